What follows belongs to an exercise in optimizing a design on an open flow for small area; a production flow would make more cautious choices. RTL that was checked went through simulation tests only; none was proved equivalent to the original. The runs stand in the order in which they began. Some may have run side by side, so a run need not build on the results above it, and the first need not be the original design. Some runs may be left out. An edit can pass the tests and still lose a function that they never use. No functional check of the RTL was part of runs 1, 3 to 6 and 11. Power figures rest on the tool's default switching activity, not on a simulated workload.

===== flow/design.v =====
package id_stage_pkg;
  localparam int DW      = 32;
  localparam int REG_CNT = 32;
  localparam int RW      = $clog2(REG_CNT);
  localparam logic [31:0] NOP = 32'h0;
  localparam int OP_LSB = 26;
  localparam int RS_LSB = 21;
  localparam int RT_LSB = 16;
  localparam int RD_LSB = 11;
  localparam logic [5:0] OP_ADD  = 6'b000001;
  localparam logic [5:0] OP_SUB  = 6'b000011;
  localparam logic [5:0] OP_AND  = 6'b000101;
  localparam logic [5:0] OP_OR   = 6'b000110;
  localparam logic [5:0] OP_NOR  = 6'b000111;
  localparam logic [5:0] OP_XOR  = 6'b001000;
  localparam logic [5:0] OP_SLA  = 6'b001001;
  localparam logic [5:0] OP_SLL  = 6'b001010;
  localparam logic [5:0] OP_SRA  = 6'b001011;
  localparam logic [5:0] OP_SRL  = 6'b001100;
  localparam logic [5:0] OP_ADDI = 6'b100000;
  localparam logic [5:0] OP_SUBI = 6'b100001;
  localparam logic [5:0] OP_LD   = 6'b100100;
  localparam logic [5:0] OP_ST   = 6'b100101;
  localparam logic [5:0] OP_BEZ  = 6'b101000;
  localparam logic [5:0] OP_BNE  = 6'b101001;
  localparam logic [5:0] OP_JMP  = 6'b101010;
  localparam logic [3:0] ALU_ADD = 4'b0001;
  localparam logic [3:0] ALU_SUB = 4'b0011;
  typedef struct packed {
    logic [DW-1:0] pc;
    logic [3:0]    alu_cmd;
    logic [DW-1:0] val1;
    logic [DW-1:0] val2;
    logic [DW-1:0] st_val;
    logic [RW-1:0] dest;
    logic          wb_en;
    logic          mem_r;
    logic          mem_w;
  } id_ex_t;
  function automatic logic [DW-1:0] sext16(input logic [15:0] v);
    sext16 = {{(DW-16){v[15]}}, v};
  endfunction
endpackage
module id_stage_reg_file #(
  parameter  int REG_CNT = 32,
  parameter  int DW      = 32,
  localparam int AW      = $clog2(REG_CNT)
) (
  input  logic          clk,
  input  logic          rst,
  input  logic [AW-1:0] ra1,
  input  logic [AW-1:0] ra2,
  output logic [DW-1:0] rd1,
  output logic [DW-1:0] rd2,
  input  logic          we,
  input  logic [AW-1:0] wa,
  input  logic [DW-1:0] wd
);
  logic [DW-1:0] regs [REG_CNT];
  always_ff @(posedge clk or posedge rst) begin
    if (rst) begin
      for (int i = 0; i < REG_CNT; i++) regs[i] <= '0;
    end else if (we && wa != '0) begin
      regs[wa] <= wd;
    end
  end
  assign rd1 = (ra1 == '0)           ? '0 :
               (we && wa == ra1)     ? wd :
                                       regs[ra1];
  assign rd2 = (ra2 == '0)           ? '0 :
               (we && wa == ra2)     ? wd :
                                       regs[ra2];
endmodule
import id_stage_pkg::*;
module id_stage (
  input  logic          clk,
  input  logic          rst,
  input  logic [DW-1:0] pc_in,
  input  logic [DW-1:0] instr_in,
  input  logic          wb_en,
  input  logic [RW-1:0] wb_dest,
  input  logic [DW-1:0] wb_val,
  input  logic          exe_wb_en,
  input  logic [RW-1:0] exe_dest,
  input  logic          mem_wb_en,
  input  logic [RW-1:0] mem_dest,
  output logic          freez,
  output logic          br_taken,
  output logic [DW-1:0] br_addr,
  output logic [DW-1:0] pc_out,
  output logic [3:0]    alu_cmd,
  output logic [DW-1:0] val1,
  output logic [DW-1:0] val2,
  output logic [DW-1:0] st_val,
  output logic [RW-1:0] dest,
  output logic          wb_en_out,
  output logic          mem_r,
  output logic          mem_w
);
  logic [5:0]    op;
  logic [RW-1:0] rs, rt, rd;
  logic [DW-1:0] imm, rv1, rv2;
  logic          is_r, is_ai, is_ld, is_st;
  logic          is_bez, is_bne, is_jmp;
  logic          use1, use2, br_cond;
  logic          haz1, haz2;
  id_stage_pkg::id_ex_t d, q;
  assign op  = instr_in[OP_LSB +: 6];
  assign rs  = instr_in[RS_LSB +: RW];
  assign rt  = instr_in[RT_LSB +: RW];
  assign rd  = instr_in[RD_LSB +: RW];
  assign imm = {{(DW-16){instr_in[15]}}, instr_in[15:0]};
  id_stage_reg_file #(
    .REG_CNT(REG_CNT),
    .DW     (DW)
  ) u_rf (
    .clk(clk),
    .rst(rst),
    .ra1(rs),
    .ra2(rt),
    .rd1(rv1),
    .rd2(rv2),
    .we (wb_en),
    .wa (wb_dest),
    .wd (wb_val)
  );
  always_comb begin
    is_r   = (op == OP_ADD) || (op == OP_SUB) || (op == OP_AND) ||
             (op == OP_OR)  || (op == OP_NOR) || (op == OP_XOR) ||
             (op == OP_SLA) || (op == OP_SLL) || (op == OP_SRA) ||
             (op == OP_SRL);
    is_ai  = (op == OP_ADDI) || (op == OP_SUBI);
    is_ld  = (op == OP_LD);
    is_st  = (op == OP_ST);
    is_bez = (op == OP_BEZ);
    is_bne = (op == OP_BNE);
    is_jmp = (op == OP_JMP);
    d       = '0;
    use1    = 1'b0;
    use2    = 1'b0;
    br_cond = 1'b0;
    unique case (1'b1)
      is_r: begin
        use1      = 1'b1;
        use2      = 1'b1;
        d.alu_cmd = op[3:0];
        d.pc      = pc_in;
        d.val1    = rv1;
        d.val2    = rv2;
        d.dest    = rd;
        d.wb_en   = 1'b1;
      end
      is_ai, is_ld: begin
        use1      = 1'b1;
        d.alu_cmd = (op == OP_SUBI) ? ALU_SUB : ALU_ADD;
        d.pc      = pc_in;
        d.val1    = rv1;
        d.val2    = imm;
        d.dest    = rt;
        d.wb_en   = 1'b1;
        d.mem_r   = is_ld;
      end
      is_st: begin
        use1      = 1'b1;
        use2      = 1'b1;
        d.alu_cmd = ALU_ADD;
        d.pc      = pc_in;
        d.val1    = rv1;
        d.val2    = imm;
        d.st_val  = rv2;
        d.mem_w   = 1'b1;
      end
      is_bez: begin
        use1    = 1'b1;
        br_cond = (rv1 == '0);
      end
      is_bne: begin
        use1    = 1'b1;
        use2    = 1'b1;
        br_cond = (rv1 != rv2);
      end
      is_jmp: br_cond = 1'b1;
      default: ;
    endcase
  end
  assign haz1 = (rs != '0) &&
                ((exe_wb_en && rs == exe_dest) ||
                 (mem_wb_en && rs == mem_dest));
  assign haz2 = (rt != '0) &&
                ((exe_wb_en && rt == exe_dest) ||
                 (mem_wb_en && rt == mem_dest));
  assign freez = (use1 && haz1) || (use2 && haz2);
  assign br_taken = br_cond && !freez;
  assign br_addr  = pc_in + {imm[DW-3:0], 2'b00};
  always_ff @(posedge clk or posedge rst) begin
    if (rst)        q <= '0;
    else if (freez) q <= '0;
    else            q <= d;
  end
  assign pc_out    = q.pc;
  assign alu_cmd   = q.alu_cmd;
  assign val1      = q.val1;
  assign val2      = q.val2;
  assign st_val    = q.st_val;
  assign dest      = q.dest;
  assign wb_en_out = q.wb_en;
  assign mem_r     = q.mem_r;
  assign mem_w     = q.mem_w;
endmodule

===== flow/config.mk =====
export PLATFORM = sky130hd
export DESIGN_NAME = id_stage
export DESIGN_NICKNAME = id_stage
export VERILOG_FILES = /design/flow/design.v
export SDC_FILE = /design/flow/constraint.sdc
export NUM_CORES = 4
export LEC_CHECK = 0
export CAP_MARGIN = 20
export CORE_MARGIN = 2
export CORE_UTILIZATION = 40
export SETUP_SLACK_MARGIN = 0.2
export SLEW_MARGIN = 20

===== flow/constraint.sdc =====
create_clock -name core_clock -period 9.0 [get_ports {clk}]
set_input_delay 1.8000 -clock core_clock [delete_from_list [all_inputs] [get_ports {clk}]]
set_output_delay 1.8000 -clock core_clock [all_outputs]
set_load 0.01 [all_outputs]

===== flow/run.sh =====
#!/bin/bash
# synth_recipe.tcl (not shown) runs the flow's synth.tcl, then flattens the netlist and writes it again
# the make line also repeats each setting of config.mk as NAME=value (left out here)
make -C /OpenROAD-flow-scripts/flow DESIGN_CONFIG=/design/flow/config.mk WORK_HOME=/design/flow/orfs CLKGATE_MAP_FILE= SYNTH_SCRIPT=/design/flow/synth_recipe.tcl finish

==> flow_summary.toml, run 1 <==
[run_status]
status = "complete, no violations"

[critical_path]
startpoint = "instr_in[18]"
cp_num_buf_inv = 5
arrival_ns = 7.03
cp_cell_sequence = "buf_2 -> buf_4 -> nand3b_2 -> nor2_4 -> buf_4 -> a22oi_1 -> and3_1 -> nand4_1 -> o21ai_1 -> xor2_1 -> nor4_1 -> nand4_1 -> buf_4 -> nor4_2 -> o41ai_2 -> clkdlybuf4s50_1"
crit_top_cell = "buf_4"
cp.required_ns = 7.20
r2r_setup_slack_ns = 5.88
critPathCaptureType = "output pin"
cpMaxStageDelayCell = "nor2_4"
r2r_start = "u_rf.regs[7][18]"
critical_path.top_delay_family = "simple AND/OR/NAND/NOR gates"
worstSetupPathType = "in2out"
max_stage_delay_ns = 0.86
worst-path-stages = 16
crit_fanout = 22
start_kind = "primary input"
worstRegToRegCells = 9

[die]
die_w_um = 383.2
io_pins = 290
coreArea_um2 = 143100
initial_utilization_pct = 40.18
fp-row-count = 139
die-area_um2 = 146800
dieHeight_um = 383.2

[layout]
final_util_pct = 49.05
fin_area_um2 = 70210
layout-drive-gt1-share_pct = 32.65
fin_nets = 5596
area_growth_pct = 22.09

[synth]
netlist_area_um2 = 57510
synthFlopType = "dfrtp_1"
synth_common_cells = "1,132 x dfrtp_1, 987 x mux2_2, 652 x a22oi_1"
async_flop_share_pct = 100.0
synthTopCellsByArea = "dfrtp_1 49%, mux2_2 19%, a22oi_1 8.5%, clkbuf_1 2.1%, and3_1 1.8%"
syn_avg_cell_area_um2 = 11.39
synth_edf_count = 0
synth_seq_cells = 1132
postSynthCellCount = 5049
yosys.area.top_type = "dfrtp_1"
synth.most_common_cell = "dfrtp_1"
yosys_warnings = 3
synth-seq-area-share_pct = 49.26
synth_cell_type_count = 76
synth_top_area_share_pct = 49.26

[timing]
rsz0062_at_grt = "no"
max_freq_mhz = 113.2
hold_slack_ns = 0.5198
fin_crit_sh_pct = 98.15
maxSlewHeadroom_pct = 13.62
clock-skew-final_ns = 0.02228
hold_violations = 0
fin_crit_ns = 8.833
worst_slew_pin_slew_ns = 1.290
finalMaxSlewViolations = 0
setup-violations-final = 0

[min_path]
hp-class = "reg2reg"
min_from = "u_rf.regs[1][18]"
min_path_cells = 1

[routing]
first_pass_iters = 9
wl_per_cell_um = 45.23
final_antenna_net_count = 0
vias = 53578
drt_first_iter_violations = 9007
drt_wl_total_mm = 338.1
drc = 0
viasPerCell = 7.168

[clock_tree]
cts_max_level = 4
clk_pin_slew_ns = 0.06
cts_hold_buf = 0
tritoncts = "built"
cts_made_buffers = 134
cts-root-buf = "clkbuf_16"
ctsLongestPathBuffers = 3
clock_sinks = 1132
clk_latency_ns = 0.80

[global_route]
grt_use_met2_pct = 64.08
grt_busiest_layer = "met2"
grt_pass1_vias = 51364
grtUsageMet3_pct = 16.22
use_met1_pct = 57.49
overflow = 0
grt_max_degree = 172
antenna_found_initial = 23
grt_pass1_wl_mm = 453.3
track_usage_pct = 45.13

[place]
placed_cell_area_um2 = 65390
dp_hpwl_mm = 225.0
port_buffers = 289
gp_congestion = 1.020

[power]
ir_drop_v = 0.0001677
p_total_mw = 15.46
powerDensity_nw_per_um2 = 220.2
power.leakage_nw = 30.85

[job]
cap_violations = 0
## cell families after synthesis
logic type | share of synthesized area (%)
buf+inv | 3.649
flops | 49.26
simple gates | 10.65
xor+xnor | 1.203
mux | 19.50
compound gates | 15.07
fa+ha+maj | 0.6658
## per-layer routing
| layer | routed length (um) | part of all wire (%) |
|---|---|---|
| met5 | 217 | 0.064 |
| met4 | 27810 | 8.2 |
| met3 | 44320 | 13 |
| met2 | 138500 | 41 |
| met1 | 127300 | 38 |
## placed cells by master (no fill, tap or decap), types with 94 or more instances in the layout
| cell | Yosys | routed |
|---|---|---|
| nor2_1 | 257 | 192 |
| and3_1 | 161 | 160 |
| nand2_1 | 132 | 123 |
| clkdlybuf4s50_1 | 0 | 279 |
| o21ai_0 | 102 | 98 |
| nand4_1 | 135 | 135 |
| dfrtp_1 | 1132 | 1132 |
| clkbuf_16 | 0 | 138 |
| a22oi_1 | 652 | 651 |
| buf_4 | 17 | 388 |
| a21oi_1 | 94 | 94 |
| nand3_1 | 182 | 180 |
| mux2_2 | 987 | 987 |
## metrics by stage
step | worst slack [ns] | std cells | setup TNS, ns
detailed placement | 0.1845 | 7203 | 0
CTS | 0.2271 | 7453 | 0
global placement | 0.08956 | 7203 | 0
finish | 0.1669 | 7475 | 0
floorplan | -8.425 | 5049 | -9536.63
global route | 0.2054 | 7462 | 0
## flip-flops by register name (all words and copies together), names as in the netlist
name / flops
u_rf.regs: 992
q: 140
## path summary, 6_finish.rpt
path	to
worst max-delay path	br_taken
worst min-delay path	u_rf.regs[1][18]
worst max register to register	q[58]
worst min register to register	u_rf.regs[1][18]
max in group asynchronous	u_rf.regs[5][27]
min in group asynchronous	q[130]
## power breakdown
part	total, mW	switching, mW	internal, mW
Sequential	7.07	1.08	5.99
Combinational	2.64	1.44	1.20
Clock	5.75	2.35	3.39
Total	15.5	4.87	10.6
## cell type report
type / instances / area, um^2
Tap cell: 1903 / 2381
Clock buffer: 193 / 3930
Inverter: 29 / 112.6
Multi-Input combinational cell: 3416 / 27810
Sequential cell: 1132 / 28330
Fill cell: 13014 / 72930
Antenna cell: 13 / 32.53
Clock inverter: 52 / 659.4
Timing Repair Buffer: 737 / 6954
## what timing repair did
action	4_1_cts	5_1_grt
resized for setup	1	14
setup buffers	5	6
pin swaps	1	3
setup endpoints to repair	1	1
==> run 2, diff against run 1 <==
--- a/flow/design.v
+++ b/flow/design.v
@@ -56,20 +56,95 @@
   input  logic [AW-1:0] wa,
   input  logic [DW-1:0] wd
 );
-  logic [DW-1:0] regs [REG_CNT];
+  logic [REG_CNT-1:1][DW-1:0] regs;
+  logic [REG_CNT-1:1]         vld;
+  logic [REG_CNT-1:1]         wsel;
+  always_comb begin
+    for (int i = 1; i < REG_CNT; i++) wsel[i] = we && (wa == AW'(i));
+  end
+  always_ff @(posedge clk) begin
+    for (int i = 1; i < REG_CNT; i++)
+      if (wsel[i]) regs[i] <= wd;
+  end
   always_ff @(posedge clk or posedge rst) begin
-    if (rst) begin
-      for (int i = 0; i < REG_CNT; i++) regs[i] <= '0;
-    end else if (we && wa != '0) begin
-      regs[wa] <= wd;
+    if (rst) vld <= '0;
+    else     vld <= vld | wsel;
+  end
+  id_stage_rd_port #(.REG_CNT(REG_CNT), .DW(DW)) u_rd1 (
+    .ra(ra1), .we(we), .wa(wa), .wd(wd), .vld(vld), .regs(regs), .rd(rd1)
+  );
+  id_stage_rd_port #(.REG_CNT(REG_CNT), .DW(DW)) u_rd2 (
+    .ra(ra2), .we(we), .wa(wa), .wd(wd), .vld(vld), .regs(regs), .rd(rd2)
+  );
+endmodule
+module id_stage_rd_port #(
+  parameter  int REG_CNT = 32,
+  parameter  int DW      = 32,
+  localparam int AW      = $clog2(REG_CNT)
+) (
+  input  logic [AW-1:0]              ra,
+  input  logic                       we,
+  input  logic [AW-1:0]              wa,
+  input  logic [DW-1:0]              wd,
+  input  logic [REG_CNT-1:1]         vld,
+  input  logic [REG_CNT-1:1][DW-1:0] regs,
+  output logic [DW-1:0]              rd
+);
+  logic [REG_CNT-1:0] sel;
+  id_stage_rd_dec #(.REG_CNT(REG_CNT)) u_dec (
+    .ra(ra), .we(we), .wa(wa), .vld(vld), .sel(sel)
+  );
+  for (genvar b = 0; b < DW; b++) begin : g_bit
+    logic [REG_CNT-1:0] src;
+    always_comb begin
+      src[0] = wd[b];
+      for (int i = 1; i < REG_CNT; i++) src[i] = regs[i][b];
     end
-  end
-  assign rd1 = (ra1 == '0)           ? '0 :
-               (we && wa == ra1)     ? wd :
-                                       regs[ra1];
-  assign rd2 = (ra2 == '0)           ? '0 :
-               (we && wa == ra2)     ? wd :
-                                       regs[ra2];
+    id_stage_ao_n #(.N(REG_CNT)) u_ao (.sel(sel), .src(src), .y(rd[b]));
+  end
+endmodule
+module id_stage_rd_dec #(
+  parameter  int REG_CNT = 32,
+  localparam int AW      = $clog2(REG_CNT)
+) (
+  input  logic [AW-1:0]      ra,
+  input  logic               we,
+  input  logic [AW-1:0]      wa,
+  input  logic [REG_CNT-1:1] vld,
+  output logic [REG_CNT-1:0] sel
+);
+  logic hit;
+  always_comb begin
+    hit    = we && (wa == ra) && (ra != '0);
+    sel[0] = hit;
+    for (int i = 1; i < REG_CNT; i++)
+      sel[i] = (ra == AW'(i)) && vld[i] && !hit;
+  end
+endmodule
+module id_stage_ao_n #(
+  parameter int N = 32
+) (
+  input  logic [N-1:0] sel,
+  input  logic [N-1:0] src,
+  output logic         y
+);
+  localparam int G = (N + 2) / 3;
+  logic [G-1:0] n;
+  for (genvar g = 0; g < G; g++) begin : g_grp
+    if (3*g + 3 <= N) begin : g_full
+      id_stage_aoi3 u_aoi (.s(sel[3*g +: 3]), .d(src[3*g +: 3]), .y(n[g]));
+    end else begin : g_part
+      assign n[g] = ~|(sel[N-1:3*g] & src[N-1:3*g]);
+    end
+  end
+  assign y = ~&n;
+endmodule
+module id_stage_aoi3 (
+  input  logic [2:0] s,
+  input  logic [2:0] d,
+  output logic       y
+);
+  assign y = ~|(s & d);
 endmodule
 import id_stage_pkg::*;
 module id_stage (
--- a/flow/config.mk
+++ b/flow/config.mk
@@ -10,3 +10,5 @@
 export CORE_UTILIZATION = 40
 export SETUP_SLACK_MARGIN = 0.2
 export SLEW_MARGIN = 20
+export SYNTH_HIERARCHICAL = 1
+export SYNTH_MINIMUM_KEEP_SIZE = 0
==> run 2 against run 1 <==
Net effect:
- total power down 19%
- flip-flop and latch count grew 31
- critical path depth is 3 higher
- cell count shrank 28%
- area after synthesis fell by 16%
- sequential share of layout area increased by 15 points
- critical endpoint unchanged
- largest cell class unchanged
- highest routed layer unchanged
==> flow_summary.toml, run 2 <==
[run_status]
status = "complete, no violations"

[clock_tree]
clk_pin_slew_ns = 0.06
cts_made_buffers = 120
ctsLongestPathBuffers = 3
tritoncts = "built"
cts_max_level = 3
cts_hold_buf = 0
clock_sinks = 1163
clk_latency_ns = 0.74
cts-root-buf = "clkbuf_16"

[routing]
drc = 0
final_antenna_net_count = 0
drt_first_iter_violations = 9073
viasPerCell = 6.974
vias = 37571
wl_per_cell_um = 35.21
first_pass_iters = 13
drt_wl_total_mm = 189.7

[timing]
fin_crit_sh_pct = 98.09
hold_slack_ns = 0.5088
hold_violations = 0
setup-violations-final = 0
finalMaxSlewViolations = 0
max_freq_mhz = 113.3
clock-skew-final_ns = 0.05693
fin_crit_ns = 8.828
maxSlewHeadroom_pct = 15.23
fin_tns_setup_ns = 0
rsz0062_at_grt = "no"
worst_slew_pin_slew_ns = 1.262

[global_route]
antenna_found_initial = 4
grt_pass1_vias = 35528
overflow = 0
track_usage_pct = 29.91
grt_pass1_wl_mm = 263.4
grt_max_degree = 76

[die]
die-area_um2 = 123400
io_pins = 290
initial_utilization_pct = 40.26
die_w_um = 351.3
coreArea_um2 = 119800
fp-row-count = 127
dieHeight_um = 351.3

[layout]
top_register = "u_rf.regs"
largest_reg_flops = 992
area_growth_pct = 26.75
fin_nets = 3810
final_cell_mix = "992 x edfxtp_1, 640 x a222oi_1, 306 x buf_4, 287 x clkdlybuf4s50_1, 171 x dfrtp_1"
final_common_cell = "edfxtp_1"
fill_cells = 9978
reg_top3 = "u_rf.regs (992), q (140), u_rf.vld (31)"
stdcell_count = 5387
layout-drive-gt1-share_pct = 19.92

[place]
dp_hpwl_mm = 127.8
gp_congestion = 1.016
port_buffers = 289
place_inst = 5136

[critical_path]
cp_cell_sequence = "clkdlybuf4s50_1 -> buf_4 -> xor2_1 -> nor4_2 -> and3_4 -> bufbuf_16 -> nor4_4 -> buf_4 -> a222oi_1 -> nand4_1 -> or4_4 -> xnor2_4 -> nand4_1 -> nor4_4 -> a21oi_2 -> a21oi_2 -> buf_4 -> nor4b_2 -> clkbuf_2"
worstSetupPathType = "in2out"
max_stage_delay_ns = 0.65
cpMaxStageDelayCell = "or4_4"
start_kind = "primary input"
arrival_ns = 7.03
cp_num_buf_inv = 6
crit_top_cell = "buf_4"
critical_path.top_delay_family = "simple AND/OR/NAND/NOR gates"
cp.required_ns = 7.20
crit_fanout = 10
critPathCaptureType = "output pin"

[synth]
postSynthCellCount = 2961
synth_common_cells = "992 x edfxtp_1, 640 x a222oi_1, 171 x dfrtp_1"
netlist_area_um2 = 48240
synth.most_common_cell = "edfxtp_1"
yosys_warnings = 10
syn_avg_cell_area_um2 = 16.29
synth_cell_type_count = 70
synth_top_area_share_pct = 61.75
synth_edf_count = 992
async_flop_share_pct = 14.70
synthTopCellsByArea = "edfxtp_1 62%, a222oi_1 13%, dfrtp_1 8.9%, nand4_1 1.9%, or4_4 1.5%"
synthFlopType = "edfxtp_1"
synth_seq_cells = 1163
synth-seq-area-share_pct = 70.62
yosys.area.top_type = "edfxtp_1"

[power]
clkPwrFrac_pct = 41.0
swShare_pct = 24.44
p_total_mw = 12.54
power.leakage_nw = 20.68
seqPwrFrac_pct = 48.1
comb_power_share_pct = 10.9
intPower_mw = 9.477
powerDensity_nw_per_um2 = 205.1
p_switching_mw = 3.066
ir_drop_v = 0.0001550

[min_path]
hp-class = "reg2reg"

[job]
cap_violations = 0
run 2: changes by cell type after synthesis, moves of 64 or more:
cell / previous run / this run
edfxtp_1: 0 / 992
mux2_2: 987 / 0
dfrtp_1: 1132 / 171
a222oi_1: 3 / 640
a22oi_1: 652 / 20
clkbuf_1: 317 / 32
nor2_1: 257 / 82
nand3_1: 182 / 17
and3_1: 161 / 3
and2_1: 7 / 97
o21ai_0: 102 / 26
a221oi_1: 65 / 1
run 2: power by group through the flow:
stage / Sequential, mW / Combinational (mW) / Clock [mW]
detailed placement: 6.14 / 1.28 / 0
finish: 6.03 / 1.36 / 5.15
global route: 6.04 / 1.40 / 5.42
CTS: 6.03 / 1.31 / 5.20
global placement: 6.14 / 1.27 / 0
floorplan: 6.13 / 0.536 / 0
run 2: final cells by class:
| class | instances | area [um^2] | share of cell area, % |
|---|---|---|---|
| clock inverter | 74 | 850.8 | 1.391 |
| tap | 1612 | 2017 | 3.299 |
| antenna | 4 | 10.01 | 0.01637 |
| multi-input combinational | 1713 | 14660 | 23.97 |
| timing repair buffer | 651 | 6227 | 10.18 |
| inverter | 15 | 61.31 | 0.1003 |
| clock buffer | 155 | 3256 | 5.324 |
| sequential | 1163 | 34070 | 55.72 |
run 2: worst register-to-register path: cells and delay by family, from the launching register on:
kind	cells	cell delay [ns]
AO/OA/AOI/OAI	2	0.71
buffers and inverters	2	0.45
flip-flops	1	0.40
AND/OR/NAND/NOR	4	1.56
run 2: Yosys stat by module (local to each module, per instance), excerpt:
| module | times used | cells inside | flip-flops and latches |
|---|---|---|---|
| id_stage | 1 | 708 | 140 |
| id_stage_aoi3 | 640 | 1 | 0 |
run 2: repair_timing:
| item | 4_1_cts | 5_1_grt |
|---|---|---|
| gates resized for setup | 21 | 14 |
| setup buffers | 4 | 10 |
| pin swaps | 22 | 22 |
| cloned | 2 | 0 |
| endpoints found under the setup margin | 1 | 1 |
run 2: final timing paths:
kind                              start            to  slack [ns]  cells after the start
max                          wb_dest[1]      br_taken        0.17                     19
min                        u_rf.vld[18]  u_rf.vld[18]        0.51                      1
max reg2reg                u_rf.vld[16]         q[77]        5.79                      8
min reg2reg                u_rf.vld[18]  u_rf.vld[18]        0.51                      1
max in group asynchronous           rst         q[94]        5.90                      3
min in group asynchronous           rst          q[8]        1.62                      2
run 2: cells by family (layout without fill, tap and decap cells):
| family | after synthesis | after routing | synth area share, % |
|---|---|---|---|
| flops | 1163 | 1163 | 70.62 |
| compound gates | 888 | 889 | 16.89 |
| simple gates | 704 | 704 | 9.106 |
| xor+xnor | 89 | 89 | 1.616 |
| buf+inv | 86 | 895 | 0.9493 |
| fa+ha+maj | 30 | 30 | 0.7937 |
| mux | 1 | 1 | 0.02075 |
| other cells | 0 | 4 | 0 |
run 2: per-stage QoR:
stage	cell area [um^2]	util, %	setup slack (ns)
after global placement	56570	47.22	-0.7326
after CTS	60960	50.88	0.2575
after global routing	61140	51.03	0.1691
final	61150	51.03	0.1716
after floorplan	48240	-	0.7914
after detailed placement	56650	47.29	-0.7016
run 2: layer usage:
layer	vias up	global-route usage [%]	wire [um]
met3	514	7.197	25740
met2	3305	44.50	82400
met4	2	16.76	12310
met1	18730	40.27	69200
li1	15020	-	-
met5	-	0	8
==> run 3, diff against run 2 <==
--- a/flow/design.v
+++ b/flow/design.v
@@ -113,13 +113,28 @@
   input  logic [REG_CNT-1:1] vld,
   output logic [REG_CNT-1:0] sel
 );
-  logic hit;
+  localparam int LW = 2;
+  localparam int HW = AW - LW;
+  logic              hit;
+  logic [2**LW-1:0]  lo;
+  logic [2**HW-1:0]  hi;
+  assign hit = we && (wa == ra) && (ra != '0);
   always_comb begin
-    hit    = we && (wa == ra) && (ra != '0);
-    sel[0] = hit;
-    for (int i = 1; i < REG_CNT; i++)
-      sel[i] = (ra == AW'(i)) && vld[i] && !hit;
-  end
+    for (int j = 0; j < 2**LW; j++) lo[j] = (ra[LW-1:0] == LW'(j));
+    for (int j = 0; j < 2**HW; j++) hi[j] = (ra[AW-1:LW] == HW'(j)) && !hit;
+  end
+  assign sel[0] = hit;
+  for (genvar i = 1; i < REG_CNT; i++) begin : g_sel
+    id_stage_and3 u_and (.a(lo[i % 2**LW]), .b(hi[i / 2**LW]), .c(vld[i]), .y(sel[i]));
+  end
+endmodule
+module id_stage_and3 (
+  input  logic a,
+  input  logic b,
+  input  logic c,
+  output logic y
+);
+  assign y = a & b & c;
 endmodule
 module id_stage_ao_n #(
   parameter int N = 32
--- a/flow/config.mk
+++ b/flow/config.mk
@@ -5,10 +5,11 @@
 export SDC_FILE = /design/flow/constraint.sdc
 export NUM_CORES = 4
 export LEC_CHECK = 0
-export CAP_MARGIN = 20
+export CAP_MARGIN = 0
 export CORE_MARGIN = 2
 export CORE_UTILIZATION = 40
+export CTS_BUF_LIST = sky130_fd_sc_hd__clkbuf_4
 export SETUP_SLACK_MARGIN = 0.2
-export SLEW_MARGIN = 20
+export SLEW_MARGIN = 0
 export SYNTH_HIERARCHICAL = 1
 export SYNTH_MINIMUM_KEEP_SIZE = 0
==> run 3 against run 2 <==
Net effect:
- highest routed layer is now met4
- first-iteration DRC count up 1.0%
- hold slack worse by 0.0045 ns
- critical path type unchanged
- worst setup slack gained 0.15 ns
- critical endpoint unchanged
- combinational power rose by 9%
- synthesized cell count decreased by 1.6%
- global-route usage shrank 0.44 points
==> flow_summary.toml, run 3 <==
[timing]
fin_crit_sh_pct = 96.48
clock-skew-final_ns = 0.1085
finalMaxSlewViolations = 0
max_freq_mhz = 115.2
maxSlewHeadroom_pct = 13.83
worst_slew_pin_slew_ns = 1.289
fin_crit_ns = 8.683
setup_slack_ns = 0.3172
rsz0062_at_grt = "no"
hold_violations = 0
setup-violations-final = 0
hold_slack_ns = 0.5043

[layout]
top_register = "u_rf.regs"
fin_nets = 4153
multi_input_area_um2 = 14070
layout-drive-gt1-share_pct = 28.25
largest_reg_flops = 992
seqCellArea_um2 = 34070
final_cell_mix = "992 x edfxtp_1, 640 x a222oi_1, 482 x buf_4, 460 x clkbuf_4, 280 x clkdlybuf4s50_1"
final_common_cell = "edfxtp_1"
area_growth_pct = 28.87
final_util_pct = 52.05
fill_cells = 9887
reg_top3 = "u_rf.regs (992), q (140), u_rf.vld (31)"
fin_area_um2 = 61630

[clock_tree]
clk_pin_slew_ns = 0.06
tritoncts = "built"
clk_latency_ns = 1.24
cts-root-buf = "clkbuf_4"
clock_sinks = 1163
cts_made_buffers = 323
ctsLongestPathBuffers = 4
cts_max_level = 5

[die]
coreArea_um2 = 118400
dieHeight_um = 349.8
die_w_um = 349.8
die-area_um2 = 122300
io_pins = 290
initial_utilization_pct = 40.39
fp-row-count = 126

[run_status]
status = "complete, no violations"

[routing]
drt_first_iter_violations = 9168
wl_per_cell_um = 31.77
drt_wl_total_mm = 184.9
final_antenna_net_count = 0
vias = 38622
drc = 0
viasPerCell = 6.636
first_pass_iters = 22

[synth]
synth_seq_cells = 1163
netlist_area_um2 = 47820
synthTopCellsByArea = "edfxtp_1 62%, a222oi_1 13%, dfrtp_1 8.9%, nand4_1 1.9%, or4_4 1.5%"
yosys.area.top_type = "edfxtp_1"
synth_cell_type_count = 69
syn_avg_cell_area_um2 = 16.41
synth_common_cells = "992 x edfxtp_1, 640 x a222oi_1, 171 x dfrtp_1"
async_flop_share_pct = 14.70
synthFlopType = "edfxtp_1"
synth_top_area_share_pct = 62.29
synth_edf_count = 992
synth-seq-area-share_pct = 71.23
postSynthCellCount = 2915
synth.most_common_cell = "edfxtp_1"
yosys_warnings = 10

[place]
dp_hpwl_mm = 123.7
place_worst_setup_slack_ns = -0.7635
placed_cell_area_um2 = 57270
gp_congestion = 0.9695
port_buffers = 289

[power]
clkPwrFrac_pct = 38.3
p_switching_mw = 3.074
seqPwrFrac_pct = 49.5
p_total_mw = 12.17
intPower_mw = 9.100
comb_power_share_pct = 12.2
power.leakage_nw = 22.19
swShare_pct = 25.25
ir_drop_v = 0.0001249
powerDensity_nw_per_um2 = 197.5

[global_route]
antenna_found_initial = 7
grt_pass1_wl_mm = 259.8
track_usage_pct = 29.47
overflow = 0
grt_max_degree = 81
grt_pass1_vias = 37737

[critical_path]
arrival_ns = 6.88
start_kind = "primary input"
worstSetupPathType = "in2out"
r2r_setup_slack_ns = 5.96
critPathCaptureType = "output pin"
crit_fanout = 7
cp.required_ns = 7.20

[min_path]
hp-class = "reg2reg"

[job]
cap_violations = 0
run 3: layout make-up:
cell class,count,share of cell area [%]
Clock inverter,70,0.7166
Multi-Input combinational cell,1679,22.83
Sequential cell,1163,55.28
Clock buffer,460,5.603
Tap cell,1600,3.248
Timing Repair Buffer,823,12.19
Inverter,17,0.1117
Antenna cell,8,0.03248
run 3: timing repair:
action / in CTS / in global routing
endpoints found under the setup margin: 1 / 1
pin swaps: 36 / 11
setup buffers: 5 / 0
hold buffers: 0 / 0
cloned: 1 / 0
resized for setup: 57 / 12
run 3: power by group through the flow:
stage	sequential, mW	clock [mW]	combinational (mW)
after floorplan	6.13	0	0.528
after global placement	6.14	0	1.37
after detailed placement	6.14	0	1.37
after CTS	6.03	4.74	1.43
after global routing	6.04	5.05	1.53
final	6.03	4.66	1.48
run 3: final timing paths:
| kind | start | to | cells past startpoint |
|---|---|---|---|
| worst min-delay path | u_rf.vld[1] | u_rf.vld[1] | 1 |
| max in group asynchronous | rst | q[21] | 3 |
| worst min register to register | u_rf.vld[1] | u_rf.vld[1] | 1 |
| worst max-delay path | wb_dest[0] | br_taken | 21 |
| worst max register to register | u_rf.vld[8] | q[65] | 9 |
| min in group asynchronous | rst | u_rf.vld[4] | 3 |
run 3: critical path: stages:
cell             delay [ns]
clkdlybuf4s50_1        0.54
xnor2_1                0.14
and2_1                 0.29
buf_4                  0.21
a211oi_1               0.14
and3_2                 0.28
buf_4                  0.17
a222oi_1               0.58
nand4_1                0.26
or4_4                  0.55
xnor2_1                0.18
buf_4                  0.18
nand4_1                0.26
nor4_2                 0.34
buf_4                  0.15
a21oi_2                0.07
buf_4                  0.16
a21oi_2                0.17
nor4b_2                0.07
buf_4                  0.15
dlymetal6s2s_1         0.16
run 3: through the flow:
step,TNS [ns],std cells
detailed placement,-0.7635,5276
global route,0,5819
finish,0,5820
CTS,0,5812
floorplan,0,2915
global placement,-0.8116,5276
run 3: modules after synthesis (local to each module, per instance), a selection:
module / flip-flops and latches / times used / cells inside / area, um^2
id_stage: 140 / 1 / 708 / 7124
id_stage_and3: 0 / 62 / 1 / 6.256
id_stage_aoi3: 0 / 640 / 1 / 10.01
run 3: logic make-up after synthesis:
logic type	synth area share, %
mux	0.02093
buf+inv	0.7168
xor+xnor	1.630
compound gates	17.23
fa+ha+maj	0.8006
flops	71.23
simple gates	8.369
run 3: per-layer routing:
| layer | GRT usage (%) | part of all wire [%] | wire length [um] | vias up |
|---|---|---|---|---|
| met5 | 0 | 0 | 0 | - |
| met4 | 18.03 | 6.0 | 11120 | 0 |
| met3 | 6.804 | 13 | 24260 | 481 |
| met2 | 43.93 | 44 | 81220 | 3341 |
| met1 | 39.20 | 37 | 68310 | 19016 |
| li1 | - | - | - | 15784 |
==> run 4, diff against run 3 <==
--- a/flow/config.mk
+++ b/flow/config.mk
@@ -8,7 +8,6 @@
 export CAP_MARGIN = 0
 export CORE_MARGIN = 2
 export CORE_UTILIZATION = 40
-export CTS_BUF_LIST = sky130_fd_sc_hd__clkbuf_4
 export SETUP_SLACK_MARGIN = 0.2
 export SLEW_MARGIN = 0
 export SYNTH_HIERARCHICAL = 1
==> run 4 against run 3 <==
Net effect:
- still clean on timing, DRC and antenna
- first-iteration DRC count rose by 1.4%
- area after synthesis did not move
- utilization barely moved
- die area is the same
- hold slack worse by 0.0063 ns
- critical path depth rose by 1
- sequential share of layout area is essentially flat
- largest cell class unchanged
- largest power group unchanged
==> flow_summary.toml, run 4 <==
[place]
dp_hpwl_mm = 123.7
port_buffers = 289
gp_congestion = 0.9695

[synth]
synth_cell_type_count = 69
syn_avg_cell_area_um2 = 16.41
synthFlopType = "edfxtp_1"
synth.most_common_cell = "edfxtp_1"
synth_top_area_share_pct = 62.29
synth_common_cells = "992 x edfxtp_1, 640 x a222oi_1, 171 x dfrtp_1"
postSynthCellCount = 2915
synth_seq_cells = 1163
netlist_area_um2 = 47820
yosys_warnings = 10
yosys.area.top_type = "edfxtp_1"
synth-seq-area-share_pct = 71.23
async_flop_share_pct = 14.70
synth_edf_count = 992
synthTopCellsByArea = "edfxtp_1 62%, a222oi_1 13%, dfrtp_1 8.9%, nand4_1 1.9%, or4_4 1.5%"

[die]
fp-row-count = 126
io_pins = 290
dieHeight_um = 349.8
coreArea_um2 = 118400
die-area_um2 = 122300
die_w_um = 349.8
initial_utilization_pct = 40.39

[critical_path]
worstRegToRegCells = 9
max_stage_delay_ns = 0.56
cpMaxStageDelayCell = "or4_4"
crit_fanout = 16
start_kind = "primary input"
r2r_start = "u_rf.vld[8]"
arrival_ns = 6.82
critPathCaptureType = "output pin"
r2r-end = "q[53]"
r2r_setup_slack_ns = 6.00
crit_top_cell = "buf_4"
worstSetupPathType = "in2out"
cp_cell_sequence = "clkdlybuf4s50_1 -> xnor2_1 -> and2_0 -> buf_12 -> a21oi_1 -> and3_1 -> buf_12 -> buf_4 -> a222oi_1 -> nand4_1 -> or4_4 -> buf_4 -> xnor2_4 -> nand4_1 -> nor4_2 -> buf_4 -> a21oi_2 -> buf_4 -> a21oi_2 -> nor4b_2 -> buf_4 -> dlymetal6s2s_1"
cp.required_ns = 7.20

[clock_tree]
tritoncts = "built"
clock_sinks = 1163
ctsLongestPathBuffers = 3
clk_pin_slew_ns = 0.06
clk_latency_ns = 0.73
cts_hold_buf = 0
cts-root-buf = "clkbuf_16"
cts_max_level = 3
cts_made_buffers = 119

[timing]
hold_slack_ns = 0.4980
clock-skew-final_ns = 0.03884
hold_violations = 0
max_freq_mhz = 116.0
worst_slew_pin_slew_ns = 1.272
maxSlewHeadroom_pct = 15.01
fin_crit_ns = 8.624
finalMaxSlewViolations = 0
rsz0062_at_grt = "no"
setup-violations-final = 0
fin_tns_setup_ns = 0
fin_crit_sh_pct = 95.82

[min_path]
hp-class = "reg2reg"
min_to = "u_rf.vld[1]"
min_path_cells = 1
min_from = "u_rf.vld[1]"

[run_status]
status = "complete, no violations"

[global_route]
grt_pass1_vias = 35882
track_usage_pct = 28.99
grt_max_degree = 81
overflow = 0
antenna_found_initial = 7
grt_pass1_wl_mm = 255.9

[routing]
routed-wl-met3_mm = 23.04
vias = 37587
wl_per_cell_um = 33.17
met2_length_mm = 80.22
first_pass_iters = 10
drc = 0
top_layer = "met5"
met1_length_mm = 68.03
drt_wl_total_mm = 182.6
final_antenna_net_count = 0
viasPerCell = 6.829
drt_first_iter_violations = 9294

[layout]
layout-drive-gt1-share_pct = 22.71
area_growth_pct = 28.96
top_register = "u_rf.regs"
final_cell_mix = "992 x edfxtp_1, 640 x a222oi_1, 480 x buf_4, 280 x clkdlybuf4s50_1, 171 x dfrtp_1"
final_util_pct = 52.09
reg_top3 = "u_rf.regs (992), q (140), u_rf.vld (31)"
largest_reg_flops = 992
final_common_cell = "edfxtp_1"
fin_nets = 3950

[power]
ir_drop_v = 0.0001597
powerDensity_nw_per_um2 = 202.2
p_total_mw = 12.47
power.leakage_nw = 21.75

[job]
cap_violations = 0
run 4: worst max-delay path by stage:
stage / startpoint / end / slack [ns]
final: wb_dest[0] / br_taken / 0.38
after CTS: instr_in[17] / br_taken / 0.20
after detailed placement: wb_dest[4] / br_taken / -0.76
after global routing: wb_dest[2] / br_taken / 0.30
after floorplan: instr_in[24] / br_taken / 1.95
after global placement: wb_dest[4] / br_taken / -0.81
run 4: power breakdown:
part	switching [mW]	internal, mW
clock network	2.12	2.83
registers	0.0651	5.97
logic	0.847	0.638
total	3.03	9.43
run 4: metrics by stage:
step           std cells  worst slack [ns]  instance area [um^2]
2_1_floorplan       2915             1.945                 47820
3_3_place_gp        5276           -0.8116                 57270
3_5_place_dp        5276           -0.7635                 57270
4_1_cts             5501            0.2037                 61550
5_1_grt             5502            0.2999                 61670
6_report            5504            0.3759                 61680
run 4: routing by layer:
layer / vias to the layer above / global-route usage, %
li1: 15210 / -
met1: 18717 / 39.41
met2: 3173 / 43.91
met3: 483 / 5.714
met4: 4 / 15.69
met5: - / 0
run 4: what timing repair did:
item	in CTS	in global routing
endpoints found under the hold margin	0	0
resized for setup	56	18
setup endpoints to repair	1	1
gates cloned	1	0
setup buffers	5	1
pin swaps	26	23
run 4: cells by family (layout without fill, tap and decap cells):
family | count (synthesis) | after routing | synth area share [%]
buffers and inverters | 74 | 1060 | 0.7168
XOR/XNOR | 89 | 89 | 1.630
flip-flops | 1163 | 1163 | 71.23
adder cells (fa/ha/maj) | 30 | 30 | 0.8006
AND/OR/NAND/NOR | 658 | 659 | 8.369
multiplexers | 1 | 1 | 0.02093
AO/OA/AOI/OAI | 900 | 900 | 17.23
other | 0 | 2 | 0
run 4: worst max-delay path: cells and delay by family:
kind            cells  cell delay [ns]
simple gates        7             1.88
buf+inv             9             1.87
xor+xnor            2             0.39
compound gates      4             0.84
run 4: modules after synthesis (local to each module, per instance), a selection:
| module | cells | times used | flops+latches |
|---|---|---|---|
| id_stage_and3 | 1 | 62 | 0 |
| id_stage | 708 | 1 | 140 |
| id_stage_aoi3 | 1 | 640 | 0 |
run 4: cell type report:
class                      count  area, um^2
clock buffer                 145        3148
clock inverter                74       752.0
inverter                      17       68.82
fill                        9681       56720
sequential                  1163       34070
antenna                        2       5.005
tap                         1600        2002
timing repair buffer         824        7537
multi-input combinational   1679       14090
==> run 5, diff against run 4 <==
--- a/flow/config.mk
+++ b/flow/config.mk
@@ -5,10 +5,11 @@
 export SDC_FILE = /design/flow/constraint.sdc
 export NUM_CORES = 4
 export LEC_CHECK = 0
-export CAP_MARGIN = 0
+export CAP_MARGIN = 20
 export CORE_MARGIN = 2
 export CORE_UTILIZATION = 40
+export GPL_TIMING_DRIVEN = 0
 export SETUP_SLACK_MARGIN = 0.2
-export SLEW_MARGIN = 0
+export SLEW_MARGIN = 20
 export SYNTH_HIERARCHICAL = 1
 export SYNTH_MINIMUM_KEEP_SIZE = 0
==> run 5 against run 4 <==
Net effect:
- still clean
- non-clock buffer count shrank 342
- total power is 2.4% lower
- combinational power decreased by 13%
- worst setup slack got worse by 0.071 ns
- die area unchanged
==> flow_summary.toml, run 5 <==
[synth]
async_flop_share_pct = 14.70
netlist_area_um2 = 47820
synth_common_cells = "992 x edfxtp_1, 640 x a222oi_1, 171 x dfrtp_1"
synthFlopType = "edfxtp_1"
synthTopCellsByArea = "edfxtp_1 62%, a222oi_1 13%, dfrtp_1 8.9%, nand4_1 1.9%, or4_4 1.5%"
synth.most_common_cell = "edfxtp_1"
synth_seq_cells = 1163
synth_cell_type_count = 69
synth_top_area_share_pct = 62.29
postSynthCellCount = 2915
synth_edf_count = 992
synth-seq-area-share_pct = 71.23
syn_avg_cell_area_um2 = 16.41
yosys.area.top_type = "edfxtp_1"
yosys_warnings = 10

[die]
initial_utilization_pct = 40.39
fp-row-count = 126
dieHeight_um = 349.8
die_w_um = 349.8
coreArea_um2 = 118400
io_pins = 290
die-area_um2 = 122300

[global_route]
grt_pass1_wl_mm = 247.2
track_usage_pct = 28.22
overflow = 0
grt_max_degree = 85
antenna_found_initial = 9
grt_pass1_vias = 33965

[timing]
rsz0062_at_grt = "no"
setup-violations-final = 0
hold_violations = 0
finalMaxSlewViolations = 0
fin_crit_sh_pct = 96.61
worst_slew_pin_slew_ns = 1.293
max_freq_mhz = 115.0
hold_slack_ns = 0.5094
fin_crit_ns = 8.695
clock-skew-final_ns = 0.02504
fin_tns_setup_ns = 0
maxSlewHeadroom_pct = 13.64

[clock_tree]
clk_pin_slew_ns = 0.06
clk_latency_ns = 0.73
cts_hold_buf = 0
cts_made_buffers = 118
clock_sinks = 1163
ctsLongestPathBuffers = 3
tritoncts = "built"
cts-root-buf = "clkbuf_16"
cts_max_level = 3

[routing]
drt_first_iter_violations = 8391
drc = 0
vias = 35895
first_pass_iters = 12
final_antenna_net_count = 0
drt_wl_total_mm = 179.6
viasPerCell = 6.948
wl_per_cell_um = 34.77

[critical_path]
critical_path.top_delay_family = "simple AND/OR/NAND/NOR gates"
cp.required_ns = 7.20
cp_num_buf_inv = 5
worst-path-stages = 18
cp_cell_sequence = "clkbuf_2 -> buf_6 -> xor2_1 -> nor4_4 -> buf_4 -> a21oi_2 -> and3_4 -> buf_12 -> a222oi_1 -> nand4_1 -> or4_4 -> xnor2_2 -> nand4_1 -> nor4_4 -> a21oi_2 -> a21oi_2 -> nor4b_2 -> buf_2"
worstRegToRegCells = 8
critPathCaptureType = "output pin"
cpMaxStageDelayCell = "nor4_4"
crit_top_cell = "a21oi_2"
arrival_ns = 6.90
start_kind = "primary input"
worstSetupPathType = "in2out"
crit_fanout = 19
max_stage_delay_ns = 0.68

[layout]
multi_input_area_um2 = 14140
fill_cells = 9691
final_cell_mix = "992 x edfxtp_1, 640 x a222oi_1, 239 x clkdlybuf4s50_1, 171 x dfrtp_1, 146 x nand4_1"
reg_top3 = "u_rf.regs (992), q (140), u_rf.vld (31)"
layout-drive-gt1-share_pct = 16.33
seqCellArea_um2 = 34070
largest_reg_flops = 992
fin_nets = 3608
final_common_cell = "edfxtp_1"
area_growth_pct = 25.30
top_register = "u_rf.regs"

[place]
gp_congestion = 0.9487
port_buffers = 286
dp_hpwl_mm = 121.8

[run_status]
status = "complete, no violations"

[job]
cap_violations = 0

[power]
powerDensity_nw_per_um2 = 203.1
ir_drop_v = 0.0001478
power.leakage_nw = 20.12

[min_path]
hp-class = "reg2reg"
min_path_cells = 1
[run 5: layout make-up]
cell class	count	share of cell area [%]
diodes	3	0.01253
plain buffers	57	0.5032
clock buffers	162	5.441
clock inverters	59	0.8894
inverters	17	0.1190
multi-input cells	1680	23.59
flip-flops and latches	1163	56.85
well taps	1600	3.341
repair buffers	425	9.256
[run 5: metrics by stage]
step	cell area [um^2]	util, %	setup slack, ns	cells	total power [mW]
finish	59930	50.62	0.3049	5166	12.17
detailed placement	55500	46.87	-1.325	4908	7.315
floorplan	47820	-	1.945	2915	6.658
CTS	59690	50.41	0.2121	5147	12.13
global route	59920	50.61	0.2272	5163	12.46
global placement	52690	44.50	-1.840	4801	7.267
[run 5: routing by layer]
layer | up-vias | global-route usage (%) | wire, um
met1 | 17877 | 38.58 | 65690
met2 | 3052 | 41.11 | 76070
met5 | - | 0 | 48
met4 | 8 | 13.59 | 9949
met3 | 437 | 8.404 | 27890
li1 | 14521 | - | -
[run 5: path summary, 6_finish.rpt]
path / startpoint / endpoint / slack [ns]
worst min-delay path: u_rf.vld[30] / u_rf.vld[30] / 0.51
max in group asynchronous: rst / q[103] / 6.61
worst min register to register: u_rf.vld[30] / u_rf.vld[30] / 0.51
worst max register to register: u_rf.vld[28] / q[48] / 6.07
min in group asynchronous: rst / q[77] / 1.65
worst max-delay path: instr_in[20] / br_taken / 0.30
[run 5: cell families (layout without fill, tap and decap cells)]
| kind of cell | Yosys count | count (layout) | synth area share [%] |
|---|---|---|---|
| AOI/OAI and AO/OA | 900 | 900 | 17.23 |
| xor gates and xnor gates | 89 | 89 | 1.630 |
| adders and majority gates | 30 | 30 | 0.8006 |
| buffers and inverters | 74 | 720 | 0.7168 |
| DFF | 1163 | 1163 | 71.23 |
| muxes | 1 | 1 | 0.02093 |
| other | 0 | 3 | 0 |
| and+or+nand+nor | 658 | 660 | 8.369 |
[run 5: timing repair]
item | CTS | global route
setup buffers | 18 | 14
cloned | 0 | 2
pin swaps | 33 | 32
setup endpoints to repair | 1 | 1
resized for setup | 60 | 59
[run 5: power by group]
| group | switching, mW | total (mW) | internal [mW] | leakage, nW |
|---|---|---|---|---|
| Clock | 2.08 | 4.84 | 2.75 | 1.86 |
| Sequential | 0.0654 | 6.03 | 5.97 | 11.2 |
| Combinational | 0.808 | 1.30 | 0.489 | 7.05 |
[run 5: per-module statistics from Yosys (local to each module, per instance), a selection]
module         cells  times used
id_stage_aoi3      1         640
id_stage         708           1
id_stage_and3      1          62
==> run 6, diff against run 5 <==
--- a/flow/design.v
+++ b/flow/design.v
@@ -59,6 +59,7 @@
   logic [REG_CNT-1:1][DW-1:0] regs;
   logic [REG_CNT-1:1]         vld;
   logic [REG_CNT-1:1]         wsel;
+  logic [REG_CNT-1:1]         rdv;
   always_comb begin
     for (int i = 1; i < REG_CNT; i++) wsel[i] = we && (wa == AW'(i));
   end
@@ -70,11 +71,12 @@
     if (rst) vld <= '0;
     else     vld <= vld | wsel;
   end
+  assign rdv = vld & ~wsel;
   id_stage_rd_port #(.REG_CNT(REG_CNT), .DW(DW)) u_rd1 (
-    .ra(ra1), .we(we), .wa(wa), .wd(wd), .vld(vld), .regs(regs), .rd(rd1)
+    .ra(ra1), .we(we), .wa(wa), .wd(wd), .rdv(rdv), .regs(regs), .rd(rd1)
   );
   id_stage_rd_port #(.REG_CNT(REG_CNT), .DW(DW)) u_rd2 (
-    .ra(ra2), .we(we), .wa(wa), .wd(wd), .vld(vld), .regs(regs), .rd(rd2)
+    .ra(ra2), .we(we), .wa(wa), .wd(wd), .rdv(rdv), .regs(regs), .rd(rd2)
   );
 endmodule
 module id_stage_rd_port #(
@@ -86,13 +88,13 @@
   input  logic                       we,
   input  logic [AW-1:0]              wa,
   input  logic [DW-1:0]              wd,
-  input  logic [REG_CNT-1:1]         vld,
+  input  logic [REG_CNT-1:1]         rdv,
   input  logic [REG_CNT-1:1][DW-1:0] regs,
   output logic [DW-1:0]              rd
 );
   logic [REG_CNT-1:0] sel;
   id_stage_rd_dec #(.REG_CNT(REG_CNT)) u_dec (
-    .ra(ra), .we(we), .wa(wa), .vld(vld), .sel(sel)
+    .ra(ra), .we(we), .wa(wa), .rdv(rdv), .sel(sel)
   );
   for (genvar b = 0; b < DW; b++) begin : g_bit
     logic [REG_CNT-1:0] src;
@@ -110,22 +112,20 @@
   input  logic [AW-1:0]      ra,
   input  logic               we,
   input  logic [AW-1:0]      wa,
-  input  logic [REG_CNT-1:1] vld,
+  input  logic [REG_CNT-1:1] rdv,
   output logic [REG_CNT-1:0] sel
 );
   localparam int LW = 2;
   localparam int HW = AW - LW;
-  logic              hit;
   logic [2**LW-1:0]  lo;
   logic [2**HW-1:0]  hi;
-  assign hit = we && (wa == ra) && (ra != '0);
   always_comb begin
     for (int j = 0; j < 2**LW; j++) lo[j] = (ra[LW-1:0] == LW'(j));
-    for (int j = 0; j < 2**HW; j++) hi[j] = (ra[AW-1:LW] == HW'(j)) && !hit;
-  end
-  assign sel[0] = hit;
+    for (int j = 0; j < 2**HW; j++) hi[j] = (ra[AW-1:LW] == HW'(j));
+  end
+  assign sel[0] = we && (wa == ra) && (ra != '0);
   for (genvar i = 1; i < REG_CNT; i++) begin : g_sel
-    id_stage_and3 u_and (.a(lo[i % 2**LW]), .b(hi[i / 2**LW]), .c(vld[i]), .y(sel[i]));
+    id_stage_and3 u_and (.a(lo[i % 2**LW]), .b(hi[i / 2**LW]), .c(rdv[i]), .y(sel[i]));
   end
 endmodule
 module id_stage_and3 (
==> flow/flow/run.sh (new file) <==
#!/bin/bash
# Layout flow: the standard ORFS flow (standard.sh, which runs the
# standard synthesis unchanged), with two changes to how the layout is made:
#  - the port buffers are sky130_fd_sc_hd__buf_1 instead of the cell
#    buffer_ports picks by default (every port still gets its buffer);
#  - clock tree synthesis inserts no dummy loads.
# Each make run's full output goes to a log file in the work folder; ORFS's
# per-step logs are under orfs/logs/.
set -euo pipefail
cd "$(dirname "${BASH_SOURCE[0]}")/.."
bash standard.sh \
  "BUFFER_PORTS_ARGS=-buffer_cell sky130_fd_sc_hd__buf_1" \
  "CTS_ARGS=-sink_clustering_enable -repair_clock_nets -dont_use_dummy_load" \
  finish > flow_make.log 2>&1
==> flow/standard.sh (new file) <==
#!/bin/bash
# synth_recipe.tcl (not shown) runs the flow's synth.tcl, then flattens the netlist and writes it again
# the make line also repeats each setting of config.mk as NAME=value (left out here)
make -C /OpenROAD-flow-scripts/flow DESIGN_CONFIG=/design/flow/config.mk WORK_HOME=/design/flow/orfs CLKGATE_MAP_FILE= SYNTH_SCRIPT=/design/flow/synth_recipe.tcl "${@:-finish}"
removed: flow/run.sh
==> run 6 against run 5 <==
Net effect:
- still clean on timing, DRC and antenna
- first-iteration DRC count up 6.5%
- largest cell class unchanged
- total power down 7.2%
- wire length down 1.5%
- highest routed layer unchanged
- sequential power about the same
- critical path type unchanged
- maximum frequency down 1.2%
- combinational power down 11%
- clock skew up 0.074 ns
==> flow_summary.toml, run 6 <==
[timing]
setup_slack_ns = 0.1988
fin_crit_ns = 8.801
clock-skew-final_ns = 0.09943
rsz0062_at_grt = "no"
max_freq_mhz = 113.6
fin_crit_sh_pct = 97.79
maxSlewHeadroom_pct = 28.01
hold_slack_ns = 0.4674
setup-violations-final = 0
fin_tns_setup_ns = 0
worst_slew_pin_slew_ns = 1.080
finalMaxSlewViolations = 0
hold_violations = 0

[synth]
synth_top_area_share_pct = 62.11
synth-seq-area-share_pct = 71.03
syn_avg_cell_area_um2 = 16.37
yosys_warnings = 10
synthTopCellsByArea = "edfxtp_1 62%, a222oi_1 13%, dfrtp_1 8.9%, nand4_1 1.9%, or4_4 1.5%"
synth_edf_count = 992
synth_common_cells = "992 x edfxtp_1, 640 x a222oi_1, 171 x dfrtp_1"
async_flop_share_pct = 14.70
synth_cell_type_count = 66
yosys.area.top_type = "edfxtp_1"
netlist_area_um2 = 47960
synth_seq_cells = 1163
synthFlopType = "edfxtp_1"
postSynthCellCount = 2930
synth.most_common_cell = "edfxtp_1"

[place]
gp_congestion = 0.9243
place_worst_setup_slack_ns = -0.3247
dp_hpwl_mm = 122.5
port_buffers = 286

[critical_path]
start_kind = "primary input"
crit_fanout = 17
critPathCaptureType = "output pin"
r2r_setup_slack_ns = 5.93
cp.required_ns = 7.20
worstSetupPathType = "in2out"
arrival_ns = 7.00

[global_route]
grt_pass1_wl_mm = 244.7
track_usage_pct = 27.83
grt_max_degree = 72
overflow = 0
grt_pass1_vias = 33952
antenna_found_initial = 5

[job]
cap_violations = 0

[routing]
drc = 0
drt_wl_total_mm = 177.0
drt_first_iter_violations = 8940
viasPerCell = 7.049
vias = 35654
wl_per_cell_um = 34.99
final_antenna_net_count = 0
first_pass_iters = 13

[power]
power.leakage_nw = 18.88
ir_drop_v = 0.0001636
powerDensity_nw_per_um2 = 198.0
p_total_mw = 11.29

[die]
initial_utilization_pct = 40.14
dieHeight_um = 350.3
die_w_um = 350.3
die-area_um2 = 122700
io_pins = 290
coreArea_um2 = 119500
fp-row-count = 127

[layout]
area_growth_pct = 18.91
final_cell_mix = "992 x edfxtp_1, 640 x a222oi_1, 251 x buf_1, 171 x dfrtp_1, 148 x nand4_1"
fin_nets = 3593
largest_reg_flops = 992
layout-drive-gt1-share_pct = 14.19
final_common_cell = "edfxtp_1"
final_util_pct = 47.73
top_register = "u_rf.regs"
reg_top3 = "u_rf.regs (992), q (140), u_rf.vld (31)"

[clock_tree]
clock_sinks = 1163
cts_made_buffers = 117
cts-root-buf = "clkbuf_16"
ctsLongestPathBuffers = 3
clk_latency_ns = 0.75
clk_pin_slew_ns = 0.05
cts_max_level = 3
tritoncts = "built"

[min_path]
hp-class = "reg2reg"

[run_status]
status = "complete, no violations"
run 6: final timing paths:
path,start,endpoint,cells after the start
min in group asynchronous,rst,q[54],2
min,u_rf.vld[3],u_rf.vld[3],2
max in group asynchronous,rst,q[62],3
max reg2reg,u_rf.vld[6],q[98],8
max,wb_dest[4],br_taken,17
min reg2reg,u_rf.vld[3],u_rf.vld[3],2
run 6: area by class of cell:
class	count	area, um^2
fill	10208	62460
sequential	1163	34070
inverter	16	67.56
buffer	55	295.3
multi-input combinational	1696	13990
clock buffer	117	2928
timing repair buffer	398	3664
antenna	1	2.502
tap	1612	2017
run 6: repair_timing:
item                                    in CTS  in global routing
hold buffers                                 0                  0
endpoints found under the setup margin       1                  1
pin swaps                                    3                 11
resized for setup                           19                 37
setup buffers                                0                  1
run 6: metal layers:
layer  part of all wire [%]  GRT usage (%)
met2                     42          39.78
met5                  0.080              0
met1                     37          38.17
met3                     16          9.336
met4                    5.2          13.03
run 6: worst max-delay path: stages:
cell and delay, ns:
clkbuf_2 0.19, or4b_1 0.54, buf_2 0.25, o21a_1 0.23, and3_4 0.30, buf_16 0.22
a222oi_1 0.34, nand4_1 0.32, or4_4 0.68, nor4_1 0.34, nand4_1 0.57, nor2_2 0.42
o21ai_0 0.12, nor2_1 0.09, a21oi_1 0.06, nor4b_2 0.30, buf_1 0.19
run 6: cell families after synthesis:
group | Yosys count | share of synthesized area [%]
compound gates | 915 | 17.43
xor+xnor | 89 | 1.625
fa+ha+maj | 30 | 0.7983
buf+inv | 71 | 0.6965
flops | 1163 | 71.03
mux | 1 | 0.02087
simple gates | 661 | 8.392
run 6: per-module statistics from Yosys, one instance, submodules excluded, a selection:
module / flops+latches / cells
id_stage_and3: 0 / 1
id_stage: 140 / 708
id_stage_aoi3: 0 / 1
run 6: through the flow:
stage          instances  cell area [um^2]
2_1_floorplan       2930             47960
5_1_grt             5057             57030
3_5_place_dp        4939             53970
3_3_place_gp        4828             51050
6_report            5058             57030
4_1_cts             5056             56960
run 6: report_power, final:
| group | internal, mW | switching (mW) |
|---|---|---|
| clock network | 2.25 | 1.87 |
| registers | 5.97 | 0.0482 |
| logic | 0.377 | 0.780 |
==> run 7, diff against run 6 <==
--- a/flow/design.v
+++ b/flow/design.v
@@ -143,16 +143,35 @@
   input  logic [N-1:0] src,
   output logic         y
 );
-  localparam int G = (N + 2) / 3;
-  logic [G-1:0] n;
-  for (genvar g = 0; g < G; g++) begin : g_grp
-    if (3*g + 3 <= N) begin : g_full
-      id_stage_aoi3 u_aoi (.s(sel[3*g +: 3]), .d(src[3*g +: 3]), .y(n[g]));
-    end else begin : g_part
-      assign n[g] = ~|(sel[N-1:3*g] & src[N-1:3*g]);
-    end
+  logic [9:0] n;
+  logic [2:0] t;
+  for (genvar g = 0; g < 10; g++) begin : g_grp
+    id_stage_aoi3 u_aoi (.s(sel[3*g +: 3]), .d(src[3*g +: 3]), .y(n[g]));
   end
-  assign y = ~&n;
+  id_stage_nand4 u_t0 (.a(n[3:0]), .y(t[0]));
+  id_stage_nand4 u_t1 (.a(n[7:4]), .y(t[1]));
+  id_stage_ao_tail u_t2 (.n(n[9:8]), .s(sel[31:30]), .d(src[31:30]), .y(t[2]));
+  id_stage_or3 u_or (.a(t), .y(y));
+endmodule
+module id_stage_nand4 (
+  input  logic [3:0] a,
+  output logic       y
+);
+  assign y = ~&a;
+endmodule
+module id_stage_or3 (
+  input  logic [2:0] a,
+  output logic       y
+);
+  assign y = |a;
+endmodule
+module id_stage_ao_tail (
+  input  logic [1:0] n,
+  input  logic [1:0] s,
+  input  logic [1:0] d,
+  output logic       y
+);
+  assign y = ~&n | |(s & d);
 endmodule
 module id_stage_aoi3 (
   input  logic [2:0] s,
==> flow/flow/run.sh (replaced) <==
#!/bin/bash
# Layout flow: the standard ORFS flow (standard.sh, which runs the
# standard synthesis unchanged), with these changes to how the layout is
# made:
#  - the port buffers are sky130_fd_sc_hd__buf_1 instead of the cell
#    buffer_ports picks by default (every port still gets its buffer);
#  - clock tree synthesis inserts no dummy loads, and clusters up to 30
#    flip-flops on each clkbuf_16 leaf buffer;
#  - after global routing, gates off the critical paths are sized down
#    (ORFS's power recovery step).
# The make run's full output goes to flow_make.log in the work folder;
# ORFS's per-step logs are under orfs/logs/.
set -euo pipefail
cd "$(dirname "${BASH_SOURCE[0]}")/.."
bash standard.sh \
  "BUFFER_PORTS_ARGS=-buffer_cell sky130_fd_sc_hd__buf_1" \
  "CTS_ARGS=-sink_clustering_enable -repair_clock_nets -dont_use_dummy_load -buf_list sky130_fd_sc_hd__clkbuf_16 -sink_clustering_size 30 -sink_clustering_max_diameter 100" \
  "RECOVER_POWER=100" \
  finish > flow_make.log 2>&1
--- a/flow/config.mk
+++ b/flow/config.mk
@@ -5,11 +5,11 @@
 export SDC_FILE = /design/flow/constraint.sdc
 export NUM_CORES = 4
 export LEC_CHECK = 0
-export CAP_MARGIN = 20
+export CAP_MARGIN = 0
 export CORE_MARGIN = 2
 export CORE_UTILIZATION = 40
 export GPL_TIMING_DRIVEN = 0
 export SETUP_SLACK_MARGIN = 0.2
-export SLEW_MARGIN = 20
+export SLEW_MARGIN = 0
 export SYNTH_HIERARCHICAL = 1
 export SYNTH_MINIMUM_KEEP_SIZE = 0
==> run 7 against run 6 <==
Net effect:
- the layout now fails its checks (max-capacitance violations, max-slew violations)
- utilization is 2.9 points lower
- count of clock-buffer cells in the layout fell by 70
- worst setup slack worse by 0.046 ns
==> flow_summary.toml, run 7 <==
[run_status]
status = "failed layout checks"
so.violations = "max-capacitance violations, max-slew violations"

[synth]
synthTopCellsByArea = "edfxtp_1 63%, a222oi_1 13%, dfrtp_1 9.0%, nand4_1 1.9%, xnor2_1 1.4%"
synth-seq-area-share_pct = 71.51
async_flop_share_pct = 14.70
yosys_warnings = 10
synth_seq_cells = 1163
synth.most_common_cell = "edfxtp_1"
postSynthCellCount = 2930
synth_edf_count = 992
synth_top_area_share_pct = 62.53
synth_common_cells = "992 x edfxtp_1, 640 x a222oi_1, 171 x dfrtp_1"
syn_avg_cell_area_um2 = 16.26
synth_cell_type_count = 65
yosys.area.top_type = "edfxtp_1"
netlist_area_um2 = 47640
synthFlopType = "edfxtp_1"

[power]
p_total_mw = 9.609
power.leakage_nw = 16.85
ir_drop_v = 0.0001400
powerDensity_nw_per_um2 = 181.6

[clock_tree]
clk_latency_ns = 0.70
cts_max_level = 2
ctsLongestPathBuffers = 3
cts-root-buf = "clkbuf_16"
clock_sinks = 1163
clk_pin_slew_ns = 0.12
tritoncts = "built"
cts_made_buffers = 47
post-cts-setup-buffer-count = 0

[die]
initial_utilization_pct = 40.35
io_pins = 290
fp-row-count = 126
die-area_um2 = 121900
dieHeight_um = 349.1
die_w_um = 349.1
coreArea_um2 = 118100

[layout]
reg_top3 = "u_rf.regs (992), q (140), u_rf.vld (31)"
fin_area_um2 = 52910
stdcell_count = 4884
fill_cells = 10476
top_register = "u_rf.regs"
final_cell_mix = "992 x edfxtp_1, 640 x a222oi_1, 242 x buf_1, 171 x dfrtp_1, 148 x nand4_1"
seqCellArea_um2 = 34070
layout-drive-gt1-share_pct = 5.738
area_growth_pct = 11.06
fin_nets = 3494
multi_input_area_um2 = 13400
largest_reg_flops = 992
final_common_cell = "edfxtp_1"

[critical_path]
cp.required_ns = 7.20
start_kind = "primary input"
crit_fanout = 18
critPathCaptureType = "output pin"
arrival_ns = 7.05
worstSetupPathType = "in2out"

[place]
gp_congestion = 0.9910
placed_cell_area_um2 = 52530
port_buffers = 286
dp_hpwl_mm = 114.6
place_worst_setup_slack_ns = -0.7601
place_inst = 4830

[routing]
first_pass_iters = 11
wl_per_cell_um = 35.62
viasPerCell = 7.172
final_antenna_net_count = 0
drc = 0
drt_first_iter_violations = 8179
vias = 35027
drt_wl_total_mm = 174.0

[timing]
fin_tns_setup_ns = 0
finalMaxSlewViolations = 1170
fin_crit_ns = 8.848
max_freq_mhz = 113.0
setup-violations-final = 0
rsz0062_at_grt = "no"
clock-skew-final_ns = 0.1098
hold_violations = 0
worst_slew_pin_slew_ns = 4.442
fin_crit_sh_pct = 98.31
maxSlewHeadroom_pct = -196.1
setup_slack_ns = 0.1525

[global_route]
overflow = 0
grt_max_degree = 73
grt_pass1_wl_mm = 240.2
track_usage_pct = 27.41
antenna_found_initial = 8
grt_pass1_vias = 33047

[min_path]
hp-class = "reg2reg"

[job]
cap_violations = 53
run 7: final timing paths:
path | depth (start not counted) | endpoint | start | slack, ns
worst max-delay path | 16 | br_taken | wb_dest[4] | 0.15
worst min-delay path | 2 | u_rf.vld[2] | u_rf.vld[2] | 0.49
worst max register to register | 8 | q[53] | u_rf.vld[12] | 5.72
worst min register to register | 2 | u_rf.vld[2] | u_rf.vld[2] | 0.49
max in group asynchronous | 3 | q[24] | rst | 1.67
min in group asynchronous | 2 | u_rf.vld[8] | rst | 1.25
run 7: critical path: stages:
cell,delay [ns]
clkbuf_2,0.21
or4b_1,0.54
buf_2,0.22
o21a_1,0.23
and3_2,0.44
buf_16,0.26
a222oi_1,0.30
nand4_1,0.33
or3_1,0.67
xnor2_2,0.40
nand4_1,0.33
nor4_4,0.66
a21oi_1,0.16
a21oi_1,0.21
nor4b_2,0.09
buf_1,0.13
run 7: cell families (layout without fill, tap and decap cells):
| group | Yosys count | after routing | share of synthesized area, % |
|---|---|---|---|
| AOI/OAI and AO/OA | 915 | 915 | 17.38 |
| xor gates and xnor gates | 89 | 89 | 1.636 |
| adders and majority gates | 30 | 30 | 0.8037 |
| buffers and inverters | 71 | 487 | 0.7012 |
| DFF | 1163 | 1163 | 71.51 |
| muxes | 1 | 1 | 0.02101 |
| other | 0 | 2 | 0 |
| and+or+nand+nor | 661 | 661 | 7.945 |
run 7: layout make-up:
cell class                 count  area share (%)
antenna                        2        0.009459
timing repair buffer         369           3.777
clock buffer                  47           2.223
inverter                      16          0.1159
sequential                  1163           64.39
tap                         1536           3.632
multi-input combinational   1696           25.33
buffer                        55          0.5203
run 7: repair_timing:
action,4_1_cts,5_1_grt
hold buffers,0,0
resized for setup,16,22
endpoints found under the setup margin,1,1
pin swaps,4,4
run 7: modules after synthesis (local to each module, per instance), a selection:
module / flops+latches / times used / cells / area [um^2]
id_stage_ao_tail: 0 / 64 / 2 / 12.51
id_stage_aoi3: 0 / 640 / 1 / 10.01
id_stage_and3: 0 / 62 / 1 / 6.256
id_stage_nand4: 0 / 128 / 1 / 6.256
id_stage_or3: 0 / 64 / 1 / 6.256
id_stage: 140 / 1 / 708 / 7124
run 7: power by group:
group	switching [mW]	internal, mW	leakage [nW]
registers	0.0479	5.96	11.2
clock network	1.60	0.942	0.579
logic	0.759	0.306	5.06
total	2.40	7.21	16.9
run 7: layer usage:
metal	routed length, um	global-route usage [%]
met4	10460	13.93
met3	26730	8.905
met1	64070	36.68
met2	72650	39.87
met5	77	0
run 7: metrics by stage:
step | hold WS, ns | util (%)
finish | 0.4878 | 44.81
global placement | 0.4503 | 42.88
CTS | 0.4829 | 45.54
floorplan | 0.4365 | -
detailed placement | 0.4545 | 44.49
global route | 0.5029 | 44.80
==> run 8, diff against run 7 <==
==> flow/flow/run.sh (replaced) <==
#!/bin/bash
# Layout flow: the standard ORFS flow (standard.sh, which runs the
# standard synthesis unchanged), with these changes to how the layout is
# made:
#  - the port buffers are sky130_fd_sc_hd__buf_1 instead of the cell
#    buffer_ports picks by default (every port still gets its buffer);
#  - clock tree synthesis inserts no dummy loads, and clusters up to 25
#    flip-flops on each clkbuf_16 leaf buffer.
# The make run's full output goes to flow_make.log in the work folder;
# ORFS's per-step logs are under orfs/logs/.
set -euo pipefail
cd "$(dirname "${BASH_SOURCE[0]}")/.."
bash standard.sh \
  "BUFFER_PORTS_ARGS=-buffer_cell sky130_fd_sc_hd__buf_1" \
  "CTS_ARGS=-sink_clustering_enable -repair_clock_nets -dont_use_dummy_load -buf_list sky130_fd_sc_hd__clkbuf_16 -sink_clustering_size 25 -sink_clustering_max_diameter 100" \
  finish > flow_make.log 2>&1
--- a/flow/config.mk
+++ b/flow/config.mk
@@ -5,11 +5,11 @@
 export SDC_FILE = /design/flow/constraint.sdc
 export NUM_CORES = 4
 export LEC_CHECK = 0
-export CAP_MARGIN = 0
+export CAP_MARGIN = 20
 export CORE_MARGIN = 2
 export CORE_UTILIZATION = 40
 export GPL_TIMING_DRIVEN = 0
 export SETUP_SLACK_MARGIN = 0.2
-export SLEW_MARGIN = 0
+export SLEW_MARGIN = 20
 export SYNTH_HIERARCHICAL = 1
 export SYNTH_MINIMUM_KEEP_SIZE = 0
==> run 8 against run 7 <==
Net effect:
- now clean on timing, DRC and antenna
- largest cell class unchanged
- sequential share of layout area fell by 2.5 points
- global-route usage grew 0.39 points
- hold slack got worse by 0.0087 ns
- die area unchanged
- worst setup slack worse by 0.087 ns
- clock skew decreased by 0.046 ns
- maximum frequency fell by 0.98%
- utilization up 1.8 points
- critical path type unchanged
- largest power group unchanged
==> flow_summary.toml, run 8 <==
[global_route]
overflow = 0
antenna_found_initial = 10
grt_pass1_vias = 33763
grt_max_degree = 73
track_usage_pct = 27.80
grt_pass1_wl_mm = 243.8

[place]
port_buffers = 286
place_worst_setup_slack_ns = -0.3484
gp_congestion = 0.9910
dp_hpwl_mm = 122.0

[power]
comb_power_share_pct = 11.3
seqPwrFrac_pct = 61.1
powerDensity_nw_per_um2 = 178.3
ir_drop_v = 0.0001445
p_total_mw = 9.817
swShare_pct = 25.04
power.leakage_nw = 17.86
p_switching_mw = 2.459
clkPwrFrac_pct = 27.5
intPower_mw = 7.359

[synth]
syn_avg_cell_area_um2 = 16.26
async_flop_share_pct = 14.70
synth_edf_count = 992
synth_top_area_share_pct = 62.53
synth_seq_cells = 1163
synth_cell_type_count = 65
netlist_area_um2 = 47640
synthTopCellsByArea = "edfxtp_1 63%, a222oi_1 13%, dfrtp_1 9.0%, nand4_1 1.9%, xnor2_1 1.4%"
synth-seq-area-share_pct = 71.51
synth.most_common_cell = "edfxtp_1"
yosys_warnings = 10
synth_common_cells = "992 x edfxtp_1, 640 x a222oi_1, 171 x dfrtp_1"
yosys.area.top_type = "edfxtp_1"
synthFlopType = "edfxtp_1"
postSynthCellCount = 2930

[min_path]
min_from = "u_rf.vld[2]"
min_path_cells = 2
hp-class = "reg2reg"
min_to = "u_rf.vld[2]"

[routing]
first_pass_iters = 14
vias = 35584
drt_first_iter_violations = 8471
met1_length_mm = 63.87
routed-wl-met3_mm = 27.98
viasPerCell = 7.216
wl_per_cell_um = 35.71
drc = 0
met2_length_mm = 74.82
top_layer = "met5"
final_antenna_net_count = 0
drt_wl_total_mm = 176.1

[critical_path]
crit_fanout = 18
worstSetupPathType = "in2out"
worstRegToRegCells = 8
r2r-end = "q[53]"
r2r_setup_slack_ns = 5.67
max_stage_delay_ns = 0.71
start_kind = "primary input"
cp.required_ns = 7.20
arrival_ns = 7.13
cp_cell_sequence = "clkbuf_2 -> or4b_1 -> buf_2 -> o21a_1 -> and3_2 -> buf_16 -> a222oi_1 -> nand4_1 -> or3_1 -> xnor2_2 -> nand4_1 -> nor4_4 -> a21oi_1 -> a21oi_1 -> nor4b_2 -> buf_1"
r2r_start = "u_rf.vld[12]"
cpMaxStageDelayCell = "nor4_4"
critical_path.top_delay_family = "simple AND/OR/NAND/NOR gates"
critPathCaptureType = "output pin"
cp_num_buf_inv = 4

[timing]
maxSlewHeadroom_pct = 30.95
rsz0062_at_grt = "no"
fin_crit_ns = 8.935
setup_slack_ns = 0.06506
fin_tns_setup_ns = 0
hold_slack_ns = 0.4791
setup-violations-final = 0
fin_crit_sh_pct = 99.28
hold_violations = 0
finalMaxSlewViolations = 0
clock-skew-final_ns = 0.06370
max_freq_mhz = 111.9
worst_slew_pin_slew_ns = 1.036

[layout]
top_register = "u_rf.regs"
area_growth_pct = 15.57
multi_input_area_um2 = 13670
reg_top3 = "u_rf.regs (992), q (140), u_rf.vld (31)"
fin_nets = 3540
largest_reg_flops = 992
final_common_cell = "edfxtp_1"
layout-drive-gt1-share_pct = 10.91
final_cell_mix = "992 x edfxtp_1, 640 x a222oi_1, 251 x buf_1, 171 x dfrtp_1, 148 x nand4_1"
fill_cells = 10153
seqCellArea_um2 = 34070
final_util_pct = 46.63

[clock_tree]
tritoncts = "built"
clock_sinks = 1163
cts-root-buf = "clkbuf_16"
cts_made_buffers = 54
cts_max_level = 2
cts_hold_buf = 0
clk_latency_ns = 0.69
clk_pin_slew_ns = 0.08
post-cts-setup-buffer-count = 0
ctsLongestPathBuffers = 3

[job]
cap_violations = 0

[run_status]
status = "complete, no violations"

[die]
fp-row-count = 126
die-area_um2 = 121900
die_w_um = 349.1
dieHeight_um = 349.1
io_pins = 290
coreArea_um2 = 118100
initial_utilization_pct = 40.35
## run 8: cell counts after synthesis
No cell type changed its count.
## run 8: cell families (layout without fill, tap and decap cells)
logic type / count (synthesis) / count (layout) / synth area share, %
buffers and inverters: 71 / 533 / 0.7012
xor gates and xnor gates: 89 / 89 / 1.636
and+or+nand+nor: 661 / 661 / 7.945
other: 0 / 3 / 0
adders and majority gates: 30 / 30 / 0.8037
muxes: 1 / 1 / 0.02101
AOI/OAI and AO/OA: 915 / 915 / 17.38
DFF: 1163 / 1163 / 71.51
## run 8: area by class of cell
cell class	count	area share (%)
Inverter	16	0.1227
Timing Repair Buffer	408	6.699
Clock buffer	54	2.454
Sequential cell	1163	61.88
Multi-Input combinational cell	1696	24.83
Buffer	55	0.5181
Antenna cell	3	0.01364
Tap cell	1536	3.491
## run 8: repair_timing
item / in CTS / in global routing
pin swaps: 5 / 8
setup endpoints to repair: 1 / 1
resized for setup: 12 / 28
cloned: 0 / 0
## run 8: power by group through the flow
stage	Sequential (mW)	Combinational, mW	Clock [mW]
floorplan	6.12	0.489	0
global placement	6.12	0.981	0
detailed placement	6.12	1.04	0
CTS	6.00	1.05	2.74
global route	6.01	1.15	2.90
finish	6.00	1.11	2.70
## run 8: tightest hold or removal path: stages (launching register included)
cell and delay, ns:
dfrtp_1 0.35, inv_1 0.04, o31ai_1 0.05
## run 8: worst max path at each step
stage | cells after the start | slack, ns | endpoint | startpoint
final | 16 | 0.07 | br_taken | wb_dest[4]
after global routing | 18 | 0.24 | br_taken | wb_dest[3]
after CTS | 17 | 0.21 | br_taken | wb_dest[0]
after detailed placement | 18 | -0.35 | br_taken | wb_dest[3]
after global placement | 13 | -1.72 | br_taken | instr_in[17]
after floorplan | 14 | 2.07 | br_taken | wb_dest[4]
## run 8: per-stage QoR
step / std cells / area [um^2]
6_report: 4931 / 55060
5_1_grt: 4928 / 55050
4_1_cts: 4927 / 54950
3_5_place_dp: 4873 / 53560
3_3_place_gp: 4752 / 50640
2_1_floorplan: 2930 / 47640
## run 8: per-module statistics from Yosys, one instance, submodules excluded, excerpt
module	cell area [um^2]	flops+latches
id_stage	7124	140
id_stage_ao_tail	12.51	0
id_stage_aoi3	10.01	0
id_stage_and3	6.256	0
id_stage_nand4	6.256	0
id_stage_or3	6.256	0
## run 8: metal layers
layer / global-route usage [%] / up-vias
met5: 0 / -
met4: 12.58 / 12
met3: 9.251 / 432
met2: 41.32 / 3073
met1: 36.91 / 17770
li1: - / 14297
==> run 9, diff against run 8 <==
--- a/flow/flow/run.sh
+++ b/flow/flow/run.sh
@@ -5,7 +5,10 @@
 #  - the port buffers are sky130_fd_sc_hd__buf_1 instead of the cell
 #    buffer_ports picks by default (every port still gets its buffer);
 #  - clock tree synthesis inserts no dummy loads, and clusters up to 25
-#    flip-flops on each clkbuf_16 leaf buffer.
+#    flip-flops on each clkbuf_16 leaf buffer;
+#  - after global routing, gates off the critical paths are sized down
+#    (ORFS's power recovery step), and flow/post_grt.tcl then repairs the
+#    slew, capacitance and setup limits again.
 # The make run's full output goes to flow_make.log in the work folder;
 # ORFS's per-step logs are under orfs/logs/.
 set -euo pipefail
@@ -13,4 +16,6 @@
 bash standard.sh \
   "BUFFER_PORTS_ARGS=-buffer_cell sky130_fd_sc_hd__buf_1" \
   "CTS_ARGS=-sink_clustering_enable -repair_clock_nets -dont_use_dummy_load -buf_list sky130_fd_sc_hd__clkbuf_16 -sink_clustering_size 25 -sink_clustering_max_diameter 100" \
+  "RECOVER_POWER=100" \
+  "POST_GLOBAL_ROUTE_TCL=$PWD/flow/post_grt.tcl" \
   finish > flow_make.log 2>&1
==> flow/flow/post_grt.tcl (new file) <==
# Run at the end of ORFS's global route step, after its power recovery
# (RECOVER_POWER), which sizes gates down without regard to the slew and
# capacitance limits: repair those limits again, then legalise and reroute
# what changed, and repair setup timing.
global_route -start_incremental
repair_design -slew_margin 20 -cap_margin 20 -verbose
detailed_placement
global_route -end_incremental
estimate_parasitics -global_routing
global_route -start_incremental
repair_timing -setup -setup_margin 0.2 -verbose
detailed_placement
global_route -end_incremental
estimate_parasitics -global_routing
==> run 9 against run 8 <==
Net effect:
- highest routed layer unchanged
- critical endpoint unchanged
- clock power barely moved
- clock skew rose by 0.0075 ns
- utilization fell by 0.62 points
- still clean on timing, DRC and antenna
==> flow_summary.toml, run 9 <==
[run_status]
status = "complete, no violations"

[die]
die_w_um = 349.1
io_pins = 290
dieHeight_um = 349.1
fp-row-count = 126
initial_utilization_pct = 40.35
die-area_um2 = 121900
coreArea_um2 = 118100

[layout]
fill_cells = 10269
seqCellArea_um2 = 34070
final_cell_mix = "992 x edfxtp_1, 640 x a222oi_1, 243 x buf_1, 171 x dfrtp_1, 148 x nand4_1"
multi_input_area_um2 = 13500
area_growth_pct = 14.03
top_register = "u_rf.regs"
final_common_cell = "edfxtp_1"
fin_nets = 3554
largest_reg_flops = 992
layout-drive-gt1-share_pct = 9.924
reg_top3 = "u_rf.regs (992), q (140), u_rf.vld (31)"

[min_path]
min_to = "u_rf.vld[3]"
min_from = "u_rf.vld[3]"
min_path_cells = 2
hp-class = "reg2reg"

[power]
power.leakage_nw = 17.61
intPower_mw = 7.351
comb_power_share_pct = 11.2
seqPwrFrac_pct = 61.3
clkPwrFrac_pct = 27.5
p_switching_mw = 2.450
p_total_mw = 9.801
ir_drop_v = 0.0001451
powerDensity_nw_per_um2 = 180.4
swShare_pct = 25.00

[clock_tree]
clk_pin_slew_ns = 0.08
cts_max_level = 2
ctsLongestPathBuffers = 3
cts_made_buffers = 54
clock_sinks = 1163
clk_latency_ns = 0.69
cts-root-buf = "clkbuf_16"
cts_resized = 12
post-cts-setup-buffer-count = 0
cts_hold_buf = 0
tritoncts = "built"

[timing]
clock-skew-final_ns = 0.07120
max_freq_mhz = 112.6
setup-violations-final = 0
hold_violations = 0
worst_slew_pin_slew_ns = 1.149
finalMaxSlewViolations = 0
maxSlewHeadroom_pct = 23.41
fin_crit_sh_pct = 98.65
setup_slack_ns = 0.1218
fin_crit_ns = 8.878

[synth]
synthFlopType = "edfxtp_1"
synth_top_area_share_pct = 62.53
synth_edf_count = 992
syn_avg_cell_area_um2 = 16.26
synth.most_common_cell = "edfxtp_1"
synth_cell_type_count = 65
postSynthCellCount = 2930
yosys_warnings = 10
synthTopCellsByArea = "edfxtp_1 63%, a222oi_1 13%, dfrtp_1 9.0%, nand4_1 1.9%, xnor2_1 1.4%"
async_flop_share_pct = 14.70
yosys.area.top_type = "edfxtp_1"
synth_seq_cells = 1163
synth_common_cells = "992 x edfxtp_1, 640 x a222oi_1, 171 x dfrtp_1"
netlist_area_um2 = 47640
synth-seq-area-share_pct = 71.51

[critical_path]
cp_num_buf_inv = 4
r2r-end = "q[53]"
critical_path.top_delay_family = "simple AND/OR/NAND/NOR gates"
cp.required_ns = 7.20
cp_cell_sequence = "clkbuf_2 -> or4b_1 -> buf_2 -> o21a_1 -> and3_2 -> buf_16 -> a222oi_1 -> nand4_1 -> or3_1 -> xnor2_2 -> nand4_1 -> nor4_4 -> a21oi_1 -> a21oi_1 -> nor4b_2 -> buf_1"
start_kind = "primary input"
crit_fanout = 18
worstSetupPathType = "in2out"
arrival_ns = 7.08
worstRegToRegCells = 8
critPathCaptureType = "output pin"
max_stage_delay_ns = 0.69
startpoint = "wb_dest[4]"
r2r_start = "u_rf.vld[12]"
r2r_setup_slack_ns = 5.71
cpMaxStageDelayCell = "nor4_4"

[routing]
first_pass_iters = 12
drt_wl_total_mm = 176.3
vias = 35471
drt_first_iter_violations = 8202
drc = 0
final_antenna_net_count = 0
wl_per_cell_um = 35.64
viasPerCell = 7.170

[global_route]
track_usage_pct = 27.80
antenna_found_initial = 9
grt_max_degree = 73
grt_pass1_wl_mm = 243.8
grt_pass1_vias = 33763
overflow = 0

[place]
port_buffers = 286
dp_hpwl_mm = 122.0
place_worst_setup_slack_ns = -0.3484
gp_congestion = 0.9910

[job]
cap_violations = 0
-- run 9: cell counts after synthesis --
No cell type changed its count.
-- run 9: cells by family after synthesis --
logic type,share of synthesized area [%]
DFF,71.51
AOI/OAI and AO/OA,17.38
and+or+nand+nor,7.945
xor gates and xnor gates,1.636
buffers and inverters,0.7012
adders and majority gates,0.8037
muxes,0.02101
-- run 9: layout make-up --
type / instances / share of cell area, %
Antenna cell: 5 / 0.02303
Clock buffer: 54 / 2.488
Tap cell: 1536 / 3.538
Inverter: 16 / 0.1175
Buffer: 55 / 0.5136
Multi-Input combinational cell: 1696 / 24.86
Timing Repair Buffer: 422 / 5.751
Sequential cell: 1163 / 62.71
-- run 9: power groups by stage --
stage,combinational (mW),clock [mW],sequential [mW]
floorplan,0.489,0,6.12
global placement,0.981,0,6.12
detailed placement,1.04,0,6.12
CTS,1.05,2.74,6.00
finish,1.10,2.70,6.00
-- run 9: worst min-delay path, delay by kind of cell, from the launching register on --
family,cells,cell delay (ns)
flops,1,0.36
compound gates,1,0.05
buf+inv,1,0.04
-- run 9: metal layers --
metal	track usage (%)	wire [um]	vias to the layer above
met5	0	64	-
met4	12.58	9979	10
met3	9.251	27930	454
met2	41.32	74500	2970
met1	36.91	63830	17733
li1	-	-	14304
-- run 9: through the flow --
step / instances / area (um^2) / hold slack (ns) / utilization (%) / setup TNS, ns
after floorplan: 2930 / 47640 / 0.4365 / - / 0
after global placement: 4752 / 50640 / 0.4503 / 42.88 / -1.719
after detailed placement: 4873 / 53560 / 0.4544 / 45.36 / -0.3484
after CTS: 4927 / 54950 / 0.4735 / 46.54 / 0
final: 4947 / 54320 / 0.4836 / 46.01 / 0
-- run 9: per-module statistics from Yosys (local to each module, per instance), a selection --
| module | flip-flops and latches | copies in the design | cells |
|---|---|---|---|
| id_stage | 140 | 1 | 708 |
| id_stage_aoi3 | 0 | 640 | 1 |
| id_stage_nand4 | 0 | 128 | 1 |
| id_stage_or3 | 0 | 64 | 1 |
| id_stage_ao_tail | 0 | 64 | 2 |
| id_stage_and3 | 0 | 62 | 1 |
-- run 9: how the worst max path moves through the flow --
stage                           to  slack, ns  depth (start not counted)
after floorplan           br_taken       2.07                         14
after global placement    br_taken      -1.72                         13
after detailed placement  br_taken      -0.35                         18
after CTS                 br_taken       0.21                         17
final                     br_taken       0.12                         16
==> run 10, diff against run 9 <==
--- a/flow/design.v
+++ b/flow/design.v
@@ -92,17 +92,20 @@
   input  logic [REG_CNT-1:1][DW-1:0] regs,
   output logic [DW-1:0]              rd
 );
-  logic [REG_CNT-1:0] sel;
-  id_stage_rd_dec #(.REG_CNT(REG_CNT)) u_dec (
-    .ra(ra), .we(we), .wa(wa), .rdv(rdv), .sel(sel)
-  );
+  localparam int HB = DW / 2;
+  logic [1:0][REG_CNT-1:0] sel;
+  for (genvar h = 0; h < 2; h++) begin : g_half
+    id_stage_rd_dec #(.REG_CNT(REG_CNT)) u_dec (
+      .ra(ra), .we(we), .wa(wa), .rdv(rdv), .sel(sel[h])
+    );
+  end
   for (genvar b = 0; b < DW; b++) begin : g_bit
     logic [REG_CNT-1:0] src;
     always_comb begin
       src[0] = wd[b];
       for (int i = 1; i < REG_CNT; i++) src[i] = regs[i][b];
     end
-    id_stage_ao_n #(.N(REG_CNT)) u_ao (.sel(sel), .src(src), .y(rd[b]));
+    id_stage_ao_n #(.N(REG_CNT)) u_ao (.sel(sel[b / HB]), .src(src), .y(rd[b]));
   end
 endmodule
 module id_stage_rd_dec #(
==> run 10 against run 9 <==
Net effect:
- critical path type unchanged
- flip-flop and latch count unchanged
- still clean on timing, DRC and antenna
- wire length increased by 5.5%
- largest power group unchanged
- combinational power about the same
- hold slack got worse by 0.0013 ns
==> flow_summary.toml, run 10 <==
[power]
p_switching_mw = 2.517
powerDensity_nw_per_um2 = 184.1
seqPwrFrac_pct = 60.9
intPower_mw = 7.339
comb_power_share_pct = 11.5
power.leakage_nw = 17.44
clkPwrFrac_pct = 27.6
swShare_pct = 25.54
ir_drop_v = 0.0001607

[min_path]
min_path_cells = 1
hp-class = "reg2reg"

[synth]
yosys_warnings = 10
postSynthCellCount = 3040
netlist_area_um2 = 48400
syn_avg_cell_area_um2 = 15.92
synth_common_cells = "992 x edfxtp_1, 640 x a222oi_1, 171 x dfrtp_1"
synth_top_area_share_pct = 61.54
synthTopCellsByArea = "edfxtp_1 62%, a222oi_1 13%, dfrtp_1 8.8%, nand4_1 1.9%, and3_1 1.7%"
yosys.area.top_type = "edfxtp_1"
synth-seq-area-share_pct = 70.39
synth_edf_count = 992
async_flop_share_pct = 14.70
synth_cell_type_count = 65
synth.most_common_cell = "edfxtp_1"
synthFlopType = "edfxtp_1"
synth_seq_cells = 1163

[clock_tree]
post-cts-setup-buffer-count = 0
ctsLongestPathBuffers = 3
tritoncts = "built"
clk_pin_slew_ns = 0.10
clk_latency_ns = 0.72
cts_resized = 8
cts_max_level = 2
clock_sinks = 1163
cts_hold_buf = 0
cts_made_buffers = 54
cts-root-buf = "clkbuf_16"

[die]
initial_utilization_pct = 40.34
die-area_um2 = 123800
die_w_um = 351.9
dieHeight_um = 351.9
coreArea_um2 = 120000
fp-row-count = 127
io_pins = 290

[timing]
fin_crit_ns = 8.689
fin_crit_sh_pct = 96.54
setup_slack_ns = 0.3114
hold_violations = 0
finalMaxSlewViolations = 0
max_freq_mhz = 115.1
clock-skew-final_ns = 0.06149
maxSlewHeadroom_pct = 9.099
setup-violations-final = 0
worst_slew_pin_slew_ns = 1.364

[critical_path]
max_stage_delay_ns = 0.60
worstSetupPathType = "in2out"
worstRegToRegCells = 7
arrival_ns = 6.89
start_kind = "primary input"
cpMaxStageDelayCell = "or3_1"
cp.required_ns = 7.20
cp_cell_sequence = "clkbuf_2 -> or4b_1 -> clkbuf_1 -> o21a_1 -> and3_2 -> a222oi_1 -> nand4_1 -> or3_1 -> nor4_1 -> nand4_1 -> nor2_1 -> o21ai_0 -> nor2_1 -> a21oi_1 -> nor4b_1 -> buf_1"
critPathCaptureType = "output pin"
crit_fanout = 16

[layout]
fill_cells = 10689
fin_nets = 3601
multi_input_area_um2 = 14120
final_common_cell = "edfxtp_1"
top_register = "u_rf.regs"
final_util_pct = 44.62
final_cell_mix = "992 x edfxtp_1, 640 x a222oi_1, 242 x buf_1, 171 x dfrtp_1, 150 x nand4_1"
layout-drive-gt1-share_pct = 6.429
largest_reg_flops = 992
fin_area_um2 = 53530
seqCellArea_um2 = 34070
reg_top3 = "u_rf.regs (992), q (140), u_rf.vld (31)"
area_growth_pct = 10.60

[global_route]
grt_pass1_wl_mm = 254.9
grtUsageMet3_pct = 7.859
track_usage_pct = 29.09
grt_max_degree = 102
overflow = 0
grt_busiest_layer = "met2"
grt_use_met2_pct = 44.55
grt_pass1_vias = 34163
antenna_found_initial = 24
use_met1_pct = 37.47

[routing]
drc = 0
viasPerCell = 7.200
final_antenna_net_count = 0
vias = 36570
drt_first_iter_violations = 8752
wl_per_cell_um = 36.62
first_pass_iters = 14
drt_wl_total_mm = 186.0

[place]
placed_cell_area_um2 = 53110
place_worst_setup_slack_ns = -0.07558
port_buffers = 286
gp_congestion = 0.8873
dp_hpwl_mm = 120.6

[run_status]
status = "complete, no violations"

[job]
cap_violations = 0
run 10: metrics by stage:
step	power, mW	std cells	setup TNS, ns	hold WS, ns
floorplan	6.638	3040	0	0.4365
global placement	7.178	4938	0	0.4499
detailed placement	7.205	5003	-0.07558	0.4577
CTS	9.830	5057	0	0.4814
finish	9.856	5079	0	0.4823
run 10: worst max-delay path: cells and delay by family:
kind	cells	cell delay (ns)
compound gates	4	0.96
simple gates	9	3.35
buf+inv	3	0.76
run 10: routing by layer:
layer | vias up | wire (um)
li1 | 14632 | -
met1 | 18139 | 64190
met2 | 3216 | 81030
met3 | 573 | 27790
met4 | 10 | 12900
met5 | - | 67
run 10: cells by family after synthesis:
family                     after synthesis  synth area share (%)
xor gates and xnor gates                99                 1.791
buffers and inverters                   77                0.8298
and+or+nand+nor                        753                 9.019
AOI/OAI and AO/OA                      917                 17.16
muxes                                    1               0.02068
DFF                                   1163                 70.39
adders and majority gates               30                0.7910
run 10: power groups by stage:
stage / logic (mW) / registers [mW] / clock network (mW)
after floorplan: 0.515 / 6.12 / 0
after global placement: 1.05 / 6.12 / 0
after detailed placement: 1.09 / 6.12 / 0
after CTS: 1.09 / 6.00 / 2.74
final: 1.13 / 6.00 / 2.72
run 10: path summary, 6_finish.rpt:
path	startpoint	endpoint	slack [ns]
setup reg to reg	u_rf.vld[6]	q[46]	5.83
min in group asynchronous	rst	q[82]	1.16
hold / removal	u_rf.vld[23]	u_rf.vld[23]	0.48
setup / recovery	wb_dest[4]	br_taken	0.31
max in group asynchronous	rst	q[32]	6.33
hold reg to reg	u_rf.vld[23]	u_rf.vld[23]	0.48
run 10: layout make-up:
cell class / instances / area share [%]
Antenna cell: 14 / 0.06544
Clock buffer: 54 / 2.524
Multi-Input combinational cell: 1800 / 26.37
Buffer: 61 / 0.6147
Sequential cell: 1163 / 63.64
Timing Repair Buffer: 359 / 2.896
Inverter: 16 / 0.1192
Tap cell: 1612 / 3.768
run 10: modules after synthesis, one instance, submodules excluded, excerpt:
module	flip-flops and latches	cells inside
id_stage_ao_tail	0	2
id_stage_or3	0	1
id_stage_nand4	0	1
id_stage	140	708
id_stage_and3	0	1
id_stage_aoi3	0	1
==> run 11, diff against run 10 <==
--- a/flow/design.v
+++ b/flow/design.v
@@ -58,20 +58,22 @@
 );
   logic [REG_CNT-1:1][DW-1:0] regs;
   logic [REG_CNT-1:1]         vld;
-  logic [REG_CNT-1:1]         wsel;
+  logic [1:0][REG_CNT-1:1]    wsel;
   logic [REG_CNT-1:1]         rdv;
-  always_comb begin
-    for (int i = 1; i < REG_CNT; i++) wsel[i] = we && (wa == AW'(i));
+  for (genvar h = 0; h < 2; h++) begin : g_half
+    id_stage_wr_dec #(.REG_CNT(REG_CNT)) u_wdec (.we(we), .wa(wa), .wsel(wsel[h]));
   end
   always_ff @(posedge clk) begin
-    for (int i = 1; i < REG_CNT; i++)
-      if (wsel[i]) regs[i] <= wd;
+    for (int i = 1; i < REG_CNT; i++) begin
+      if (wsel[0][i]) regs[i][DW/2-1:0]  <= wd[DW/2-1:0];
+      if (wsel[1][i]) regs[i][DW-1:DW/2] <= wd[DW-1:DW/2];
+    end
   end
   always_ff @(posedge clk or posedge rst) begin
     if (rst) vld <= '0;
-    else     vld <= vld | wsel;
+    else     vld <= vld | wsel[0];
   end
-  assign rdv = vld & ~wsel;
+  assign rdv = vld & ~wsel[0];
   id_stage_rd_port #(.REG_CNT(REG_CNT), .DW(DW)) u_rd1 (
     .ra(ra1), .we(we), .wa(wa), .wd(wd), .rdv(rdv), .regs(regs), .rd(rd1)
   );
@@ -79,6 +81,18 @@
     .ra(ra2), .we(we), .wa(wa), .wd(wd), .rdv(rdv), .regs(regs), .rd(rd2)
   );
 endmodule
+module id_stage_wr_dec #(
+  parameter  int REG_CNT = 32,
+  localparam int AW      = $clog2(REG_CNT)
+) (
+  input  logic               we,
+  input  logic [AW-1:0]      wa,
+  output logic [REG_CNT-1:1] wsel
+);
+  always_comb begin
+    for (int i = 1; i < REG_CNT; i++) wsel[i] = we && (wa == AW'(i));
+  end
+endmodule
 module id_stage_rd_port #(
   parameter  int REG_CNT = 32,
   parameter  int DW      = 32,
==> run 11 against run 10 <==
Net effect:
- flip-flop and latch count unchanged
- critical endpoint unchanged
- first-iteration DRC count down 3.0%
- still clean on timing, DRC and antenna
- worst setup slack worse by 0.22 ns
- combinational power up 4%
- critical path type unchanged
==> flow_summary.toml, run 11 <==
[place]
gp_congestion = 0.9509
placed_cell_area_um2 = 52580
port_buffers = 286
dp_hpwl_mm = 122.7
place_worst_setup_slack_ns = -0.9388

[clock_tree]
ctsLongestPathBuffers = 3
tritoncts = "built"
cts_hold_buf = 0
post-cts-setup-buffer-count = 22
cts_made_buffers = 52
clock_sinks = 1163
clk_pin_slew_ns = 0.10
clk_latency_ns = 0.70
cts_max_level = 2
cts-root-buf = "clkbuf_16"
cts_resized = 38

[routing]
wl_per_cell_um = 35.50
drt_wl_total_mm = 181.5
viasPerCell = 7.042
final_antenna_net_count = 0
drc = 0
drt_first_iter_violations = 8489
first_pass_iters = 14
vias = 36000

[timing]
setup_slack_ns = 0.08752
worst_slew_pin_slew_ns = 1.121
clock-skew-final_ns = 0.07330
maxSlewHeadroom_pct = 25.27
setup-violations-final = 0
hold_violations = 0
finalMaxSlewViolations = 0
max_freq_mhz = 112.2
fin_tns_setup_ns = 0
fin_crit_ns = 8.912
fin_crit_sh_pct = 99.03

[global_route]
grt_max_degree = 89
grt_pass1_vias = 33653
grt_pass1_wl_mm = 252.0
overflow = 0
track_usage_pct = 28.05
antenna_found_initial = 19

[synth]
synth_top_area_share_pct = 61.36
synth_seq_cells = 1163
syn_avg_cell_area_um2 = 15.83
synth_common_cells = "992 x edfxtp_1, 640 x a222oi_1, 171 x dfrtp_1"
synth_edf_count = 992
netlist_area_um2 = 48550
yosys_warnings = 11
synthFlopType = "edfxtp_1"
postSynthCellCount = 3066
async_flop_share_pct = 14.70
yosys.area.top_type = "edfxtp_1"
synthTopCellsByArea = "edfxtp_1 61%, a222oi_1 13%, dfrtp_1 8.8%, nand4_1 1.9%, and3_1 1.7%"
synth_cell_type_count = 67
synth-seq-area-share_pct = 70.18
synth.most_common_cell = "edfxtp_1"

[power]
seqPwrFrac_pct = 61.1
ir_drop_v = 0.0001619
powerDensity_nw_per_um2 = 182.0
swShare_pct = 25.50
intPower_mw = 7.322
power.leakage_nw = 17.64
comb_power_share_pct = 11.9
p_switching_mw = 2.506
clkPwrFrac_pct = 27.0
p_total_mw = 9.828

[layout]
fin_area_um2 = 54000
final_cell_mix = "992 x edfxtp_1, 640 x a222oi_1, 240 x buf_1, 171 x dfrtp_1, 151 x nand4_1"
top_register = "u_rf.regs"
fill_cells = 10713
final_common_cell = "edfxtp_1"
largest_reg_flops = 992
fin_nets = 3642
layout-drive-gt1-share_pct = 8.214
reg_top3 = "u_rf.regs (992), q (140), u_rf.vld (31)"
area_growth_pct = 11.23

[die]
die-area_um2 = 124200
coreArea_um2 = 120100
dieHeight_um = 352.4
die_w_um = 352.4
fp-row-count = 127
io_pins = 290
initial_utilization_pct = 40.41

[critical_path]
cp.required_ns = 7.20
worstSetupPathType = "in2out"
r2r_setup_slack_ns = 5.72
crit_fanout = 16
critPathCaptureType = "output pin"
start_kind = "primary input"
arrival_ns = 7.11

[min_path]
hp-class = "reg2reg"

[job]
cap_violations = 0

[run_status]
status = "complete, no violations"
run 11: cell count changes in the layout (fill, tap and decap cells not counted), moves of 9 or more:
cell	delta
buf_4	+9
nor2_1	+27
or2_1	+31
nor2_4	+16
and2b_2	+25
and3_2	+11
nor2_2	-9
o21a_1	-28
clkbuf_2	-13
o21bai_1	-28
and3_1	-11
run 11: cell families (layout without fill, tap and decap cells):
family | Yosys count | after routing | synth area share (%)
AND/OR/NAND/NOR | 855 | 855 | 10.37
XOR/XNOR | 99 | 99 | 1.786
flip-flops | 1163 | 1163 | 70.18
buffers and inverters | 63 | 491 | 0.7191
multiplexers | 1 | 1 | 0.02062
other | 0 | 6 | 0
AO/OA/AOI/OAI | 855 | 855 | 16.14
adder cells (fa/ha/maj) | 30 | 30 | 0.7887
run 11: worst paths after layout:
path,from,endpoint,depth (start not counted)
worst min register to register,u_rf.vld[18],u_rf.vld[18],1
worst max register to register,u_rf.vld[15],q[45],7
worst max-delay path,wb_dest[0],br_taken,17
min in group asynchronous,rst,q[90],2
max in group asynchronous,rst,q[120],5
worst min-delay path,u_rf.vld[18],u_rf.vld[18],1
run 11: worst max-delay path, stage by stage:
cell	delay [ns]
clkdlybuf4s15_2	0.40
nand2b_1	0.25
buf_2	0.26
nor2_1	0.38
and2b_2	0.31
and3_1	0.55
a222oi_1	0.58
nand4_1	0.45
or3_1	0.58
nor4_2	0.32
nand4_1	0.29
nor2_1	0.20
o21ai_0	0.09
nor2_1	0.12
a21oi_1	0.05
nor4b_1	0.25
buf_1	0.22
run 11: through the flow:
stage	hold WS, ns	instances	utilization [%]
final	0.4686	5112	44.95
after CTS	0.4713	5079	45.11
after detailed placement	0.4446	5006	43.77
after global placement	0.4394	4964	42.98
after floorplan	0.4245	3066	-
run 11: power groups by stage:
stage / Combinational, mW / Sequential, mW / Clock (mW)
after floorplan: 0.527 / 6.12 / 0
after global placement: 1.09 / 6.12 / 0
after detailed placement: 1.12 / 6.12 / 0
after CTS: 1.13 / 6.00 / 2.67
final: 1.17 / 6.00 / 2.65
run 11: metal layers:
metal / wire (um) / vias to the layer above / GRT usage, %
li1: - / 14672 / -
met1: 68100 / 18237 / 38.96
met2: 81300 / 2693 / 43.65
met3: 22990 / 376 / 5.252
met4: 8942 / 22 / 11.04
met5: 147 / - / 0
run 11: area by class of cell:
cell class              instances  area [um^2]  share of cell area [%]
diodes                          6        15.01                 0.02781
plain buffers                  49        295.3                  0.5468
flip-flops and latches       1163        34070                   63.09
clock buffers                  52         1301                   2.410
multi-input cells            1840        14500                   26.85
inverters                      13        52.55                 0.09732
repair buffers                377         1749                   3.239
well taps                    1612         2017                   3.735
run 11: Yosys stat by module, one instance, submodules excluded, a selection:
| module | cells | area, um^2 |
|---|---|---|
| id_stage_and3 | 1 | 6.256 |
| id_stage | 708 | 7124 |
| id_stage_ao_tail | 2 | 12.51 |
| id_stage_aoi3 | 1 | 10.01 |
| id_stage_or3 | 1 | 6.256 |
| id_stage_nand4 | 1 | 6.256 |
==> run 12, diff against run 11 <==
--- a/flow/design.v
+++ b/flow/design.v
@@ -58,22 +58,20 @@
 );
   logic [REG_CNT-1:1][DW-1:0] regs;
   logic [REG_CNT-1:1]         vld;
-  logic [1:0][REG_CNT-1:1]    wsel;
+  logic [REG_CNT-1:1]         wsel;
   logic [REG_CNT-1:1]         rdv;
-  for (genvar h = 0; h < 2; h++) begin : g_half
-    id_stage_wr_dec #(.REG_CNT(REG_CNT)) u_wdec (.we(we), .wa(wa), .wsel(wsel[h]));
+  always_comb begin
+    for (int i = 1; i < REG_CNT; i++) wsel[i] = we && (wa == AW'(i));
   end
   always_ff @(posedge clk) begin
-    for (int i = 1; i < REG_CNT; i++) begin
-      if (wsel[0][i]) regs[i][DW/2-1:0]  <= wd[DW/2-1:0];
-      if (wsel[1][i]) regs[i][DW-1:DW/2] <= wd[DW-1:DW/2];
-    end
+    for (int i = 1; i < REG_CNT; i++)
+      if (wsel[i]) regs[i] <= wd;
   end
   always_ff @(posedge clk or posedge rst) begin
     if (rst) vld <= '0;
-    else     vld <= vld | wsel[0];
+    else     vld <= vld | wsel;
   end
-  assign rdv = vld & ~wsel[0];
+  assign rdv = vld & ~wsel;
   id_stage_rd_port #(.REG_CNT(REG_CNT), .DW(DW)) u_rd1 (
     .ra(ra1), .we(we), .wa(wa), .wd(wd), .rdv(rdv), .regs(regs), .rd(rd1)
   );
@@ -81,18 +79,6 @@
     .ra(ra2), .we(we), .wa(wa), .wd(wd), .rdv(rdv), .regs(regs), .rd(rd2)
   );
 endmodule
-module id_stage_wr_dec #(
-  parameter  int REG_CNT = 32,
-  localparam int AW      = $clog2(REG_CNT)
-) (
-  input  logic               we,
-  input  logic [AW-1:0]      wa,
-  output logic [REG_CNT-1:1] wsel
-);
-  always_comb begin
-    for (int i = 1; i < REG_CNT; i++) wsel[i] = we && (wa == AW'(i));
-  end
-endmodule
 module id_stage_rd_port #(
   parameter  int REG_CNT = 32,
   parameter  int DW      = 32,
--- a/flow/flow/run.sh
+++ b/flow/flow/run.sh
@@ -2,6 +2,8 @@
 # Layout flow: the standard ORFS flow (standard.sh, which runs the
 # standard synthesis unchanged), with these changes to how the layout is
 # made:
+#  - the buffers that synthesis (ABC) inserted are removed at floorplan
+#    (ORFS's REMOVE_ABC_BUFFERS), leaving buffering to the resizer;
 #  - the port buffers are sky130_fd_sc_hd__buf_1 instead of the cell
 #    buffer_ports picks by default (every port still gets its buffer);
 #  - clock tree synthesis inserts no dummy loads, and clusters up to 25
@@ -17,5 +19,6 @@
   "BUFFER_PORTS_ARGS=-buffer_cell sky130_fd_sc_hd__buf_1" \
   "CTS_ARGS=-sink_clustering_enable -repair_clock_nets -dont_use_dummy_load -buf_list sky130_fd_sc_hd__clkbuf_16 -sink_clustering_size 25 -sink_clustering_max_diameter 100" \
   "RECOVER_POWER=100" \
+  "REMOVE_ABC_BUFFERS=1" \
   "POST_GLOBAL_ROUTE_TCL=$PWD/flow/post_grt.tcl" \
   finish > flow_make.log 2>&1
==> run 12 against run 11 <==
Net effect:
- worst setup slack gained 0.20 ns
- wire length shrank 3.7%
- non-clock buffer count shrank 39
- register-to-register slack gained 0.08 ns
- via count grew 0.40%
- hold slack gained 0.018 ns
- flip-flop and latch count is the same
- count of clock-buffer cells in the layout grew 1
- die area shrank 0.29%
- combinational power shrank 5%
==> flow_summary.toml, run 12 <==
[run_status]
status = "complete, no violations"

[clock_tree]
clk_latency_ns = 0.68
cts-root-buf = "clkbuf_16"
cts_made_buffers = 53
cts_resized = 43
clk_pin_slew_ns = 0.10
clock_sinks = 1163
tritoncts = "built"
cts_hold_buf = 0
cts_max_level = 2
ctsLongestPathBuffers = 3
post-cts-setup-buffer-count = 15

[critical_path]
arrival_ns = 6.91
critPathCaptureType = "output pin"
max_stage_delay_ns = 0.63
worstRegToRegCells = 7
cp_cell_sequence = "buf_2 -> nand4bb_4 -> o21a_1 -> and3_1 -> a222oi_1 -> nand4_1 -> or3_1 -> xnor2_1 -> nand4_1 -> nor4_4 -> a21oi_1 -> a21oi_1 -> nor4b_1 -> buf_1"
critical_path.top_delay_family = "simple AND/OR/NAND/NOR gates"
worstSetupPathType = "in2out"
r2r-end = "q[54]"
cpMaxStageDelayCell = "or3_1"
cp.required_ns = 7.20
r2r_start = "u_rf.vld[9]"
r2r_setup_slack_ns = 5.80
start_kind = "primary input"
cp_num_buf_inv = 2
crit_fanout = 16
crit_end = "br_taken"
startpoint = "wb_dest[0]"
worst-path-stages = 14

[min_path]
hp-class = "reg2reg"

[synth]
syn_avg_cell_area_um2 = 15.92
async_flop_share_pct = 14.70
synthTopCellsByArea = "edfxtp_1 62%, a222oi_1 13%, dfrtp_1 8.8%, nand4_1 1.9%, and3_1 1.7%"
synth_seq_cells = 1163
yosys.area.top_type = "edfxtp_1"
netlist_area_um2 = 48400
synth.most_common_cell = "edfxtp_1"
synth_cell_type_count = 65
synth_common_cells = "992 x edfxtp_1, 640 x a222oi_1, 171 x dfrtp_1"
synth_top_area_share_pct = 61.54
yosys_warnings = 10
synthFlopType = "edfxtp_1"
postSynthCellCount = 3040
synth_edf_count = 992
synth-seq-area-share_pct = 70.39

[die]
die-area_um2 = 123800
dieHeight_um = 351.9
die_w_um = 351.9
initial_utilization_pct = 40.34
coreArea_um2 = 120000
io_pins = 290
fp-row-count = 127

[layout]
stdcell_count = 5040
area_growth_pct = 10.59
final_cell_mix = "992 x edfxtp_1, 640 x a222oi_1, 235 x buf_1, 171 x dfrtp_1, 150 x nand4_1"
layout-drive-gt1-share_pct = 7.020
final_common_cell = "edfxtp_1"
fin_nets = 3567
fin_area_um2 = 53530
top_register = "u_rf.regs"
reg_top3 = "u_rf.regs (992), q (140), u_rf.vld (31)"
largest_reg_flops = 992

[global_route]
grt_pass1_wl_mm = 243.2
grt_max_degree = 90
overflow = 0
track_usage_pct = 27.24
antenna_found_initial = 29
grt_pass1_vias = 33741

[power]
comb_power_share_pct = 11.3
clkPwrFrac_pct = 27.3
p_total_mw = 9.782
seqPwrFrac_pct = 61.4
ir_drop_v = 0.0001528
intPower_mw = 7.318
powerDensity_nw_per_um2 = 182.8
swShare_pct = 25.20
p_switching_mw = 2.465
power.leakage_nw = 17.42

[routing]
final_antenna_net_count = 0
vias = 36144
first_pass_iters = 14
wl_per_cell_um = 34.69
drt_wl_total_mm = 174.9
drt_first_iter_violations = 8765
viasPerCell = 7.171
drc = 0

[place]
place_inst = 4948
place_worst_setup_slack_ns = -1.140
gp_congestion = 0.9484
placed_cell_area_um2 = 52800
port_buffers = 289
dp_hpwl_mm = 113.8

[timing]
clock-skew-final_ns = 0.03716
fin_crit_ns = 8.714
setup_slack_ns = 0.2862
maxSlewHeadroom_pct = 18.37
finalMaxSlewViolations = 0
fin_crit_sh_pct = 96.82
max_freq_mhz = 114.8
hold_violations = 0
setup-violations-final = 0
worst_slew_pin_slew_ns = 1.224

[job]
cap_violations = 0
run 12: cell count changes after synthesis, moves of 11 or more:
| cell | previous run | this run |
|---|---|---|
| nor2_1 | 117 | 83 |
| and2b_2 | 30 | 0 |
| or2_1 | 31 | 0 |
| o21a_1 | 4 | 32 |
| o21bai_1 | 4 | 32 |
| clkbuf_1 | 20 | 31 |
run 12: cells by family (layout without fill, tap and decap cells):
| logic type | Yosys count | count (layout) | share of synthesized area, % |
|---|---|---|---|
| AO/OA/AOI/OAI | 917 | 917 | 17.16 |
| multiplexers | 1 | 1 | 0.02068 |
| XOR/XNOR | 99 | 99 | 1.791 |
| AND/OR/NAND/NOR | 753 | 753 | 9.019 |
| flip-flops | 1163 | 1163 | 70.39 |
| other | 0 | 9 | 0 |
| buffers and inverters | 77 | 456 | 0.8298 |
| adder cells (fa/ha/maj) | 30 | 30 | 0.7910 |
run 12: final cells by class:
class / count / area [um^2]
Inverter: 16 / 63.81
Clock buffer: 53 / 1326
Tap cell: 1612 / 2017
Multi-Input combinational cell: 1800 / 14280
Antenna cell: 9 / 22.52
Sequential cell: 1163 / 34070
Fill cell: 10655 / 66450
Timing Repair Buffer: 387 / 1747
run 12: worst min-delay path by stage:
| stage | from | to | slack (ns) | cells past startpoint |
|---|---|---|---|---|
| 4_1_cts | u_rf.vld[1] | u_rf.vld[1] | 0.48 | 2 |
| 2_1_floorplan | u_rf.vld[1] | u_rf.vld[1] | 0.44 | 2 |
| 3_3_place_gp | u_rf.vld[1] | u_rf.vld[1] | 0.45 | 2 |
| 6_report | u_rf.vld[15] | u_rf.vld[15] | 0.49 | 1 |
| 3_5_place_dp | u_rf.vld[1] | u_rf.vld[1] | 0.46 | 2 |
run 12: power groups by stage:
stage	clock, mW	combinational [mW]	sequential (mW)
final	2.67	1.11	6.01
after CTS	2.70	1.08	6.00
after detailed placement	0	1.06	6.12
after global placement	0	1.02	6.12
after floorplan	0	0.497	6.12
run 12: stage by stage:
stage / utilization, % / hold slack, ns / TNS [ns]
after floorplan: - / 0.4365 / 0
after global placement: 42.64 / 0.4478 / -57.99
after detailed placement: 44.01 / 0.4590 / -1.140
after CTS: 45.36 / 0.4832 / 0
final: 44.62 / 0.4867 / 0
run 12: routing by layer:
layer / GRT usage, % / vias up / share of wire [%]
met5: 0 / - / 0.059
met3: 8.412 / 390 / 15
met4: 7.666 / 18 / 3.5
li1: - / 14545 / -
met1: 36.87 / 18211 / 37
met2: 42.35 / 2980 / 45
run 12: Yosys stat by module (local to each module, per instance), excerpt:
module	flops+latches	area, um^2	cells	copies in the design
id_stage_or3	0	6.256	1	64
id_stage_ao_tail	0	12.51	2	64
id_stage_and3	0	6.256	1	124
id_stage_aoi3	0	10.01	1	640
id_stage_nand4	0	6.256	1	128
id_stage	140	7124	708	1
==> run 13, diff against run 12 <==
--- a/flow/design.v
+++ b/flow/design.v
@@ -94,11 +94,9 @@
 );
   localparam int HB = DW / 2;
   logic [1:0][REG_CNT-1:0] sel;
-  for (genvar h = 0; h < 2; h++) begin : g_half
-    id_stage_rd_dec #(.REG_CNT(REG_CNT)) u_dec (
-      .ra(ra), .we(we), .wa(wa), .rdv(rdv), .sel(sel[h])
-    );
-  end
+  id_stage_rd_dec #(.REG_CNT(REG_CNT)) u_dec (
+    .ra(ra), .we(we), .wa(wa), .rdv(rdv), .sel(sel)
+  );
   for (genvar b = 0; b < DW; b++) begin : g_bit
     logic [REG_CNT-1:0] src;
     always_comb begin
@@ -112,25 +110,37 @@
   parameter  int REG_CNT = 32,
   localparam int AW      = $clog2(REG_CNT)
 ) (
-  input  logic [AW-1:0]      ra,
-  input  logic               we,
-  input  logic [AW-1:0]      wa,
-  input  logic [REG_CNT-1:1] rdv,
-  output logic [REG_CNT-1:0] sel
+  input  logic [AW-1:0]                ra,
+  input  logic                         we,
+  input  logic [AW-1:0]                wa,
+  input  logic [REG_CNT-1:1]           rdv,
+  output logic [1:0][REG_CNT-1:0]      sel
 );
   localparam int LW = 2;
   localparam int HW = AW - LW;
   logic [2**LW-1:0]  lo;
   logic [2**HW-1:0]  hi;
+  logic              wmatch, nz;
   always_comb begin
     for (int j = 0; j < 2**LW; j++) lo[j] = (ra[LW-1:0] == LW'(j));
     for (int j = 0; j < 2**HW; j++) hi[j] = (ra[AW-1:LW] == HW'(j));
   end
-  assign sel[0] = we && (wa == ra) && (ra != '0);
-  for (genvar i = 1; i < REG_CNT; i++) begin : g_sel
-    id_stage_and3 u_and (.a(lo[i % 2**LW]), .b(hi[i / 2**LW]), .c(rdv[i]), .y(sel[i]));
+  assign wmatch = we && (wa == ra);
+  assign nz     = (ra != '0);
+  for (genvar h = 0; h < 2; h++) begin : g_half
+    id_stage_and2 u_hit (.a(wmatch), .b(nz), .y(sel[h][0]));
+    for (genvar i = 1; i < REG_CNT; i++) begin : g_sel
+      id_stage_and3 u_and (.a(lo[i % 2**LW]), .b(hi[i / 2**LW]), .c(rdv[i]), .y(sel[h][i]));
+    end
   end
 endmodule
+module id_stage_and2 (
+  input  logic a,
+  input  logic b,
+  output logic y
+);
+  assign y = a & b;
+endmodule
 module id_stage_and3 (
   input  logic a,
   input  logic b,
--- a/flow/flow/run.sh
+++ b/flow/flow/run.sh
@@ -2,8 +2,6 @@
 # Layout flow: the standard ORFS flow (standard.sh, which runs the
 # standard synthesis unchanged), with these changes to how the layout is
 # made:
-#  - the buffers that synthesis (ABC) inserted are removed at floorplan
-#    (ORFS's REMOVE_ABC_BUFFERS), leaving buffering to the resizer;
 #  - the port buffers are sky130_fd_sc_hd__buf_1 instead of the cell
 #    buffer_ports picks by default (every port still gets its buffer);
 #  - clock tree synthesis inserts no dummy loads, and clusters up to 25
@@ -19,6 +17,5 @@
   "BUFFER_PORTS_ARGS=-buffer_cell sky130_fd_sc_hd__buf_1" \
   "CTS_ARGS=-sink_clustering_enable -repair_clock_nets -dont_use_dummy_load -buf_list sky130_fd_sc_hd__clkbuf_16 -sink_clustering_size 25 -sink_clustering_max_diameter 100" \
   "RECOVER_POWER=100" \
-  "REMOVE_ABC_BUFFERS=1" \
   "POST_GLOBAL_ROUTE_TCL=$PWD/flow/post_grt.tcl" \
   finish > flow_make.log 2>&1
--- a/flow/flow/post_grt.tcl
+++ b/flow/flow/post_grt.tcl
@@ -8,7 +8,7 @@
 global_route -end_incremental
 estimate_parasitics -global_routing
 global_route -start_incremental
-repair_timing -setup -setup_margin 0.2 -verbose
+repair_timing -setup -setup_margin 0.4 -verbose
 detailed_placement
 global_route -end_incremental
 estimate_parasitics -global_routing
--- a/flow/config.mk
+++ b/flow/config.mk
@@ -9,7 +9,7 @@
 export CORE_MARGIN = 2
 export CORE_UTILIZATION = 40
 export GPL_TIMING_DRIVEN = 0
-export SETUP_SLACK_MARGIN = 0.2
+export SETUP_SLACK_MARGIN = 0.4
 export SLEW_MARGIN = 20
 export SYNTH_HIERARCHICAL = 1
 export SYNTH_MINIMUM_KEEP_SIZE = 0
==> run 13 against run 12 <==
Net effect:
- cell area down 0.19%
- via count is 0.67% lower
- total power up 0.49%
- global-route usage rose by 1.0 points
- sequential share of layout area rose by 0.12 points
- register-to-register slack lost 0.09 ns
- utilization is 0.093 points higher
- critical path depth up 2
- highest routed layer unchanged
- wire length is 3.0% higher
- critical path type unchanged
==> flow_summary.toml, run 13 <==
[critical_path]
cp.required_ns = 7.20
worstSetupPathType = "in2out"
cp_num_buf_inv = 4
critical_path.top_delay_family = "simple AND/OR/NAND/NOR gates"
start_kind = "primary input"
max_stage_delay_ns = 0.59
arrival_ns = 6.75
critPathCaptureType = "output pin"
crit_fanout = 16
cpMaxStageDelayCell = "and3_1"
cp_cell_sequence = "buf_2 -> clkbuf_2 -> nand2_1 -> clkbuf_2 -> o21a_1 -> and3_1 -> a222oi_1 -> nand4_1 -> or3_1 -> xnor2_1 -> nand4_1 -> nor4_1 -> a21oi_1 -> a21oi_1 -> nor4b_2 -> buf_2"

[layout]
stdcell_count = 5046
fin_nets = 3573
reg_top3 = "u_rf.regs (992), q (140), u_rf.vld (31)"
final_common_cell = "edfxtp_1"
layout-drive-gt1-share_pct = 7.883
largest_reg_flops = 992
area_growth_pct = 11.26
final_cell_mix = "992 x edfxtp_1, 640 x a222oi_1, 234 x buf_1, 171 x dfrtp_1, 146 x nand4_1"
fill_cells = 10661
final_util_pct = 44.71
top_register = "u_rf.regs"

[place]
port_buffers = 286
gp_congestion = 0.9888
place_inst = 4961
dp_hpwl_mm = 116.9

[min_path]
hp-class = "reg2reg"

[clock_tree]
cts-root-buf = "clkbuf_16"
cts_hold_buf = 0
post-cts-setup-buffer-count = 1
cts_resized = 42
cts_made_buffers = 54
ctsLongestPathBuffers = 3
tritoncts = "built"
clock_sinks = 1163
clk_pin_slew_ns = 0.08
cts_max_level = 2
clk_latency_ns = 0.71

[job]
cap_violations = 0

[global_route]
overflow = 0
track_usage_pct = 28.24
grt_pass1_wl_mm = 248.2
grt_pass1_vias = 33915
grt_max_degree = 92
antenna_found_initial = 15

[power]
comb_power_share_pct = 11.4
clkPwrFrac_pct = 27.5
intPower_mw = 7.346
p_switching_mw = 2.484
ir_drop_v = 0.0001479
p_total_mw = 9.830
seqPwrFrac_pct = 61.1
swShare_pct = 25.27
power.leakage_nw = 17.44
powerDensity_nw_per_um2 = 184.0

[synth]
synth_cell_type_count = 64
syn_avg_cell_area_um2 = 16.03
netlist_area_um2 = 48020
postSynthCellCount = 2996
synth_seq_cells = 1163
synth_edf_count = 992
synthFlopType = "edfxtp_1"
synth_common_cells = "992 x edfxtp_1, 640 x a222oi_1, 171 x dfrtp_1"
synth.most_common_cell = "edfxtp_1"
async_flop_share_pct = 14.70
yosys.area.top_type = "edfxtp_1"
synth_top_area_share_pct = 62.04
yosys_warnings = 10
synthTopCellsByArea = "edfxtp_1 62%, a222oi_1 13%, dfrtp_1 8.9%, nand4_1 1.9%, and3_1 1.7%"
synth-seq-area-share_pct = 70.95

[timing]
fin_tns_setup_ns = 0
maxSlewHeadroom_pct = 13.57
worst_slew_pin_slew_ns = 1.296
clock-skew-final_ns = 0.05473
fin_crit_ns = 8.549
setup-violations-final = 0
hold_violations = 0
finalMaxSlewViolations = 0
max_freq_mhz = 117.0
fin_crit_sh_pct = 94.99

[routing]
viasPerCell = 7.115
wl_per_cell_um = 35.68
first_pass_iters = 14
drt_wl_total_mm = 180.0
vias = 35902
final_antenna_net_count = 0
drt_first_iter_violations = 8311
drc = 0

[die]
io_pins = 290
die_w_um = 350.5
dieHeight_um = 350.5
initial_utilization_pct = 40.18
die-area_um2 = 122800
fp-row-count = 127
coreArea_um2 = 119500

[run_status]
status = "complete, no violations"
## run 13: changes by cell type in the layout (fill, tap and decap cells not counted), sizes merged, moves of 5 or more
cell    before  now
nor3b       15    9
xnor2       86   68
buf        270  275
xor2        13   21
clkbuf     168  208
## run 13: final timing paths
| check | startpoint | end | slack [ns] | cells after the start |
|---|---|---|---|---|
| min in group asynchronous | rst | q[92] | 1.27 | 2 |
| hold reg to reg | u_rf.vld[3] | u_rf.vld[3] | 0.48 | 2 |
| hold / removal | u_rf.vld[3] | u_rf.vld[3] | 0.48 | 2 |
| max in group asynchronous | rst | q[133] | 6.68 | 4 |
| setup / recovery | wb_dest[2] | br_taken | 0.45 | 16 |
| setup reg to reg | u_rf.vld[7] | q[61] | 5.71 | 8 |
## run 13: per-module statistics from Yosys, one instance, submodules excluded, excerpt
module	times used	area [um^2]	cells inside
id_stage	1	7124	708
id_stage_nand4	128	6.256	1
id_stage_or3	64	6.256	1
id_stage_and3	124	6.256	1
id_stage_ao_tail	64	12.51	2
id_stage_and2	4	6.256	1
id_stage_aoi3	640	10.01	1
## run 13: worst reg2reg max path, stage by stage, from the launching register on
cell and delay (ns):
dfrtp_1 0.39, o21a_1 0.16, and3_1 0.56, a222oi_1 0.47
nand4_1 0.63, or3_4 0.63, buf_4 0.19, nand2_1 0.06
a21oi_1 0.07
## run 13: routing by layer
layer	routed length, um	GRT usage [%]	vias to the layer above
met5	75	0	-
met4	11880	14.85	12
met3	29070	9.448	515
met2	75660	41.57	3085
met1	63360	37.02	17796
li1	-	-	14494
## run 13: kinds of logic after synthesis
kind of cell | after synthesis | share of synthesized area [%]
AOI/OAI and AO/OA | 913 | 17.19
and+or+nand+nor | 729 | 8.747
adders and majority gates | 30 | 0.7973
buffers and inverters | 71 | 0.6696
muxes | 1 | 0.02085
DFF | 1163 | 70.95
xor gates and xnor gates | 89 | 1.623
## run 13: power by group through the flow
stage               sequential, mW  combinational [mW]  clock, mW
CTS                           6.00                1.07       2.74
floorplan                     6.12               0.500          0
finish                        6.00                1.12       2.70
detailed placement            6.12                1.05          0
global placement              6.12                1.01          0
## run 13: final cells by class
class / count / area, um^2 / area share (%)
buffer: 55 / 280.3 / 0.5246
sequential: 1163 / 34070 / 63.77
tap: 1612 / 2017 / 3.775
multi-input combinational: 1763 / 13970 / 26.15
antenna: 9 / 22.52 / 0.04216
timing repair buffer: 374 / 1652 / 3.091
clock buffer: 54 / 1351 / 2.529
inverter: 16 / 63.81 / 0.1194
## run 13: per-stage QoR
step / cell area [um^2] / setup slack, ns / hold slack [ns]
after floorplan: 48020 / 2.219 / 0.4365
after global placement: 51110 / -0.9933 / 0.4506
after detailed placement: 52830 / -0.3611 / 0.4576
after CTS: 54320 / 0.4003 / 0.4782
final: 53430 / 0.4507 / 0.4766
==> run 14, diff against run 13 <==
--- a/flow/config.mk
+++ b/flow/config.mk
@@ -7,9 +7,9 @@
 export LEC_CHECK = 0
 export CAP_MARGIN = 20
 export CORE_MARGIN = 2
-export CORE_UTILIZATION = 40
+export CORE_UTILIZATION = 50
 export GPL_TIMING_DRIVEN = 0
-export SETUP_SLACK_MARGIN = 0.4
+export SETUP_SLACK_MARGIN = 0.2
 export SLEW_MARGIN = 20
 export SYNTH_HIERARCHICAL = 1
 export SYNTH_MINIMUM_KEEP_SIZE = 0
==> run 14 against run 13 <==
Net effect:
- flip-flop and latch count stayed put
- hold slack improved by 0.012 ns
- critical path type unchanged
- still clean
- largest power group unchanged
- cell area down 1.3%
- maximum frequency fell by 0.72%
- die area decreased by 20%
- wire length shrank 0.58%
==> flow_summary.toml, run 14 <==
[critical_path]
worstSetupPathType = "in2out"
cp_num_buf_inv = 3
arrival_ns = 6.81
worstRegToRegCells = 7
critical_path.top_delay_family = "simple AND/OR/NAND/NOR gates"
r2r_start = "u_rf.vld[20]"
cp.required_ns = 7.20
startpoint = "wb_dest[0]"
max_stage_delay_ns = 0.63
r2r_setup_slack_ns = 5.87
cp_cell_sequence = "buf_2 -> or4b_1 -> clkbuf_2 -> o21a_1 -> and3_1 -> a222oi_1 -> nand4_1 -> or3_1 -> xnor2_1 -> nand4_1 -> nor4_1 -> a21oi_1 -> a21oi_1 -> nor4b_1 -> clkbuf_2"
critPathCaptureType = "output pin"
start_kind = "primary input"
r2r-end = "q[54]"
crit_fanout = 16
cpMaxStageDelayCell = "xnor2_1"

[layout]
top_register = "u_rf.regs"
layout-drive-gt1-share_pct = 7.491
largest_reg_flops = 992
reg_top3 = "u_rf.regs (992), q (140), u_rf.vld (31)"
stdcell_count = 4674
fin_nets = 3552
area_growth_pct = 9.808
final_cell_mix = "992 x edfxtp_1, 640 x a222oi_1, 239 x buf_1, 171 x dfrtp_1, 146 x nand4_1"
final_util_pct = 55.41
fin_area_um2 = 52730
final_common_cell = "edfxtp_1"

[global_route]
grt_max_degree = 90
grt_pass1_wl_mm = 248.9
antenna_found_initial = 13
overflow = 0
grt_pass1_vias = 35114
track_usage_pct = 35.26

[timing]
setup-violations-final = 0
max_freq_mhz = 116.1
fin_crit_sh_pct = 95.68
maxSlewHeadroom_pct = 19.98
fin_tns_setup_ns = 0
fin_crit_ns = 8.611
hold_slack_ns = 0.4882
clock-skew-final_ns = 0.06395
hold_violations = 0
finalMaxSlewViolations = 0
worst_slew_pin_slew_ns = 1.196
setup_slack_ns = 0.3890

[synth]
synth_edf_count = 992
synth_fa_ha_area_share_pct = 0.7973
synth-xor-area-share_pct = 1.623
syn_avg_cell_area_um2 = 16.03
postSynthCellCount = 2996
synthMuxAreaShare_pct = 0.02085
synth_seq_cells = 1163
netlist_area_um2 = 48020
synth_common_cells = "992 x edfxtp_1, 640 x a222oi_1, 171 x dfrtp_1"
yosys.area.top_type = "edfxtp_1"
synth_cell_type_count = 64
synthSimpleGateAreaFrac_pct = 8.747
synth_compound_area_share_pct = 17.19
synth.most_common_cell = "edfxtp_1"
synth_comb_area_leader = "compound AO/OA/AOI/OAI gates"
synthTopCellsByArea = "edfxtp_1 62%, a222oi_1 13%, dfrtp_1 8.9%, nand4_1 1.9%, and3_1 1.7%"
synthFlopType = "edfxtp_1"
yosys_warnings = 10
synth-seq-area-share_pct = 70.95
synth_top_area_share_pct = 62.04
async_flop_share_pct = 14.70

[die]
io_pins = 290
initial_utilization_pct = 50.46
fp-row-count = 113
die_w_um = 313.9
die-area_um2 = 98530
coreArea_um2 = 95150
dieHeight_um = 313.9

[routing]
top_layer = "met5"
final_antenna_net_count = 0
met2_length_mm = 79.52
vias = 36133
drc = 0
first_pass_iters = 13
met1_length_mm = 62.74
drt_first_iter_violations = 8375
routed-wl-met3_mm = 24.82
drt_wl_total_mm = 179.0
wl_per_cell_um = 38.30
viasPerCell = 7.731

[min_path]
min_from = "u_rf.vld[3]"
min_to = "u_rf.vld[3]"
hp-class = "reg2reg"
min_path_cells = 2

[run_status]
status = "complete, no violations"

[clock_tree]
cts_hold_buf = 0
post-cts-setup-buffer-count = 0
tritoncts = "built"
cts_resized = 33
clk_latency_ns = 0.70
cts_max_level = 2
cts-root-buf = "clkbuf_16"
ctsLongestPathBuffers = 3
cts_made_buffers = 52
clk_pin_slew_ns = 0.11
clock_sinks = 1163

[power]
ir_drop_v = 0.0001397
powerDensity_nw_per_um2 = 184.5
power.leakage_nw = 17.28
p_total_mw = 9.728

[place]
placed_cell_area_um2 = 52270
port_buffers = 286
place_inst = 4608
place_worst_setup_slack_ns = -0.6365
gp_congestion = 0.9459
dp_hpwl_mm = 115.2

[job]
cap_violations = 0
-- run 14: per-layer routing --
metal	vias to the layer above	track usage [%]
li1	14447	-
met1	17926	45.89
met2	3191	54.55
met3	557	9.137
met4	12	18.89
met5	-	0
-- run 14: worst reg2reg max path, stage by stage (launching register included) --
cell and delay, ns:
dfrtp_1 0.41, o21a_1 0.16, and3_1 0.55, a222oi_1 0.51, nand4_1 0.37, or3_1 0.66
a22oi_1 0.24, nor2_1 0.06
-- run 14: power by group --
part / leakage [nW] / total [mW] / switching [mW] / internal [mW]
combinational: 5.43 / 1.09 / 0.781 / 0.306
clock: 0.641 / 2.64 / 1.60 / 1.03
sequential: 11.2 / 6.01 / 0.0498 / 5.96
total: 17.3 / 9.73 / 2.43 / 7.30
-- run 14: logic make-up (layout without fill, tap and decap cells) --
family                     Yosys count  after routing
muxes                                1              1
other                                0              5
adders and majority gates           30             30
DFF                               1163           1163
AOI/OAI and AO/OA                  913            913
and+or+nand+nor                    729            729
buffers and inverters               71            479
xor gates and xnor gates            89             89
-- run 14: area by class of cell --
type / count / area (um^2)
well taps: 1265 / 1583
flip-flops and latches: 1163 / 34070
fillers: 7622 / 42420
repair buffers: 356 / 1503
multi-input cells: 1762 / 13930
plain buffers: 55 / 267.8
inverters: 16 / 63.81
clock buffers: 52 / 1301
diodes: 5 / 12.51
-- run 14: worst max-delay path by stage --
| stage | cells past startpoint | to |
|---|---|---|
| global placement | 14 | br_taken |
| detailed placement | 14 | br_taken |
| finish | 15 | br_taken |
| CTS | 16 | br_taken |
| floorplan | 14 | br_taken |
-- run 14: modules after synthesis, one instance, submodules excluded, excerpt --
module,cells,flip-flops and latches,times used
id_stage,708,140,1
id_stage_and2,1,0,4
id_stage_or3,1,0,64
id_stage_aoi3,1,0,640
id_stage_ao_tail,2,0,64
id_stage_nand4,1,0,128
id_stage_and3,1,0,124
==> run 15, diff against run 14 <==
--- a/flow/config.mk
+++ b/flow/config.mk
@@ -7,7 +7,7 @@
 export LEC_CHECK = 0
 export CAP_MARGIN = 20
 export CORE_MARGIN = 2
-export CORE_UTILIZATION = 50
+export CORE_UTILIZATION = 60
 export GPL_TIMING_DRIVEN = 0
 export SETUP_SLACK_MARGIN = 0.2
 export SLEW_MARGIN = 20
==> run 15 against run 14 <==
Net effect:
- global-route usage rose by 5.2 points
- register-to-register slack about the same
- count of clock-buffer cells in the layout did not move
- synthesized cell count is the same
- largest cell class unchanged
==> flow_summary.toml, run 15 <==
[run_status]
status = "complete, no violations"

[routing]
drt_first_iter_violations = 8430
met1_length_mm = 56.00
drc = 0
vias = 36473
first_pass_iters = 14
met2_length_mm = 76.33
drt_wl_total_mm = 170.2
wl_per_cell_um = 38.18
top_layer = "met5"
final_antenna_net_count = 0
routed-wl-met3_mm = 25.92
viasPerCell = 8.183

[clock_tree]
clk_pin_slew_ns = 0.10
cts_made_buffers = 52
clock_sinks = 1163
cts_hold_buf = 0
clk_latency_ns = 0.68
post-cts-setup-buffer-count = 0
tritoncts = "built"
cts_max_level = 2
cts-root-buf = "clkbuf_16"
ctsLongestPathBuffers = 3
cts_resized = 17

[die]
die_w_um = 286.9
fp-row-count = 103
io_pins = 290
dieHeight_um = 286.9
initial_utilization_pct = 60.68
coreArea_um2 = 79130
die-area_um2 = 82310

[synth]
synth_seq_cells = 1163
yosys.area.top_type = "edfxtp_1"
syn_avg_cell_area_um2 = 16.03
synth-seq-area-share_pct = 70.95
synth.most_common_cell = "edfxtp_1"
async_flop_share_pct = 14.70
synth_common_cells = "992 x edfxtp_1, 640 x a222oi_1, 171 x dfrtp_1"
synthTopCellsByArea = "edfxtp_1 62%, a222oi_1 13%, dfrtp_1 8.9%, nand4_1 1.9%, and3_1 1.7%"
netlist_area_um2 = 48020
synth_top_area_share_pct = 62.04
postSynthCellCount = 2996
synth_edf_count = 992
synth_cell_type_count = 64
yosys_warnings = 10
synthFlopType = "edfxtp_1"

[global_route]
grt_max_degree = 91
grt_pass1_vias = 35356
grt_pass1_wl_mm = 239.8
track_usage_pct = 40.44
overflow = 0
antenna_found_initial = 10

[power]
powerDensity_nw_per_um2 = 184.9
ir_drop_v = 0.0001744
power.leakage_nw = 17.28

[critical_path]
critPathCaptureType = "output pin"
cp.required_ns = 7.20
r2r_setup_slack_ns = 5.86
worstSetupPathType = "in2out"
max_stage_delay_ns = 0.65
r2r-end = "q[46]"
r2r_start = "u_rf.vld[21]"
worstRegToRegCells = 7
start_kind = "primary input"
arrival_ns = 6.88
cp_cell_sequence = "buf_2 -> nand4bb_1 -> clkbuf_1 -> o21a_1 -> and3_1 -> a222oi_1 -> nand4_1 -> or3_1 -> xnor2_1 -> nand4_1 -> nor4_4 -> a21oi_1 -> a21oi_1 -> nor4b_2 -> buf_1"
crit_fanout = 16
cpMaxStageDelayCell = "or3_1"

[place]
dp_hpwl_mm = 109.4
place_inst = 4387
gp_congestion = 1.015
port_buffers = 286
place_worst_setup_slack_ns = -0.3952

[min_path]
min_path_cells = 1
hp-class = "reg2reg"
min_from = "u_rf.vld[10]"
min_to = "u_rf.vld[10]"

[layout]
largest_reg_flops = 992
area_growth_pct = 9.367
stdcell_count = 4457
final_common_cell = "edfxtp_1"
final_cell_mix = "992 x edfxtp_1, 640 x a222oi_1, 243 x buf_1, 171 x dfrtp_1, 146 x nand4_1"
layout-drive-gt1-share_pct = 7.006
fin_nets = 3545
top_register = "u_rf.regs"
reg_top3 = "u_rf.regs (992), q (140), u_rf.vld (31)"

[timing]
worst_slew_pin_slew_ns = 1.184
hold_violations = 0
setup-violations-final = 0
max_freq_mhz = 115.2
fin_crit_sh_pct = 96.49
setup_slack_ns = 0.3159
maxSlewHeadroom_pct = 20.77
clock-skew-final_ns = 0.04404
finalMaxSlewViolations = 0
fin_crit_ns = 8.684
hold_slack_ns = 0.4828

[job]
cap_violations = 0
## run 15: through the flow
step / area [um^2] / util, % / power [mW] / TNS (ns)
floorplan: 48020 / - / 6.623 / 0
CTS: 53160 / 67.18 / 9.655 / 0
detailed placement: 51810 / 65.47 / 7.137 / -0.3952
global placement: 50410 / 63.70 / 7.090 / -0.1508
finish: 52520 / 66.37 / 9.710 / 0
## run 15: per-layer routing
metal | vias to the layer above | GRT usage, %
met5 | - | 0
met4 | 6 | 22.16
met1 | 17919 | 52.98
li1 | 14438 | -
met3 | 601 | 11.21
met2 | 3509 | 61.76
## run 15: final cells by class
type,instances,area [um^2]
Antenna cell,10,25.02
Buffer,55,266.5
Clock buffer,52,1301
Fill cell,5658,26610
Inverter,16,63.81
Multi-Input combinational cell,1762,14000
Sequential cell,1163,34070
Tap cell,1050,1314
Timing Repair Buffer,349,1483
## run 15: logic make-up (layout without fill, tap and decap cells)
group	Yosys count	count (layout)	synth area share (%)
AO/OA/AOI/OAI	913	913	17.19
XOR/XNOR	89	89	1.623
adder cells (fa/ha/maj)	30	30	0.7973
buffers and inverters	71	472	0.6696
flip-flops	1163	1163	70.95
multiplexers	1	1	0.02085
other	0	10	0
AND/OR/NAND/NOR	729	729	8.747
## run 15: worst max-delay path by stage
stage | startpoint | endpoint | slack (ns) | cells past startpoint
6_report | wb_dest[1] | br_taken | 0.32 | 15
4_1_cts | wb_en | br_taken | 0.22 | 15
3_5_place_dp | wb_dest[2] | br_taken | -0.40 | 16
3_3_place_gp | wb_dest[0] | br_taken | -0.15 | 15
2_1_floorplan | wb_dest[4] | br_taken | 2.22 | 14
## run 15: power by group
part	switching, mW	total [mW]	internal [mW]
Sequential	0.0490	6.00	5.96
Clock	1.58	2.61	1.03
Combinational	0.786	1.10	0.311
Total	2.41	9.71	7.30
## run 15: modules after synthesis (local to each module, per instance), a selection
module,area [um^2],copies in the design,cells inside
id_stage,7124,1,708
id_stage_aoi3,10.01,640,1
id_stage_and3,6.256,124,1
id_stage_nand4,6.256,128,1
id_stage_or3,6.256,64,1
id_stage_ao_tail,12.51,64,2
id_stage_and2,6.256,4,1
## run 15: worst max-delay path, delay by kind of cell
family          cells  cell delay (ns)
xor+xnor            1             0.25
simple gates        7             2.86
compound gates      4             1.22
buf+inv             3             0.73
==> run 16, diff against run 15 <==
--- a/flow/design.v
+++ b/flow/design.v
@@ -27,16 +27,18 @@
   localparam logic [3:0] ALU_ADD = 4'b0001;
   localparam logic [3:0] ALU_SUB = 4'b0011;
   typedef struct packed {
-    logic [DW-1:0] pc;
     logic [3:0]    alu_cmd;
-    logic [DW-1:0] val1;
     logic [DW-1:0] val2;
-    logic [DW-1:0] st_val;
     logic [RW-1:0] dest;
     logic          wb_en;
     logic          mem_r;
     logic          mem_w;
   } id_ex_t;
+  typedef struct packed {
+    logic [DW-1:0] pc;
+    logic [DW-1:0] val1;
+    logic [DW-1:0] st_val;
+  } id_ex_raw_t;
   function automatic logic [DW-1:0] sext16(input logic [15:0] v);
     sext16 = {{(DW-16){v[15]}}, v};
   endfunction
@@ -226,7 +228,8 @@
   logic          is_bez, is_bne, is_jmp;
   logic          use1, use2, br_cond;
   logic          haz1, haz2;
-  id_stage_pkg::id_ex_t d, q;
+  id_stage_pkg::id_ex_t     d, q;
+  id_stage_pkg::id_ex_raw_t raw_d, raw_q;
   assign op  = instr_in[OP_LSB +: 6];
   assign rs  = instr_in[RS_LSB +: RW];
   assign rt  = instr_in[RT_LSB +: RW];
@@ -266,8 +269,6 @@
         use1      = 1'b1;
         use2      = 1'b1;
         d.alu_cmd = op[3:0];
-        d.pc      = pc_in;
-        d.val1    = rv1;
         d.val2    = rv2;
         d.dest    = rd;
         d.wb_en   = 1'b1;
@@ -275,8 +276,6 @@
       is_ai, is_ld: begin
         use1      = 1'b1;
         d.alu_cmd = (op == OP_SUBI) ? ALU_SUB : ALU_ADD;
-        d.pc      = pc_in;
-        d.val1    = rv1;
         d.val2    = imm;
         d.dest    = rt;
         d.wb_en   = 1'b1;
@@ -286,10 +285,7 @@
         use1      = 1'b1;
         use2      = 1'b1;
         d.alu_cmd = ALU_ADD;
-        d.pc      = pc_in;
-        d.val1    = rv1;
         d.val2    = imm;
-        d.st_val  = rv2;
         d.mem_w   = 1'b1;
       end
       is_bez: begin
@@ -319,11 +315,17 @@
     else if (freez) q <= '0;
     else            q <= d;
   end
-  assign pc_out    = q.pc;
+  assign raw_d.pc     = pc_in;
+  assign raw_d.val1   = rv1;
+  assign raw_d.st_val = rv2;
+  always_ff @(posedge clk) raw_q <= raw_d;
+  logic alu_q;
+  assign alu_q = q.wb_en || q.mem_w;
+  assign pc_out    = raw_q.pc & {DW{alu_q}};
   assign alu_cmd   = q.alu_cmd;
-  assign val1      = q.val1;
+  assign val1      = raw_q.val1 & {DW{alu_q}};
   assign val2      = q.val2;
-  assign st_val    = q.st_val;
+  assign st_val    = raw_q.st_val & {DW{q.mem_w}};
   assign dest      = q.dest;
   assign wb_en_out = q.wb_en;
   assign mem_r     = q.mem_r;
--- a/flow/config.mk
+++ b/flow/config.mk
@@ -7,7 +7,7 @@
 export LEC_CHECK = 0
 export CAP_MARGIN = 20
 export CORE_MARGIN = 2
-export CORE_UTILIZATION = 60
+export CORE_UTILIZATION = 50
 export GPL_TIMING_DRIVEN = 0
 export SETUP_SLACK_MARGIN = 0.2
 export SLEW_MARGIN = 20
==> run 16 against run 15 <==
Net effect:
- area after synthesis decreased by 1.0%
- highest routed layer unchanged
- critical path type unchanged
- sequential power is 0.8% higher
- still clean
- hold slack got worse by 0.0015 ns
==> flow_summary.toml, run 16 <==
[layout]
stdcell_count = 4678
final_cell_mix = "992 x edfxtp_1, 640 x a222oi_1, 245 x buf_1, 144 x nand4_1, 96 x dfxtp_1"
fin_nets = 3553
largest_reg_flops = 992
top_register = "u_rf.regs"
layout-drive-gt1-share_pct = 7.166
final_util_pct = 55.29
reg_top3 = "u_rf.regs (992), raw_q (96), q (44)"
area_growth_pct = 10.05
final_common_cell = "edfxtp_1"

[critical_path]
crit_end = "br_taken"
startpoint = "instr_in[16]"
cp.required_ns = 7.20
r2r_start = "u_rf.vld[5]"
worstSetupPathType = "in2out"
arrival_ns = 6.98
crit_fanout = 16
r2r-end = "q[9]"
critPathCaptureType = "output pin"
worstRegToRegCells = 7
start_kind = "primary input"
r2r_setup_slack_ns = 5.86

[die]
die-area_um2 = 97520
initial_utilization_pct = 50.24
dieHeight_um = 312.3
die_w_um = 312.3
fp-row-count = 113
coreArea_um2 = 94590
io_pins = 290

[timing]
max_freq_mhz = 113.9
fin_crit_ns = 8.780
worst_slew_pin_slew_ns = 1.182
setup-violations-final = 0
finalMaxSlewViolations = 0
fin_tns_setup_ns = 0
fin_crit_sh_pct = 97.56
hold_violations = 0
clock-skew-final_ns = 0.03841
maxSlewHeadroom_pct = 21.23

[global_route]
track_usage_pct = 33.92
antenna_found_initial = 8
grt_pass1_vias = 33986
grt_pass1_wl_mm = 238.9
overflow = 0
grt_max_degree = 34

[clock_tree]
clk_pin_slew_ns = 0.10
clock_sinks = 1163
cts-root-buf = "clkbuf_16"
cts_hold_buf = 0
cts_made_buffers = 53
clk_latency_ns = 0.68
cts_max_level = 2
ctsLongestPathBuffers = 3
post-cts-setup-buffer-count = 0
cts_resized = 35
tritoncts = "built"

[routing]
vias = 35782
wl_per_cell_um = 36.78
drt_wl_total_mm = 172.1
final_antenna_net_count = 0
drc = 0
viasPerCell = 7.649
drt_first_iter_violations = 8267
first_pass_iters = 13

[synth]
netlist_area_um2 = 47520
synth-seq-area-share_pct = 70.68
postSynthCellCount = 3001
synth_top_area_share_pct = 62.69
yosys_warnings = 10
syn_avg_cell_area_um2 = 15.83
synthTopCellsByArea = "edfxtp_1 63%, a222oi_1 13%, dfxtp_1 4.0%, dfrtp_1 3.9%, nand4_1 1.9%"
synth_edf_count = 992
yosys.area.top_type = "edfxtp_1"
synth_seq_cells = 1163
synthFlopType = "edfxtp_1"
synth.most_common_cell = "edfxtp_1"
async_flop_share_pct = 6.449
synth_common_cells = "992 x edfxtp_1, 640 x a222oi_1, 144 x nand4_1"
synth_cell_type_count = 59

[power]
ir_drop_v = 0.0001580
power.leakage_nw = 16.77
powerDensity_nw_per_um2 = 187.2

[place]
place_inst = 4608
dp_hpwl_mm = 111.1
gp_congestion = 0.9853
port_buffers = 286

[run_status]
status = "complete, no violations"

[min_path]
hp-class = "reg2reg"

[job]
cap_violations = 0
==> run 16: power breakdown <==
| part | internal (mW) | switching (mW) | leakage [nW] |
|---|---|---|---|
| combinational | 0.317 | 0.775 | 5.43 |
| sequential | 5.99 | 0.0581 | 10.7 |
| clock | 1.05 | 1.59 | 0.653 |
==> run 16: metrics by stage <==
| step | instance area (um^2) | worst slack (ns) | hold slack (ns) | power (mW) |
|---|---|---|---|---|
| after floorplan | 47520 | 2.423 | 0.4365 | 6.668 |
| after global placement | 50180 | -0.3328 | 0.4546 | 7.151 |
| after detailed placement | 51600 | -0.6775 | 0.4586 | 7.194 |
| after CTS | 53010 | 0.2018 | 0.4808 | 9.760 |
| final | 52300 | 0.2196 | 0.4814 | 9.792 |
==> run 16: logic make-up after synthesis <==
family | after synthesis | synth area share (%)
AND/OR/NAND/NOR | 738 | 8.900
multiplexers | 2 | 0.04476
XOR/XNOR | 89 | 1.640
flip-flops | 1163 | 70.68
adder cells (fa/ha/maj) | 30 | 0.8057
AO/OA/AOI/OAI | 903 | 17.21
buffers and inverters | 76 | 0.7135
==> run 16: worst min-delay path by stage <==
stage / start / to / slack, ns / cells after the start
after floorplan: u_rf.vld[1] / u_rf.vld[1] / 0.44 / 2
after global placement: u_rf.vld[2] / u_rf.vld[2] / 0.45 / 2
after detailed placement: u_rf.vld[1] / u_rf.vld[1] / 0.46 / 2
after CTS: u_rf.vld[1] / u_rf.vld[1] / 0.48 / 2
final: u_rf.vld[1] / u_rf.vld[1] / 0.48 / 2
==> run 16: final cells by class <==
class,count,area [um^2]
diodes,8,20.02
flip-flops and latches,1163,33590
repair buffers,351,1469
fillers,7603,42290
multi-input cells,1762,13970
clock buffers,53,1326
plain buffers,58,270.3
inverters,18,67.56
well taps,1265,1583
==> run 16: per-module statistics from Yosys (local to each module, per instance), a selection <==
module | flops+latches | copies in the design
id_stage_and2 | 0 | 4
id_stage_nand4 | 0 | 128
id_stage | 140 | 1
id_stage_aoi3 | 0 | 640
id_stage_ao_tail | 0 | 64
id_stage_or3 | 0 | 64
id_stage_and3 | 0 | 124
==> run 16: per-layer routing <==
metal | global-route usage [%] | share of wire, % | vias to the layer above
li1 | - | - | 14428
met1 | 44.82 | 34 | 17725
met2 | 52.67 | 45 | 3102
met3 | 8.494 | 14 | 515
met4 | 16.53 | 6.0 | 12
met5 | 0.5803 | 0.082 | -
==> run 16: worst max-delay path: stages <==
cell      delay [ns]
clkbuf_1        0.51
nor2b_2         0.89
and3_1          1.05
a222oi_1        0.27
nand4_1         0.23
or3_1           0.52
xnor2_2         0.24
nand4_1         0.19
nor4_4          0.42
nand2_1         0.27
a31oi_2         0.34
nor4_4          0.06
buf_1           0.15
==> run 17, diff against run 16 <==
--- a/flow/design.v
+++ b/flow/design.v
@@ -28,16 +28,17 @@
   localparam logic [3:0] ALU_SUB = 4'b0011;
   typedef struct packed {
     logic [3:0]    alu_cmd;
-    logic [DW-1:0] val2;
     logic [RW-1:0] dest;
     logic          wb_en;
     logic          mem_r;
     logic          mem_w;
+    logic          is_r;
   } id_ex_t;
   typedef struct packed {
     logic [DW-1:0] pc;
     logic [DW-1:0] val1;
-    logic [DW-1:0] st_val;
+    logic [DW-1:0] rv2;
+    logic [15:0]   imm;
   } id_ex_raw_t;
   function automatic logic [DW-1:0] sext16(input logic [15:0] v);
     sext16 = {{(DW-16){v[15]}}, v};
@@ -269,14 +270,13 @@
         use1      = 1'b1;
         use2      = 1'b1;
         d.alu_cmd = op[3:0];
-        d.val2    = rv2;
+        d.is_r    = 1'b1;
         d.dest    = rd;
         d.wb_en   = 1'b1;
       end
       is_ai, is_ld: begin
         use1      = 1'b1;
         d.alu_cmd = (op == OP_SUBI) ? ALU_SUB : ALU_ADD;
-        d.val2    = imm;
         d.dest    = rt;
         d.wb_en   = 1'b1;
         d.mem_r   = is_ld;
@@ -285,7 +285,6 @@
         use1      = 1'b1;
         use2      = 1'b1;
         d.alu_cmd = ALU_ADD;
-        d.val2    = imm;
         d.mem_w   = 1'b1;
       end
       is_bez: begin
@@ -315,17 +314,20 @@
     else if (freez) q <= '0;
     else            q <= d;
   end
-  assign raw_d.pc     = pc_in;
-  assign raw_d.val1   = rv1;
-  assign raw_d.st_val = rv2;
+  assign raw_d.pc   = pc_in;
+  assign raw_d.val1 = rv1;
+  assign raw_d.rv2  = rv2;
+  assign raw_d.imm  = instr_in[15:0];
   always_ff @(posedge clk) raw_q <= raw_d;
-  logic alu_q;
+  logic alu_q, imm_q;
   assign alu_q = q.wb_en || q.mem_w;
+  assign imm_q = (q.wb_en && !q.is_r) || q.mem_w;
   assign pc_out    = raw_q.pc & {DW{alu_q}};
   assign alu_cmd   = q.alu_cmd;
   assign val1      = raw_q.val1 & {DW{alu_q}};
-  assign val2      = q.val2;
-  assign st_val    = raw_q.st_val & {DW{q.mem_w}};
+  assign val2      = (raw_q.rv2 & {DW{q.is_r}}) |
+                     ({{(DW-16){raw_q.imm[15]}}, raw_q.imm} & {DW{imm_q}});
+  assign st_val    = raw_q.rv2 & {DW{q.mem_w}};
   assign dest      = q.dest;
   assign wb_en_out = q.wb_en;
   assign mem_r     = q.mem_r;
==> run 17 against run 16 <==
Net effect:
- still clean
- utilization about the same
- cell count fell by 1.5%
- hold slack lost 0.0027 ns
- clock skew grew 0.0053 ns
- global-route usage up 0.079 points
- critical path type unchanged
- critical endpoint unchanged
- largest cell class unchanged
- largest power group unchanged
==> flow_summary.toml, run 17 <==
[run_status]
status = "complete, no violations"

[layout]
reg_top3 = "u_rf.regs (992), raw_q (112), u_rf.vld (31)"
layout-drive-gt1-share_pct = 6.934
fin_nets = 3494
stdcell_count = 4606
final_cell_mix = "992 x edfxtp_1, 640 x a222oi_1, 247 x buf_1, 146 x nand4_1, 112 x dfxtp_1"
final_common_cell = "edfxtp_1"
fin_area_um2 = 51620
area_growth_pct = 9.652
top_register = "u_rf.regs"
largest_reg_flops = 992

[clock_tree]
clk_pin_slew_ns = 0.07
post-cts-setup-buffer-count = 0
cts_hold_buf = 0
cts_resized = 20
tritoncts = "built"
clk_latency_ns = 0.67
clock_sinks = 1148
cts_made_buffers = 52
cts_max_level = 2
ctsLongestPathBuffers = 3
cts-root-buf = "clkbuf_16"

[synth]
synth_top_area_share_pct = 63.27
synthFlopType = "edfxtp_1"
yosys.area.top_type = "edfxtp_1"
synth_edf_count = 992
synthTopCellsByArea = "edfxtp_1 63%, a222oi_1 14%, dfxtp_1 4.8%, dfrtp_1 2.3%, nand4_1 1.9%"
synth_common_cells = "992 x edfxtp_1, 640 x a222oi_1, 146 x nand4_1"
synth_seq_cells = 1148
synth_cell_type_count = 72
syn_avg_cell_area_um2 = 15.98
yosys_warnings = 10
async_flop_share_pct = 3.833
synth.most_common_cell = "edfxtp_1"
postSynthCellCount = 2946
netlist_area_um2 = 47080
synth-seq-area-share_pct = 70.37

[timing]
fin_crit_sh_pct = 95.62
setup_slack_ns = 0.3939
hold_slack_ns = 0.4787
max_freq_mhz = 116.2
clock-skew-final_ns = 0.04370
hold_violations = 0
finalMaxSlewViolations = 0
maxSlewHeadroom_pct = 20.93
setup-violations-final = 0
worst_slew_pin_slew_ns = 1.182
fin_crit_ns = 8.606

[die]
die-area_um2 = 96630
die_w_um = 310.9
io_pins = 290
dieHeight_um = 310.9
fp-row-count = 112
initial_utilization_pct = 50.45
coreArea_um2 = 93330

[global_route]
overflow = 0
grt_pass1_wl_mm = 238.3
track_usage_pct = 34.00
grt_pass1_vias = 33690
antenna_found_initial = 10
grt_max_degree = 34

[place]
place_worst_setup_slack_ns = -0.3777
dp_hpwl_mm = 110.2
placed_cell_area_um2 = 51100
port_buffers = 289
place_inst = 4543
gp_congestion = 0.9586

[routing]
drt_wl_total_mm = 170.9
vias = 35160
wl_per_cell_um = 37.11
first_pass_iters = 14
drt_first_iter_violations = 8127
viasPerCell = 7.634
final_antenna_net_count = 0
drc = 0

[power]
powerDensity_nw_per_um2 = 187.5
ir_drop_v = 0.0001634
power.leakage_nw = 16.45

[min_path]
min_from = "u_rf.vld[12]"
min_path_cells = 1
hp-class = "reg2reg"
min_to = "u_rf.vld[12]"

[critical_path]
crit_fanout = 16
critical_path.top_delay_family = "simple AND/OR/NAND/NOR gates"
critPathCaptureType = "output pin"
arrival_ns = 6.81
r2r_start = "u_rf.vld[14]"
cp_num_buf_inv = 3
start_kind = "primary input"
crit_top_cell = "nand4_1"
cp_cell_sequence = "buf_2 -> nand4b_1 -> clkbuf_1 -> o21a_1 -> and3_1 -> a222oi_1 -> nand4_1 -> or3_1 -> xnor2_1 -> nand4_1 -> nor4_1 -> nand2_1 -> a21oi_1 -> nor4b_2 -> buf_1"
worstSetupPathType = "in2out"
cpMaxStageDelayCell = "or3_1"
worstRegToRegCells = 5
max_stage_delay_ns = 0.60
r2r-end = "raw_q[23]"
r2r_setup_slack_ns = 6.17
cp.required_ns = 7.20

[job]
cap_violations = 0
## run 17: cell families (layout without fill, tap and decap cells)
| logic type | Yosys count | after routing | synth area share [%] |
|---|---|---|---|
| flip-flops | 1148 | 1148 | 70.37 |
| XOR/XNOR | 89 | 89 | 1.656 |
| buffers and inverters | 75 | 475 | 0.7946 |
| other | 0 | 6 | 0 |
| AO/OA/AOI/OAI | 888 | 888 | 17.55 |
| adder cells (fa/ha/maj) | 30 | 30 | 0.8132 |
| AND/OR/NAND/NOR | 716 | 716 | 8.810 |
## run 17: layout make-up
cell class / instances / area, um^2
Clock buffer: 52 / 1301
Inverter: 19 / 71.32
Sequential cell: 1148 / 33130
Multi-Input combinational cell: 1723 / 13810
Fill cell: 7572 / 41710
Timing Repair Buffer: 348 / 1425
Buffer: 56 / 301.5
Antenna cell: 6 / 15.01
Tap cell: 1254 / 1569
## run 17: per-module statistics from Yosys, one instance, submodules excluded, excerpt
module            flops+latches  copies in the design  cells  area [um^2]
id_stage_and2                 0                     4      1        6.256
id_stage                    125                     1    658         6186
id_stage_ao_tail              0                    64      2        12.51
id_stage_or3                  0                    64      1        6.256
id_stage_nand4                0                   128      1        6.256
id_stage_and3                 0                   124      1        6.256
id_stage_aoi3                 0                   640      1        10.01
## run 17: layer usage
metal	routed length, um	global-route usage (%)	vias up
li1	-	-	14252
met1	60230	44.78	17422
met2	76580	52.45	2953
met3	22850	7.965	525
met4	11190	18.54	8
met5	49	0	-
## run 17: worst max path at each step
stage,slack [ns],end,depth (start not counted),startpoint
detailed placement,-0.38,br_taken,17,wb_dest[3]
CTS,0.21,br_taken,16,wb_dest[4]
floorplan,2.19,br_taken,14,wb_dest[4]
global placement,-0.03,br_taken,17,wb_dest[3]
finish,0.39,br_taken,15,wb_dest[1]
## run 17: power by group
part	total, mW	switching, mW	internal [mW]	leakage (nW)
Clock	2.61	1.57	1.03	0.641
Sequential	6.00	0.0787	5.92	10.4
Combinational	1.07	0.755	0.317	5.42
## run 17: per-stage QoR
stage	power, mW	setup TNS, ns	util [%]
detailed placement	7.147	-0.3777	54.75
CTS	9.666	0	56.17
finish	9.681	0	55.31
global placement	7.110	-0.02984	53.29
floorplan	6.609	0	-
==> run 18, diff against run 17 <==
--- a/flow/flow/post_grt.tcl
+++ b/flow/flow/post_grt.tcl
@@ -8,7 +8,7 @@
 global_route -end_incremental
 estimate_parasitics -global_routing
 global_route -start_incremental
-repair_timing -setup -setup_margin 0.4 -verbose
+repair_timing -setup -setup_margin 0.3 -verbose
 detailed_placement
 global_route -end_incremental
 estimate_parasitics -global_routing
==> run 18 against run 17 <==
Net effect:
- utilization barely moved
- global-route usage did not move
- first-iteration DRC count rose by 1.5%
- largest power group unchanged
- flip-flop and latch count did not move
- hold slack barely moved
- non-clock buffer count did not move
- die area did not move
- worst setup slack got worse by 0.076 ns
- largest cell class unchanged
- sequential power barely moved
- sequential share of layout area barely moved
- register-to-register slack barely moved
==> flow_summary.toml, run 18 <==
[synth]
synth-seq-area-share_pct = 70.37
synthTopCellsByArea = "edfxtp_1 63%, a222oi_1 14%, dfxtp_1 4.8%, dfrtp_1 2.3%, nand4_1 1.9%"
synth_cell_type_count = 72
syn_avg_cell_area_um2 = 15.98
yosys_warnings = 10
synth_common_cells = "992 x edfxtp_1, 640 x a222oi_1, 146 x nand4_1"
yosys.area.top_type = "edfxtp_1"
netlist_area_um2 = 47080
synth_top_area_share_pct = 63.27
synth.most_common_cell = "edfxtp_1"
async_flop_share_pct = 3.833
synthFlopType = "edfxtp_1"
synth_edf_count = 992
synth_seq_cells = 1148
postSynthCellCount = 2946

[clock_tree]
tritoncts = "built"
cts_max_level = 2
clk_pin_slew_ns = 0.07
cts_made_buffers = 52
cts-root-buf = "clkbuf_16"
post-cts-setup-buffer-count = 0
clk_latency_ns = 0.66
cts_hold_buf = 0
clock_sinks = 1148
ctsLongestPathBuffers = 3
cts_resized = 20

[layout]
fill_cells = 7582
fin_area_um2 = 51590
top_register = "u_rf.regs"
final_cell_mix = "992 x edfxtp_1, 640 x a222oi_1, 247 x buf_1, 146 x nand4_1, 112 x dfxtp_1"
final_common_cell = "edfxtp_1"
area_growth_pct = 9.570
layout-drive-gt1-share_pct = 6.724
final_util_pct = 55.27
fin_nets = 3494
largest_reg_flops = 992
reg_top3 = "u_rf.regs (992), raw_q (112), u_rf.vld (31)"

[timing]
finalMaxSlewViolations = 0
hold_violations = 0
fin_tns_setup_ns = 0
max_freq_mhz = 115.2
maxSlewHeadroom_pct = 21.15
fin_crit_ns = 8.683
clock-skew-final_ns = 0.04682
setup-violations-final = 0
fin_crit_sh_pct = 96.47
worst_slew_pin_slew_ns = 1.178

[global_route]
grt_max_degree = 34
grt_pass1_wl_mm = 238.3
overflow = 0
antenna_found_initial = 10
grt_pass1_vias = 33690
track_usage_pct = 34.00

[die]
fp-row-count = 112
coreArea_um2 = 93330
io_pins = 290
die_w_um = 310.9
initial_utilization_pct = 50.45
die-area_um2 = 96630
dieHeight_um = 310.9

[critical_path]
worstSetupPathType = "in2out"
start_kind = "primary input"
crit_fanout = 16
cp.required_ns = 7.20
critPathCaptureType = "output pin"
arrival_ns = 6.88

[routing]
vias = 35095
viasPerCell = 7.619
wl_per_cell_um = 37.10
final_antenna_net_count = 0
drc = 0
first_pass_iters = 13
drt_wl_total_mm = 170.9
drt_first_iter_violations = 8248

[place]
port_buffers = 289
placed_cell_area_um2 = 51100
dp_hpwl_mm = 110.2
gp_congestion = 0.9586

[power]
ir_drop_v = 0.0001631
p_total_mw = 9.672
powerDensity_nw_per_um2 = 187.5
power.leakage_nw = 16.46

[run_status]
status = "complete, no violations"

[min_path]
hp-class = "reg2reg"

[job]
cap_violations = 0
run 18: changes by cell type in the layout (fill, tap and decap cells not counted):
cell	previous run	this run
clkbuf_1	62	63
buf_2	9	8
or3_4	7	3
nor3_1	9	10
and3_2	24	26
and3_4	6	3
and3_1	100	101
nor3_2	2	1
or3_1	58	62
run 18: layout make-up:
cell class                 count  area [um^2]  share of cell area [%]
buffer                        56        300.3                  0.5821
clock buffer                  52         1301                   2.523
multi-input combinational   1723        13770                   26.70
inverter                      19        71.32                  0.1383
sequential                  1148        33130                   64.23
timing repair buffer         348         1425                   2.763
tap                         1254         1569                   3.042
antenna                        6        15.01                 0.02911
run 18: per-module statistics from Yosys, one instance, submodules excluded, a selection:
module	cells	flip-flops and latches	area (um^2)	copies in the design
id_stage	658	125	6186	1
id_stage_ao_tail	2	0	12.51	64
id_stage_aoi3	1	0	10.01	640
id_stage_and2	1	0	6.256	4
id_stage_and3	1	0	6.256	124
id_stage_nand4	1	0	6.256	128
id_stage_or3	1	0	6.256	64
run 18: per-layer routing:
layer  vias to the layer above  track usage [%]  routed length, um
met5                         -                0                 58
met4                         8            18.54              11090
met3                       505            7.965              22780
met2                      2873            52.45              76880
met1                     17454            44.78              60090
li1                      14255                -                  -
run 18: where the power goes:
part | switching, mW | leakage, nW | internal [mW]
sequential | 0.0782 | 10.4 | 5.92
combinational | 0.753 | 5.43 | 0.313
clock | 1.57 | 0.641 | 1.03
total | 2.40 | 16.5 | 7.27
run 18: worst paths after layout:
check                             startpoint  cells past startpoint            to  slack, ns
worst max register to register  u_rf.vld[21]                      5     raw_q[23]       6.18
worst min register to register  u_rf.vld[12]                      1  u_rf.vld[12]       0.48
worst min-delay path            u_rf.vld[12]                      1  u_rf.vld[12]       0.48
min in group asynchronous                rst                      2         q[11]       1.25
worst max-delay path            instr_in[24]                     16      br_taken       0.32
max in group asynchronous                rst                      2  u_rf.vld[30]       7.18
run 18: worst max-delay path, cell delays in order:
cell	delay, ns
buf_1	0.17
buf_2	0.25
nor3_1	0.65
nand2_1	0.15
and2_1	0.50
a222oi_1	0.51
nand4_1	0.33
or3_1	0.58
nor4_2	0.37
nand4_1	0.39
nor2_4	0.27
nor2_1	0.06
nor4b_1	0.26
a21oi_1	0.09
nor4b_2	0.28
buf_1	0.21
run 18: cell families after synthesis:
group,synth area share (%)
buffers and inverters,0.7946
XOR/XNOR,1.656
AND/OR/NAND/NOR,8.810
adder cells (fa/ha/maj),0.8132
AO/OA/AOI/OAI,17.55
flip-flops,70.37
run 18: stage by stage:
stage,cells,worst slack [ns],hold WS (ns)
floorplan,2946,2.194,0.4365
global placement,4489,-0.02984,0.4588
detailed placement,4543,-0.3777,0.4624
CTS,4595,0.2135,0.4833
finish,4606,0.3174,0.4785

[re-timing with driven ports]
How much do the figures lean on ideal ports? The routed layouts below were timed once more, with nothing changed but the port constraints. Step 1 assumes that a clkbuf_16 drives the clock port and a buf_2 every other input. Step 2 moves the port delays by t, midway between the first and last clock arrival at a register: inputs arrive t later, outputs are due t later. That takes back most of the time a late clock gives input paths. Three values: ideal ports, drivers, drivers and shift; two values: the first two.
| run | shift t [ns] | setup WS [ns] | worst setup path after step 2 | worst data-port slew with drivers (ns) | slew violations | cell pins on the clock port's net |
|---|---|---|---|---|---|---|
| run 1 | 0.876 | 0.167 / 0.143 / 0.143 | input to output | 0.14 | 0 / 0 | 1 |
| run 2 | 0.787 | 0.172 / 0.144 / 0.144 | input to output | 0.11 | 0 / 0 | 1 |
| run 3 | 1.255 | 0.317 / 0.266 / 0.266 | input to output | 0.07 | 0 / 0 | 1 |
| run 4 | 0.789 | 0.376 / 0.325 / 0.325 | input to output | 0.07 | 0 / 0 | 1 |
| run 5 | 0.783 | 0.305 / 0.281 / 0.281 | input to output | 0.10 | 0 / 0 | 1 |
| run 6 | 0.773 | 0.199 / 0.154 / 0.154 | input to output | 0.08 | 0 / 0 | 1 |
| run 7 | 0.717 | 0.152 / 0.106 / 0.106 | input to output | 0.09 | 1170 / 1200 | 1 |
| run 8 | 0.729 | 0.065 / 0.018 / 0.018 | input to output | 0.10 | 0 / 0 | 1 |
| run 9 | 0.729 | 0.122 / 0.074 / 0.074 | input to output | 0.09 | 0 / 0 | 1 |
| run 10 | 0.764 | 0.311 / 0.168 / 0.168 | input to output | 0.17 | 0 / 0 | 1 |
| run 11 | 0.740 | 0.088 / 0.028 / 0.028 | input to output | 0.19 | 0 / 0 | 1 |
| run 12 | 0.722 | 0.286 / 0.183 / 0.183 | input to output | 0.11 | 0 / 0 | 1 |
| run 13 | 0.756 | 0.451 / 0.316 / 0.316 | input to output | 0.16 | 0 / 0 | 1 |
| run 14 | 0.739 | 0.389 / 0.298 / 0.298 | input to output | 0.15 | 0 / 0 | 1 |
| run 15 | 0.728 | 0.316 / 0.246 / 0.246 | input to output | 0.15 | 0 / 0 | 1 |
| run 16 | 0.729 | 0.220 / 0.188 / 0.188 | input to output | 0.16 | 0 / 0 | 1 |
| run 17 | 0.718 | 0.394 / 0.207 / 0.207 | input to output | 0.19 | 0 / 0 | 1 |
| run 18 | 0.719 | 0.317 / 0.241 / 0.241 | input to output | 0.19 | 0 / 0 | 1 |
The drivers bring new slew violations in run 7. The setup slack of run 17, which loses most, moves by -0.187 ns with the drivers and by -0.187 ns with both steps.
